From an optimization exercise on the open Yosys and OpenROAD flow, aimed at small area and a short achievable clock period; shortcuts taken in it are not production practice.
At most, simulation tests tie the RTL to the original design; equivalence was not proved.
Runs are listed by start time; runs that overlapped did not see each other's results, and the first one shown may already differ from the original design.
Not every run is shown, and edits may drop behaviour that the tests do not exercise.
No functional check of the RTL was part of runs 2 to 4, 9, 13 and 14.
Power and IR drop assume default switching activity.

## flow/design.v

```verilog
module if_npc_btb #(
   parameter int         IDX_W     = 4,
   parameter logic [1:0] INIT_CTR  = 2'b01,
   parameter logic [1:0] ALLOC_CTR = 2'b10
) (
   input  logic        cpu_clk,
   input  logic        cpu_rstn,
   input  logic [31:0] pc,
   input  logic        if_valid,
   output logic        pred_taken,
   output logic [31:0] pred_target,
   output logic [31:0] npc,
   input  logic        ex_valid,
   input  logic [31:0] ex_pc,
   input  logic        ex_taken,
   input  logic [31:0] ex_target,
   input  logic        ex_pred_taken,
   input  logic [31:0] ex_pred_target,
   output logic        pred_error,
   output logic        jump_taken,
   output logic [31:0] mispred_cnt
);
   localparam int N     = 1 << IDX_W;
   localparam int TAG_W = 30 - IDX_W;
   logic             r_valid  [N];
   logic [1:0]       r_ctr    [N];
   logic [TAG_W-1:0] r_tag    [N];
   logic [29:0]      r_target [N];
   logic [31:0]      r_mispred_cnt;
   logic [IDX_W-1:0] w_idx;
   logic [TAG_W-1:0] w_tag;
   logic [IDX_W-1:0] w_ex_idx;
   logic [TAG_W-1:0] w_ex_tag;
   logic             w_hit;
   logic             w_ex_hit;
   logic [N-1:0]     w_ex_sel;
   logic [31:0]      w_pc_plus4;
   logic [31:0]      w_redirect;
   assign w_idx      = pc[IDX_W+1:2];
   assign w_tag      = pc[31:IDX_W+2];
   assign w_ex_idx   = ex_pc[IDX_W+1:2];
   assign w_ex_tag   = ex_pc[31:IDX_W+2];
   assign w_pc_plus4 = pc + 32'd4;
   assign w_hit       = if_valid & r_valid[w_idx] & (r_tag[w_idx] == w_tag);
   assign pred_taken  = cpu_rstn & w_hit & r_ctr[w_idx][1];
   assign pred_target = pred_taken ? {r_target[w_idx], 2'b00} : w_pc_plus4;
   assign pred_error = cpu_rstn & ex_valid &
                       ((ex_taken != ex_pred_taken) |
                        (ex_taken & (ex_target != ex_pred_target)));
   assign jump_taken = cpu_rstn & ex_valid & ex_taken & ~pred_error;
   assign w_redirect = ex_taken ? ex_target : (ex_pc + 32'd4);
   assign npc        = pred_error ? w_redirect : pred_target;
   assign w_ex_hit = r_valid[w_ex_idx] & (r_tag[w_ex_idx] == w_ex_tag);
   genvar gi;
   generate
      for (gi = 0; gi < N; gi++) begin : g_entry
         assign w_ex_sel[gi] = ex_valid & (w_ex_idx == IDX_W'(gi));
         always_ff @(posedge cpu_clk or negedge cpu_rstn) begin
            if (!cpu_rstn) begin
               r_valid[gi] <= 1'b0;
               r_ctr[gi]   <= INIT_CTR;
            end else if (w_ex_sel[gi]) begin
               if (w_ex_hit) begin
                  if (ex_taken && r_ctr[gi] != 2'b11)
                     r_ctr[gi] <= r_ctr[gi] + 2'd1;
                  else if (!ex_taken && r_ctr[gi] != 2'b00)
                     r_ctr[gi] <= r_ctr[gi] - 2'd1;
               end else if (ex_taken) begin
                  r_valid[gi] <= 1'b1;
                  r_ctr[gi]   <= ALLOC_CTR;
               end
            end
         end
      end
   endgenerate
   always_ff @(posedge cpu_clk) begin
      if (cpu_rstn && ex_valid && ex_taken) begin
         r_tag[w_ex_idx]    <= w_ex_tag;
         r_target[w_ex_idx] <= ex_target[31:2];
      end
   end
   always_ff @(posedge cpu_clk or negedge cpu_rstn) begin
      if (!cpu_rstn)
         r_mispred_cnt <= 32'd0;
      else if (pred_error)
         r_mispred_cnt <= r_mispred_cnt + 32'd1;
   end
   assign mispred_cnt = r_mispred_cnt;
endmodule
```

## flow/run.sh

```bash
#!/bin/bash
# synth_recipe.tcl (not shown) runs the flow's synth.tcl, then flattens the netlist and writes it again
# the make line also repeats each setting of config.mk as NAME=value (left out here)
make -C /OpenROAD-flow-scripts/flow DESIGN_CONFIG=/design/flow/config.mk WORK_HOME=/design/flow/orfs CLKGATE_MAP_FILE= SYNTH_SCRIPT=/design/flow/synth_recipe.tcl finish
```

## flow/config.mk

```make
export PLATFORM = sky130hd
export DESIGN_NAME = if_npc_btb
export DESIGN_NICKNAME = if_npc_btb
export VERILOG_FILES = /design/flow/design.v
export SDC_FILE = /design/flow/constraint.sdc
export NUM_CORES = 4
export LEC_CHECK = 0
export CAP_MARGIN = 20
export CORE_MARGIN = 2
export CORE_UTILIZATION = 40
export SETUP_SLACK_MARGIN = 1.5
export SLEW_MARGIN = 20
```

## flow/constraint.sdc

```tcl
create_clock -name core_clock -period 6.5 [get_ports {cpu_clk}]
set_input_delay 1.3000 -clock core_clock [delete_from_list [all_inputs] [get_ports {cpu_clk}]]
set_output_delay 1.3000 -clock core_clock [all_outputs]
set_load 0.01 [all_outputs]
```

==> out/metrics.yaml, run 1 <==
tritoncts: "done"
drtPass1Iterations: 6
fp.dieArea_um2: 116000
drive_gt1_share_pct: 35.9
grt_pass1_vias: 29118
synth.yosys.seq_area_share_pct: 63.8
drc_errors: 0
vias: 29214
routed_wl_um: 154000
synthToLayoutAreaGrowth_pct: 26.0
rsz0062_at_grt: "yes"
synth_top_area_share_pct: 59.4
final_area_um2: 57100
worstMarginPinSlew_ns: 0.980
grt_max_degree: 110
fmax_mhz: 167
overflow: 0
final_cells: 4692
tns_ns: 0
clock_sinks: 976
place.port_buffers: 232
status: "no timing/DRC/antenna violations"
rows: 123
post-route-util_pct: 50.8
final_antenna_net_count: 0
yosysTopAreaCell: "edfxtp_1"
min_period_ns: 5.99
crit_type: "in2out"
htreeDepth: 3
p_leak_uw: 0.0193
path_clk_slew_ns: 0.06
clk_latency_ns: 0.71
post_dp_cell_area_um2: 51600
cts_buffers: 102
cp.arrival_ns: 4.69
power.total_uw: 14800
routed_via_density: 6.23
max-slew-margin-rel_pct: 34.5
path_max_fanout: 5
pin_count: 233
path_cells: "buf_16, buf_12, buf_12, buf_8, buf_16, mux2i_2, a22oi_2, nand3_2, and3_4, or2_4, or4b_4, buf_12, buf_4, nor3_4, buf_6, buf_4, buf_6, o31ai_2, buf_2"
ys.flop_type: "edfxtp_1"
ir_drop_v: 0.000211
cap_violations: 0
p_per_area_nw_per_um2: 260
die_h_um: 341
ctsLongestPathBuffers: 3
ctsRootBufferMaster: "clkbuf_16"
core_area_um2: 112000
critical_path.startpoint_type: "primary input"
critPathBufInv: 11
die_w_um: 341
cpMaxStageDelayCell: "or4b_4"
synth-edff-count: 896
worst_setup_path_end_kind: "output pin"
drt_iter0_drc: 3977
required_ns: 5.20
hp-class: "reg2reg"
place_congestion: 0.920
fillers: 9082
hpwl_um: 95500
grt_first_pass_wirelength_um: 216000
num-nets-final: 3250
drv_slew: 0
synthCells: 2619
cpPeakStageDelay_ns: 0.59
dp_cells: 4379
antenna_found_initial: 11
wl_per_cell_um: 32.8
hold_violations: 0
grt_usage_pct: 26.1
finalSetupViolCount: 0
syn_area_um2: 45300
worst_clock_skew_ns: 0.0393
synth_area_leaders: "edfxtp_1 59%, mux4_2 18%, dfrtp_1 3.5%"
multi_input_area_um2: 17000
crit_family: "simple AND/OR/NAND/NOR gates"
synth_cell_types: 67
path_common_cell: "buf_12"
finalCritPeriodShare_pct: 92.1
synth-seq-cells: 976
initial_core_util_pct: 40.3
synthArstFlopShare_pct: 8.20
ys_warn_count: 3
seq_area_um2: 28900
cts_hold_buf: 0
syn_area_per_cell_um2: 17.3
-- repair_timing --
item | CTS | global route
pin swaps | 36 | 45
endpoints found under the hold margin | 0 | 0
gates cloned | 11 | 2
endpoints found under the setup margin | 67 | 66
setup buffers | 72 | 38
resized for setup | 342 | 112
-- routing by layer --
metal | vias up | track usage, % | routed length (um)
met3 | 244 | 4.85 | 15500
met2 | 1751 | 41.3 | 72700
met5 | - | 0 | 21
met4 | 4 | 7.44 | 4180
met1 | 15502 | 37.1 | 61300
li1 | 11713 | - | -
-- cells by family after synthesis --
logic type	count (synthesis)	synth area share [%]
buf+inv	203	2.06
fa+ha+maj	9	0.248
flops	976	63.8
compound gates	248	3.99
xor+xnor	186	3.59
mux	484	20.5
simple gates	513	5.81
-- cell type report --
class | count | area share (%)
Inverter | 18 | 0.149
Clock inverter | 66 | 1.47
Clock buffer | 121 | 4.67
Tap cell | 1500 | 3.28
Antenna cell | 2 | 0.00876
Timing Repair Buffer | 567 | 9.99
Multi-Input combinational cell | 1442 | 29.8
Sequential cell | 976 | 50.6
-- worst register-to-register path, stage by stage, from the launching register on --
cell       delay, ns
edfxtp_1        0.38
mux4_2          0.48
mux2i_1         0.22
xor2_1          0.50
nand4_1         0.34
nor4_1          0.35
o2111ai_2       0.18
or2_1           0.60
buf_4           0.33
a21o_1          0.18
-- synthesized netlist by cell type (all sizes together) (46+ instances only) --
cell,number
clkbuf,95
mux2i,118
nand3,72
nand2,112
xnor2,116
buf,90
mux4,354
edfxtp,896
nor2,106
a31oi,46
dfrtp,64
xor2,70
-- path summary, 6_finish.rpt --
check	startpoint	to	slack, ns	cells past startpoint
worst max-delay path	pc[3]	npc[1]	0.51	19
worst min-delay path	r_valid[2]	r_valid[2]	0.48	1
worst max register to register	r_tag[15][20]	r_valid[6]	2.83	9
worst min register to register	r_valid[2]	r_valid[2]	0.48	1
max in group asynchronous	cpu_rstn	r_ctr[3][1]	4.66	3
min in group asynchronous	cpu_rstn	r_ctr[2][1]	0.73	2
-- stage by stage --
stage / hold WS (ns) / worst slack [ns]
global route: 0.507 / 0.446
global placement: 0.464 / -0.171
finish: 0.484 / 0.513
detailed placement: 0.469 / -0.186
CTS: 0.485 / 0.370
floorplan: 0.440 / 1.03
-- cell usage in the layout, fill, tap and decap left out, types with 18 or more instances in the layout --
cell,count
nor2_4,21
nor3_1,27
nand2_1,111
xnor2_1,108
mux2i_1,104
xor2_1,68
nand4_1,34
a31oi_1,27
clkinv_1,19
buf_12,51
nor2_2,26
dlygate4sd2_1,18
a22oi_1,26
dfrtp_1,64
nor4_4,32
a21o_1,19
mux4_2,354
nor2_1,59
and3_1,27
clkbuf_16,106
buf_4,244
nand3_1,68
o31ai_2,29
or3_1,18
buf_2,44
bufinv_16,18
o21ai_0,22
clkdlybuf4s50_1,137
edfxtp_1,896
nor2b_1,24
buf_6,36
-- report_power, final --
group / internal (uW) / switching (uW) / leakage (uW)
sequential: 6950 / 97.8 / 0.00903
clock: 3650 / 2500 / 0.00170
combinational: 737 / 900 / 0.00861
-- state kept, by name (all words and copies together), names as in the netlist --
register / cells
r_target: 480
r_tag: 416
r_ctr: 32
r_mispred_cnt: 32
r_valid: 16
==> run 2: changes to the inputs <==
==> flow/design.v (replaced) <==
module if_npc_btb (
   input  logic        cpu_clk,
   input  logic        cpu_rstn,
   input  logic [31:0] pc,
   input  logic        if_valid,
   output logic        pred_taken,
   output logic [31:0] pred_target,
   output logic [31:0] npc,
   input  logic        ex_valid,
   input  logic [31:0] ex_pc,
   input  logic        ex_taken,
   input  logic [31:0] ex_target,
   input  logic        ex_pred_taken,
   input  logic [31:0] ex_pred_target,
   output logic        pred_error,
   output logic        jump_taken,
   output logic [31:0] mispred_cnt
);
   logic [15:0] r_valid;
   logic [1:0]  r_ctr    [16];
   logic [25:0] r_tag    [16];
   logic [29:0] r_target [16];
   logic [31:0] r_mispred_cnt;
   logic [15:0] w_sel, w_ex_sel;
   logic [25:0] w_rd_tag, w_ex_rd_tag;
   logic [29:0] w_rd_target;
   logic        w_rd_tk, w_ex_rd_valid;
   logic [1:0]  w_ex_rd_ctr;
   logic [15:0] w_tk;
   assign w_tk = r_valid & {r_ctr[15][1], r_ctr[14][1], r_ctr[13][1], r_ctr[12][1],
                            r_ctr[11][1], r_ctr[10][1], r_ctr[9][1],  r_ctr[8][1],
                            r_ctr[7][1],  r_ctr[6][1],  r_ctr[5][1],  r_ctr[4][1],
                            r_ctr[3][1],  r_ctr[2][1],  r_ctr[1][1],  r_ctr[0][1]};
   always_comb for (int e = 0; e < 16; e++) begin
      w_sel[e]    = (pc[5:2] == 4'(e));
      w_ex_sel[e] = (ex_pc[5:2] == 4'(e));
   end
   logic [16*58-1:0] w_pc_rd_in;
   logic [16*29-1:0] w_ex_rd_in;
   always_comb for (int e = 0; e < 16; e++) begin
      w_pc_rd_in[e*58 +: 58] = {w_tk[e], r_target[e], r_tag[e]};
      w_ex_rd_in[e*29 +: 29] = {r_valid[e], r_ctr[e], r_tag[e]};
   end
   btb_rdmux #(58) u_pc_rd (.sel(w_sel), .d(w_pc_rd_in), .q({w_rd_tk, w_rd_target, w_rd_tag}));
   btb_rdmux #(29) u_ex_rd (.sel(w_ex_sel), .d(w_ex_rd_in), .q({w_ex_rd_valid, w_ex_rd_ctr, w_ex_rd_tag}));
   logic [31:0] w_pc_plus4, w_alt;
   assign w_pc_plus4 = pc + 32'd4;
   assign pred_taken = cpu_rstn & if_valid & w_rd_tk & (w_rd_tag == pc[31:6]);
   assign pred_error = cpu_rstn & ex_valid &
                       ((ex_taken != ex_pred_taken) |
                        (ex_taken & (ex_target != ex_pred_target)));
   assign jump_taken = cpu_rstn & ex_valid & ex_taken & ~pred_error;
   assign w_alt      = pred_error ? (ex_taken ? ex_target : (ex_pc + 32'd4)) : w_pc_plus4;
   assign pred_target = pred_taken ? {w_rd_target, 2'b00} : w_pc_plus4;
   assign npc         = (pred_taken & ~pred_error) ? {w_rd_target, 2'b00} : w_alt;
   logic       w_ex_hit, w_ctr_we, w_ent_we;
   logic [1:0] w_ctr_nxt;
   assign w_ex_hit = w_ex_rd_valid & (w_ex_rd_tag == ex_pc[31:6]);
   assign w_ctr_we = cpu_rstn & ex_valid & (w_ex_hit | ex_taken);
   assign w_ent_we = cpu_rstn & ex_valid & ex_taken;
   always_comb begin
      if (!w_ex_hit)
         w_ctr_nxt = 2'b10;
      else if (ex_taken)
         w_ctr_nxt = (w_ex_rd_ctr == 2'b11) ? 2'b11 : w_ex_rd_ctr + 2'd1;
      else
         w_ctr_nxt = (w_ex_rd_ctr == 2'b00) ? 2'b00 : w_ex_rd_ctr - 2'd1;
   end
   always_ff @(posedge cpu_clk or negedge cpu_rstn) begin
      if (!cpu_rstn)
         r_valid <= '0;
      else
         r_valid <= r_valid | (w_ex_sel & {16{w_ent_we}});
   end
   always_ff @(posedge cpu_clk) begin
      for (int e = 0; e < 16; e++) begin
         if (w_ex_sel[e] && w_ctr_we) r_ctr[e] <= w_ctr_nxt;
         if (w_ex_sel[e] && w_ent_we) begin
            r_tag[e]    <= ex_pc[31:6];
            r_target[e] <= ex_target[31:2];
         end
      end
   end
   always_ff @(posedge cpu_clk or negedge cpu_rstn) begin
      if (!cpu_rstn)
         r_mispred_cnt <= 32'd0;
      else if (pred_error)
         r_mispred_cnt <= r_mispred_cnt + 32'd1;
   end
   assign mispred_cnt = r_mispred_cnt;
endmodule
module btb_rdmux #(parameter int W = 1) (
   input  logic [15:0]  sel,
   input  logic [16*W-1:0] d,
   output logic [W-1:0] q
);
   always_comb begin
      q = '0;
      for (int e = 0; e < 16; e++) q = q | ({W{sel[e]}} & d[e*W +: W]);
   end
endmodule
--- a/flow/config.mk
+++ b/flow/config.mk
@@ -10,3 +10,4 @@
 export CORE_UTILIZATION = 40
 export SETUP_SLACK_MARGIN = 1.5
 export SLEW_MARGIN = 20
+export SYNTH_HIERARCHICAL = 1
==> out/metrics.yaml, run 2 <==
status: "no timing/DRC/antenna violations"
cap_violations: 0  # unchanged
power.share.switching_pct: 23.5  # -0.068 points
hpwl_um: 103000  # +8.1%
synthCells: 2571  # -1.8%
grt_first_pass_wirelength_um: 225000  # +4.2%
seqPwrFrac_pct: 49.5  # +2.0 points
path_max_fanout: 10  # +5
required_ns: 5.20  # about the same
antenna_found_initial: 6  # -5
pin_count: 233  # unchanged
drv_slew: 0  # unchanged
grt_usage_pct: 30.0  # +3.8 points
final_antenna_net_count: 0  # unchanged
top_regs: "r_target: 480 flops, r_tag: 416 flops"
wl_per_cell_um: 34.9  # +6.6%
cpPeakStageDelay_ns: 0.44  # -0.15 ns
drive_gt1_share_pct: 28.9  # -7.0 points
ctsRootBufferMaster: "clkbuf_16"
syn_area_per_cell_um2: 16.0  # -7.6%
htreeDepth: 3  # unchanged
initial_core_util_pct: 40.3  # +0.046 points
hold_violations: 0  # unchanged
power.total_uw: 14200  # -4.5%
ir_drop_v: 0.000204  # -3.2%
num-nets-final: 3336  # +2.6%
worst_clock_skew_ns: 0.0252  # -0.0140 ns
place.port_buffers: 232  # unchanged
finalSetupViolCount: 0  # unchanged
critPathBufInv: 7  # -4
path_cells: "buf_6, inv_2, ha_4, and2_2, buf_4, a221oi_2, nand4_1, xor2_1, nor4_1, nand4_1, nor2_4, buf_12, buf_12, buf_16, mux2_4, mux2_4, buf_6"
p_leak_uw: 0.0185  # -4.5%
place_congestion: 0.951  # +3.4%
vias: 30249  # +3.5%
core_area_um2: 102000  # -9.4%
cp.arrival_ns: 4.99  # +0.30 ns
overflow: 0  # unchanged
rows: 117  # -4.9%
p_int_uw: 10800  # -4.5%
max-slew-margin-rel_pct: 22.6  # -12 points
clkPwrFrac_pct: 40.8  # -0.7 points
critical_path.startpoint_type: "primary input"
clock_sinks: 976  # unchanged
die_w_um: 325  # -4.7%
path_clk_slew_ns: 0.06  # about the same
grt_max_degree: 58  # -47%
hp-class: "reg2reg"
tritoncts: "done"
drtPass1Iterations: 6  # unchanged
top_register: "r_target"
synthToLayoutAreaGrowth_pct: 29.5
syn_area_um2: 41100  # -9.3%
clk_latency_ns: 0.69  # -0.02 ns
crit_type: "in2out"
fmax_mhz: 159  # -4.8%
cts_hold_buf: 0  # unchanged
worstMarginPinSlew_ns: 1.16  # +0.180 ns
p_per_area_nw_per_um2: 266  # +2.4%
drt_iter0_drc: 4936  # +24%
cts_buffers: 101  # -0.98%
crit_family: "simple AND/OR/NAND/NOR gates"
cpMaxStageDelayCell: "and2_2"
min_period_ns: 6.29  # +0.304 ns
final_cell_mix: "928 x edfxtp_1, 349 x buf_4, 344 x a22o_1"
worst_setup_path_end_kind: "output pin"
routed_via_density: 6.51  # +4.6%
drc_errors: 0  # unchanged
routed_wl_um: 162000  # +5.6%
final_common_cell: "edfxtp_1"
die_h_um: 325  # -4.7%
ctsLongestPathBuffers: 3  # unchanged
grt_pass1_vias: 29431  # +1.1%
largest_reg_flops: 480  # unchanged
finalCritPeriodShare_pct: 96.8  # +4.7 points
p_switching_uw: 3330  # -4.8%
tns_ns: 0  # unchanged
comb_power_share_pct: 9.7  # -1.3 points
fp.dieArea_um2: 105000  # -9.2%
rsz0062_at_grt: "yes"
ys_warn_count: 13  # +10
[run 2: final cells by class]
| class | instances | area (um2) |
|---|---|---|
| fillers | 8352 | 48600 |
| flip-flops and latches | 976 | 29100 |
| multi-input cells | 1394 | 12400 |
| repair buffers | 684 | 6660 |
| clock buffers | 126 | 2650 |
| well taps | 1368 | 1710 |
| clock inverters | 59 | 594 |
| inverters | 36 | 151 |
| diodes | 3 | 7.51 |
[run 2: power groups by stage]
stage | Sequential [uW] | Combinational (uW) | Clock [uW]
after CTS | 7010 | 1330 | 5810
after detailed placement | 7140 | 1250 | 0
after floorplan | 7140 | 504 | 0
final | 7010 | 1380 | 5770
after global placement | 7140 | 1240 | 0
after global routing | 7020 | 1420 | 6050
[run 2: final timing paths]
check	from	endpoint	slack (ns)	depth (start not counted)
max	pc[3]	npc[14]	0.21	17
min reg2reg	r_mispred_cnt[31]	r_mispred_cnt[31]	0.47	1
max reg2reg	r_tag[5][11]	r_ctr[15][1]	3.10	11
min	r_mispred_cnt[31]	r_mispred_cnt[31]	0.47	1
min in group asynchronous	cpu_rstn	r_valid[5]	0.98	2
max in group asynchronous	cpu_rstn	r_mispred_cnt[10]	5.04	2
[run 2: layer usage]
metal	part of all wire [%]	track usage, %	vias up
met2	45	45.6	2378
met1	37	40.1	15342
met5	0.0049	0	-
met4	5.6	14.7	2
li1	-	-	12105
met3	12	7.55	422
[run 2: repair_timing]
action | in CTS | in global routing
gates resized for setup | 452 | 56
pin swaps | 55 | 27
gates cloned | 13 | 0
endpoints found under the hold margin | 0 | 0
setup buffers | 81 | 9
endpoints found under the setup margin | 131 | 121
[run 2: metrics by stage]
| step | utilization (%) | hold WS [ns] | area [um2] | setup slack, ns | std cells |
|---|---|---|---|---|---|
| 2_1_floorplan | - | 0.454 | 41900 | 1.29 | 2571 |
| 3_3_place_gp | 47.3 | 0.459 | 48200 | -0.519 | 4353 |
| 3_5_place_dp | 47.3 | 0.469 | 48200 | -0.471 | 4355 |
| 4_1_cts | 51.9 | 0.479 | 52900 | 0.351 | 4634 |
| 5_1_grt | 52.2 | 0.509 | 53200 | 0.165 | 4643 |
| 6_report | 52.3 | 0.472 | 53200 | 0.209 | 4646 |
[run 2: worst register-to-register path: stages (launching register included)]
cell and delay (ns):
edfxtp_1 0.40, a22o_1 0.26, a221oi_2 0.26, nand4_1 0.23, xnor2_2 0.26, buf_4 0.14
nand4_1 0.12, or4_4 0.56, nor4_4 0.35, o211ai_4 0.11, buf_12 0.20, nor2_1 0.19
==> run 3: changes to the inputs <==
==> flow/design.v (replaced) <==
module if_npc_btb (
   input  logic        cpu_clk,
   input  logic        cpu_rstn,
   input  logic [31:0] pc,
   input  logic        if_valid,
   output logic        pred_taken,
   output logic [31:0] pred_target,
   output logic [31:0] npc,
   input  logic        ex_valid,
   input  logic [31:0] ex_pc,
   input  logic        ex_taken,
   input  logic [31:0] ex_target,
   input  logic        ex_pred_taken,
   input  logic [31:0] ex_pred_target,
   output logic        pred_error,
   output logic        jump_taken,
   output logic [31:0] mispred_cnt
);
   logic [15:0] r_valid;
   logic [1:0]  r_ctr    [16];
   logic [25:0] r_tag    [16];
   logic [29:0] r_target [16];
   logic [31:0] r_mispred_cnt;
   logic [15:0]      w_sel, w_hsel, w_ex_sel, w_tk;
   logic [16*26-1:0] w_tags;
   logic [16*30-1:0] w_tgt_in;
   logic [16*29-1:0] w_ex_in;
   always_comb begin
      for (int e = 0; e < 16; e++) begin
         w_sel[e]    = (pc[5:2] == 4'(e));
         w_hsel[e]   = (pc[5:2] == 4'(e));
         w_ex_sel[e] = (ex_pc[5:2] == 4'(e));
         w_tk[e]     = r_valid[e] & r_ctr[e][1];
         w_tags[e*26 +: 26]   = r_tag[e];
         w_tgt_in[e*30 +: 30] = r_target[e];
         w_ex_in[e*29 +: 29]  = {r_valid[e], r_ctr[e], r_tag[e]};
      end
   end
   logic        w_hit;
   logic [29:0] w_rd_target;
   btb_hit u_hit (.sel(w_hsel), .tk(w_tk), .tags(w_tags), .tag(pc[31:6]), .hit(w_hit));
   btb_rdmux #(30) u_pc_rd (.sel(w_sel), .d(w_tgt_in), .q(w_rd_target));
   assign pred_taken = cpu_rstn & if_valid & w_hit;
   logic [31:0] w_pc_plus4, w_tgt, w_redir, w_npc_t, w_npc_n;
   assign w_pc_plus4 = pc + 32'd4;
   assign w_tgt      = {w_rd_target, 2'b00};
   assign pred_error = cpu_rstn & ex_valid &
                       ((ex_taken != ex_pred_taken) |
                        (ex_taken & (ex_target != ex_pred_target)));
   assign jump_taken = cpu_rstn & ex_valid & ex_taken & ~pred_error;
   assign w_redir    = ex_taken ? ex_target : (ex_pc + 32'd4);
   assign w_npc_t    = pred_error ? w_redir : w_tgt;
   assign w_npc_n    = pred_error ? w_redir : w_pc_plus4;
   btb_mux2 #(64) u_out (.s(pred_taken), .a({w_tgt, w_npc_t}), .b({w_pc_plus4, w_npc_n}),
                         .y({pred_target, npc}));
   logic       w_ex_rd_valid, w_ex_hit, w_ctr_we, w_ent_we;
   logic [1:0] w_ex_rd_ctr, w_ctr_nxt;
   logic [25:0] w_ex_rd_tag;
   btb_rdmux #(29) u_ex_rd (.sel(w_ex_sel), .d(w_ex_in), .q({w_ex_rd_valid, w_ex_rd_ctr, w_ex_rd_tag}));
   assign w_ex_hit = w_ex_rd_valid & (w_ex_rd_tag == ex_pc[31:6]);
   assign w_ctr_we = cpu_rstn & ex_valid & (w_ex_hit | ex_taken);
   assign w_ent_we = cpu_rstn & ex_valid & ex_taken;
   always_comb begin
      if (!w_ex_hit)
         w_ctr_nxt = 2'b10;
      else if (ex_taken)
         w_ctr_nxt = (w_ex_rd_ctr == 2'b11) ? 2'b11 : w_ex_rd_ctr + 2'd1;
      else
         w_ctr_nxt = (w_ex_rd_ctr == 2'b00) ? 2'b00 : w_ex_rd_ctr - 2'd1;
   end
   always_ff @(posedge cpu_clk or negedge cpu_rstn) begin
      if (!cpu_rstn)
         r_valid <= '0;
      else
         r_valid <= r_valid | (w_ex_sel & {16{w_ent_we}});
   end
   always_ff @(posedge cpu_clk) begin
      for (int e = 0; e < 16; e++) begin
         if (w_ex_sel[e] && w_ctr_we) r_ctr[e] <= w_ctr_nxt;
         if (w_ex_sel[e] && w_ent_we) begin
            r_tag[e]    <= ex_pc[31:6];
            r_target[e] <= ex_target[31:2];
         end
      end
   end
   always_ff @(posedge cpu_clk or negedge cpu_rstn) begin
      if (!cpu_rstn)
         r_mispred_cnt <= 32'd0;
      else if (pred_error)
         r_mispred_cnt <= r_mispred_cnt + 32'd1;
   end
   assign mispred_cnt = r_mispred_cnt;
endmodule
module btb_rdmux #(parameter int W = 1) (
   input  logic [15:0]     sel,
   input  logic [16*W-1:0] d,
   output logic [W-1:0]    q
);
   always_comb begin
      q = '0;
      for (int e = 0; e < 16; e++) q = q | ({W{sel[e]}} & d[e*W +: W]);
   end
endmodule
module btb_hit (
   input  logic [15:0]      sel,
   input  logic [15:0]      tk,
   input  logic [16*26-1:0] tags,
   input  logic [25:0]      tag,
   output logic             hit
);
   always_comb begin
      hit = 1'b0;
      for (int e = 0; e < 16; e++)
         hit = hit | (sel[e] & tk[e] & (tags[e*26 +: 26] == tag));
   end
endmodule
module btb_mux2 #(parameter int W = 1) (
   input  logic         s,
   input  logic [W-1:0] a,
   input  logic [W-1:0] b,
   output logic [W-1:0] y
);
   assign y = s ? a : b;
endmodule
==> out/metrics.yaml, run 3 <==
finalSetupViolCount: 0  # unchanged
ctsRootBufferMaster: "clkbuf_16"
grt_first_pass_wirelength_um: 257000  # +14%
core_area_um2: 112000  # +10%
path_common_cell: "buf_12"
synth_comb_area_leader: "XOR/XNOR gates"
pin_count: 233  # unchanged
drc_errors: 0  # unchanged
synthArstFlopShare_pct: 4.92
fillers: 9306  # +11%
path_max_fanout: 9  # -1
post_dp_cell_area_um2: 50900  # +5.5%
seq_area_um2: 29100  # unchanged
cts_hold_buf: 0  # unchanged
synth_area_leaders: "edfxtp_1 62%, xnor2_1 8.0%, a22o_1 4.6%"
worstHoldPathCells: 1  # unchanged
routed.top_layer: "met5"
syn_area_per_cell_um2: 15.0  # -6.1%
min_from: "r_mispred_cnt[31]"
die_h_um: 340  # +4.7%
hp-class: "reg2reg"
critPathBufInv: 7  # unchanged
drv_slew: 0  # unchanged
rows: 123  # +5.1%
clk_latency_ns: 0.73  # +0.04 ns
tritoncts: "done"
crit_type: "in2out"
worstMarginPinSlew_ns: 1.09  # -0.0711 ns
post-synth-top-count-cell: "edfxtp_1"
power.total_uw: 14700  # +3.6%
reg2reg_depth: 12  # +1
r2r-end: "r_ctr[9][0]"
synth_mux_area_share_pct: 2.53
synthAdderAreaFrac_pct: 0.272
synth_xor_xnor_area_share_pct: 10.9
overflow: 0  # unchanged
ir_drop_v: 0.000234  # +14%
clock_sinks: 976  # unchanged
final_cell_mix: "928 x edfxtp_1, 341 x buf_4, 336 x xnor2_1"
synth-seq-cells: 976
routed_wl_um: 190000  # +17%
fp.dieArea_um2: 116000  # +9.7%
synth.yosys.seq_area_share_pct: 64.4
max-slew-margin-rel_pct: 27.2  # +4.6 points
wl_met1_um: 69900  # +15%
rsz0062_at_grt: "yes"
worst_clock_skew_ns: 0.0683  # +0.0430 ns
cpMaxStageDelayCell: "nor4_2"
wl_met3_um: 22100  # +10%
grt_usage_pct: 31.9  # +1.9 points
routed_via_density: 6.33  # -2.8%
final_antenna_net_count: 0  # unchanged
cpPeakStageDelay_ns: 0.33  # -0.11 ns
largest_reg_flops: 480  # unchanged
final_area_um2: 58100  # +9.2%
whs_ns: 0.474  # +0.00230 ns
num-nets-final: 3769  # +13%
syn_area_um2: 45100  # +9.8%
critical_path.startpoint_type: "primary input"
path_cells: "buf_2, buf_12, xnor2_2, nand4_1, nor4_2, buf_4, nand3_4, nand4_1, or4_4, and3_4, buf_12, buf_8, buf_12, mux2_4, buf_6"
cap_violations: 0  # unchanged
final_common_cell: "edfxtp_1"
antenna_found_initial: 9  # +3
cts_buffers: 105  # +4.0%
r2r-start: "r_tag[0][3]"
path_clk_slew_ns: 0.06  # about the same
p_leak_uw: 0.0199  # +7.8%
synth_compound_area_share_pct: 10.5
drive_gt1_share_pct: 28.5  # -0.31 points
r2r_slack_ns: 2.84  # -0.26 ns
top_regs: "r_target: 480 flops, r_tag: 416 flops"
tns_ns: 0  # unchanged
wl_per_cell_um: 36.4  # +4.1%
cp.arrival_ns: 4.15  # -0.84 ns
place.port_buffers: 232  # unchanged
htreeDepth: 3  # unchanged
finalCritPeriodShare_pct: 83.9  # -13 points
ys.flop_type: "edfxtp_1"
wl_met2_um: 85100  # +17%
drt_iter0_drc: 4883  # -1.1%
synthSimpleGateAreaFrac_pct: 7.32
synth_cell_types: 55
yosysTopAreaCell: "edfxtp_1"
die_w_um: 340  # +4.7%
drtPass1Iterations: 6  # unchanged
top_register: "r_target"
cp.depth: 15  # -2
fmax_mhz: 183  # +15%
worst_setup_path_end_kind: "output pin"
hold_end: "r_mispred_cnt[31]"
place_congestion: 1.03  # +8.2%
synthCells: 3009  # +17%
status: "no timing/DRC/antenna violations"
grt_pass1_vias: 32054  # +8.9%
grt_max_degree: 47  # -19%
synthToLayoutAreaGrowth_pct: 28.8
required_ns: 5.20  # about the same
hold_violations: 0  # unchanged
ctsLongestPathBuffers: 3  # unchanged
initial_core_util_pct: 40.2  # -0.099 points
synth-edff-count: 928
ys_warn_count: 13  # unchanged
p_per_area_nw_per_um2: 252  # -5.1%
synth_top_area_share_pct: 61.7
hpwl_um: 120000  # +16%
vias: 33005  # +9.1%
yosys-top-cells-count: "928 x edfxtp_1, 413 x xnor2_1, 236 x a22o_1, 231 x a221oi_1, 182 x nand4_1"
crit_family: "simple AND/OR/NAND/NOR gates"
multi_input_area_um2: 16000  # +29%
min_period_ns: 5.45  # -0.837 ns
run 3: per-layer routing:
metal	vias to the layer above	global-route usage (%)
li1	13175	-
met1	16873	41.1
met2	2423	48.9
met3	528	8.24
met4	6	18.3
met5	-	0
run 3: metrics by stage:
step	util (%)	setup slack (ns)	instances
floorplan	-	1.63	3010
finish	51.8	1.05	5217
detailed placement	45.3	-0.0212	4859
global route	51.8	0.993	5213
CTS	51.0	1.12	5194
global placement	45.3	-0.142	4859
run 3: modules after synthesis (local to each module, per instance), excerpt:
module      times used  flip-flops and latches  cell area [um2]
btb_hit              1                       0             5410
if_npc_btb           1                     976            33500
run 3: worst max path at each step:
| stage | from | to | slack [ns] |
|---|---|---|---|
| after floorplan | ex_pc[2] | r_tag[3][0] | 1.63 |
| after global placement | pc[5] | npc[1] | -0.14 |
| after detailed placement | pc[5] | npc[1] | -0.02 |
| after CTS | pc[12] | pred_target[20] | 1.12 |
| after global routing | ex_pc[6] | npc[22] | 0.99 |
| final | pc[7] | pred_target[5] | 1.05 |
run 3: power breakdown:
part	switching [uW]	internal [uW]
Sequential	65.9	6960
Combinational	991	737
Clock	2600	3330
Total	3660	11000
run 3: cell families (layout without fill, tap and decap cells):
family          count (synthesis)  in the layout
fa+ha+maj                      10             10
buf+inv                       223            926
simple gates                  596            596
flops                         976            976
compound gates                562            562
other cells                     1              6
mux                            80             80
xor+xnor                      561            561
run 3: layout make-up:
class | instances | share of cell area, %
sequential | 976 | 50.0
multi-input combinational | 1811 | 27.5
timing repair buffer | 703 | 13.3
clock buffer | 139 | 4.74
tap | 1500 | 3.23
clock inverter | 55 | 1.06
inverter | 29 | 0.226
antenna | 4 | 0.0172
run 3: what timing repair did:
action / CTS / global route
endpoints found under the setup margin: 131 / 98
cloned: 34 / 4
setup buffers: 107 / 15
pin swaps: 53 / 36
resized for setup: 713 / 157
==> run 4: changes to the inputs <==
--- a/flow/config.mk
+++ b/flow/config.mk
@@ -7,7 +7,8 @@
 export LEC_CHECK = 0
 export CAP_MARGIN = 20
 export CORE_MARGIN = 2
-export CORE_UTILIZATION = 40
+export CORE_UTILIZATION = 55
+export CTS_BUF_LIST = sky130_fd_sc_hd__clkbuf_4 sky130_fd_sc_hd__clkbuf_8
 export SETUP_SLACK_MARGIN = 1.5
 export SLEW_MARGIN = 20
 export SYNTH_HIERARCHICAL = 1
==> out/metrics.yaml, run 4 <==
htreeDepth: 4  # +1
grt_pass1_vias: 32493  # +1.4%
crit_type: "in2out"
tns_ns: 0  # unchanged
whs_ns: 0.468  # -0.00674 ns
fmax_mhz: 178  # -3.1%
cap_violations: 0  # unchanged
finalCritPeriodShare_pct: 86.6  # +2.7 points
cpMaxStageDelayCell: "or4_4"
r2r_slack_ns: 2.74  # -0.10 ns
min_period_ns: 5.63  # +0.174 ns
finalSetupViolCount: 0  # unchanged
cts_buffers: 161  # +53%
synth_top_area_share_pct: 61.7  # unchanged
vias: 33665  # +2.0%
die_h_um: 291  # -15%
p_int_uw: 10500  # -4.9%
worst_clock_skew_ns: 0.0548  # -0.0135 ns
hold_violations: 0  # unchanged
worst_setup_path_end_kind: "output pin"
wl_per_cell_um: 38.0  # +4.4%
path_max_fanout: 6  # -3
pin_count: 233  # unchanged
drtPass1Iterations: 6  # unchanged
synthArstFlopShare_pct: 4.92  # unchanged
r2r-start: "r_tag[0][6]"
r2r-end: "r_ctr[5][1]"
synth-seq-cells: 976  # unchanged
num-nets-final: 3842  # +1.9%
final_cells: 4911  # -5.9%
die_w_um: 291  # -15%
place.port_buffers: 232  # unchanged
p_per_area_nw_per_um2: 248  # -1.7%
largest_reg_flops: 480  # unchanged
clk_latency_ns: 0.88  # +0.15 ns
clkPwrFrac_pct: 38.3  # -2.1 points
drv_slew: 0  # unchanged
place_congestion: 1.03  # -0.33%
min_from: "r_mispred_cnt[31]"
power.share.switching_pct: 25.8  # +0.87 points
ys_warn_count: 13  # unchanged
final_common_cell: "edfxtp_1"
required_ns: 5.20  # about the same
worstMarginPinSlew_ns: 1.07  # -0.0167 ns
ir_drop_v: 0.000234  # +0.22%
hold_end: "r_mispred_cnt[31]"
synth_cell_types: 55  # unchanged
tritoncts: "done"
ys.flop_type: "edfxtp_1"
syn_area_um2: 45100  # unchanged
hp-class: "reg2reg"
rows: 105  # -15%
ctsRootBufferMaster: "clkbuf_8"
initial_core_util_pct: 55.3  # +15 points
yosysTopAreaCell: "edfxtp_1"
cts_hold_buf: 0  # unchanged
drive_gt1_share_pct: 29.4  # +0.83 points
grt_max_degree: 58  # +23%
status: "no timing/DRC/antenna violations"
grt_first_pass_wirelength_um: 256000  # -0.54%
routed_wl_um: 187000  # -1.7%
drt_iter0_drc: 5153  # +5.5%
routed_via_density: 6.86  # +8.4%
cp.arrival_ns: 4.33  # +0.18 ns
path_cells: "buf_8, buf_12, buf_12, buf_4, xor2_1, nor3_1, nand3_1, nand4_1, or4_4, and3_4, buf_12, buf_6, buf_12, buf_16, mux2_4, buf_6"
post-route-util_pct: 69.6  # +18 points
ctsLongestPathBuffers: 3  # unchanged
worstHoldPathCells: 1  # unchanged
core_area_um2: 81700  # -27%
final_antenna_net_count: 0  # unchanged
top_register: "r_target"
max-slew-margin-rel_pct: 28.3  # +1.1 points
synthCells: 3009  # unchanged
antenna_found_initial: 9  # unchanged
power.total_uw: 14100  # -3.8%
yosys-top-cells-count: "928 x edfxtp_1, 413 x xnor2_1, 236 x a22o_1, 231 x a221oi_1, 182 x nand4_1"
cpPeakStageDelay_ns: 0.59  # +0.26 ns
overflow: 0  # unchanged
synth-edff-count: 928  # unchanged
hpwl_um: 121000  # +1.0%
rsz0062_at_grt: "yes"
synth_area_leaders: "edfxtp_1 62%, xnor2_1 8.0%, a22o_1 4.6%"
seqPwrFrac_pct: 49.7  # +1.8 points
synthToLayoutAreaGrowth_pct: 26.0
synth.yosys.seq_area_share_pct: 64.4  # unchanged
final_cell_mix: "928 x edfxtp_1, 362 x xnor2_1, 352 x buf_4"
p_switching_uw: 3640  # -0.41%
comb_power_share_pct: 12.0  # +0.2 points
reg2reg_depth: 11  # -1
dp_cells: 4452  # -8.4%
path_clk_slew_ns: 0.06  # about the same
grt_usage_pct: 43.8  # +12 points
fp.dieArea_um2: 84400  # -27%
p_leak_uw: 0.0199  # -0.31%
syn_area_per_cell_um2: 15.0  # unchanged
drc_errors: 0  # unchanged
critical_path.startpoint_type: "primary input"
path_common_cell: "buf_12"
clock_sinks: 976  # unchanged
post-synth-top-count-cell: "edfxtp_1"
top_regs: "r_target: 480 flops, r_tag: 416 flops"
==> run 4: cells by family after synthesis <==
family	synth area share [%]
DFF	64.4
other	0.00831
AOI/OAI and AO/OA	10.5
adders and majority gates	0.272
muxes	2.53
and+or+nand+nor	7.32
xor gates and xnor gates	10.9
buffers and inverters	4.05
==> run 4: routing by layer <==
metal  track usage [%]  vias to the layer above  routed length [um]
li1                  -                    13351                   -
met4              32.5                       12               17600
met1              55.6                    16846               64600
met3              10.4                      667               21300
met2              66.1                     2789               83100
met5                 0                        -                  69
==> run 4: repair_timing <==
| item | 4_1_cts | 5_1_grt |
|---|---|---|
| setup buffers | 101 | 28 |
| cloned | 24 | 1 |
| hold endpoints to repair | 0 | 0 |
| gates resized for setup | 611 | 121 |
| setup endpoints to repair | 130 | 131 |
| pin swaps | 45 | 41 |
==> run 4: cell type report <==
type	count	area, um2
well taps	1070	1340
inverters	29	139
multi-input cells	1811	15500
flip-flops and latches	976	29100
repair buffers	720	7660
clock inverters	83	529
fillers	5626	24800
diodes	5	12.5
clock buffers	217	2660
==> run 4: metrics by stage <==
| step | area [um2] | setup slack, ns |
|---|---|---|
| 6_report | 56900 | 0.872 |
| 5_1_grt | 56900 | 0.886 |
| 4_1_cts | 56100 | 0.927 |
| 3_5_place_dp | 50400 | -0.0213 |
| 3_3_place_gp | 50400 | -0.118 |
| 2_1_floorplan | 45200 | 1.63 |
==> run 4: power by group through the flow <==
stage / sequential [uW] / clock [uW] / combinational [uW]
2_1_floorplan: 7150 / 0 / 661
3_5_place_dp: 7150 / 0 / 1450
6_report: 7020 / 5410 / 1690
5_1_grt: 7030 / 5690 / 1710
3_3_place_gp: 7150 / 0 / 1440
4_1_cts: 7020 / 5410 / 1600
==> run 4: modules after synthesis, one instance, submodules excluded, excerpt <==
module      flops+latches  times used  cells  area, um2
if_npc_btb            976           1   1678      33500
btb_hit                 0           1    633       5410
==> run 4: how the worst max path moves through the flow <==
stage                                 end  slack (ns)  cells after the start      from
final                             npc[26]        0.87                     16    pc[24]
after detailed placement           npc[8]       -0.02                     13     pc[2]
after global placement            npc[14]       -0.12                     13     pc[2]
after global routing      pred_target[25]        0.89                     16     pc[8]
after CTS                         npc[26]        0.93                     18    pc[24]
after floorplan               r_tag[3][0]        1.63                      3  ex_pc[2]
==> run 4: critical path: cells and delay by family <==
kind	cells	cell delay (ns)
buffers and inverters	9	1.21
multiplexers	1	0.30
AND/OR/NAND/NOR	5	1.14
XOR/XNOR	1	0.34
==> run 5: changes to the inputs <==
--- a/flow/design.v
+++ b/flow/design.v
@@ -28,7 +28,7 @@
    always_comb begin
       for (int e = 0; e < 16; e++) begin
          w_sel[e]    = (pc[5:2] == 4'(e));
-         w_hsel[e]   = (pc[5:2] == 4'(e));
+         w_hsel[e]   = cpu_rstn & if_valid & (pc[5:2] == 4'(e));
          w_ex_sel[e] = (ex_pc[5:2] == 4'(e));
          w_tk[e]     = r_valid[e] & r_ctr[e][1];
          w_tags[e*26 +: 26]   = r_tag[e];
@@ -36,11 +36,16 @@
          w_ex_in[e*29 +: 29]  = {r_valid[e], r_ctr[e], r_tag[e]};
       end
    end
-   logic        w_hit;
+   logic [15:0] w_hv;
+   logic [3:0]  w_pt;
    logic [29:0] w_rd_target;
-   btb_hit u_hit (.sel(w_hsel), .tk(w_tk), .tags(w_tags), .tag(pc[31:6]), .hit(w_hit));
+   btb_match u_match (.tk(w_tk), .tags(w_tags), .tag(pc[31:6]), .hv(w_hv));
+   btb_selor u_pt0 (.sel(w_hsel), .hv(w_hv), .y(w_pt[0]));
+   btb_selor u_pt1 (.sel(w_hsel), .hv(w_hv), .y(w_pt[1]));
+   btb_selor u_pt2 (.sel(w_hsel), .hv(w_hv), .y(w_pt[2]));
+   btb_selor u_pt3 (.sel(w_hsel), .hv(w_hv), .y(w_pt[3]));
    btb_rdmux #(30) u_pc_rd (.sel(w_sel), .d(w_tgt_in), .q(w_rd_target));
-   assign pred_taken = cpu_rstn & if_valid & w_hit;
+   assign pred_taken = w_pt[0];
    logic [31:0] w_pc_plus4, w_tgt, w_redir, w_npc_t, w_npc_n;
    assign w_pc_plus4 = pc + 32'd4;
    assign w_tgt      = {w_rd_target, 2'b00};
@@ -51,8 +56,10 @@
    assign w_redir    = ex_taken ? ex_target : (ex_pc + 32'd4);
    assign w_npc_t    = pred_error ? w_redir : w_tgt;
    assign w_npc_n    = pred_error ? w_redir : w_pc_plus4;
-   btb_mux2 #(64) u_out (.s(pred_taken), .a({w_tgt, w_npc_t}), .b({w_pc_plus4, w_npc_n}),
-                         .y({pred_target, npc}));
+   btb_mux2 #(16) u_out0 (.s(w_pt[0]), .a(w_tgt[15:0]),      .b(w_pc_plus4[15:0]),  .y(pred_target[15:0]));
+   btb_mux2 #(16) u_out1 (.s(w_pt[1]), .a(w_tgt[31:16]),     .b(w_pc_plus4[31:16]), .y(pred_target[31:16]));
+   btb_mux2 #(16) u_out2 (.s(w_pt[2]), .a(w_npc_t[15:0]),    .b(w_npc_n[15:0]),     .y(npc[15:0]));
+   btb_mux2 #(16) u_out3 (.s(w_pt[3]), .a(w_npc_t[31:16]),   .b(w_npc_n[31:16]),    .y(npc[31:16]));
    logic       w_ex_rd_valid, w_ex_hit, w_ctr_we, w_ent_we;
    logic [1:0] w_ex_rd_ctr, w_ctr_nxt;
    logic [25:0] w_ex_rd_tag;
@@ -101,18 +108,22 @@
       for (int e = 0; e < 16; e++) q = q | ({W{sel[e]}} & d[e*W +: W]);
    end
 endmodule
-module btb_hit (
-   input  logic [15:0]      sel,
+module btb_match (
    input  logic [15:0]      tk,
    input  logic [16*26-1:0] tags,
    input  logic [25:0]      tag,
-   output logic             hit
+   output logic [15:0]      hv
 );
-   always_comb begin
-      hit = 1'b0;
+   always_comb
       for (int e = 0; e < 16; e++)
-         hit = hit | (sel[e] & tk[e] & (tags[e*26 +: 26] == tag));
-   end
+         hv[e] = tk[e] & (tags[e*26 +: 26] == tag);
+endmodule
+module btb_selor (
+   input  logic [15:0] sel,
+   input  logic [15:0] hv,
+   output logic        y
+);
+   assign y = |(sel & hv);
 endmodule
 module btb_mux2 #(parameter int W = 1) (
    input  logic         s,
==> flow/flow/run.sh (new file) <==
#!/bin/bash
# Standard synthesis and layout (standard.sh), with the extra ORFS settings
# in flow/extra.mk: port buffer cell, clock tree buffers without dummy loads,
# and power (area) recovery after global routing.
set -uo pipefail
cat flow/extra.mk >> config.mk
bash standard.sh > flow_standard.log 2>&1
==> flow/flow/extra.mk (new file) <==
export BUFFER_PORTS_ARGS = -buffer_cell sky130_fd_sc_hd__buf_1
export CTS_ARGS = -sink_clustering_enable -repair_clock_nets -dont_use_dummy_load -buf_list {sky130_fd_sc_hd__clkbuf_4 sky130_fd_sc_hd__clkbuf_8}
export RECOVER_POWER = 100
==> flow/standard.sh (new file) <==
#!/bin/bash
# synth_recipe.tcl (not shown) runs the flow's synth.tcl, then flattens the netlist and writes it again
# the make line also repeats each setting of config.mk as NAME=value (left out here)
make -C /OpenROAD-flow-scripts/flow DESIGN_CONFIG=/design/flow/config.mk WORK_HOME=/design/flow/orfs CLKGATE_MAP_FILE= SYNTH_SCRIPT=/design/flow/synth_recipe.tcl "${@:-finish}"
==> flow/config.mk (replaced) <==
export PLATFORM = sky130hd
export DESIGN_NAME = if_npc_btb
export DESIGN_NICKNAME = if_npc_btb
export VERILOG_FILES = /design/flow/design.v
export SDC_FILE = /design/flow/constraint.sdc
export NUM_CORES = 4
export LEC_CHECK = 0
export CAP_MARGIN = 20
export CORE_MARGIN = 2
export CORE_UTILIZATION = 40
export SETUP_SLACK_MARGIN = 0.8
export SLEW_MARGIN = 20
export SYNTH_HIERARCHICAL = 1
export BUFFER_PORTS_ARGS = -buffer_cell sky130_fd_sc_hd__buf_1
export CTS_ARGS = -sink_clustering_enable -repair_clock_nets -dont_use_dummy_load -buf_list {sky130_fd_sc_hd__clkbuf_4 sky130_fd_sc_hd__clkbuf_8}
export RECOVER_POWER = 100
removed: flow/run.sh
==> out/metrics.yaml, run 5 <==
status: "failed layout checks"
violations: "max-capacitance violations, max-slew violations"
wl_per_cell_um: 33.1  # -13%
multi_input_area_um2: 14900  # -3.8%
synth_top_area_share_pct: 61.5  # -0.21 points
yosys-top-cells-count: "928 x edfxtp_1, 476 x xnor2_1, 252 x a22o_1, 231 x a221oi_1, 186 x nand4_1"
drt_iter0_drc: 4061  # -21%
r2r_slack_ns: 2.51  # -0.23 ns
die_h_um: 341  # +17%
crit_type: "in2out"
fp.dieArea_um2: 116000  # +37%
final_cells: 4972  # +1.2%
path_clk_slew_ns: 0.04  # -0.02 ns
place_congestion: 1.01  # -1.7%
seq_area_um2: 29100  # unchanged
synthToLayoutAreaGrowth_pct: 12.3
grt_first_pass_wirelength_um: 227000  # -11%
worst_setup_path_end_kind: "output pin"
fillers: 10238  # +82%
clk_latency_ns: 0.86  # -0.02 ns
worstMarginPinSlew_ns: 3.25  # +2.18 ns
yosysTopAreaCell: "edfxtp_1"
cp.arrival_ns: 4.68  # +0.35 ns
finalCritPeriodShare_pct: 92.1  # +5.5 points
reg2reg_depth: 11  # unchanged
vias: 31297  # -7.0%
synthArstFlopShare_pct: 4.92  # unchanged
tns_ns: 0  # unchanged
max-slew-margin-rel_pct: -118  # -150 points
synth.yosys.seq_area_share_pct: 64.2  # -0.22 points
hold_violations: 0  # unchanged
num-nets-final: 3610  # -6.0%
tritoncts: "done"
top_regs: "r_target: 480 flops, r_tag: 416 flops"
rows: 123  # +17%
worst_clock_skew_ns: 0.0851  # +0.0303 ns
grt_pass1_vias: 30315  # -6.7%
fmax_mhz: 167  # -6.0%
clock_sinks: 976  # unchanged
drc_errors: 0  # unchanged
grt_usage_pct: 27.6  # -16 points
dp_cells: 4781  # +7.4%
die_w_um: 341  # +17%
min_from: "r_mispred_cnt[17]"
ys_warn_count: 13  # unchanged
ctsRootBufferMaster: "clkbuf_8"
worstHoldPathCells: 1  # unchanged
synth-seq-cells: 976  # unchanged
post-synth-top-count-cell: "edfxtp_1"
hold_end: "r_mispred_cnt[17]"
hp-class: "reg2reg"
synth_area_leaders: "edfxtp_1 62%, xnor2_1 9.2%, a22o_1 4.9%"
grt_max_degree: 58  # unchanged
drtPass1Iterations: 6  # unchanged
final_common_cell: "edfxtp_1"
wl_met3_um: 15700  # -26%
required_ns: 5.20  # about the same
overflow: 0  # unchanged
p_per_area_nw_per_um2: 250  # +0.61%
drv_slew: 886  # +886
finalSetupViolCount: 0  # unchanged
critical_path.startpoint_type: "primary input"
ir_drop_v: 0.000163  # -30%
routed_wl_um: 165000  # -12%
wl_met2_um: 75100  # -9.6%
syn_area_um2: 45300  # +0.34%
core_area_um2: 112000  # +37%
antenna_found_initial: 15  # +6
p_leak_uw: 0.0161  # -19%
min_period_ns: 5.98  # +0.357 ns
routed.top_layer: "met5"
synthCells: 3035  # +0.86%
rsz0062_at_grt: "yes"
final_antenna_net_count: 0  # unchanged
top_register: "r_target"
path_max_fanout: 24  # +18
cts_buffers: 163  # +1.2%
synth-edff-count: 928  # unchanged
drive_gt1_share_pct: 15.0  # -14 points
hpwl_um: 115000  # -4.8%
cap_violations: 28  # +28
htreeDepth: 4  # unchanged
syn_area_per_cell_um2: 14.9  # -0.52%
wl_met1_um: 64400  # -0.32%
r2r-end: "r_ctr[3][1]"
pin_count: 233  # unchanged
initial_core_util_pct: 40.3  # -15 points
synth_cell_types: 58  # +5.5%
ctsLongestPathBuffers: 3  # unchanged
ys.flop_type: "edfxtp_1"
place.port_buffers: 232  # unchanged
final_cell_mix: "928 x edfxtp_1, 450 x xnor2_1, 252 x a22o_1"
r2r-start: "r_tag[5][8]"
routed_via_density: 6.29  # -8.2%
largest_reg_flops: 480  # unchanged
run 5: area by class of cell:
cell class              count  share of cell area, %
well taps                1500                   3.69
clock buffers             163                   4.41
inverters                  29                  0.244
multi-input cells        1837                   29.3
repair buffers            457                   5.14
flip-flops and latches    976                   57.2
repair inverters            3                 0.0295
diodes                      7                 0.0344
run 5: timing repair:
action,in CTS,in global routing
pin swaps,4,4
gates cloned,0,3
endpoints found under the hold margin,0,0
hold buffers,0,0
gates resized for setup,44,61
setup buffers,5,13
setup endpoints to repair,65,112
run 5: worst max-delay path, stage by stage:
cell	delay [ns]
buf_1	0.07
clkbuf_1	0.66
xor2_1	0.19
nor2_2	0.36
nand4_1	0.26
or4_1	0.66
nand2_4	0.12
buf_4	0.42
o21ai_0	0.22
mux2_4	0.30
buf_1	0.12
run 5: logic make-up (layout without fill, tap and decap cells):
kind of cell    after synthesis  after routing  synth area share, %
other cells                   1              9              0.00828
fa+ha+maj                     9              9                0.249
buf+inv                     223            652                 3.51
simple gates                584            584                 7.31
flops                       976            976                 64.2
xor+xnor                    556            556                 10.8
mux                          88             88                 2.51
compound gates              598            598                 11.5
run 5: through the flow:
step	hold WS (ns)	instance area (um2)	utilization, %	setup slack (ns)	total power (uW)
after floorplan	0.454	45300	-	1.29	7800
after global placement	0.456	48500	43.2	0.187	8360
after detailed placement	0.473	48500	43.2	0.172	8370
after CTS	0.485	51000	45.4	0.805	12700
after global routing	0.505	50900	45.3	0.411	13000
final	0.484	50900	45.3	0.515	12700
run 5: worst max path at each step:
stage / start / to / slack (ns) / depth (start not counted)
final: ex_target[19] / npc[4] / 0.52 / 11
after global placement: ex_pc[8] / npc[27] / 0.19 / 9
after CTS: pc[7] / pred_target[3] / 0.80 / 14
after detailed placement: ex_pc[2] / r_ctr[10][1] / 0.17 / 17
after global routing: ex_target[24] / npc[4] / 0.41 / 11
after floorplan: pc[26] / pred_target[10] / 1.29 / 11
run 5: modules after synthesis (local to each module, per instance), a selection:
module,copies in the design,cell area (um2),cells inside
btb_selor,4,101,9
if_npc_btb,1,33600,1688
btb_match,1,5150,612
run 5: power by group:
group	leakage (uW)	internal [uW]	switching (uW)
Combinational	0.00590	417	822
Clock	0.00117	2200	2230
Sequential	0.00902	6970	63.8
Total	0.0161	9580	3120
run 5: metal layers:
metal,up-vias,GRT usage [%]
li1,12858,-
met1,15946,37.1
met2,2066,43.0
met3,415,5.30
met4,12,14.0
met5,-,0
==> run 6: changes to the inputs <==
--- a/flow/config.mk
+++ b/flow/config.mk
@@ -8,7 +8,7 @@
 export CAP_MARGIN = 20
 export CORE_MARGIN = 2
 export CORE_UTILIZATION = 40
-export SETUP_SLACK_MARGIN = 0.8
+export SETUP_SLACK_MARGIN = 1.5
 export SLEW_MARGIN = 20
 export SYNTH_HIERARCHICAL = 1
 export BUFFER_PORTS_ARGS = -buffer_cell sky130_fd_sc_hd__buf_1
==> out/metrics.yaml, run 6 <==
status: "failed layout checks"
violations: "max-capacitance violations, max-slew violations"
synth-seq-cells: 976  # unchanged
fillers: 10109  # -1.3%
critical_path.startpoint_type: "primary input"
crit_type: "in2reg"
synthCells: 3035  # unchanged
synth.yosys.seq_area_share_pct: 64.2  # unchanged
place.port_buffers: 232  # unchanged
cp.arrival_ns: 6.39  # +1.71 ns
final_common_cell: "edfxtp_1"
required_ns: 6.94  # +1.74 ns
hold_violations: 0  # unchanged
ys_warn_count: 13  # unchanged
antenna_found_initial: 11  # -4
initial_core_util_pct: 40.3  # unchanged
ys.flop_type: "edfxtp_1"
die_h_um: 341  # unchanged
final_cell_mix: "928 x edfxtp_1, 392 x xnor2_1, 252 x a22o_1"
ctsRootBufferMaster: "clkbuf_8"
ctsLongestPathBuffers: 3  # unchanged
seqPwrFrac_pct: 54.6  # -0.8 points
tns_ns: 0  # unchanged
drt_iter0_drc: 4172  # +2.7%
cpMaxStageDelayCell: "nor2_1"
post-synth-top-count-cell: "edfxtp_1"
place_congestion: 0.953  # -5.6%
r2r-start: "r_tag[4][4]"
rows: 123  # unchanged
max-slew-margin-rel_pct: -107  # +11 points
wl_met1_um: 67000  # +4.0%
synth_cell_types: 58  # unchanged
path_max_fanout: 50  # +110%
whs_ns: 0.469  # -0.0141 ns
pin_count: 233  # unchanged
grt_first_pass_wirelength_um: 233000  # +2.5%
synth_xor_xnor_area_share_pct: 10.8  # unchanged
yosysTopAreaCell: "edfxtp_1"
wl_per_cell_um: 33.9  # +2.3%
reg2reg_depth: 10  # -1
critPathBufInv: 3  # -1
routed.top_layer: "met5"
cts_buffers: 165  # +1.2%
cts_hold_buf: 0  # unchanged
path_clk_slew_ns: 0.05  # about the same
synth_top_area_share_pct: 61.5  # unchanged
path_common_cell: "clkbuf_1"
synth-edff-count: 928  # unchanged
tritoncts: "done"
synth_compound_area_share_pct: 11.5  # unchanged
worstHoldPathCells: 1  # unchanged
post-route-util_pct: 47.3  # +2.1 points
r2r-end: "r_ctr[6][0]"
p_int_uw: 9690  # +1.1%
top_regs: "r_target: 480 flops, r_tag: 416 flops"
drive_gt1_share_pct: 20.2  # +5.2 points
finalCritPeriodShare_pct: 91.5  # -0.59 points
fp.dieArea_um2: 116000  # unchanged
min_from: "r_mispred_cnt[31]"
cap_violations: 32  # +14%
clock_sinks: 976  # unchanged
worst_setup_path_end_kind: "flop"
grt_pass1_vias: 30647  # +1.1%
synthSimpleGateAreaFrac_pct: 7.31  # unchanged
hpwl_um: 117000  # +1.6%
num-nets-final: 3685  # +2.1%
synth_area_leaders: "edfxtp_1 62%, xnor2_1 9.2%, a22o_1 4.9%"
dp_cells: 4780  # -0.021%
comb_power_share_pct: 10.5  # +0.7 points
routed_via_density: 6.29  # -0.12%
hp-class: "reg2reg"
synthAdderAreaFrac_pct: 0.249  # unchanged
top_register: "r_target"
fmax_mhz: 168  # +0.64%
die_w_um: 341  # unchanged
grt_max_degree: 51  # -12%
startpoint: "cpu_rstn"
finalSetupViolCount: 0  # unchanged
clk_latency_ns: 0.83  # -0.03 ns
syn_area_um2: 45300  # unchanged
power.share.switching_pct: 24.8  # +0.25 points
synthArstFlopShare_pct: 4.92  # unchanged
synthToLayoutAreaGrowth_pct: 17.4
ir_drop_v: 0.000171  # +4.8%
core_area_um2: 112000  # unchanged
drc_errors: 0  # unchanged
synth_mux_area_share_pct: 2.51  # unchanged
vias: 31718  # +1.3%
path_cells: "clkbuf_1, buf_4, nand3_4, nor2_1, clkbuf_1"
p_switching_uw: 3190  # +2.5%
wl_met3_um: 16000  # +1.9%
crit_family: "simple AND/OR/NAND/NOR gates"
syn_area_per_cell_um2: 14.9  # unchanged
drv_slew: 794  # -10%
synth_comb_area_leader: "compound AO/OA/AOI/OAI gates"
rsz0062_at_grt: "yes"
clkPwrFrac_pct: 34.9  # about the same
overflow: 0  # unchanged
min_period_ns: 5.95  # -0.0382 ns
drtPass1Iterations: 5  # -1
htreeDepth: 4  # unchanged
worst_clock_skew_ns: 0.0931  # +0.00795 ns
routed_wl_um: 171000  # +3.8%
worstMarginPinSlew_ns: 3.10  # -0.153 ns
p_leak_uw: 0.0173  # +7.5%
wl_met2_um: 78700  # +4.8%
p_per_area_nw_per_um2: 242  # -2.9%
grt_usage_pct: 28.5  # +0.85 points
yosys-top-cells-count: "928 x edfxtp_1, 476 x xnor2_1, 252 x a22o_1, 231 x a221oi_1, 186 x nand4_1"
hold_end: "r_mispred_cnt[31]"
final_antenna_net_count: 0  # unchanged
cpPeakStageDelay_ns: 2.31  # +1.65 ns
final_cells: 5045  # +1.5%
r2r_slack_ns: 2.43  # -0.08 ns
largest_reg_flops: 480  # unchanged
## run 6: area by class of cell
| type | count | area [um2] | area share [%] |
|---|---|---|---|
| antenna | 5 | 12.5 | 0.0235 |
| clock buffer | 165 | 2270 | 4.27 |
| inverter | 29 | 149 | 0.280 |
| multi-input combinational | 1837 | 16000 | 30.2 |
| sequential | 976 | 29100 | 54.7 |
| tap | 1500 | 1880 | 3.53 |
| timing repair buffer | 523 | 3680 | 6.92 |
| timing repair inverter | 10 | 72.6 | 0.136 |
## run 6: through the flow
| step | total power [uW] | cell area (um2) | setup slack (ns) |
|---|---|---|---|
| after global routing | 13200 | 53200 | 0.518 |
| after global placement | 8360 | 48600 | 0.363 |
| after detailed placement | 8360 | 48700 | 0.327 |
| after floorplan | 7800 | 45400 | 1.50 |
| after CTS | 12900 | 53200 | 1.19 |
| final | 12900 | 53200 | 0.553 |
## run 6: routing by layer
metal,GRT usage (%),vias to the layer above
met5,0,-
met4,13.3,6
met3,4.75,398
met2,45.0,2053
met1,38.4,16226
li1,-,13035
## run 6: Yosys stat by module (local to each module, per instance), a selection
module,times used,cells,area [um2],flops+latches
btb_match,1,612,5150,0
if_npc_btb,1,1688,33600,976
btb_selor,4,9,101,0
## run 6: cells by family (layout without fill, tap and decap cells)
group           count (synthesis)  count (layout)
compound gates                598             598
xor+xnor                      556             556
fa+ha+maj                       9               9
buf+inv                       223             727
flops                         976             976
mux                            88              88
other cells                     1               7
simple gates                  584             584
## run 6: power groups by stage
stage	clock network, uW	registers, uW	logic (uW)
after CTS	4540	7030	1330
after global placement	0	7150	1210
after detailed placement	0	7150	1210
final	4490	7040	1360
after floorplan	0	7150	653
after global routing	4780	7040	1400
## run 6: worst max-delay path by stage
| stage | slack, ns | end | depth (start not counted) |
|---|---|---|---|
| detailed placement | 0.33 | npc[4] | 11 |
| finish | 0.55 | r_target[13][22] | 5 |
| global placement | 0.36 | pred_target[4] | 11 |
| floorplan | 1.50 | pred_target[10] | 11 |
| CTS | 1.19 | pred_target[18] | 13 |
| global route | 0.52 | pred_target[13] | 9 |
## run 6: what timing repair did
| action | in CTS | in global routing |
|---|---|---|
| setup buffers | 59 | 23 |
| cloned | 7 | 5 |
| endpoints found under the setup margin | 99 | 98 |
| gates resized for setup | 319 | 108 |
| pin swaps | 47 | 10 |
==> run 7: changes to the inputs <==
==> flow/flow/run.sh (replaced) <==
#!/bin/bash
# Standard synthesis and layout (standard.sh), with the extra ORFS settings
# in flow/extra.mk (port buffer cell, clock tree options).
set -uo pipefail
cat flow/extra.mk >> config.mk
bash standard.sh > flow_standard.log 2>&1
==> flow/flow/extra.mk (replaced) <==
export BUFFER_PORTS_ARGS = -buffer_cell sky130_fd_sc_hd__buf_1
export CTS_ARGS = -sink_clustering_enable -repair_clock_nets -dont_use_dummy_load -buf_list {sky130_fd_sc_hd__clkbuf_4 sky130_fd_sc_hd__clkbuf_8}
--- a/flow/config.mk
+++ b/flow/config.mk
@@ -13,4 +13,3 @@
 export SYNTH_HIERARCHICAL = 1
 export BUFFER_PORTS_ARGS = -buffer_cell sky130_fd_sc_hd__buf_1
 export CTS_ARGS = -sink_clustering_enable -repair_clock_nets -dont_use_dummy_load -buf_list {sky130_fd_sc_hd__clkbuf_4 sky130_fd_sc_hd__clkbuf_8}
-export RECOVER_POWER = 100
==> out/metrics.yaml, run 7 <==
antenna_found_initial: 11  # unchanged
final_cell_mix: "928 x edfxtp_1, 391 x xnor2_1, 252 x a22o_1"
core_area_um2: 112000  # unchanged
drive_gt1_share_pct: 24.7  # +4.5 points
worst_setup_path_end_kind: "output pin"
routed_via_density: 6.28  # -0.18%
min_from: "r_mispred_cnt[31]"
rows: 123  # unchanged
wl_per_cell_um: 33.9  # about the same
yosys-top-cells-count: "928 x edfxtp_1, 476 x xnor2_1, 252 x a22o_1, 231 x a221oi_1, 186 x nand4_1"
worstHoldPathCells: 1  # unchanged
post-synth-top-count-cell: "edfxtp_1"
multi_input_area_um2: 16300  # +1.7%
synth_top_area_share_pct: 61.5  # unchanged
grt_pass1_vias: 30647  # unchanged
final_common_cell: "edfxtp_1"
clk_latency_ns: 0.84  # about the same
grt_first_pass_wirelength_um: 233000  # unchanged
htreeDepth: 4  # unchanged
cts_hold_buf: 0  # unchanged
pre_cts_ws_ns: 0.327  # unchanged
ir_drop_v: 0.000170  # -0.37%
synth-edff-count: 928  # unchanged
max-slew-margin-rel_pct: 27.8  # +130 points
post_dp_cell_area_um2: 48700  # unchanged
r2r-end: "r_ctr[1][1]"
place_congestion: 0.953  # unchanged
num-nets-final: 3685  # unchanged
r2r-start: "r_tag[4][4]"
initial_core_util_pct: 40.3  # unchanged
final_antenna_net_count: 0  # unchanged
r2r_slack_ns: 2.87  # +0.44 ns
fillers: 9934  # -1.7%
final_area_um2: 54000  # +1.5%
whs_ns: 0.470  # +0.000585 ns
vias: 31667  # -0.16%
top_regs: "r_target: 480 flops, r_tag: 416 flops"
setup_slack_ns: 1.05  # +0.500 ns
syn_area_um2: 45300  # unchanged
drc_errors: 0  # unchanged
grt_usage_pct: 28.5  # unchanged
reg2reg_depth: 11  # +1
synthArstFlopShare_pct: 4.92  # unchanged
synthToLayoutAreaGrowth_pct: 19.1
p_per_area_nw_per_um2: 239  # -1.2%
drtPass1Iterations: 5  # unchanged
cpPeakStageDelay_ns: 0.54  # -1.77 ns
ctsLongestPathBuffers: 3  # unchanged
pin_count: 233  # unchanged
cpMaxStageDelayCell: "or4_4"
hp-class: "reg2reg"
crit_type: "in2out"
ys_warn_count: 13  # unchanged
hold_violations: 0  # unchanged
drt_iter0_drc: 4066  # -2.5%
drv_slew: 0  # -100%
synth.yosys.seq_area_share_pct: 64.2  # unchanged
routed_wl_um: 171000  # about the same
cap_violations: 0  # -100%
critPathBufInv: 7  # +4
hpwl_um: 117000  # unchanged
die_w_um: 341  # unchanged
status: "no timing/DRC/antenna violations"
place.port_buffers: 232  # unchanged
path_clk_slew_ns: 0.05  # about the same
seq_area_um2: 29100  # unchanged
top_register: "r_target"
clock_sinks: 976  # unchanged
path_max_fanout: 8  # -84%
grt_max_degree: 51  # unchanged
tns_ns: 0  # unchanged
worstMarginPinSlew_ns: 1.08  # -2.02 ns
finalCritPeriodShare_pct: 83.8  # -7.7 points
required_ns: 5.20  # -1.74 ns
finalSetupViolCount: 0  # unchanged
fmax_mhz: 184  # +9.2%
yosysTopAreaCell: "edfxtp_1"
synth_area_leaders: "edfxtp_1 62%, xnor2_1 9.2%, a22o_1 4.9%"
syn_area_per_cell_um2: 14.9  # unchanged
critical_path.startpoint_type: "primary input"
synth-seq-cells: 976  # unchanged
hold_end: "r_mispred_cnt[31]"
fp.dieArea_um2: 116000  # unchanged
ctsRootBufferMaster: "clkbuf_8"
rsz0062_at_grt: "yes"
worst_clock_skew_ns: 0.0993  # +0.00619 ns
min_period_ns: 5.45  # -0.500 ns
ys.flop_type: "edfxtp_1"
p_leak_uw: 0.0178  # +3.0%
tritoncts: "done"
overflow: 0  # unchanged
largest_reg_flops: 480  # unchanged
synth_cell_types: 58  # unchanged
cp.arrival_ns: 4.15  # -2.24 ns
path_cells: "buf_4, buf_12, xnor2_2, nand4_1, or4_4, nor4_4, buf_4, buf_4, a22o_1, a221oi_2, nand4_1, buf_12, buf_12, mux2_2, buf_1"
crit_family: "buffers and inverters"
cts_buffers: 165  # unchanged
synthCells: 3035  # unchanged
die_h_um: 341  # unchanged
==> run 7: worst max path at each step <==
stage | start | end | slack [ns] | cells past startpoint
floorplan | pc[31] | pred_target[10] | 1.50 | 11
global placement | pc[18] | pred_target[4] | 0.36 | 11
detailed placement | pc[18] | npc[4] | 0.33 | 11
CTS | pc[31] | pred_target[18] | 1.19 | 13
global route | pc[16] | npc[15] | 1.01 | 15
finish | pc[13] | npc[18] | 1.05 | 15
==> run 7: cell families (layout without fill, tap and decap cells) <==
family          count (synthesis)  count (layout)  share of synthesized area (%)
flops                         976             976                           64.2
compound gates                598             598                           11.5
simple gates                  584             584                           7.31
xor+xnor                      556             556                           10.8
buf+inv                       223             727                           3.51
mux                            88              88                           2.51
fa+ha+maj                       9               9                          0.249
other cells                     1               8                        0.00828
==> run 7: through the flow <==
stage	power, uW	utilization, %	std cells
CTS	12900	47.4	5011
detailed placement	8360	43.3	4780
finish	12900	48.0	5046
global route	13300	48.0	5044
global placement	8360	43.2	4776
floorplan	7800	-	3036
==> run 7: final cells by class <==
class / count / area share, %
multi-input combinational: 1837 / 30.2
antenna: 6 / 0.0278
timing repair buffer: 523 / 7.80
timing repair inverter: 10 / 0.134
tap: 1500 / 3.48
sequential: 976 / 53.9
clock buffer: 165 / 4.21
inverter: 29 / 0.276
==> run 7: repair_timing <==
| item | CTS | global route |
|---|---|---|
| pin swaps | 47 | 10 |
| endpoints found under the setup margin | 99 | 98 |
| setup buffers | 59 | 23 |
| cloned | 7 | 5 |
| gates resized for setup | 319 | 108 |
==> run 7: worst reg2reg max path, stage by stage, from the launching register on <==
cell	delay (ns)
edfxtp_1	0.40
a22o_1	0.30
a221oi_1	0.35
nand4_1	0.20
xnor2_2	0.28
nand4_1	0.14
or4_1	0.53
nor4_1	0.33
buf_4	0.21
o211ai_1	0.11
buf_4	0.24
nor2_1	0.17
==> run 7: metal layers <==
metal	global-route usage [%]	vias to the layer above	wire (um)
met4	13.3	6	8870
met5	0	-	41
li1	-	13042	-
met1	38.4	16157	67200
met2	45.0	2076	79100
met3	4.75	386	15700
==> run 7: report_power, final <==
part	switching [uW]	internal, uW	total, uW
combinational	866	533	1400
sequential	66.3	6960	7030
clock	2270	2220	4490
==> run 7: Yosys stat by module, one instance, submodules excluded, excerpt <==
module | flops+latches | cells | copies in the design | cell area (um2)
btb_selor | 0 | 9 | 4 | 101
if_npc_btb | 976 | 1688 | 1 | 33600
btb_match | 0 | 612 | 1 | 5150
==> run 8: changes to the inputs <==
--- a/flow/config.mk
+++ b/flow/config.mk
@@ -8,7 +8,7 @@
 export CAP_MARGIN = 20
 export CORE_MARGIN = 2
 export CORE_UTILIZATION = 40
-export SETUP_SLACK_MARGIN = 1.5
+export SETUP_SLACK_MARGIN = 0.8
 export SLEW_MARGIN = 20
 export SYNTH_HIERARCHICAL = 1
 export BUFFER_PORTS_ARGS = -buffer_cell sky130_fd_sc_hd__buf_1
==> out/metrics.yaml, run 8 <==
status: "no timing/DRC/antenna violations"
cp.arrival_ns: 4.36  # +0.21 ns
power.share.switching_pct: 24.5  # -0.26 points
finalSetupViolCount: 0  # unchanged
routed_via_density: 6.31  # +0.53%
wl_per_cell_um: 33.1  # -2.3%
min_period_ns: 5.66  # +0.212 ns
path_common_cell: "buf_4"
synth_comb_area_leader: "compound AO/OA/AOI/OAI gates"
critPathBufInv: 6  # -1
num-nets-final: 3610  # -2.0%
final_antenna_net_count: 0  # unchanged
synth_mux_area_share_pct: 2.51  # unchanged
post-synth-top-count-cell: "edfxtp_1"
die_w_um: 341  # unchanged
grt_usage_pct: 27.6  # -0.85 points
path_max_fanout: 14  # +6
synthArstFlopShare_pct: 4.92  # unchanged
top_register: "r_target"
rows: 123  # unchanged
crit_end: "npc[15]"
drc_errors: 0  # unchanged
ctsRootBufferMaster: "clkbuf_8"
overflow: 0  # unchanged
setup_slack_ns: 0.841  # -0.212 ns
routed_wl_um: 165000  # -3.7%
p_switching_uw: 3120  # -2.6%
yosysTopAreaCell: "edfxtp_1"
synthSimpleGateAreaFrac_pct: 7.31  # unchanged
vias: 31382  # -0.90%
busiest_layer: "met2"
hpwl_um: 115000  # -1.6%
grtUsageMet3_pct: 5.30  # +0.55 points
path_cells: "buf_1, buf_4, xnor2_1, nand4_1, or4_1, nor4_2, buf_4, a22o_1, a221oi_2, nand4_1, buf_4, buf_12, mux2_2, buf_1"
comb_power_share_pct: 10.0  # -0.8 points
p_int_uw: 9600  # -1.2%
p_leak_uw: 0.0165  # -7.5%
final_area_um2: 51400  # -4.7%
p_per_area_nw_per_um2: 248  # +3.4%
ctsLongestPathBuffers: 3  # unchanged
antenna_found_initial: 14  # +3
startpoint: "pc[21]"
place.port_buffers: 232  # unchanged
crit_family: "simple AND/OR/NAND/NOR gates"
r2r-start: "r_tag[5][8]"
cp.depth: 14  # -1
final_common_cell: "edfxtp_1"
ir_drop_v: 0.000163  # -4.5%
path_clk_slew_ns: 0.04  # about the same
top_regs: "r_target: 480 flops, r_tag: 416 flops"
synth_area_leaders: "edfxtp_1 62%, xnor2_1 9.2%, a22o_1 4.9%"
drive_gt1_share_pct: 18.5  # -6.2 points
ys_warn_count: 13  # unchanged
synth_xor_xnor_area_share_pct: 10.8  # unchanged
r2r-end: "r_ctr[12][1]"
fmax_mhz: 177  # -3.7%
hold_violations: 0  # unchanged
synthAdderAreaFrac_pct: 0.249  # unchanged
synth-edff-count: 928  # unchanged
drt_iter0_drc: 4205  # +3.4%
grt_pass1_vias: 30315  # -1.1%
drv_slew: 0  # unchanged
core_area_um2: 112000  # unchanged
synth.yosys.seq_area_share_pct: 64.2  # unchanged
synth_compound_area_share_pct: 11.5  # unchanged
finalCritPeriodShare_pct: 87.1  # +3.3 points
clock_sinks: 976  # unchanged
tritoncts: "done"
tns_ns: 0  # unchanged
yosys-top-cells-count: "928 x edfxtp_1, 476 x xnor2_1, 252 x a22o_1, 231 x a221oi_1, 186 x nand4_1"
cap_violations: 0  # unchanged
rsz0062_at_grt: "yes"
synthToLayoutAreaGrowth_pct: 13.5
worst_setup_path_end_kind: "output pin"
grt_first_pass_wirelength_um: 227000  # -2.5%
cts_buffers: 163  # -1.2%
hp-class: "reg2reg"
largest_reg_flops: 480  # unchanged
required_ns: 5.20  # about the same
worst_clock_skew_ns: 0.0847  # -0.0145 ns
htreeDepth: 4  # unchanged
cpPeakStageDelay_ns: 0.56  # +0.02 ns
crit_type: "in2out"
worstMarginPinSlew_ns: 1.11  # +0.0332 ns
synth-seq-cells: 976  # unchanged
syn_area_per_cell_um2: 14.9  # unchanged
syn_area_um2: 45300  # unchanged
initial_core_util_pct: 40.3  # unchanged
max-slew-margin-rel_pct: 25.6  # -2.2 points
critical_path.startpoint_type: "primary input"
drtPass1Iterations: 6  # +1
final_cell_mix: "928 x edfxtp_1, 450 x xnor2_1, 252 x a22o_1"
post_dp_cell_area_um2: 48500  # -0.29%
die_h_um: 341  # unchanged
r2r_slack_ns: 2.63  # -0.24 ns
synthCells: 3035  # unchanged
synth_cell_types: 58  # unchanged
met2_usage_pct: 43.0  # -2.1 points
pin_count: 233  # unchanged
ys.flop_type: "edfxtp_1"
reg2reg_depth: 11  # unchanged
grt_max_degree: 58  # +14%
clkPwrFrac_pct: 34.8  # about the same
pre_cts_ws_ns: 0.172  # -0.154 ns
fp.dieArea_um2: 116000  # unchanged
seqPwrFrac_pct: 55.2  # +0.8 points
synth_top_area_share_pct: 61.5  # unchanged
grt_use_met1_pct: 37.1  # -1.4 points
clk_latency_ns: 0.85  # about the same
cpMaxStageDelayCell: "or4_1"
place_congestion: 1.01  # +5.9%
[run 8: cell types whose count changed in the layout (fill, tap and decap cells not counted), sizes merged]
cell	before	now
buf	488	439
diode	6	9
clkdlybuf4s15	0	1
inv	19	25
clkbuf	200	180
clkinvlp	20	7
[run 8: kinds of logic after synthesis]
group                    after synthesis
other                                  1
buffers and inverters                223
flip-flops                           976
multiplexers                          88
AND/OR/NAND/NOR                      584
AO/OA/AOI/OAI                        598
adder cells (fa/ha/maj)                9
XOR/XNOR                             556
[run 8: cell type report]
| class | instances | area (um2) |
|---|---|---|
| Antenna cell | 9 | 22.5 |
| Clock buffer | 163 | 2240 |
| Inverter | 29 | 126 |
| Timing Repair Buffer | 457 | 2940 |
| Fill cell | 10095 | 60900 |
| Timing Repair inverter | 3 | 15.0 |
| Sequential cell | 976 | 29100 |
| Multi-Input combinational cell | 1837 | 15100 |
| Tap cell | 1500 | 1880 |
[run 8: worst min path at each step]
stage,start,to,slack (ns),cells after the start
6_report,r_mispred_cnt[17],r_mispred_cnt[17],0.48,1
5_1_grt,r_mispred_cnt[31],r_mispred_cnt[31],0.50,1
4_1_cts,r_valid[12],r_valid[12],0.48,1
3_5_place_dp,r_valid[12],r_valid[12],0.47,1
3_3_place_gp,r_mispred_cnt[31],r_mispred_cnt[31],0.46,1
2_1_floorplan,r_valid[2],r_valid[2],0.45,1
[run 8: metrics by stage]
step,hold slack (ns),std cells,utilization (%),total power [uW]
after floorplan,0.454,3036,-,7800
after global placement,0.456,4780,43.2,8360
final,0.485,4974,45.8,12700
after detailed placement,0.473,4781,43.2,8370
after global routing,0.505,4971,45.8,13100
after CTS,0.485,4949,45.4,12700
[run 8: power groups by stage]
stage	Clock, uW	Combinational [uW]	Sequential [uW]
after CTS	4480	1230	7030
after global routing	4710	1320	7030
after detailed placement	0	1220	7150
after floorplan	0	650	7150
after global placement	0	1210	7150
final	4430	1270	7030
[run 8: repair_timing]
item / in CTS / in global routing
endpoints found under the setup margin: 65 / 112
hold buffers: 0 / 0
resized for setup: 44 / 61
cloned: 0 / 3
setup buffers: 5 / 13
pin swaps: 4 / 4
[run 8: per-layer routing]
metal	up-vias	share of wire [%]
met4	14	5.6
met5	-	0.056
met3	430	9.7
met2	2096	46
met1	15962	39
li1	12880	-
[run 8: Yosys stat by module, one instance, submodules excluded, a selection]
module,flops+latches,copies in the design,cells inside
btb_match,0,1,612
if_npc_btb,976,1,1688
btb_selor,0,4,9
==> run 9: changes to the inputs <==
--- a/flow/design.v
+++ b/flow/design.v
@@ -36,16 +36,20 @@
          w_ex_in[e*29 +: 29]  = {r_valid[e], r_ctr[e], r_tag[e]};
       end
    end
-   logic [15:0] w_hv;
-   logic [3:0]  w_pt;
+   logic [15:0] w_m1, w_m2;
+   logic [3:0]  w_ptn;
+   logic        w_pt;
    logic [29:0] w_rd_target;
-   btb_match u_match (.tk(w_tk), .tags(w_tags), .tag(pc[31:6]), .hv(w_hv));
-   btb_selor u_pt0 (.sel(w_hsel), .hv(w_hv), .y(w_pt[0]));
-   btb_selor u_pt1 (.sel(w_hsel), .hv(w_hv), .y(w_pt[1]));
-   btb_selor u_pt2 (.sel(w_hsel), .hv(w_hv), .y(w_pt[2]));
-   btb_selor u_pt3 (.sel(w_hsel), .hv(w_hv), .y(w_pt[3]));
+   for (genvar e = 0; e < 16; e++) begin : g_match
+      btb_match u_match (.a(r_tag[e]), .b(pc[31:6]), .tk(w_tk[e]), .sel(w_hsel[e]),
+                         .m1(w_m1[e]), .m2(w_m2[e]));
+   end
+   btb_hitor u_pt0 (.m1(w_m1), .m2(w_m2), .ptn(w_ptn[0]), .pt(w_pt));
+   btb_hitor u_pt1 (.m1(w_m1), .m2(w_m2), .ptn(w_ptn[1]), .pt());
+   btb_hitor u_pt2 (.m1(w_m1), .m2(w_m2), .ptn(w_ptn[2]), .pt());
+   btb_hitor u_pt3 (.m1(w_m1), .m2(w_m2), .ptn(w_ptn[3]), .pt());
+   assign pred_taken = w_pt;
    btb_rdmux #(30) u_pc_rd (.sel(w_sel), .d(w_tgt_in), .q(w_rd_target));
-   assign pred_taken = w_pt[0];
    logic [31:0] w_pc_plus4, w_tgt, w_redir, w_npc_t, w_npc_n;
    assign w_pc_plus4 = pc + 32'd4;
    assign w_tgt      = {w_rd_target, 2'b00};
@@ -56,10 +60,10 @@
    assign w_redir    = ex_taken ? ex_target : (ex_pc + 32'd4);
    assign w_npc_t    = pred_error ? w_redir : w_tgt;
    assign w_npc_n    = pred_error ? w_redir : w_pc_plus4;
-   btb_mux2 #(16) u_out0 (.s(w_pt[0]), .a(w_tgt[15:0]),      .b(w_pc_plus4[15:0]),  .y(pred_target[15:0]));
-   btb_mux2 #(16) u_out1 (.s(w_pt[1]), .a(w_tgt[31:16]),     .b(w_pc_plus4[31:16]), .y(pred_target[31:16]));
-   btb_mux2 #(16) u_out2 (.s(w_pt[2]), .a(w_npc_t[15:0]),    .b(w_npc_n[15:0]),     .y(npc[15:0]));
-   btb_mux2 #(16) u_out3 (.s(w_pt[3]), .a(w_npc_t[31:16]),   .b(w_npc_n[31:16]),    .y(npc[31:16]));
+   btb_mux2 #(16) u_out0 (.s(w_ptn[0]), .a(w_pc_plus4[15:0]),  .b(w_tgt[15:0]),    .y(pred_target[15:0]));
+   btb_mux2 #(16) u_out1 (.s(w_ptn[1]), .a(w_pc_plus4[31:16]), .b(w_tgt[31:16]),   .y(pred_target[31:16]));
+   btb_mux2 #(16) u_out2 (.s(w_ptn[2]), .a(w_npc_n[15:0]),     .b(w_npc_t[15:0]),  .y(npc[15:0]));
+   btb_mux2 #(16) u_out3 (.s(w_ptn[3]), .a(w_npc_n[31:16]),    .b(w_npc_t[31:16]), .y(npc[31:16]));
    logic       w_ex_rd_valid, w_ex_hit, w_ctr_we, w_ent_we;
    logic [1:0] w_ex_rd_ctr, w_ctr_nxt;
    logic [25:0] w_ex_rd_tag;
@@ -109,21 +113,62 @@
    end
 endmodule
 module btb_match (
-   input  logic [15:0]      tk,
-   input  logic [16*26-1:0] tags,
-   input  logic [25:0]      tag,
-   output logic [15:0]      hv
+   input  logic [25:0] a,
+   input  logic [25:0] b,
+   input  logic        tk,
+   input  logic        sel,
+   output logic        m1,
+   output logic        m2
 );
-   always_comb
-      for (int e = 0; e < 16; e++)
-         hv[e] = tk[e] & (tags[e*26 +: 26] == tag);
+   logic [27:0] t;
+   logic [6:0]  n;
+   for (genvar k = 0; k < 26; k++) begin : g_eq
+      btb_xnor2 u_x (.a(a[k]), .b(b[k]), .y(t[k]));
+   end
+   assign t[26] = tk;
+   assign t[27] = sel;
+   for (genvar j = 0; j < 7; j++) begin : g_n
+      btb_nand4 u_n (.a(t[4*j]), .b(t[4*j+1]), .c(t[4*j+2]), .d(t[4*j+3]), .y(n[j]));
+   end
+   btb_nor4 u_m1 (.a(n[0]), .b(n[1]), .c(n[2]), .d(n[3]), .y(m1));
+   btb_nor3 u_m2 (.a(n[4]), .b(n[5]), .c(n[6]), .y(m2));
 endmodule
-module btb_selor (
-   input  logic [15:0] sel,
-   input  logic [15:0] hv,
-   output logic        y
+module btb_hitor (
+   input  logic [15:0] m1,
+   input  logic [15:0] m2,
+   output logic        ptn,
+   output logic        pt
 );
-   assign y = |(sel & hv);
+   logic [7:0] a;
+   logic [1:0] p;
+   for (genvar j = 0; j < 8; j++) begin : g_a
+      btb_a22oi u_a (.a1(m1[2*j]), .a2(m2[2*j]), .b1(m1[2*j+1]), .b2(m2[2*j+1]), .y(a[j]));
+   end
+   btb_nand4 u_p0 (.a(a[0]), .b(a[1]), .c(a[2]), .d(a[3]), .y(p[0]));
+   btb_nand4 u_p1 (.a(a[4]), .b(a[5]), .c(a[6]), .d(a[7]), .y(p[1]));
+   btb_nor2 u_ptn (.a(p[0]), .b(p[1]), .y(ptn));
+   btb_or2  u_pt  (.a(p[0]), .b(p[1]), .y(pt));
+endmodule
+module btb_xnor2 (input logic a, b, output logic y);
+   assign y = ~(a ^ b);
+endmodule
+module btb_nand4 (input logic a, b, c, d, output logic y);
+   assign y = ~(a & b & c & d);
+endmodule
+module btb_nor4 (input logic a, b, c, d, output logic y);
+   assign y = ~(a | b | c | d);
+endmodule
+module btb_nor3 (input logic a, b, c, output logic y);
+   assign y = ~(a | b | c);
+endmodule
+module btb_nor2 (input logic a, b, output logic y);
+   assign y = ~(a | b);
+endmodule
+module btb_or2 (input logic a, b, output logic y);
+   assign y = a | b;
+endmodule
+module btb_a22oi (input logic a1, a2, b1, b2, output logic y);
+   assign y = ~((a1 & a2) | (b1 & b2));
 endmodule
 module btb_mux2 #(parameter int W = 1) (
    input  logic         s,
==> out/metrics.yaml, run 9 <==
ctsLongestPathBuffers: 3  # unchanged
critical_path.startpoint_type: "primary input"
drive_gt1_share_pct: 18.0  # -0.47 points
ir_drop_v: 0.000167  # +2.8%
rows: 122  # -0.81%
core_area_um2: 111000  # -1.2%
reg2reg_depth: 10  # -1
initial_core_util_pct: 40.5  # +0.15 points
hold_violations: 0  # unchanged
r2r-end: "r_ctr[5][0]"
post-route-util_pct: 46.2  # +0.45 points
grt_first_pass_wirelength_um: 226000  # -0.28%
min_period_ns: 5.61  # -0.0491 ns
grt_max_degree: 56  # -3.4%
p_per_area_nw_per_um2: 248  # +0.20%
wl_per_cell_um: 32.6  # -1.5%
cts_buffers: 166  # +1.8%
fp.dieArea_um2: 115000  # -0.83%
worst_setup_path_end_kind: "output pin"
finalCritPeriodShare_pct: 86.3  # -0.76 points
r2r_slack_ns: 2.64  # about the same
ctsRootBufferMaster: "clkbuf_8"
routed_via_density: 6.23  # -1.2%
max-slew-margin-rel_pct: 23.7  # -1.8 points
grt_pass1_vias: 30417  # +0.34%
clk_latency_ns: 0.86  # about the same
vias: 30919  # -1.5%
place_congestion: 0.958  # -5.1%
worstMarginPinSlew_ns: 1.14  # +0.0271 ns
cpMaxStageDelayCell: "and4_1"
overflow: 0  # unchanged
drc_errors: 0  # unchanged
hpwl_um: 111000  # -3.3%
ys_warn_count: 15  # +2
htreeDepth: 4  # unchanged
worstHoldPathCells: 1  # unchanged
path_common_cell: "buf_1"
finalSetupViolCount: 0  # unchanged
final_cell_mix: "928 x edfxtp_1, 478 x xnor2_1, 236 x a22o_1"
syn_area_um2: 44900  # -0.84%
cpPeakStageDelay_ns: 0.54  # -0.02 ns
hp-class: "reg2reg"
r2r-start: "r_tag[1][0]"
die_h_um: 339  # -0.42%
drtPass1Iterations: 5  # -1
hold_end: "r_mispred_cnt[31]"
final_antenna_net_count: 0  # unchanged
cp.arrival_ns: 4.31  # -0.05 ns
place.port_buffers: 232  # unchanged
fmax_mhz: 178  # +0.88%
routed_wl_um: 162000  # -1.8%
tritoncts: "done"
status: "no timing/DRC/antenna violations"
p_leak_uw: 0.0164  # -0.51%
die_w_um: 339  # -0.42%
required_ns: 5.20  # about the same
tns_ns: 0  # unchanged
syn_area_per_cell_um2: 15.0  # +0.58%
rsz0062_at_grt: "no"
fillers: 9794  # -3.0%
final_common_cell: "edfxtp_1"
top_regs: "r_target: 480 flops, r_tag: 416 flops"
crit_type: "in2out"
pin_count: 233  # unchanged
post_dp_cell_area_um2: 48800  # +0.64%
path_clk_slew_ns: 0.04  # about the same
cap_violations: 0  # unchanged
path_max_fanout: 6  # -8
grt_usage_pct: 27.5  # -0.11 points
clock_sinks: 976  # unchanged
min_from: "r_mispred_cnt[31]"
final_area_um2: 51300  # -0.24%
synthCells: 2992  # -1.4%
largest_reg_flops: 480  # unchanged
cts_hold_buf: 0  # unchanged
top_register: "r_target"
antenna_found_initial: 17  # +3
worst_clock_skew_ns: 0.101  # +0.0166 ns
synthToLayoutAreaGrowth_pct: 14.2
drt_iter0_drc: 4076  # -3.1%
path_cells: "buf_1, and4_1, and3_1, nand3_1, xnor2_1, o2111ai_1, a21bo_2, mux2_2, buf_1"
drv_slew: 0  # unchanged
num-nets-final: 3612  # +0.055%
-- run 9: cell types whose count changed in the layout (fill, tap and decap cells not counted), sizes merged, moves of 7 or more --
cell      delta
a221oi      -16
a22o        -16
a22oi       +32
clkinvlp     -7
nand3       -16
nand4       +20
nor3        +16
or4         -16
-- run 9: worst max path at each step --
stage / from / endpoint / slack, ns
3_5_place_dp: ex_pc[2] / r_ctr[2][1] / 0.18
6_report: ex_pc[25] / npc[29] / 0.89
4_1_cts: pc[2] / npc[23] / 0.81
5_1_grt: pc[15] / npc[18] / 0.80
3_3_place_gp: ex_pc[2] / r_ctr[2][1] / 0.16
2_1_floorplan: ex_taken / r_tag[12][0] / 1.58
-- run 9: cell type report --
class                   instances  area, um2  share of cell area [%]
flip-flops and latches        976      29100                    56.7
multi-input cells            1846      15100                    29.4
well taps                    1488       1860                    3.63
repair buffers                450       2870                    5.60
diodes                          5       12.5                  0.0244
inverters                      29        111                   0.217
clock buffers                 166       2280                    4.45
-- run 9: where the power goes --
part	switching (uW)	total (uW)	internal, uW
Sequential	64.4	7030	6970
Combinational	797	1220	427
Clock	2230	4470	2230
Total	3090	12700	9630
-- run 9: per-stage QoR --
step	hold slack [ns]	cells	setup WS (ns)	power [uW]
4_1_cts	0.485	4955	0.814	12800
3_3_place_gp	0.456	4781	0.164	8340
6_report	0.484	4960	0.890	12700
5_1_grt	0.506	4956	0.801	13100
2_1_floorplan	0.454	2993	1.58	7720
3_5_place_dp	0.473	4784	0.183	8350
-- run 9: timing repair --
action,in CTS,in global routing
pin swaps,2,1
endpoints found under the setup margin,60,100
hold endpoints to repair,0,0
setup buffers,5,0
resized for setup,11,13
-- run 9: metal layers --
layer | global-route usage [%] | share of wire, %
met4 | 11.1 | 4.1
met2 | 43.2 | 46
met5 | 0 | 0.064
met1 | 36.7 | 40
met3 | 6.77 | 10
-- run 9: critical path, delay by kind of cell --
| kind | cells | cell delay [ns] |
|---|---|---|
| AO/OA/AOI/OAI | 2 | 0.64 |
| multiplexers | 1 | 0.27 |
| XOR/XNOR | 1 | 0.25 |
| buffers and inverters | 2 | 0.65 |
| AND/OR/NAND/NOR | 3 | 1.19 |
==> run 10: changes to the inputs <==
--- a/flow/design.v
+++ b/flow/design.v
@@ -107,9 +107,18 @@
    input  logic [16*W-1:0] d,
    output logic [W-1:0]    q
 );
-   always_comb begin
-      q = '0;
-      for (int e = 0; e < 16; e++) q = q | ({W{sel[e]}} & d[e*W +: W]);
+   for (genvar i = 0; i < W; i++) begin : g_bit
+      logic [5:0] y;
+      logic [1:0] z;
+      for (genvar j = 0; j < 5; j++) begin : g_a
+         btb_a222oi u_a (.a1(sel[3*j]),   .a2(d[(3*j)*W+i]),
+                         .b1(sel[3*j+1]), .b2(d[(3*j+1)*W+i]),
+                         .c1(sel[3*j+2]), .c2(d[(3*j+2)*W+i]), .y(y[j]));
+      end
+      btb_nand2 u_n15 (.a(sel[15]), .b(d[15*W+i]), .y(y[5]));
+      btb_nand3 u_z0 (.a(y[0]), .b(y[1]), .c(y[2]), .y(z[0]));
+      btb_nand3 u_z1 (.a(y[3]), .b(y[4]), .c(y[5]), .y(z[1]));
+      btb_or2   u_q  (.a(z[0]), .b(z[1]), .y(q[i]));
    end
 endmodule
 module btb_match (
@@ -167,6 +176,15 @@
 module btb_or2 (input logic a, b, output logic y);
    assign y = a | b;
 endmodule
+module btb_a222oi (input logic a1, a2, b1, b2, c1, c2, output logic y);
+   assign y = ~((a1 & a2) | (b1 & b2) | (c1 & c2));
+endmodule
+module btb_nand2 (input logic a, b, output logic y);
+   assign y = ~(a & b);
+endmodule
+module btb_nand3 (input logic a, b, c, output logic y);
+   assign y = ~(a & b & c);
+endmodule
 module btb_a22oi (input logic a1, a2, b1, b2, output logic y);
    assign y = ~((a1 & a2) | (b1 & b2));
 endmodule
--- a/flow/config.mk
+++ b/flow/config.mk
@@ -8,7 +8,7 @@
 export CAP_MARGIN = 20
 export CORE_MARGIN = 2
 export CORE_UTILIZATION = 40
-export SETUP_SLACK_MARGIN = 0.8
+export SETUP_SLACK_MARGIN = 1.5
 export SLEW_MARGIN = 20
 export SYNTH_HIERARCHICAL = 1
 export BUFFER_PORTS_ARGS = -buffer_cell sky130_fd_sc_hd__buf_1
==> out/metrics.yaml, run 10 <==
final_area_um2: 53900  # +5.0%
grt_pass1_vias: 30342  # -0.25%
synthCells: 2905  # -2.9%
overflow: 0  # unchanged
routed_via_density: 6.35  # +1.9%
die_h_um: 336  # -0.99%
die_w_um: 336  # -0.99%
seq_area_um2: 29100  # unchanged
ys_warn_count: 13  # -2
p_per_area_nw_per_um2: 239  # -3.5%
drt_iter0_drc: 5275  # +29%
hpwl_um: 101000  # -8.9%
p_leak_uw: 0.0182  # +11%
worst_clock_skew_ns: 0.0872  # -0.0141 ns
cap_violations: 0  # unchanged
path_cells: "clkbuf_4, buf_12, nor2b_4, and2_4, a222oi_1, nand3_1, or2_1, o21ai_0, o21ai_2, mux2_4, buf_1"
fillers: 9410  # -3.9%
initial_core_util_pct: 40.4  # -0.087 points
num-nets-final: 3739  # +3.5%
power.total_uw: 12900  # +1.4%
vias: 31819  # +2.9%
synthToLayoutAreaGrowth_pct: 22.3
finalSetupViolCount: 0  # unchanged
crit_type: "in2out"
grt_first_pass_wirelength_um: 221000  # -2.2%
ctsLongestPathBuffers: 3  # unchanged
hold_violations: 0  # unchanged
drtPass1Iterations: 9  # +4
rsz0062_at_grt: "yes"
drive_gt1_share_pct: 24.8  # +6.7 points
post_dp_cell_area_um2: 47700  # -2.2%
htreeDepth: 4  # unchanged
worstMarginPinSlew_ns: 1.12  # -0.0244 ns
r2r_slack_ns: 2.56  # -0.08 ns
grt_use_met1_pct: 36.8  # +0.13 points
startpoint: "pc[5]"
worst_setup_path_end_kind: "output pin"
busiest_layer: "met2"
grt_max_degree: 58  # +3.6%
ir_drop_v: 0.000142  # -15%
pin_count: 233  # unchanged
core_area_um2: 109000  # -1.8%
cp.arrival_ns: 3.84  # -0.47 ns
top_regs: "r_target: 480 flops, r_tag: 416 flops"
status: "no timing/DRC/antenna violations"
drc_errors: 0  # unchanged
reg2reg_depth: 10  # unchanged
path_max_fanout: 15  # +9
post-route-util_pct: 49.4  # +3.2 points
path_clk_slew_ns: 0.05  # about the same
cts_buffers: 163  # -1.8%
drv_slew: 0  # unchanged
tritoncts: "done"
crit_end: "npc[6]"
r2r-end: "r_ctr[9][0]"
final_common_cell: "edfxtp_1"
tns_ns: 0  # unchanged
r2r-start: "r_tag[6][23]"
fmax_mhz: 194  # +9.1%
ctsRootBufferMaster: "clkbuf_8"
grt_usage_pct: 27.5  # about the same
place_congestion: 0.936  # -2.3%
clk_latency_ns: 0.83  # -0.03 ns
critical_path.startpoint_type: "primary input"
cpPeakStageDelay_ns: 0.49  # -0.05 ns
antenna_found_initial: 7  # -10
syn_area_um2: 44000  # -2.0%
required_ns: 5.20  # about the same
routed_wl_um: 161000  # -0.49%
multi_input_area_um2: 15800  # +5.1%
final_antenna_net_count: 0  # unchanged
grtUsageMet3_pct: 7.22  # +0.45 points
finalCritPeriodShare_pct: 79.1  # -7.2 points
whs_ns: 0.463  # -0.0213 ns
top_register: "r_target"
final_cell_mix: "928 x edfxtp_1, 476 x xnor2_1, 295 x a222oi_1"
cpMaxStageDelayCell: "a222oi_1"
syn_area_per_cell_um2: 15.2  # +0.95%
rows: 121  # -0.82%
largest_reg_flops: 480  # unchanged
met2_usage_pct: 42.9  # -0.26 points
wl_per_cell_um: 32.1  # -1.5%
fp.dieArea_um2: 113000  # -2.0%
clock_sinks: 976  # unchanged
hp-class: "reg2reg"
max-slew-margin-rel_pct: 25.4  # +1.6 points
place.port_buffers: 232  # unchanged
min_period_ns: 5.14  # -0.466 ns
[run 10: worst max-delay path, delay by kind of cell]
family / cells / cell delay [ns]
AOI/OAI and AO/OA: 3 / 0.78
buffers and inverters: 3 / 0.47
muxes: 1 / 0.29
and+or+nand+nor: 4 / 0.98
[run 10: timing repair]
action,4_1_cts,5_1_grt
gates resized for setup,252,232
hold buffers,0,0
pin swaps,85,57
setup endpoints to repair,130,94
setup buffers,90,72
gates cloned,21,10
[run 10: where the power goes]
group	internal [uW]	total, uW	switching (uW)
sequential	6960	7020	63.3
clock	2200	4450	2250
combinational	551	1420	873
total	9710	12900	3180
[run 10: area by class of cell]
type                       instances  share of cell area (%)
timing repair inverter             2                  0.0418
inverter                          27                   0.269
tap                             1414                    3.28
multi-input combinational       1871                    29.4
sequential                       976                    54.0
clock buffer                     163                    4.17
antenna                            2                 0.00929
timing repair buffer             555                    8.84
[run 10: worst min-delay path by stage]
| stage | startpoint | to | slack (ns) | cells after the start |
|---|---|---|---|---|
| 3_5_place_dp | r_mispred_cnt[31] | r_mispred_cnt[31] | 0.46 | 1 |
| 5_1_grt | r_mispred_cnt[31] | r_mispred_cnt[31] | 0.48 | 1 |
| 2_1_floorplan | r_valid[0] | r_valid[0] | 0.45 | 1 |
| 3_3_place_gp | r_mispred_cnt[31] | r_mispred_cnt[31] | 0.46 | 1 |
| 4_1_cts | r_mispred_cnt[31] | r_mispred_cnt[31] | 0.47 | 1 |
| 6_report | r_mispred_cnt[31] | r_mispred_cnt[31] | 0.46 | 1 |
[run 10: metrics by stage]
stage / std cells / worst slack (ns)
after detailed placement: 4651 / 0.219
after CTS: 4925 / 1.45
final: 5010 / 1.36
after global placement: 4650 / 0.251
after global routing: 5009 / 1.35
after floorplan: 2906 / 1.53
[run 10: layer usage]
metal	routed length [um]	part of all wire, %	vias up
li1	-	-	13149
met1	62100	39	16160
met2	73300	46	2150
met3	18800	12	350
met4	6640	4.1	10
met5	116	0.072	-
==> run 11: changes to the inputs <==
--- a/flow/design.v
+++ b/flow/design.v
@@ -21,14 +21,13 @@
    logic [25:0] r_tag    [16];
    logic [29:0] r_target [16];
    logic [31:0] r_mispred_cnt;
-   logic [15:0]      w_sel, w_hsel, w_ex_sel, w_tk;
+   logic [15:0]      w_sel, w_ex_sel, w_tk;
    logic [16*26-1:0] w_tags;
    logic [16*30-1:0] w_tgt_in;
    logic [16*29-1:0] w_ex_in;
    always_comb begin
       for (int e = 0; e < 16; e++) begin
          w_sel[e]    = (pc[5:2] == 4'(e));
-         w_hsel[e]   = cpu_rstn & if_valid & (pc[5:2] == 4'(e));
          w_ex_sel[e] = (ex_pc[5:2] == 4'(e));
          w_tk[e]     = r_valid[e] & r_ctr[e][1];
          w_tags[e*26 +: 26]   = r_tag[e];
@@ -36,23 +35,28 @@
          w_ex_in[e*29 +: 29]  = {r_valid[e], r_ctr[e], r_tag[e]};
       end
    end
+   logic [3:0]  w_dlo, w_dhi;
+   logic        w_en;
    logic [15:0] w_m1, w_m2;
    logic [3:0]  w_ptn;
    logic        w_pt;
-   logic [29:0] w_rd_target;
+   btb_dec2 u_dlo (.a(pc[3:2]), .y(w_dlo));
+   btb_dec2 u_dhi (.a(pc[5:4]), .y(w_dhi));
+   assign w_en = cpu_rstn & if_valid;
    for (genvar e = 0; e < 16; e++) begin : g_match
-      btb_match u_match (.a(r_tag[e]), .b(pc[31:6]), .tk(w_tk[e]), .sel(w_hsel[e]),
-                         .m1(w_m1[e]), .m2(w_m2[e]));
+      btb_match u_match (.a(r_tag[e]), .b(pc[31:6]), .tk(w_tk[e]), .lo(w_dlo[e%4]),
+                         .hi(w_dhi[e/4]), .en(w_en), .m1(w_m1[e]), .m2(w_m2[e]));
    end
    btb_hitor u_pt0 (.m1(w_m1), .m2(w_m2), .ptn(w_ptn[0]), .pt(w_pt));
    btb_hitor u_pt1 (.m1(w_m1), .m2(w_m2), .ptn(w_ptn[1]), .pt());
    btb_hitor u_pt2 (.m1(w_m1), .m2(w_m2), .ptn(w_ptn[2]), .pt());
    btb_hitor u_pt3 (.m1(w_m1), .m2(w_m2), .ptn(w_ptn[3]), .pt());
    assign pred_taken = w_pt;
-   btb_rdmux #(30) u_pc_rd (.sel(w_sel), .d(w_tgt_in), .q(w_rd_target));
+   logic [29:0] w_rd_target_n;
+   btb_rdmux #(30) u_pc_rd (.sel(w_sel), .d(w_tgt_in), .qn(w_rd_target_n));
    logic [31:0] w_pc_plus4, w_tgt, w_redir, w_npc_t, w_npc_n;
    assign w_pc_plus4 = pc + 32'd4;
-   assign w_tgt      = {w_rd_target, 2'b00};
+   assign w_tgt      = {~w_rd_target_n, 2'b00};
    assign pred_error = cpu_rstn & ex_valid &
                        ((ex_taken != ex_pred_taken) |
                         (ex_taken & (ex_target != ex_pred_target)));
@@ -60,14 +64,16 @@
    assign w_redir    = ex_taken ? ex_target : (ex_pc + 32'd4);
    assign w_npc_t    = pred_error ? w_redir : w_tgt;
    assign w_npc_n    = pred_error ? w_redir : w_pc_plus4;
-   btb_mux2 #(16) u_out0 (.s(w_ptn[0]), .a(w_pc_plus4[15:0]),  .b(w_tgt[15:0]),    .y(pred_target[15:0]));
-   btb_mux2 #(16) u_out1 (.s(w_ptn[1]), .a(w_pc_plus4[31:16]), .b(w_tgt[31:16]),   .y(pred_target[31:16]));
-   btb_mux2 #(16) u_out2 (.s(w_ptn[2]), .a(w_npc_n[15:0]),     .b(w_npc_t[15:0]),  .y(npc[15:0]));
-   btb_mux2 #(16) u_out3 (.s(w_ptn[3]), .a(w_npc_n[31:16]),    .b(w_npc_t[31:16]), .y(npc[31:16]));
+   btb_muxi #(16) u_out0 (.s(w_ptn[0]), .an(~w_pc_plus4[15:0]),  .bn(~w_tgt[15:0]),    .y(pred_target[15:0]));
+   btb_muxi #(16) u_out1 (.s(w_ptn[1]), .an(~w_pc_plus4[31:16]), .bn(~w_tgt[31:16]),   .y(pred_target[31:16]));
+   btb_muxi #(16) u_out2 (.s(w_ptn[2]), .an(~w_npc_n[15:0]),     .bn(~w_npc_t[15:0]),  .y(npc[15:0]));
+   btb_muxi #(16) u_out3 (.s(w_ptn[3]), .an(~w_npc_n[31:16]),    .bn(~w_npc_t[31:16]), .y(npc[31:16]));
    logic       w_ex_rd_valid, w_ex_hit, w_ctr_we, w_ent_we;
    logic [1:0] w_ex_rd_ctr, w_ctr_nxt;
    logic [25:0] w_ex_rd_tag;
-   btb_rdmux #(29) u_ex_rd (.sel(w_ex_sel), .d(w_ex_in), .q({w_ex_rd_valid, w_ex_rd_ctr, w_ex_rd_tag}));
+   logic [28:0] w_ex_rd_n;
+   btb_rdmux #(29) u_ex_rd (.sel(w_ex_sel), .d(w_ex_in), .qn(w_ex_rd_n));
+   assign {w_ex_rd_valid, w_ex_rd_ctr, w_ex_rd_tag} = ~w_ex_rd_n;
    assign w_ex_hit = w_ex_rd_valid & (w_ex_rd_tag == ex_pc[31:6]);
    assign w_ctr_we = cpu_rstn & ex_valid & (w_ex_hit | ex_taken);
    assign w_ent_we = cpu_rstn & ex_valid & ex_taken;
@@ -105,7 +111,7 @@
 module btb_rdmux #(parameter int W = 1) (
    input  logic [15:0]     sel,
    input  logic [16*W-1:0] d,
-   output logic [W-1:0]    q
+   output logic [W-1:0]    qn
 );
    for (genvar i = 0; i < W; i++) begin : g_bit
       logic [5:0] y;
@@ -118,29 +124,38 @@
       btb_nand2 u_n15 (.a(sel[15]), .b(d[15*W+i]), .y(y[5]));
       btb_nand3 u_z0 (.a(y[0]), .b(y[1]), .c(y[2]), .y(z[0]));
       btb_nand3 u_z1 (.a(y[3]), .b(y[4]), .c(y[5]), .y(z[1]));
-      btb_or2   u_q  (.a(z[0]), .b(z[1]), .y(q[i]));
+      btb_nor2  u_q  (.a(z[0]), .b(z[1]), .y(qn[i]));
    end
 endmodule
 module btb_match (
    input  logic [25:0] a,
    input  logic [25:0] b,
    input  logic        tk,
-   input  logic        sel,
+   input  logic        lo,
+   input  logic        hi,
+   input  logic        en,
    output logic        m1,
    output logic        m2
 );
    logic [27:0] t;
-   logic [6:0]  n;
+   logic [7:0]  n;
    for (genvar k = 0; k < 26; k++) begin : g_eq
       btb_xnor2 u_x (.a(a[k]), .b(b[k]), .y(t[k]));
    end
    assign t[26] = tk;
-   assign t[27] = sel;
+   assign t[27] = lo;
    for (genvar j = 0; j < 7; j++) begin : g_n
       btb_nand4 u_n (.a(t[4*j]), .b(t[4*j+1]), .c(t[4*j+2]), .d(t[4*j+3]), .y(n[j]));
    end
+   btb_nand2 u_n7 (.a(hi), .b(en), .y(n[7]));
    btb_nor4 u_m1 (.a(n[0]), .b(n[1]), .c(n[2]), .d(n[3]), .y(m1));
-   btb_nor3 u_m2 (.a(n[4]), .b(n[5]), .c(n[6]), .y(m2));
+   btb_nor4 u_m2 (.a(n[4]), .b(n[5]), .c(n[6]), .d(n[7]), .y(m2));
+endmodule
+module btb_dec2 (
+   input  logic [1:0] a,
+   output logic [3:0] y
+);
+   assign y = 4'b0001 << a;
 endmodule
 module btb_hitor (
    input  logic [15:0] m1,
@@ -188,11 +203,11 @@
 module btb_a22oi (input logic a1, a2, b1, b2, output logic y);
    assign y = ~((a1 & a2) | (b1 & b2));
 endmodule
-module btb_mux2 #(parameter int W = 1) (
+module btb_muxi #(parameter int W = 1) (
    input  logic         s,
-   input  logic [W-1:0] a,
-   input  logic [W-1:0] b,
+   input  logic [W-1:0] an,
+   input  logic [W-1:0] bn,
    output logic [W-1:0] y
 );
-   assign y = s ? a : b;
-endmodule
+   assign y = ~(s ? an : bn);
+endmodule
==> flow/flow/extra.mk (replaced) <==
export BUFFER_PORTS_ARGS = -buffer_cell sky130_fd_sc_hd__buf_1
export CTS_ARGS = -sink_clustering_enable -repair_clock_nets -dont_use_dummy_load -sink_clustering_size 16 -sink_clustering_max_diameter 100 -buf_list {sky130_fd_sc_hd__clkbuf_8}
==> flow/config.mk (replaced) <==
export PLATFORM = sky130hd
export DESIGN_NAME = if_npc_btb
export DESIGN_NICKNAME = if_npc_btb
export VERILOG_FILES = /design/flow/design.v
export SDC_FILE = /design/flow/constraint.sdc
export NUM_CORES = 4
export LEC_CHECK = 0
export CAP_MARGIN = 20
export CORE_MARGIN = 2
export CORE_UTILIZATION = 40
export SETUP_SLACK_MARGIN = 1.8
export SLEW_MARGIN = 20
export SYNTH_HIERARCHICAL = 1
export BUFFER_PORTS_ARGS = -buffer_cell sky130_fd_sc_hd__buf_1
export CTS_ARGS = -sink_clustering_enable -repair_clock_nets -dont_use_dummy_load -sink_clustering_size 16 -sink_clustering_max_diameter 100 -buf_list {sky130_fd_sc_hd__clkbuf_8}
==> out/metrics.yaml, run 11 <==
final_cell_mix: "928 x edfxtp_1, 363 x xnor2_1, 321 x buf_4"
drive_gt1_share_pct: 30.2  # +5.5 points
drtPass1Iterations: 10  # +1
crit_type: "in2out"
die_w_um: 334  # -0.42%
cp.arrival_ns: 3.89  # +0.05 ns
cpMaxStageDelayCell: "or4_4"
core_area_um2: 109000  # -0.42%
largest_reg_flops: 480  # unchanged
overflow: 0  # unchanged
ir_drop_v: 0.000153  # +7.5%
critical_path.startpoint_type: "primary input"
min_period_ns: 5.19  # +0.0462 ns
fmax_mhz: 193  # -0.89%
fp.dieArea_um2: 112000  # -0.84%
worst_clock_skew_ns: 0.0682  # -0.0190 ns
syn_area_per_cell_um2: 15.1  # -0.50%
drc_errors: 0  # unchanged
ctsLongestPathBuffers: 3  # unchanged
cts_hold_buf: 0  # unchanged
ctsRootBufferMaster: "clkbuf_8"
synthToLayoutAreaGrowth_pct: 26.3
path_clk_slew_ns: 0.06  # about the same
vias: 31893  # +0.23%
htreeDepth: 3  # -1
required_ns: 5.20  # about the same
clk_latency_ns: 0.74  # -0.09 ns
cap_violations: 0  # unchanged
hold_violations: 0  # unchanged
wl_per_cell_um: 32.4  # +0.87%
place.port_buffers: 232  # unchanged
path_common_cell: "buf_2"
max-slew-margin-rel_pct: 24.4  # -0.93 points
place_congestion: 0.905  # -3.3%
drt_iter0_drc: 5272  # -0.057%
num-nets-final: 3775  # +0.96%
seq_area_um2: 29100  # unchanged
tns_ns: 0  # unchanged
hp-class: "reg2reg"
hpwl_um: 101000  # -0.77%
p_leak_uw: 0.0187  # +2.8%
path_cells: "buf_2, xor2_2, nor4_2, nand4_1, or4_4, nand2_8, buf_4, inv_8, mux2_2, mux2i_1, buf_2"
final_common_cell: "edfxtp_1"
grt_usage_pct: 27.9  # +0.41 points
worst_setup_path_end_kind: "output pin"
initial_core_util_pct: 40.2  # -0.17 points
tritoncts: "done"
crit_family: "simple AND/OR/NAND/NOR gates"
cpPeakStageDelay_ns: 0.58  # +0.09 ns
antenna_found_initial: 5  # -2
status: "no timing/DRC/antenna violations"
rsz0062_at_grt: "yes"
critPathBufInv: 4  # +1
drv_slew: 0  # unchanged
clock_sinks: 976  # unchanged
r2r_slack_ns: 2.98  # +0.42 ns
worstMarginPinSlew_ns: 1.13  # +0.0166 ns
finalCritPeriodShare_pct: 79.8  # +0.71 points
multi_input_area_um2: 16600  # +5.0%
top_regs: "r_target: 480 flops, r_tag: 416 flops"
grt_pass1_vias: 30235  # -0.35%
routed_via_density: 6.31  # -0.58%
pin_count: 233  # unchanged
cts_buffers: 71  # -56%
finalSetupViolCount: 0  # unchanged
synthCells: 2895  # -0.34%
path_max_fanout: 13  # -2
p_per_area_nw_per_um2: 208  # -13%
power.total_uw: 11500  # -11%
die_h_um: 334  # -0.42%
ys_warn_count: 13  # unchanged
routed_wl_um: 164000  # +1.7%
final_antenna_net_count: 0  # unchanged
fillers: 9028  # -4.1%
syn_area_um2: 43700  # -0.84%
top_register: "r_target"
grt_max_degree: 58  # unchanged
rows: 121  # unchanged
grt_first_pass_wirelength_um: 224000  # +1.1%
==> run 11: cell types whose count changed in the layout (fill, tap and decap cells not counted), moves of 27 or more <==
cell,previous run,this run
clkbuf_8,164,73
xnor2_1,476,363
buf_4,224,321
nor2_1,58,85
mux2_4,59,15
or2_1,53,0
buf_1,154,126
mux2i_1,4,40
xnor2_2,14,102
==> run 11: layout make-up <==
type | count | share of cell area, %
sequential | 976 | 52.7
timing repair inverter | 8 | 0.138
tap | 1414 | 3.21
timing repair buffer | 686 | 11.6
multi-input combinational | 1858 | 30.2
antenna | 7 | 0.0318
inverter | 31 | 0.361
clock buffer | 71 | 1.77
==> run 11: stage by stage <==
step,area [um2],instances,hold WS (ns),utilization (%),setup WS [ns]
final,55100,5051,0.464,50.8,1.31
after global routing,55100,5047,0.493,50.8,1.30
after CTS,53200,4938,0.470,49.0,1.48
after detailed placement,47700,4675,0.461,43.9,0.414
after global placement,47700,4675,0.456,43.9,0.463
after floorplan,43700,2896,0.453,-,1.59
==> run 11: metal layers <==
metal  wire [um]  part of all wire, %  track usage (%)
met5           0                    0                0
met3       17700                   11             5.47
met1       64400                   39             38.4
met4        7500                  4.6             11.1
met2       74100                   45             43.7
==> run 11: final timing paths <==
| check | startpoint | endpoint | depth (start not counted) |
|---|---|---|---|
| max in group asynchronous | cpu_rstn | r_valid[9] | 3 |
| worst min register to register | r_mispred_cnt[31] | r_mispred_cnt[31] | 1 |
| worst min-delay path | r_mispred_cnt[31] | r_mispred_cnt[31] | 1 |
| worst max-delay path | ex_target[15] | npc[7] | 11 |
| worst max register to register | r_tag[6][4] | r_ctr[5][1] | 11 |
| min in group asynchronous | cpu_rstn | r_mispred_cnt[21] | 2 |
==> run 11: what timing repair did <==
item / CTS / global route
gates cloned: 39 / 13
pin swaps: 141 / 59
setup buffers: 153 / 88
gates resized for setup: 534 / 213
endpoints found under the setup margin: 130 / 97
==> run 11: worst register-to-register path, stage by stage (launching register included) <==
cell and delay (ns):
edfxtp_1 0.43, a222oi_1 0.54, nand3_1 0.21, nor2_1 0.16, xnor2_1 0.17, nor4_2 0.35, nand4_1 0.26, nor4_2 0.34
buf_4 0.21, o211ai_1 0.18, buf_4 0.24, nor2_2 0.15
==> run 11: power by group <==
| group | switching [uW] | leakage, uW | internal, uW |
|---|---|---|---|
| combinational | 923 | 0.00918 | 631 |
| clock | 1940 | 0.000511 | 986 |
| sequential | 62.9 | 0.00903 | 6940 |
| total | 2920 | 0.0187 | 8560 |
==> run 12: changes to the inputs <==
--- a/flow/config.mk
+++ b/flow/config.mk
@@ -8,7 +8,7 @@
 export CAP_MARGIN = 20
 export CORE_MARGIN = 2
 export CORE_UTILIZATION = 40
-export SETUP_SLACK_MARGIN = 1.8
+export SETUP_SLACK_MARGIN = 2.5
 export SLEW_MARGIN = 20
 export SYNTH_HIERARCHICAL = 1
 export BUFFER_PORTS_ARGS = -buffer_cell sky130_fd_sc_hd__buf_1
==> out/metrics.yaml, run 12 <==
status: "no timing/DRC/antenna violations"
final_antenna_net_count: 0  # unchanged
clock_sinks: 976  # unchanged
ctsRootBufferMaster: "clkbuf_8"
drc_errors: 0  # unchanged
wl_per_cell_um: 31.1  # -3.9%
cpPeakStageDelay_ns: 0.64  # +0.06 ns
fmax_mhz: 191  # -0.93%
num-nets-final: 3688  # -2.3%
place_congestion: 0.907  # +0.24%
grt_pass1_vias: 29721  # -1.7%
fillers: 9083  # +0.61%
top_regs: "r_target: 480 flops, r_tag: 416 flops"
grt_use_met1_pct: 36.8  # -1.5 points
routed_via_density: 6.25  # -1.1%
busiest_layer: "met2"
cp.arrival_ns: 3.94  # +0.05 ns
seq_area_um2: 29100  # unchanged
die_h_um: 334  # unchanged
overflow: 0  # unchanged
max-slew-margin-rel_pct: 25.5  # +1.1 points
required_ns: 5.20  # about the same
cts_hold_buf: 0  # unchanged
largest_reg_flops: 480  # unchanged
finalCritPeriodShare_pct: 80.6  # +0.75 points
final_cells: 4961  # -1.8%
ir_drop_v: 0.000144  # -5.7%
path_clk_slew_ns: 0.11  # +0.05 ns
finalSetupViolCount: 0  # unchanged
hpwl_um: 101000  # +0.27%
top_register: "r_target"
cap_violations: 0  # unchanged
htreeDepth: 3  # unchanged
syn_area_per_cell_um2: 15.1  # unchanged
path_max_fanout: 5  # -8
antenna_found_initial: 7  # +2
critPathBufInv: 3  # -1
drive_gt1_share_pct: 29.7  # -0.53 points
syn_area_um2: 43700  # unchanged
worst_clock_skew_ns: 0.0851  # +0.0169 ns
path_cells: "buf_1, xor2_2, nor4_2, nand4_1, or4_4, nand2_8, buf_6, mux2_4, mux2i_4, buf_2"
p_per_area_nw_per_um2: 209  # +0.43%
drtPass1Iterations: 10  # unchanged
power.share.switching_pct: 25.4  # -0.079 points
synthToLayoutAreaGrowth_pct: 25.0
tns_ns: 0  # unchanged
final_cell_mix: "928 x edfxtp_1, 362 x xnor2_1, 295 x a222oi_1"
critical_path.startpoint_type: "primary input"
p_leak_uw: 0.0182  # -2.9%
tritoncts: "done"
ys_warn_count: 13  # unchanged
fp.dieArea_um2: 112000  # unchanged
crit_type: "in2out"
worstMarginPinSlew_ns: 1.12  # -0.0159 ns
multi_input_area_um2: 17200  # +3.5%
pin_count: 233  # unchanged
hold_violations: 0  # unchanged
dp_cells: 4667  # -0.17%
synthCells: 2895  # unchanged
ctsLongestPathBuffers: 3  # unchanged
grt_usage_pct: 26.8  # -1.1 points
final_common_cell: "edfxtp_1"
comb_power_share_pct: 13.1  # -0.4 points
drt_iter0_drc: 5169  # -2.0%
initial_core_util_pct: 40.2  # unchanged
min_period_ns: 5.24  # +0.0486 ns
seqPwrFrac_pct: 61.3  # +0.3 points
clk_latency_ns: 0.75  # about the same
clkPwrFrac_pct: 25.5  # about the same
grtUsageMet3_pct: 4.16  # -1.3 points
met2_usage_pct: 42.5  # -1.2 points
rows: 121  # unchanged
drv_slew: 0  # unchanged
place.port_buffers: 232  # unchanged
grt_max_degree: 58  # unchanged
hp-class: "reg2reg"
grt_first_pass_wirelength_um: 215000  # -3.8%
cts_buffers: 71  # unchanged
p_int_uw: 8520  # -0.46%
worst_setup_path_end_kind: "output pin"
cpMaxStageDelayCell: "or4_4"
crit_family: "simple AND/OR/NAND/NOR gates"
die_w_um: 334  # unchanged
rsz0062_at_grt: "yes"
routed_wl_um: 154000  # -5.7%
core_area_um2: 109000  # unchanged
vias: 30990  # -2.8%
p_switching_uw: 2900  # -0.88%
run 12: metrics by stage:
stage	power [uW]	area [um2]	hold WS, ns	worst slack [ns]	utilization (%)
global route	11700	54600	0.506	1.22	50.3
global placement	8400	49400	0.458	0.270	45.6
finish	11400	54600	0.474	1.26	50.3
floorplan	7790	45600	0.453	1.59	-
CTS	11400	53800	0.485	1.32	49.5
detailed placement	8400	49400	0.469	0.209	45.6
run 12: per-layer routing:
metal	share of wire, %	up-vias	wire [um]
li1	-	13046	-
met1	40	15774	61700
met2	46	1891	71500
met3	9.4	275	14500
met4	4.3	4	6680
met5	0.015	-	23
run 12: area by class of cell:
| cell class | count | share of cell area (%) |
|---|---|---|
| Antenna cell | 4 | 0.0183 |
| Timing Repair Buffer | 611 | 9.71 |
| Timing Repair inverter | 5 | 0.0757 |
| Clock buffer | 71 | 1.79 |
| Multi-Input combinational cell | 1849 | 31.6 |
| Sequential cell | 976 | 53.3 |
| Inverter | 31 | 0.346 |
| Tap cell | 1414 | 3.24 |
run 12: power groups by stage:
stage / Combinational (uW) / Sequential (uW) / Clock [uW]
3_5_place_dp: 1260 / 7150 / 0
4_1_cts: 1430 / 7000 / 2940
3_3_place_gp: 1250 / 7150 / 0
5_1_grt: 1570 / 7010 / 3130
6_report: 1500 / 7010 / 2910
2_1_floorplan: 653 / 7140 / 0
run 12: worst paths after layout:
path	from	to	slack, ns	depth (start not counted)
max	ex_target[29]	npc[16]	1.26	10
min	r_mispred_cnt[31]	r_mispred_cnt[31]	0.47	1
max reg2reg	r_tag[6][20]	r_ctr[4][1]	2.97	11
min reg2reg	r_mispred_cnt[31]	r_mispred_cnt[31]	0.47	1
max in group asynchronous	cpu_rstn	r_mispred_cnt[25]	5.62	2
min in group asynchronous	cpu_rstn	r_valid[8]	0.57	2
run 12: what timing repair did:
item,4_1_cts,5_1_grt
setup endpoints to repair,131,131
pin swaps,113,44
resized for setup,403,95
setup buffers,160,32
cloned,21,3
==> run 13: changes to the inputs <==
--- a/flow/design.v
+++ b/flow/design.v
@@ -57,13 +57,22 @@
    logic [31:0] w_pc_plus4, w_tgt, w_redir, w_npc_t, w_npc_n;
    assign w_pc_plus4 = pc + 32'd4;
    assign w_tgt      = {~w_rd_target_n, 2'b00};
-   assign pred_error = cpu_rstn & ex_valid &
-                       ((ex_taken != ex_pred_taken) |
-                        (ex_taken & (ex_target != ex_pred_target)));
+   logic [1:0] w_tne;
+   logic [3:0] w_perr;
+   logic       w_vn, w_tmis;
+   btb_tcmp u_tcmp (.a(ex_target), .b(ex_pred_target), .ne(w_tne));
+   assign w_vn   = ~(cpu_rstn & ex_valid);
+   assign w_tmis = ex_taken ^ ex_pred_taken;
+   for (genvar c = 0; c < 4; c++) begin : g_perr
+      btb_perr u_perr (.ne(w_tne), .taken(ex_taken), .tmis(w_tmis), .vn(w_vn), .perr(w_perr[c]));
+   end
+   assign pred_error = w_perr[0];
    assign jump_taken = cpu_rstn & ex_valid & ex_taken & ~pred_error;
    assign w_redir    = ex_taken ? ex_target : (ex_pc + 32'd4);
-   assign w_npc_t    = pred_error ? w_redir : w_tgt;
-   assign w_npc_n    = pred_error ? w_redir : w_pc_plus4;
+   btb_mux2 #(16) u_nt0 (.s(w_perr[0]), .a(w_redir[15:0]),  .b(w_tgt[15:0]),       .y(w_npc_t[15:0]));
+   btb_mux2 #(16) u_nt1 (.s(w_perr[1]), .a(w_redir[31:16]), .b(w_tgt[31:16]),      .y(w_npc_t[31:16]));
+   btb_mux2 #(16) u_nn0 (.s(w_perr[2]), .a(w_redir[15:0]),  .b(w_pc_plus4[15:0]),  .y(w_npc_n[15:0]));
+   btb_mux2 #(16) u_nn1 (.s(w_perr[3]), .a(w_redir[31:16]), .b(w_pc_plus4[31:16]), .y(w_npc_n[31:16]));
    btb_muxi #(16) u_out0 (.s(w_ptn[0]), .an(~w_pc_plus4[15:0]),  .bn(~w_tgt[15:0]),    .y(pred_target[15:0]));
    btb_muxi #(16) u_out1 (.s(w_ptn[1]), .an(~w_pc_plus4[31:16]), .bn(~w_tgt[31:16]),   .y(pred_target[31:16]));
    btb_muxi #(16) u_out2 (.s(w_ptn[2]), .an(~w_npc_n[15:0]),     .bn(~w_npc_t[15:0]),  .y(npc[15:0]));
@@ -203,6 +212,39 @@
 module btb_a22oi (input logic a1, a2, b1, b2, output logic y);
    assign y = ~((a1 & a2) | (b1 & b2));
 endmodule
+module btb_tcmp (
+   input  logic [31:0] a,
+   input  logic [31:0] b,
+   output logic [1:0]  ne
+);
+   logic [31:0] x;
+   logic [7:0]  q;
+   for (genvar k = 0; k < 32; k++) begin : g_x
+      btb_xor2 u_x (.a(a[k]), .b(b[k]), .y(x[k]));
+   end
+   for (genvar j = 0; j < 8; j++) begin : g_q
+      btb_nor4 u_q (.a(x[4*j]), .b(x[4*j+1]), .c(x[4*j+2]), .d(x[4*j+3]), .y(q[j]));
+   end
+   btb_nand4 u_ne0 (.a(q[0]), .b(q[1]), .c(q[2]), .d(q[3]), .y(ne[0]));
+   btb_nand4 u_ne1 (.a(q[4]), .b(q[5]), .c(q[6]), .d(q[7]), .y(ne[1]));
+endmodule
+module btb_perr (
+   input  logic [1:0] ne,
+   input  logic       taken,
+   input  logic       tmis,
+   input  logic       vn,
+   output logic       perr
+);
+   logic y;
+   btb_a221oi u_a (.a1(taken), .a2(ne[0]), .b1(taken), .b2(ne[1]), .c1(tmis), .y(y));
+   btb_nor2   u_p (.a(y), .b(vn), .y(perr));
+endmodule
+module btb_xor2 (input logic a, b, output logic y);
+   assign y = a ^ b;
+endmodule
+module btb_a221oi (input logic a1, a2, b1, b2, c1, output logic y);
+   assign y = ~((a1 & a2) | (b1 & b2) | c1);
+endmodule
 module btb_muxi #(parameter int W = 1) (
    input  logic         s,
    input  logic [W-1:0] an,
@@ -211,3 +253,11 @@
 );
    assign y = ~(s ? an : bn);
 endmodule
+module btb_mux2 #(parameter int W = 1) (
+   input  logic         s,
+   input  logic [W-1:0] a,
+   input  logic [W-1:0] b,
+   output logic [W-1:0] y
+);
+   assign y = s ? a : b;
+endmodule
==> flow/flow/extra.mk (replaced) <==
export BUFFER_PORTS_ARGS = -buffer_cell sky130_fd_sc_hd__buf_1
export CTS_ARGS = -sink_clustering_enable -repair_clock_nets -dont_use_dummy_load -sink_clustering_size 24 -sink_clustering_max_diameter 120 -buf_list {sky130_fd_sc_hd__clkbuf_16}
==> flow/config.mk (replaced) <==
export PLATFORM = sky130hd
export DESIGN_NAME = if_npc_btb
export DESIGN_NICKNAME = if_npc_btb
export VERILOG_FILES = /design/flow/design.v
export SDC_FILE = /design/flow/constraint.sdc
export NUM_CORES = 4
export LEC_CHECK = 0
export CAP_MARGIN = 20
export CORE_MARGIN = 2
export CORE_UTILIZATION = 40
export SETUP_SLACK_MARGIN = 2.2
export SLEW_MARGIN = 20
export SYNTH_HIERARCHICAL = 1
export BUFFER_PORTS_ARGS = -buffer_cell sky130_fd_sc_hd__buf_1
export CTS_ARGS = -sink_clustering_enable -repair_clock_nets -dont_use_dummy_load -sink_clustering_size 24 -sink_clustering_max_diameter 120 -buf_list {sky130_fd_sc_hd__clkbuf_16}
==> out/metrics.yaml, run 13 <==
final_area_um2: 54700  # +0.29%
pin_count: 233  # unchanged
routed_via_density: 6.10  # -2.3%
p_per_area_nw_per_um2: 215  # +2.7%
grt_pass1_vias: 30021  # +1.0%
clock_sinks: 976  # unchanged
die_h_um: 338  # +1.2%
routed.top_layer: "met5"
ctsRootBufferMaster: "clkbuf_16"
syn_area_per_cell_um2: 14.8  # -1.6%
power.total_uw: 11800  # +3.0%
critPathBufInv: 7  # +4
antenna_found_initial: 2  # -5
rows: 122  # +0.83%
hpwl_um: 99700  # -1.3%
finalCritPeriodShare_pct: 79.2  # -1.4 points
fmax_mhz: 194  # +1.8%
htreeDepth: 2  # -1
crit_family: "buffers and inverters"
initial_core_util_pct: 40.4  # +0.16 points
finalSetupViolCount: 0  # unchanged
final_common_cell: "edfxtp_1"
core_area_um2: 111000  # +2.0%
die_w_um: 338  # +1.2%
whs_ns: 0.479  # +0.00507 ns
post_dp_cell_area_um2: 49000  # -0.93%
drtPass1Iterations: 12  # +2
path_max_fanout: 8  # +3
min_period_ns: 5.14  # -0.0940 ns
wl_met3_um: 14500  # -0.56%
final_antenna_net_count: 0  # unchanged
p_leak_uw: 0.0184  # +1.4%
path_clk_slew_ns: 0.10  # about the same
hp-class: "reg2reg"
drt_iter0_drc: 4889  # -5.4%
largest_reg_flops: 480  # unchanged
overflow: 0  # unchanged
synthToLayoutAreaGrowth_pct: 22.5
cap_violations: 0  # unchanged
cpMaxStageDelayCell: "mux2i_4"
seq_area_um2: 29100  # unchanged
syn_area_um2: 44700  # +2.4%
path_cells: "buf_8, buf_12, buf_6, xnor2_2, nand4_1, nor4_4, buf_4, a22oi_2, nand4_1, nor2_4, buf_12, buf_4, mux2i_4, buf_6"
tns_ns: 0  # unchanged
worst_setup_path_end_kind: "output pin"
post-route-util_pct: 49.5  # -0.82 points
wl_met1_um: 62200  # +0.91%
grt_usage_pct: 25.9  # -0.89 points
routed_wl_um: 154000  # -0.44%
grt_max_degree: 51  # -12%
vias: 31366  # +1.2%
worstMarginPinSlew_ns: 1.08  # -0.0348 ns
fp.dieArea_um2: 114000  # +2.3%
hold_violations: 0  # unchanged
clk_latency_ns: 0.69  # -0.06 ns
top_regs: "r_target: 480 flops, r_tag: 416 flops"
drc_errors: 0  # unchanged
ir_drop_v: 0.000210  # +46%
ctsLongestPathBuffers: 3  # unchanged
crit_type: "in2out"
drive_gt1_share_pct: 27.0  # -2.7 points
required_ns: 5.20  # about the same
final_cell_mix: "928 x edfxtp_1, 457 x xnor2_1, 295 x a222oi_1"
drv_slew: 0  # unchanged
ys_warn_count: 13  # unchanged
worst_clock_skew_ns: 0.0487  # -0.0365 ns
place.port_buffers: 232  # unchanged
grt_first_pass_wirelength_um: 217000  # +0.84%
max-slew-margin-rel_pct: 27.8  # +2.3 points
top_register: "r_target"
synthCells: 3012  # +4.0%
multi_input_area_um2: 16700  # -3.0%
place_congestion: 0.891  # -1.8%
cp.arrival_ns: 3.84  # -0.10 ns
cts_buffers: 46  # -35%
fillers: 9564  # +5.3%
wl_per_cell_um: 29.9  # -3.9%
status: "no timing/DRC/antenna violations"
cpPeakStageDelay_ns: 0.36  # -0.28 ns
critical_path.startpoint_type: "primary input"
num-nets-final: 3796  # +2.9%
rsz0062_at_grt: "yes"
tritoncts: "done"
wl_met2_um: 72600  # +1.6%
-- run 13: routing by layer --
layer / vias up / global-route usage [%]
met2: 1710 / 42.1
met5: - / 0
met3: 202 / 4.44
met4: 2 / 7.30
li1: 13350 / -
met1: 16102 / 35.8
-- run 13: area by class of cell --
| class | count | share of cell area (%) |
|---|---|---|
| multi-input combinational | 1871 | 30.5 |
| tap | 1488 | 3.40 |
| inverter | 137 | 1.01 |
| antenna | 1 | 0.00457 |
| clock buffer | 46 | 2.10 |
| timing repair inverter | 7 | 0.0914 |
| timing repair buffer | 614 | 9.75 |
| sequential | 976 | 53.1 |
-- run 13: per-stage QoR --
step                setup WS, ns  cells
detailed placement         0.340   4881
global placement           0.297   4880
floorplan                   1.75   3014
global route                1.34   5139
CTS                         1.37   5098
finish                      1.36   5140
-- run 13: power by group --
| part | leakage (uW) | switching (uW) | internal (uW) |
|---|---|---|---|
| sequential | 0.00903 | 54.9 | 6940 |
| clock | 0.000567 | 1920 | 1270 |
| combinational | 0.00884 | 940 | 630 |
-- run 13: final timing paths --
| check | slack, ns | cells past startpoint | from | to |
|---|---|---|---|---|
| max | 1.36 | 14 | pc[29] | npc[19] |
| min | 0.48 | 1 | r_mispred_cnt[31] | r_mispred_cnt[31] |
| max reg2reg | 3.44 | 7 | r_tag[0][12] | r_ctr[7][1] |
| min reg2reg | 0.48 | 1 | r_mispred_cnt[31] | r_mispred_cnt[31] |
| max in group asynchronous | 5.14 | 2 | cpu_rstn | r_valid[12] |
| min in group asynchronous | 0.86 | 2 | cpu_rstn | r_mispred_cnt[29] |
-- run 13: timing repair --
item | CTS | global route
gates cloned | 38 | 4
gates resized for setup | 483 | 156
hold buffers | 0 | 0
pin swaps | 101 | 71
setup buffers | 133 | 37
endpoints found under the setup margin | 131 | 131
==> run 14: changes to the inputs <==
--- a/flow/config.mk
+++ b/flow/config.mk
@@ -8,7 +8,7 @@
 export CAP_MARGIN = 20
 export CORE_MARGIN = 2
 export CORE_UTILIZATION = 40
-export SETUP_SLACK_MARGIN = 2.2
+export SETUP_SLACK_MARGIN = 3.0
 export SLEW_MARGIN = 20
 export SYNTH_HIERARCHICAL = 1
 export BUFFER_PORTS_ARGS = -buffer_cell sky130_fd_sc_hd__buf_1
==> out/metrics.yaml, run 14 <==
status: "no timing/DRC/antenna violations"
min_period_ns: 5.07  # -0.0718 ns
worst_clock_skew_ns: 0.0349  # -0.0138 ns
p_per_area_nw_per_um2: 208  # -3.2%
max-slew-margin-rel_pct: 39.5  # +12 points
power.total_uw: 11900  # +0.96%
hold_violations: 0  # unchanged
crit_type: "in2out"
num-nets-final: 3839  # +1.1%
final_antenna_net_count: 0  # unchanged
ctsLongestPathBuffers: 3  # unchanged
crit_family: "buffers and inverters"
ctsRootBufferMaster: "clkbuf_16"
fillers: 9282  # -2.9%
wl_per_cell_um: 31.2  # +4.2%
finalCritPeriodShare_pct: 78.0  # -1.1 points
syn_area_per_cell_um2: 14.8  # unchanged
pin_count: 233  # unchanged
required_ns: 5.20  # about the same
grt_max_degree: 58  # +14%
final_area_um2: 57100  # +4.3%
critical_path.startpoint_type: "primary input"
die_w_um: 338  # unchanged
hp-class: "reg2reg"
clock_sinks: 976  # unchanged
ys_warn_count: 13  # unchanged
routed_via_density: 6.14  # +0.57%
drive_gt1_share_pct: 32.9  # +5.9 points
finalSetupViolCount: 0  # unchanged
top_regs: "r_target: 480 flops, r_tag: 416 flops"
grt_first_pass_wirelength_um: 227000  # +4.4%
synthToLayoutAreaGrowth_pct: 27.7
place_congestion: 0.878  # -1.4%
place.port_buffers: 232  # unchanged
grt_pass1_vias: 30617  # +2.0%
cpPeakStageDelay_ns: 0.32  # -0.04 ns
fmax_mhz: 197  # +1.4%
largest_reg_flops: 480  # unchanged
cap_violations: 0  # unchanged
critPathBufInv: 7  # unchanged
p_leak_uw: 0.0194  # +5.3%
vias: 31832  # +1.5%
path_common_cell: "buf_12"
clk_latency_ns: 0.65  # -0.04 ns
rows: 122  # unchanged
rsz0062_at_grt: "yes"
drc_errors: 0  # unchanged
worst_setup_path_end_kind: "output pin"
drtPass1Iterations: 8  # -4
initial_core_util_pct: 40.4  # unchanged
routed_wl_um: 162000  # +5.2%
overflow: 0  # unchanged
grt_usage_pct: 27.3  # +1.4 points
final_cell_mix: "928 x edfxtp_1, 348 x xnor2_1, 295 x a222oi_1"
hpwl_um: 97700  # -2.0%
path_clk_slew_ns: 0.11  # about the same
antenna_found_initial: 7  # +5
ir_drop_v: 0.000192  # -8.4%
syn_area_um2: 44700  # unchanged
drv_slew: 0  # unchanged
die_h_um: 338  # unchanged
worstMarginPinSlew_ns: 0.907  # -0.176 ns
fp.dieArea_um2: 114000  # unchanged
whs_ns: 0.488  # +0.00919 ns
post-route-util_pct: 51.6  # +2.1 points
drt_iter0_drc: 4696  # -3.9%
final_common_cell: "edfxtp_1"
cts_buffers: 46  # unchanged
top_register: "r_target"
cpMaxStageDelayCell: "nand4_1"
tritoncts: "done"
post_dp_cell_area_um2: 50200  # +2.5%
synthCells: 3012  # unchanged
core_area_um2: 111000  # unchanged
tns_ns: 0  # unchanged
path_max_fanout: 8  # unchanged
htreeDepth: 2  # unchanged
path_cells: "buf_12, buf_12, buf_16, xnor2_2, nand4_1, nor4_4, buf_4, a22oi_2, nand4_1, nor2_4, buf_12, buf_16, mux2i_4, buf_2"
cp.arrival_ns: 3.77  # -0.07 ns
[run 14: final cells by class]
class	count	area, um2	share of cell area (%)
repair inverters	11	77.6	0.136
diodes	5	12.5	0.0219
well taps	1488	1860	3.26
inverters	137	611	1.07
repair buffers	637	6000	10.5
clock buffers	46	1150	2.02
multi-input cells	1887	18300	32.1
flip-flops and latches	976	29100	50.9
[run 14: power by group]
group	switching (uW)	total, uW	internal [uW]
Sequential	55.4	7000	6940
Combinational	993	1710	716
Clock	1900	3170	1270
[run 14: worst paths after layout]
check / startpoint / slack (ns) / depth (start not counted) / end
worst max-delay path: pc[12] / 1.43 / 14 / npc[2]
worst min-delay path: r_mispred_cnt[31] / 0.49 / 1 / r_mispred_cnt[31]
worst max register to register: r_tag[6][12] / 3.47 / 9 / r_ctr[7][0]
worst min register to register: r_mispred_cnt[31] / 0.49 / 1 / r_mispred_cnt[31]
max in group asynchronous: cpu_rstn / 5.38 / 2 / r_mispred_cnt[22]
min in group asynchronous: cpu_rstn / 0.75 / 2 / r_mispred_cnt[31]
[run 14: layer usage]
metal  GRT usage, %  routed length (um)
met5              0                  54
met3           5.17               16100
met4           10.1                7010
met2           43.9               75400
met1           36.7               63200
[run 14: metrics by stage]
| step | std cells | setup slack [ns] |
|---|---|---|
| detailed placement | 4836 | 0.610 |
| floorplan | 3014 | 2.06 |
| CTS | 5128 | 1.53 |
| global route | 5182 | 1.38 |
| finish | 5187 | 1.43 |
| global placement | 4834 | 0.565 |
[run 14: timing repair]
action                     4_1_cts  5_1_grt
pin swaps                      242      105
hold buffers                     0        0
setup endpoints to repair      772      336
cloned                          54        4
resized for setup              587       96
hold endpoints to repair         0        0
setup buffers                  192       50
==> run 15: changes to the inputs <==
==> flow/design.v: back to that of run 10 <==
==> flow/flow/extra.mk (replaced) <==
export BUFFER_PORTS_ARGS = -buffer_cell sky130_fd_sc_hd__buf_1
export CTS_ARGS = -sink_clustering_enable -repair_clock_nets -dont_use_dummy_load -buf_list {sky130_fd_sc_hd__clkbuf_4 sky130_fd_sc_hd__clkbuf_8}
==> flow/config.mk (replaced) <==
export PLATFORM = sky130hd
export DESIGN_NAME = if_npc_btb
export DESIGN_NICKNAME = if_npc_btb
export VERILOG_FILES = /design/flow/design.v
export SDC_FILE = /design/flow/constraint.sdc
export NUM_CORES = 4
export LEC_CHECK = 0
export CAP_MARGIN = 20
export CORE_MARGIN = 2
export CORE_UTILIZATION = 40
export SETUP_SLACK_MARGIN = 2.2
export SLEW_MARGIN = 20
export SYNTH_HIERARCHICAL = 1
export BUFFER_PORTS_ARGS = -buffer_cell sky130_fd_sc_hd__buf_1
export CTS_ARGS = -sink_clustering_enable -repair_clock_nets -dont_use_dummy_load -buf_list {sky130_fd_sc_hd__clkbuf_4 sky130_fd_sc_hd__clkbuf_8}
==> out/metrics.yaml, run 15 <==
die_h_um: 336  # -0.73%
pin_count: 233  # unchanged
drv_slew: 0  # unchanged
p_leak_uw: 0.0175  # -9.9%
multi_input_area_um2: 15800  # -14%
reg2reg_depth: 11  # +2
clk_latency_ns: 0.85  # +0.20 ns
r2r-start: "r_tag[9][17]"
fillers: 9441  # +1.7%
synthToLayoutAreaGrowth_pct: 21.0
top_regs: "r_target: 480 flops, r_tag: 416 flops"
startpoint: "pc[2]"
initial_core_util_pct: 40.4  # about the same
grt_pass1_vias: 30209  # -1.3%
htreeDepth: 4  # +2
tns_ns: 0  # unchanged
status: "no timing/DRC/antenna violations"
hold_violations: 0  # unchanged
rsz0062_at_grt: "yes"
wl_per_cell_um: 30.8  # -1.0%
rows: 121  # -0.82%
seq_area_um2: 29100  # unchanged
core_area_um2: 109000  # -1.5%
routed_via_density: 6.24  # +1.6%
worstMarginPinSlew_ns: 1.01  # +0.100 ns
ctsRootBufferMaster: "clkbuf_8"
routed_wl_um: 154000  # -5.0%
min_from: "r_mispred_cnt[31]"
place_congestion: 0.907  # +3.4%
drtPass1Iterations: 9  # +1
critical_path.startpoint_type: "primary input"
p_per_area_nw_per_um2: 240  # +15%
path_clk_slew_ns: 0.06  # -0.05 ns
cts_buffers: 162  # +250%
cpMaxStageDelayCell: "nor2_4"
ctsLongestPathBuffers: 3  # unchanged
syn_area_per_cell_um2: 15.2  # +2.2%
vias: 31039  # -2.5%
largest_reg_flops: 480  # unchanged
hold_end: "r_mispred_cnt[31]"
ir_drop_v: 0.000150  # -22%
final_common_cell: "edfxtp_1"
wl_met1_um: 61400  # -2.7%
worst_clock_skew_ns: 0.0730  # +0.0382 ns
path_cells: "buf_8, buf_8, ha_4, nand3_4, nor2_4, nand4_1, nor3_4, a22oi_2, nand4_1, nor2_4, clkbuf_16, mux2_4, buf_6"
hp-class: "reg2reg"
overflow: 0  # unchanged
top_register: "r_target"
r2r_slack_ns: 2.80  # -0.67 ns
place.port_buffers: 232  # unchanged
cp.arrival_ns: 3.86  # +0.09 ns
fmax_mhz: 194  # -1.6%
drc_errors: 0  # unchanged
grt_max_degree: 58  # unchanged
syn_area_um2: 44000  # -1.5%
worstHoldPathCells: 1  # unchanged
critPathBufInv: 4  # -3
post-route-util_pct: 48.9  # -2.7 points
worst_setup_path_end_kind: "output pin"
clock_sinks: 976  # unchanged
die_w_um: 336  # -0.73%
num-nets-final: 3700  # -3.6%
grt_first_pass_wirelength_um: 215000  # -5.0%
finalCritPeriodShare_pct: 79.3  # +1.3 points
final_cell_mix: "928 x edfxtp_1, 483 x xnor2_1, 295 x a222oi_1"
wl_met2_um: 71200  # -5.5%
r2r-end: "r_ctr[0][0]"
wl_met3_um: 15800  # -1.3%
cpPeakStageDelay_ns: 0.38  # +0.06 ns
routed.top_layer: "met5"
path_max_fanout: 8  # unchanged
fp.dieArea_um2: 113000  # -1.4%
tritoncts: "done"
min_period_ns: 5.16  # +0.0824 ns
final_antenna_net_count: 0  # unchanged
required_ns: 5.20  # about the same
finalSetupViolCount: 0  # unchanged
crit_type: "in2out"
grt_usage_pct: 26.6  # -0.71 points
drt_iter0_drc: 4747  # +1.1%
ys_warn_count: 13  # unchanged
antenna_found_initial: 4  # -3
cap_violations: 0  # unchanged
synthCells: 2905  # -3.6%
hpwl_um: 98300  # +0.59%
max-slew-margin-rel_pct: 32.9  # -6.6 points
drive_gt1_share_pct: 24.5  # -8.4 points
crit_family: "simple AND/OR/NAND/NOR gates"
[run 15: how the worst max path moves through the flow]
stage	end	slack [ns]	cells after the start
after CTS	pred_target[17]	1.44	15
after global routing	npc[17]	1.35	11
after global placement	r_ctr[10][1]	0.37	15
after detailed placement	r_ctr[15][0]	0.32	15
final	npc[26]	1.34	13
after floorplan	r_tag[9][0]	1.53	4
[run 15: metrics by stage]
step / std cells / cell area [um2] / hold WS (ns) / power, uW / setup WS (ns)
2_1_floorplan: 2906 / 44400 / 0.453 / 7730 / 1.53
4_1_cts: 4925 / 52400 / 0.480 / 12800 / 1.44
5_1_grt: 4974 / 53300 / 0.511 / 13200 / 1.35
6_report: 4976 / 53300 / 0.487 / 12800 / 1.34
3_5_place_dp: 4669 / 48100 / 0.469 / 8310 / 0.324
3_3_place_gp: 4669 / 48100 / 0.457 / 8300 / 0.371
[run 15: final cells by class]
| class | count | area share [%] |
|---|---|---|
| sequential | 976 | 54.6 |
| multi-input combinational | 1858 | 29.6 |
| timing repair buffer | 525 | 7.82 |
| clock buffer | 162 | 4.19 |
| tap | 1414 | 3.32 |
| inverter | 27 | 0.362 |
| timing repair inverter | 7 | 0.106 |
| antenna | 7 | 0.0329 |
[run 15: timing repair]
| action | 4_1_cts | 5_1_grt |
|---|---|---|
| cloned | 14 | 7 |
| gates resized for setup | 272 | 125 |
| hold buffers | 0 | 0 |
| setup buffers | 80 | 36 |
| setup endpoints to repair | 131 | 124 |
| pin swaps | 70 | 45 |
[run 15: layer usage]
| layer | up-vias | track usage [%] |
|---|---|---|
| met5 | - | 0 |
| met4 | 4 | 9.88 |
| li1 | 13073 | - |
| met3 | 318 | 5.89 |
| met1 | 15748 | 36.0 |
| met2 | 1896 | 41.9 |
[run 15: power by group]
part | internal (uW) | total (uW) | leakage (uW) | switching [uW]
Combinational | 529 | 1340 | 0.00731 | 815
Sequential | 6960 | 7020 | 0.00903 | 59.9
Clock | 2190 | 4420 | 0.00116 | 2240
==> run 16: changes to the inputs <==
==> flow/flow/extra.mk (replaced) <==
export BUFFER_PORTS_ARGS = -buffer_cell sky130_fd_sc_hd__buf_1
export CTS_ARGS = -sink_clustering_enable -repair_clock_nets -dont_use_dummy_load -sink_clustering_size 24 -sink_clustering_max_diameter 120 -buf_list {sky130_fd_sc_hd__clkbuf_16}
==> flow/config.mk (replaced) <==
export PLATFORM = sky130hd
export DESIGN_NAME = if_npc_btb
export DESIGN_NICKNAME = if_npc_btb
export VERILOG_FILES = /design/flow/design.v
export SDC_FILE = /design/flow/constraint.sdc
export NUM_CORES = 4
export LEC_CHECK = 0
export CAP_MARGIN = 20
export CORE_MARGIN = 2
export CORE_UTILIZATION = 60
export SETUP_SLACK_MARGIN = 2.2
export SLEW_MARGIN = 20
export SYNTH_HIERARCHICAL = 1
export BUFFER_PORTS_ARGS = -buffer_cell sky130_fd_sc_hd__buf_1
export CTS_ARGS = -sink_clustering_enable -repair_clock_nets -dont_use_dummy_load -sink_clustering_size 24 -sink_clustering_max_diameter 120 -buf_list {sky130_fd_sc_hd__clkbuf_16}
==> out/metrics.yaml, run 16 <==
hpwl_um: 96900  # -1.4%
r2r-end: "r_ctr[1][1]"
fp.dieArea_um2: 75600  # -33%
p_leak_uw: 0.0178  # +1.7%
whs_ns: 0.473  # -0.0142 ns
status: "no timing/DRC/antenna violations"
place.port_buffers: 232  # unchanged
pin_count: 233  # unchanged
p_per_area_nw_per_um2: 218  # -9.1%
finalCritPeriodShare_pct: 78.8  # -0.48 points
worstMarginPinSlew_ns: 1.18  # +0.170 ns
syn_area_per_cell_um2: 15.2  # unchanged
overflow: 0  # unchanged
tns_ns: 0  # unchanged
worst_clock_skew_ns: 0.0437  # -0.0293 ns
tritoncts: "done"
core_area_um2: 72800  # -33%
drtPass1Iterations: 9  # unchanged
required_ns: 5.20  # about the same
grt_usage_pct: 39.8  # +13 points
path_clk_slew_ns: 0.08  # +0.02 ns
htreeDepth: 2  # -2
worst_setup_path_end_kind: "output pin"
synthCells: 2905  # unchanged
fmax_mhz: 195  # +0.61%
die_w_um: 275  # -18%
r2r_slack_ns: 2.82  # +0.02 ns
syn_area_um2: 44000  # unchanged
diodes: 0  # -7
reg2reg_depth: 11  # unchanged
grt_first_pass_wirelength_um: 214000  # -0.73%
synthToLayoutAreaGrowth_pct: 20.6
grt_max_degree: 58  # unchanged
largest_reg_flops: 480  # unchanged
routed_via_density: 7.16  # +15%
final_common_cell: "edfxtp_1"
ys_warn_count: 13  # unchanged
clk_latency_ns: 0.65  # -0.20 ns
die_h_um: 275  # -18%
cts_buffers: 46  # -72%
drc_errors: 0  # unchanged
drt_iter0_drc: 5934  # +25%
finalSetupViolCount: 0  # unchanged
hold_violations: 0  # unchanged
ir_drop_v: 0.000242  # +61%
grt_pass1_vias: 30736  # +1.7%
top_register: "r_target"
crit_type: "in2out"
final_area_um2: 53100  # -0.33%
top_regs: "r_target: 480 flops, r_tag: 416 flops"
clock_sinks: 976  # unchanged
initial_core_util_pct: 60.4  # +20 points
drv_slew: 0  # unchanged
num-nets-final: 3649  # -1.4%
hp-class: "reg2reg"
cp.arrival_ns: 3.82  # -0.04 ns
max-slew-margin-rel_pct: 21.5  # -11 points
r2r-start: "r_tag[0][17]"
critical_path.startpoint_type: "primary input"
ctsLongestPathBuffers: 3  # unchanged
min_period_ns: 5.12  # -0.0315 ns
wl_per_cell_um: 34.6  # +12%
rows: 99  # -18%
drive_gt1_share_pct: 24.8  # +0.27 points
post_dp_cell_area_um2: 47700  # -0.79%
final_antenna_net_count: 0  # unchanged
crit_end: "npc[15]"
vias: 31966  # +3.0%
antenna_found_initial: 1  # -3
ctsRootBufferMaster: "clkbuf_16"
rsz0062_at_grt: "yes"
cts_hold_buf: 0  # unchanged
path_max_fanout: 16  # +8
routed_wl_um: 155000  # +0.70%
startpoint: "ex_target[28]"
final_cell_mix: "928 x edfxtp_1, 448 x xnor2_1, 295 x a222oi_1"
place_congestion: 0.961  # +5.9%
cap_violations: 0  # unchanged
## run 16: metrics by stage
stage	util (%)	std cells	total power (uW)	worst slack, ns
2_1_floorplan	-	2906	7730	1.53
3_3_place_gp	65.5	4232	8290	0.513
3_5_place_dp	65.5	4232	8310	0.408
4_1_cts	71.2	4423	11500	1.48
5_1_grt	72.9	4463	11800	1.36
6_report	72.9	4463	11600	1.38
## run 16: cell type report
type	instances	area, um2
fill	4664	19800
tap	959	1200
multi-input combinational	1859	16300
clock buffer	46	1150
sequential	976	29100
timing repair buffer	595	5180
inverter	27	190
timing repair inverter	1	7.51
## run 16: power breakdown
group | leakage (uW) | switching [uW] | internal, uW | total, uW
logic | 0.00820 | 862 | 578 | 1440
clock network | 0.000567 | 1870 | 1270 | 3140
registers | 0.00903 | 58.3 | 6940 | 7000
total | 0.0178 | 2790 | 8790 | 11600
## run 16: critical path, stage by stage
cell	delay [ns]
clkbuf_2	0.17
xor2_1	0.21
nor4_2	0.28
nand3_1	0.13
or4_4	0.68
nand2_8	0.18
inv_16	0.07
mux2_2	0.34
mux2_4	0.29
buf_2	0.14
## run 16: timing repair
| item | CTS | global route |
|---|---|---|
| cloned | 16 | 8 |
| resized for setup | 340 | 199 |
| pin swaps | 103 | 66 |
| setup endpoints to repair | 131 | 131 |
| setup buffers | 129 | 31 |
## run 16: worst min-delay path by stage
stage	startpoint	to	slack (ns)	depth (start not counted)
finish	r_mispred_cnt[31]	r_mispred_cnt[31]	0.47	1
detailed placement	r_mispred_cnt[31]	r_mispred_cnt[31]	0.46	1
global placement	r_mispred_cnt[31]	r_mispred_cnt[31]	0.46	1
CTS	r_mispred_cnt[31]	r_mispred_cnt[31]	0.47	1
floorplan	r_valid[0]	r_valid[0]	0.45	1
global route	r_mispred_cnt[31]	r_mispred_cnt[31]	0.51	1
## run 16: metal layers
layer	vias to the layer above	wire length [um]	track usage, %	share of wire [%]
met5	-	11	0	0.0071
met4	2	9950	22.2	6.4
met3	449	18600	6.70	12
met2	2532	71600	62.7	46
met1	16014	54500	53.2	35
li1	12969	-	-	-
==> run 17: changes to the inputs <==
--- a/flow/config.mk
+++ b/flow/config.mk
@@ -7,9 +7,10 @@
 export LEC_CHECK = 0
 export CAP_MARGIN = 20
 export CORE_MARGIN = 2
-export CORE_UTILIZATION = 60
+export CORE_UTILIZATION = 40
 export SETUP_SLACK_MARGIN = 2.2
 export SLEW_MARGIN = 20
 export SYNTH_HIERARCHICAL = 1
+export TNS_END_PERCENT = 0
 export BUFFER_PORTS_ARGS = -buffer_cell sky130_fd_sc_hd__buf_1
 export CTS_ARGS = -sink_clustering_enable -repair_clock_nets -dont_use_dummy_load -sink_clustering_size 24 -sink_clustering_max_diameter 120 -buf_list {sky130_fd_sc_hd__clkbuf_16}
==> out/metrics.yaml, run 17 <==
status: "no timing/DRC/antenna violations"
p_leak_uw: 0.0168  # -5.8%
grt_first_pass_wirelength_um: 218000  # +2.0%
drive_gt1_share_pct: 19.1  # -5.7 points
tns_ns: 0  # unchanged
worst_clock_skew_ns: 0.0723  # +0.0285 ns
tritoncts: "done"
rsz0062_at_grt: "yes"
top_regs: "r_target: 480 flops, r_tag: 416 flops"
critPathBufInv: 4  # +1
antenna_found_initial: 6  # +5
path_common_cell: "buf_4"
pin_count: 233  # unchanged
p_int_uw: 8690  # -1.2%
fp.dieArea_um2: 113000  # +49%
finalCritPeriodShare_pct: 81.5  # +2.7 points
ir_drop_v: 0.000172  # -29%
finalSetupViolCount: 0  # unchanged
worstMarginPinSlew_ns: 1.13  # -0.0446 ns
drc_errors: 0  # unchanged
final_cell_mix: "928 x edfxtp_1, 485 x xnor2_1, 295 x a222oi_1"
drv_slew: 0  # unchanged
hpwl_um: 101000  # +4.7%
p_switching_uw: 2830  # +1.3%
grt_usage_pct: 27.0  # -13 points
overflow: 0  # unchanged
clock_sinks: 976  # unchanged
initial_core_util_pct: 40.4  # -20 points
largest_reg_flops: 480  # unchanged
max-slew-margin-rel_pct: 24.3  # +2.8 points
ctsRootBufferMaster: "clkbuf_16"
grt_pass1_vias: 29444  # -4.2%
ys_warn_count: 13  # unchanged
fmax_mhz: 189  # -3.3%
cap_violations: 0  # unchanged
clk_latency_ns: 0.68  # +0.03 ns
final_area_um2: 51300  # -3.3%
routed_via_density: 6.39  # -11%
path_clk_slew_ns: 0.10  # +0.02 ns
core_area_um2: 109000  # +50%
rows: 121  # +22%
place_congestion: 0.936  # -2.6%
power.share.switching_pct: 24.6  # +0.46 points
top_register: "r_target"
die_h_um: 336  # +22%
r2r-start: "r_tag[6][23]"
wl_per_cell_um: 32.4  # -6.5%
grt_max_degree: 58  # unchanged
seq_area_um2: 29100  # unchanged
clkPwrFrac_pct: 27.8  # +0.7 points
comb_power_share_pct: 11.4  # -1.0 points
cts_buffers: 46  # unchanged
syn_area_per_cell_um2: 15.2  # unchanged
multi_input_area_um2: 15500  # -4.7%
drt_iter0_drc: 4834  # -19%
drtPass1Iterations: 9  # unchanged
startpoint: "ex_pc[2]"
path_max_fanout: 8  # -8
crit_family: "buffers and inverters"
hp-class: "reg2reg"
routed_wl_um: 156000  # +1.2%
min_from: "r_mispred_cnt[31]"
crit_type: "in2out"
ctsLongestPathBuffers: 3  # unchanged
seqPwrFrac_pct: 60.8  # +0.4 points
critical_path.startpoint_type: "primary input"
syn_area_um2: 44000  # unchanged
die_w_um: 336  # +22%
post_dp_cell_area_um2: 47700  # about the same
cp.arrival_ns: 4.00  # +0.18 ns
p_per_area_nw_per_um2: 224  # +2.9%
cpPeakStageDelay_ns: 0.58  # -0.10 ns
vias: 30877  # -3.4%
fillers: 9659  # +110%
final_common_cell: "edfxtp_1"
num-nets-final: 3561  # -2.4%
required_ns: 5.20  # about the same
final_antenna_net_count: 0  # unchanged
place.port_buffers: 232  # unchanged
cpMaxStageDelayCell: "inv_1"
synthCells: 2905  # unchanged
hold_violations: 0  # unchanged
path_cells: "buf_4, ha_4, nand3_1, buf_4, inv_1, xnor2_1, nor2_1, a21oi_1, o21ai_0, mux2_4, buf_1"
htreeDepth: 2  # unchanged
min_period_ns: 5.30  # +0.175 ns
worst_setup_path_end_kind: "output pin"
synthToLayoutAreaGrowth_pct: 16.6
==> run 17: cell types whose count changed in the layout (fill, tap and decap cells not counted), moves of 20 or more <==
cell     before  now
buf_1       162  193
buf_4       237  207
buf_6        85   25
mux2_2       10   30
mux2_4       69   49
xnor2_1     448  485
xnor2_2      42    6
==> run 17: power by group through the flow <==
stage	Clock (uW)	Combinational, uW	Sequential (uW)
final	3200	1310	7010
after global routing	3440	1370	7020
after CTS	3230	1260	7010
after detailed placement	0	1180	7150
after global placement	0	1180	7150
after floorplan	0	571	7140
==> run 17: worst register-to-register path, stage by stage, from the launching register on <==
cell	delay [ns]
edfxtp_1	0.44
a222oi_1	0.68
nand3_1	0.31
or2_1	0.31
xnor2_1	0.16
nand4_1	0.15
or4_4	0.60
nor4_4	0.40
o211ai_1	0.15
buf_6	0.23
nor2_1	0.18
==> run 17: path summary, 6_finish.rpt <==
| kind | to | depth (start not counted) | slack [ns] |
|---|---|---|---|
| worst min-delay path | r_mispred_cnt[31] | 1 | 0.47 |
| min in group asynchronous | r_mispred_cnt[24] | 2 | 0.85 |
| worst min register to register | r_mispred_cnt[31] | 1 | 0.47 |
| max in group asynchronous | r_valid[11] | 3 | 4.86 |
| worst max-delay path | npc[6] | 11 | 1.20 |
| worst max register to register | r_ctr[14][0] | 10 | 2.55 |
==> run 17: area by class of cell <==
class,instances,share of cell area (%)
well taps,1414,3.45
repair buffers,500,7.12
inverters,27,0.261
multi-input cells,1867,30.3
flip-flops and latches,976,56.6
diodes,4,0.0195
clock buffers,46,2.24
==> run 17: through the flow <==
step | std cells | hold slack, ns | worst slack, ns | total power [uW] | util [%]
after detailed placement | 4651 | 0.457 | 0.219 | 8320 | 43.8
after global placement | 4650 | 0.455 | 0.251 | 8320 | 43.8
after floorplan | 2906 | 0.453 | 1.53 | 7710 | -
after global routing | 4830 | 0.484 | 1.26 | 11800 | 47.1
final | 4834 | 0.473 | 1.20 | 11500 | 47.1
after CTS | 4804 | 0.474 | 1.45 | 11500 | 46.6
==> run 17: repair_timing <==
action                                  in CTS  in global routing
pin swaps                                   74                 25
hold buffers                                 0                  0
endpoints found under the setup margin     130                130
setup buffers                               88                 23
gates cloned                                19                  2
resized for setup                          204                 55
==> run 17: routing by layer <==
| layer | GRT usage (%) | part of all wire, % | vias up |
|---|---|---|---|
| li1 | - | - | 12809 |
| met1 | 36.8 | 39 | 15844 |
| met2 | 42.6 | 46 | 1923 |
| met3 | 6.08 | 11 | 295 |
| met4 | 9.40 | 3.8 | 6 |
| met5 | 0 | 0.026 | - |
==> run 18: changes to the inputs <==
==> flow/design.v: back to that of run 11 <==
==> flow/flow/run.sh (replaced) <==
#!/bin/bash
# Standard synthesis and layout (standard.sh), with the extra ORFS settings
# in flow/extra.mk (port buffer cell, clock tree options) and the pin
# placement constraints in flow/io.tcl.
set -uo pipefail
cat flow/extra.mk >> config.mk
echo "export IO_CONSTRAINTS = $PWD/flow/io.tcl" >> config.mk
bash standard.sh > flow_standard.log 2>&1
==> flow/flow/io.tcl (new file) <==
# All signal pins on the bottom edge.
set_io_pin_constraint -pin_names [all_inputs] -region bottom:*
set_io_pin_constraint -pin_names [all_outputs] -region bottom:*
--- a/flow/config.mk
+++ b/flow/config.mk
@@ -6,6 +6,7 @@
 export NUM_CORES = 4
 export LEC_CHECK = 0
 export CAP_MARGIN = 20
+export CORE_ASPECT_RATIO = 0.5
 export CORE_MARGIN = 2
 export CORE_UTILIZATION = 40
 export SETUP_SLACK_MARGIN = 2.2
@@ -14,3 +15,4 @@
 export TNS_END_PERCENT = 0
 export BUFFER_PORTS_ARGS = -buffer_cell sky130_fd_sc_hd__buf_1
 export CTS_ARGS = -sink_clustering_enable -repair_clock_nets -dont_use_dummy_load -sink_clustering_size 24 -sink_clustering_max_diameter 120 -buf_list {sky130_fd_sc_hd__clkbuf_16}
+export IO_CONSTRAINTS = /design/flow/flow/io.tcl
==> out/metrics.yaml, run 18 <==
seqPwrFrac_pct: 61.0  # +0.2 points
path_cells: "buf_1, nand2_1, nor2_1, nand4_1, or4_4, nand2_8, buf_12, mux2_4, mux2i_2, buf_2"
cpMaxStageDelayCell: "or4_4"
overflow: 0  # unchanged
largest_reg_flops: 480  # unchanged
routed_via_density: 6.30  # -1.3%
p_leak_uw: 0.0164  # -2.3%
ctsLongestPathBuffers: 3  # unchanged
worstMarginPinSlew_ns: 1.14  # +0.0120 ns
synthCells: 2895  # -0.34%
fmax_mhz: 194  # +2.8%
drtPass1Iterations: 8  # -1
pin_count: 233  # unchanged
grt_first_pass_wirelength_um: 215000  # -1.7%
die_h_um: 238  # -29%
clk_latency_ns: 0.68  # about the same
ys_warn_count: 13  # unchanged
routed_wl_um: 152000  # -2.7%
final_antenna_net_count: 0  # unchanged
hp-class: "reg2reg"
htreeDepth: 2  # unchanged
min_period_ns: 5.15  # -0.146 ns
top_register: "r_target"
die_w_um: 471  # +40%
synthToLayoutAreaGrowth_pct: 15.5
ir_drop_v: 0.000177  # +2.9%
cts_buffers: 46  # unchanged
clkPwrFrac_pct: 27.4  # -0.4 points
grt_usage_pct: 26.5  # -0.48 points
worst_setup_path_end_kind: "output pin"
multi_input_area_um2: 15000  # -3.5%
power.total_uw: 11500  # -0.39%
place.port_buffers: 232  # unchanged
initial_core_util_pct: 40.5  # +0.091 points
drv_slew: 0  # unchanged
final_common_cell: "edfxtp_1"
p_int_uw: 8670  # -0.18%
wl_per_cell_um: 31.6  # -2.5%
status: "no timing/DRC/antenna violations"
seq_area_um2: 29100  # unchanged
tns_ns: 0  # unchanged
drc_errors: 0  # unchanged
critical_path.startpoint_type: "primary input"
power.share.switching_pct: 24.4  # -0.16 points
tritoncts: "done"
comb_power_share_pct: 11.6  # +0.2 points
worst_clock_skew_ns: 0.0617  # -0.0106 ns
top_regs: "r_target: 480 flops, r_tag: 416 flops"
clock_sinks: 976  # unchanged
final_cell_mix: "928 x edfxtp_1, 468 x xnor2_1, 295 x a222oi_1"
cpPeakStageDelay_ns: 0.67  # +0.09 ns
p_per_area_nw_per_um2: 228  # +1.4%
cp.arrival_ns: 3.85  # -0.15 ns
rsz0062_at_grt: "yes"
path_max_fanout: 8  # unchanged
drt_iter0_drc: 5149  # +6.5%
p_switching_uw: 2800  # -1.0%
core_area_um2: 108000  # -1.1%
drive_gt1_share_pct: 17.0  # -2.1 points
syn_area_um2: 43700  # -0.84%
place_congestion: 0.977  # +4.4%
hold_violations: 0  # unchanged
syn_area_per_cell_um2: 15.1  # -0.50%
hpwl_um: 107000  # +5.2%
max-slew-margin-rel_pct: 23.7  # -0.62 points
grt_pass1_vias: 28807  # -2.2%
post-route-util_pct: 46.8  # -0.32 points
num-nets-final: 3535  # -0.73%
vias: 30413  # -1.5%
cap_violations: 0  # unchanged
rows: 85  # -30%
finalSetupViolCount: 0  # unchanged
crit_type: "in2out"
fp.dieArea_um2: 112000  # -0.69%
ctsRootBufferMaster: "clkbuf_16"
path_clk_slew_ns: 0.10  # about the same
grt_max_degree: 58  # unchanged
required_ns: 5.20  # about the same
finalCritPeriodShare_pct: 79.3  # -2.2 points
antenna_found_initial: 4  # -2
fillers: 9505  # -1.6%
run 18: critical path: cells and delay by family:
family,cells,cell delay [ns]
multiplexers,2,0.50
AND/OR/NAND/NOR,5,1.41
buffers and inverters,3,0.63
run 18: metrics by stage:
stage / setup WS [ns] / hold slack [ns] / std cells / cell area, um2
detailed placement: 0.483 / 0.470 / 4731 / 47900
finish: 1.35 / 0.492 / 4826 / 50400
CTS: 1.44 / 0.490 / 4813 / 50100
global route: 1.28 / 0.503 / 4826 / 50400
global placement: 0.510 / 0.457 / 4731 / 47900
floorplan: 1.59 / 0.453 / 2896 / 43700
run 18: area by class of cell:
class                           count  share of cell area, %
Timing Repair Buffer              489                   6.51
Multi-Input combinational cell   1848                   29.7
Antenna cell                        1                0.00496
Clock buffer                       46                   2.28
Sequential cell                   976                   57.6
Inverter                           31                  0.278
Tap cell                         1435                   3.56
run 18: per-layer routing:
| metal | vias up | share of wire, % | global-route usage [%] |
|---|---|---|---|
| met5 | - | 0.0085 | 0 |
| met4 | 2 | 3.1 | 7.60 |
| met3 | 207 | 11 | 4.96 |
| met2 | 1758 | 44 | 40.3 |
| met1 | 15734 | 42 | 38.8 |
| li1 | 12712 | - | - |
run 18: timing repair:
action                                  CTS  global route
hold buffers                              0             0
pin swaps                                26             9
gates cloned                              4             0
resized for setup                       194            34
setup buffers                            32            12
endpoints found under the setup margin  131           131
run 18: final timing paths:
check | slack, ns | end | cells past startpoint | start
min | 0.49 | r_mispred_cnt[31] | 1 | r_mispred_cnt[31]
min in group asynchronous | 0.81 | r_mispred_cnt[3] | 2 | cpu_rstn
max | 1.35 | npc[28] | 10 | ex_pred_taken
max reg2reg | 2.90 | r_ctr[0][0] | 12 | r_tag[12][21]
max in group asynchronous | 5.16 | r_mispred_cnt[31] | 2 | cpu_rstn
min reg2reg | 0.49 | r_mispred_cnt[31] | 1 | r_mispred_cnt[31]
run 18: power by group through the flow:
stage | combinational, uW | sequential (uW) | clock [uW]
final | 1330 | 7000 | 3150
after global routing | 1380 | 7010 | 3410
after CTS | 1280 | 7000 | 3200
after detailed placement | 1210 | 7140 | 0
after global placement | 1200 | 7140 | 0
after floorplan | 545 | 7140 | 0
==> run 19: changes to the inputs <==
==> flow/flow/io.tcl (replaced) <==
# All signal pins on the bottom edge, as bit slices in order.
set_io_pin_constraint -region bottom:* -group -order -pin_names {cpu_clk cpu_rstn if_valid ex_valid ex_taken pc[0] ex_pc[0] ex_target[0] ex_pred_target[0] pred_target[0] npc[0] mispred_cnt[0] pc[1] ex_pc[1] ex_target[1] ex_pred_target[1] pred_target[1] npc[1] mispred_cnt[1] pc[2] ex_pc[2] ex_target[2] ex_pred_target[2] pred_target[2] npc[2] mispred_cnt[2] pc[3] ex_pc[3] ex_target[3] ex_pred_target[3] pred_target[3] npc[3] mispred_cnt[3] pc[4] ex_pc[4] ex_target[4] ex_pred_target[4] pred_target[4] npc[4] mispred_cnt[4] pc[5] ex_pc[5] ex_target[5] ex_pred_target[5] pred_target[5] npc[5] mispred_cnt[5] pc[6] ex_pc[6] ex_target[6] ex_pred_target[6] pred_target[6] npc[6] mispred_cnt[6] pc[7] ex_pc[7] ex_target[7] ex_pred_target[7] pred_target[7] npc[7] mispred_cnt[7] pc[8] ex_pc[8] ex_target[8] ex_pred_target[8] pred_target[8] npc[8] mispred_cnt[8] pc[9] ex_pc[9] ex_target[9] ex_pred_target[9] pred_target[9] npc[9] mispred_cnt[9] pc[10] ex_pc[10] ex_target[10] ex_pred_target[10] pred_target[10] npc[10] mispred_cnt[10] pc[11] ex_pc[11] ex_target[11] ex_pred_target[11] pred_target[11] npc[11] mispred_cnt[11] pc[12] ex_pc[12] ex_target[12] ex_pred_target[12] pred_target[12] npc[12] mispred_cnt[12] pc[13] ex_pc[13] ex_target[13] ex_pred_target[13] pred_target[13] npc[13] mispred_cnt[13] pc[14] ex_pc[14] ex_target[14] ex_pred_target[14] pred_target[14] npc[14] mispred_cnt[14] pc[15] ex_pc[15] ex_target[15] ex_pred_target[15] pred_target[15] npc[15] mispred_cnt[15] ex_pred_taken pred_taken pred_error jump_taken pc[16] ex_pc[16] ex_target[16] ex_pred_target[16] pred_target[16] npc[16] mispred_cnt[16] pc[17] ex_pc[17] ex_target[17] ex_pred_target[17] pred_target[17] npc[17] mispred_cnt[17] pc[18] ex_pc[18] ex_target[18] ex_pred_target[18] pred_target[18] npc[18] mispred_cnt[18] pc[19] ex_pc[19] ex_target[19] ex_pred_target[19] pred_target[19] npc[19] mispred_cnt[19] pc[20] ex_pc[20] ex_target[20] ex_pred_target[20] pred_target[20] npc[20] mispred_cnt[20] pc[21] ex_pc[21] ex_target[21] ex_pred_target[21] pred_target[21] npc[21] mispred_cnt[21] pc[22] ex_pc[22] ex_target[22] ex_pred_target[22] pred_target[22] npc[22] mispred_cnt[22] pc[23] ex_pc[23] ex_target[23] ex_pred_target[23] pred_target[23] npc[23] mispred_cnt[23] pc[24] ex_pc[24] ex_target[24] ex_pred_target[24] pred_target[24] npc[24] mispred_cnt[24] pc[25] ex_pc[25] ex_target[25] ex_pred_target[25] pred_target[25] npc[25] mispred_cnt[25] pc[26] ex_pc[26] ex_target[26] ex_pred_target[26] pred_target[26] npc[26] mispred_cnt[26] pc[27] ex_pc[27] ex_target[27] ex_pred_target[27] pred_target[27] npc[27] mispred_cnt[27] pc[28] ex_pc[28] ex_target[28] ex_pred_target[28] pred_target[28] npc[28] mispred_cnt[28] pc[29] ex_pc[29] ex_target[29] ex_pred_target[29] pred_target[29] npc[29] mispred_cnt[29] pc[30] ex_pc[30] ex_target[30] ex_pred_target[30] pred_target[30] npc[30] mispred_cnt[30] pc[31] ex_pc[31] ex_target[31] ex_pred_target[31] pred_target[31] npc[31] mispred_cnt[31]}
--- a/flow/config.mk
+++ b/flow/config.mk
@@ -6,7 +6,6 @@
 export NUM_CORES = 4
 export LEC_CHECK = 0
 export CAP_MARGIN = 20
-export CORE_ASPECT_RATIO = 0.5
 export CORE_MARGIN = 2
 export CORE_UTILIZATION = 40
 export SETUP_SLACK_MARGIN = 2.2
==> out/metrics.yaml, run 19 <==
setup_slack_ns: 1.44  # +0.0901 ns
multi_input_area_um2: 15000  # -0.16%
hold_violations: 0  # unchanged
pin_count: 233  # unchanged
cap_violations: 0  # unchanged
top_register: "r_target"
place_congestion: 0.972  # -0.54%
largest_reg_flops: 480  # unchanged
whs_ns: 0.479  # -0.0136 ns
cpPeakStageDelay_ns: 0.26  # -0.41 ns
grt_first_pass_wirelength_um: 207000  # -3.5%
routed_wl_um: 147000  # -3.7%
post_dp_cell_area_um2: 47600  # -0.59%
min_period_ns: 5.06  # -0.0902 ns
finalSetupViolCount: 0  # unchanged
path_clk_slew_ns: 0.09  # about the same
final_common_cell: "edfxtp_1"
p_leak_uw: 0.0165  # +0.62%
place.port_buffers: 232  # unchanged
worstHoldPathCells: 1  # unchanged
grt_usage_pct: 25.6  # -0.97 points
critical_path.startpoint_type: "primary input"
cts_hold_buf: 0  # unchanged
cts_buffers: 47  # +2.2%
r2r_slack_ns: 2.98  # +0.08 ns
min_from: "r_mispred_cnt[31]"
antenna_found_initial: 13  # +9
synthCells: 2895  # unchanged
hp-class: "reg2reg"
p_per_area_nw_per_um2: 228  # about the same
seq_area_um2: 29100  # unchanged
syn_area_per_cell_um2: 15.1  # unchanged
initial_core_util_pct: 40.2  # -0.26 points
wl_met2_um: 70500  # +4.8%
vias: 29980  # -1.4%
fp.dieArea_um2: 112000  # -0.15%
rsz0062_at_grt: "yes"
ctsLongestPathBuffers: 3  # unchanged
worst_clock_skew_ns: 0.0818  # +0.0201 ns
wl_per_cell_um: 30.5  # -3.3%
clock_sinks: 976  # unchanged
synthToLayoutAreaGrowth_pct: 15.4  # about the same
final_cell_mix: "928 x edfxtp_1, 467 x xnor2_1, 295 x a222oi_1"
worstMarginPinSlew_ns: 1.13  # -0.0123 ns
reg2reg_depth: 11  # -1
drt_iter0_drc: 4621  # -10%
wl_met1_um: 58500  # -8.9%
cpMaxStageDelayCell: "nor2_4"
ctsRootBufferMaster: "clkbuf_16"
top_regs: "r_target: 480 flops, r_tag: 416 flops"
num-nets-final: 3526  # -0.25%
ir_drop_v: 0.000232  # +32%
worst_setup_path_end_kind: "output pin"
final_antenna_net_count: 0  # unchanged
wl_met3_um: 12900  # -20%
drv_slew: 0  # unchanged
crit_type: "in2out"
required_ns: 5.20  # about the same
syn_area_um2: 43700  # unchanged
drive_gt1_share_pct: 16.4  # -0.55 points
status: "no timing/DRC/antenna violations"
finalCritPeriodShare_pct: 77.9  # -1.4 points
r2r-start: "r_tag[9][0]"
max-slew-margin-rel_pct: 24.5  # +0.82 points
hpwl_um: 100000  # -6.3%
grt_pass1_vias: 28832  # +0.087%
fillers: 9523  # +0.19%
cp.arrival_ns: 3.76  # -0.09 ns
die_w_um: 334  # -29%
overflow: 0  # unchanged
ys_warn_count: 13  # unchanged
die_h_um: 334  # +41%
routed.top_layer: "met4"
r2r-end: "r_ctr[8][0]"
clk_latency_ns: 0.69  # about the same
path_cells: "buf_6, buf_12, buf_8, buf_4, xnor2_1, nand4_1, nor4_4, buf_4, a22oi_2, nand4_1, nor2_4, buf_12, buf_16, mux2i_2, buf_2"
core_area_um2: 109000  # +0.66%
grt_max_degree: 58  # unchanged
htreeDepth: 2  # unchanged
hold_end: "r_mispred_cnt[31]"
tritoncts: "done"
pre_cts_ws_ns: 0.591  # +0.107 ns
drtPass1Iterations: 8  # unchanged
drc_errors: 0  # unchanged
final_area_um2: 50400  # about the same
routed_via_density: 6.24  # -1.0%
tns_ns: 0  # unchanged
fmax_mhz: 198  # +1.8%
path_max_fanout: 8  # unchanged
rows: 121  # +42%
## run 19: cell type report
type / instances / area share (%)
antenna: 12 / 0.0596
sequential: 976 / 57.7
clock buffer: 47 / 2.33
inverter: 31 / 0.248
tap: 1414 / 3.51
timing repair buffer: 476 / 6.46
multi-input combinational: 1851 / 29.7
## run 19: stage by stage
stage / utilization (%) / power [uW] / cells
after detailed placement: 43.9 / 8290 / 4676
after CTS: 46.1 / 11500 / 4780
after global placement: 43.9 / 8280 / 4675
after global routing: 46.4 / 11800 / 4806
after floorplan: - / 7680 / 2896
final: 46.4 / 11500 / 4807
## run 19: worst max-delay path by stage
stage	start	end	slack, ns	cells after the start
final	pc[7]	pred_target[5]	1.44	15
after global placement	pc[3]	npc[18]	0.59	10
after CTS	pc[7]	pred_target[5]	1.54	15
after global routing	pc[7]	pred_target[25]	1.41	13
after floorplan	ex_taken	r_tag[12][0]	1.59	4
after detailed placement	pc[3]	pred_target[28]	0.59	10
## run 19: routing by layer
metal / GRT usage, % / vias to the layer above
met5: 0 / -
met1: 34.9 / 15471
met4: 7.58 / 0
met2: 42.5 / 1568
met3: 3.55 / 230
li1: - / 12711
## run 19: worst max-delay path, delay by kind of cell
kind / cells / cell delay [ns]
buf+inv: 8 / 1.17
simple gates: 4 / 0.75
mux: 1 / 0.20
compound gates: 1 / 0.18
xor+xnor: 1 / 0.12
## run 19: power breakdown
group	leakage [uW]	total, uW	internal [uW]	switching, uW
combinational	0.00686	1260	448	808
clock	0.000579	3210	1300	1920
sequential	0.00903	7000	6940	53.5
total	0.0165	11500	8690	2780
## run 19: timing repair
action,CTS,global route
endpoints found under the hold margin,0,0
pin swaps,50,16
endpoints found under the setup margin,130,131
gates cloned,6,0
setup buffers,51,15
gates resized for setup,208,29
==> run 20: changes to the inputs <==
--- a/flow/config.mk
+++ b/flow/config.mk
@@ -8,7 +8,7 @@
 export CAP_MARGIN = 20
 export CORE_MARGIN = 2
 export CORE_UTILIZATION = 40
-export SETUP_SLACK_MARGIN = 2.2
+export SETUP_SLACK_MARGIN = 2.6
 export SLEW_MARGIN = 20
 export SYNTH_HIERARCHICAL = 1
 export TNS_END_PERCENT = 0
==> out/metrics.yaml, run 20 <==
status: "no timing/DRC/antenna violations"
r2r-end: "r_ctr[0][0]"
path_clk_slew_ns: 0.10  # about the same
ctsLongestPathBuffers: 3  # unchanged
final_cell_mix: "928 x edfxtp_1, 467 x xnor2_1, 295 x a222oi_1"
p_per_area_nw_per_um2: 227  # about the same
worst_clock_skew_ns: 0.0693  # -0.0125 ns
min_from: "r_mispred_cnt[31]"
rows: 121  # unchanged
antenna_found_initial: 10  # -3
cts_hold_buf: 0  # unchanged
drt_iter0_drc: 4602  # -0.41%
hp-class: "reg2reg"
initial_core_util_pct: 40.2  # unchanged
p_int_uw: 8680  # about the same
die_h_um: 334  # unchanged
rsz0062_at_grt: "yes"
seqPwrFrac_pct: 61.3  # +0.3 points
hold_violations: 0  # unchanged
worstHoldPathCells: 1  # unchanged
ctsRootBufferMaster: "clkbuf_16"
clock_sinks: 976  # unchanged
r2r-start: "r_tag[12][21]"
fillers: 9595  # +0.76%
fp.dieArea_um2: 112000  # unchanged
synthToLayoutAreaGrowth_pct: 15.0
grt_pass1_vias: 28495  # -1.2%
largest_reg_flops: 480  # unchanged
routed_wl_um: 144000  # -2.0%
drc_errors: 0  # unchanged
cp.arrival_ns: 3.76  # about the same
crit_type: "in2out"
finalSetupViolCount: 0  # unchanged
finalCritPeriodShare_pct: 77.8  # about the same
max-slew-margin-rel_pct: 24.6  # +0.061 points
core_area_um2: 109000  # unchanged
grt_first_pass_wirelength_um: 204000  # -1.3%
whs_ns: 0.475  # -0.00346 ns
tritoncts: "done"
ir_drop_v: 0.000225  # -3.3%
top_register: "r_target"
final_antenna_net_count: 0  # unchanged
hold_end: "r_mispred_cnt[31]"
required_ns: 5.20  # about the same
final_common_cell: "edfxtp_1"
grt_max_degree: 47  # -19%
cap_violations: 0  # unchanged
htreeDepth: 2  # unchanged
num-nets-final: 3494  # -0.91%
vias: 29525  # -1.5%
fmax_mhz: 198  # about the same
drtPass1Iterations: 9  # +1
p_leak_uw: 0.0163  # -1.1%
critical_path.startpoint_type: "primary input"
worstMarginPinSlew_ns: 1.13  # -0.00360 ns
drv_slew: 0  # unchanged
worst_setup_path_end_kind: "output pin"
die_w_um: 334  # unchanged
overflow: 0  # unchanged
r2r_slack_ns: 2.95  # -0.03 ns
min_period_ns: 5.06  # -0.00481 ns
ys_warn_count: 13  # unchanged
grt_usage_pct: 25.1  # -0.48 points
pin_count: 233  # unchanged
clk_latency_ns: 0.67  # -0.02 ns
syn_area_per_cell_um2: 15.1  # unchanged
path_max_fanout: 8  # unchanged
p_switching_uw: 2740  # -1.5%
cts_buffers: 47  # unchanged
comb_power_share_pct: 10.8  # -0.2 points
place.port_buffers: 232  # unchanged
top_regs: "r_target: 480 flops, r_tag: 416 flops"
drive_gt1_share_pct: 15.5  # -0.92 points
routed_via_density: 6.18  # -0.86%
syn_area_um2: 43700  # unchanged
reg2reg_depth: 11  # unchanged
synthCells: 2895  # unchanged
tns_ns: 0  # unchanged
power.share.switching_pct: 24.0  # -0.25 points
clkPwrFrac_pct: 27.9  # about the same
hpwl_um: 99700  # -0.28%
place_congestion: 0.951  # -2.2%
wl_per_cell_um: 30.1  # -1.3%
## run 20: worst max-delay path by stage
stage                            start           end  slack, ns
global route                  ex_pc[2]   r_ctr[6][1]       1.35
global placement              ex_pc[2]   r_ctr[6][1]       0.59
floorplan                     ex_taken  r_tag[15][0]       1.80
finish              ex_pred_target[28]       npc[11]       1.44
detailed placement            ex_pc[2]   r_ctr[6][1]       0.56
CTS                      ex_target[27]       npc[11]       1.55
## run 20: cell type report
| cell class | count | area (um2) | area share (%) |
|---|---|---|---|
| sequential | 976 | 29100 | 57.9 |
| multi-input combinational | 1847 | 14900 | 29.8 |
| timing repair buffer | 447 | 3070 | 6.11 |
| tap | 1414 | 1770 | 3.52 |
| clock buffer | 47 | 1180 | 2.34 |
| inverter | 31 | 146 | 0.292 |
| antenna | 12 | 30.0 | 0.0598 |
| timing repair inverter | 1 | 7.51 | 0.0150 |
## run 20: what timing repair did
action                     4_1_cts  5_1_grt
setup endpoints to repair      131      131
pin swaps                       40        5
resized for setup              196       20
setup buffers                   39        9
cloned                           2        0
## run 20: worst max-delay path, stage by stage
cell     delay, ns
buf_1         0.15
xor2_4        0.23
nor4_4        0.31
nand4_1       0.17
or4_4         0.62
nand2_8       0.15
buf_8         0.16
mux2_4        0.30
mux2i_1       0.20
buf_2         0.17
## run 20: routing by layer
| metal | vias to the layer above | routed length, um | global-route usage (%) |
|---|---|---|---|
| li1 | 12642 | - | - |
| met1 | 15158 | 58300 | 34.7 |
| met2 | 1518 | 69600 | 41.9 |
| met3 | 207 | 11600 | 2.90 |
| met4 | 0 | 4290 | 6.61 |
| met5 | - | 0 | 0 |
## run 20: through the flow
stage | setup slack [ns] | power [uW] | cell area [um2] | instances | util (%)
global placement | 0.588 | 8270 | 47500 | 4661 | 43.8
finish | 1.44 | 11400 | 50200 | 4775 | 46.3
global route | 1.35 | 11700 | 50200 | 4773 | 46.2
detailed placement | 0.556 | 8280 | 47600 | 4663 | 43.8
CTS | 1.55 | 11400 | 49900 | 4751 | 46.0
floorplan | 1.80 | 7680 | 43700 | 2896 | -
## run 20: power groups by stage
stage | clock [uW] | sequential (uW) | combinational (uW)
global route | 3440 | 7010 | 1300
CTS | 3240 | 7000 | 1200
detailed placement | 0 | 7140 | 1140
floorplan | 0 | 7140 | 546
finish | 3190 | 7000 | 1230
global placement | 0 | 7140 | 1130
==> run 21: changes to the inputs <==
--- a/flow/config.mk
+++ b/flow/config.mk
@@ -7,8 +7,8 @@
 export LEC_CHECK = 0
 export CAP_MARGIN = 20
 export CORE_MARGIN = 2
-export CORE_UTILIZATION = 40
-export SETUP_SLACK_MARGIN = 2.6
+export CORE_UTILIZATION = 50
+export SETUP_SLACK_MARGIN = 2.4
 export SLEW_MARGIN = 20
 export SYNTH_HIERARCHICAL = 1
 export TNS_END_PERCENT = 0
==> out/metrics.yaml, run 21 <==
cts_hold_buf: 0  # unchanged
p_switching_uw: 2730  # -0.24%
clkPwrFrac_pct: 27.4  # -0.5 points
largest_reg_flops: 480  # unchanged
final_cell_mix: "928 x edfxtp_1, 467 x xnor2_1, 295 x a222oi_1"
final_cells: 4526  # -5.2%
grt_first_pass_wirelength_um: 209000  # +2.0%
cp.arrival_ns: 3.85  # +0.09 ns
ir_drop_v: 0.000266  # +18%
critPathBufInv: 4  # +1
finalSetupViolCount: 0  # unchanged
top_regs: "r_target: 480 flops, r_tag: 416 flops"
worst_clock_skew_ns: 0.0357  # -0.0335 ns
routed_wl_um: 146000  # +1.9%
grt_usage_pct: 32.0  # +7.0 points
path_max_fanout: 18  # +10
p_per_area_nw_per_um2: 227  # -0.27%
ctsLongestPathBuffers: 3  # unchanged
hp-class: "reg2reg"
fmax_mhz: 194  # -1.7%
wl_per_cell_um: 32.4  # +7.5%
die_h_um: 299  # -10%
crit_family: "simple AND/OR/NAND/NOR gates"
cap_violations: 0  # unchanged
vias: 30239  # +2.4%
clock_sinks: 976  # unchanged
clk_latency_ns: 0.65  # -0.02 ns
rows: 108  # -11%
die_w_um: 299  # -10%
htreeDepth: 2  # unchanged
hold_violations: 0  # unchanged
drc_errors: 0  # unchanged
pin_count: 233  # unchanged
place_congestion: 1.08  # +14%
syn_area_um2: 43700  # unchanged
critical_path.startpoint_type: "primary input"
hpwl_um: 103000  # +3.2%
tritoncts: "done"
num-nets-final: 3503  # +0.26%
drtPass1Iterations: 9  # unchanged
p_int_uw: 8670  # -0.13%
rsz0062_at_grt: "yes"
place.port_buffers: 232  # unchanged
path_clk_slew_ns: 0.09  # about the same
top_register: "r_target"
dp_cells: 4420  # -5.2%
worst_setup_path_end_kind: "output pin"
power.share.switching_pct: 24.0  # about the same
cts_buffers: 46  # -2.1%
final_common_cell: "edfxtp_1"
synthToLayoutAreaGrowth_pct: 15.1
seqPwrFrac_pct: 61.4  # about the same
overflow: 0  # unchanged
grt_pass1_vias: 29386  # +3.1%
comb_power_share_pct: 11.2  # +0.4 points
cpMaxStageDelayCell: "or4_4"
min_period_ns: 5.15  # +0.0884 ns
post-route-util_pct: 58.0  # +12 points
fp.dieArea_um2: 89700  # -20%
grt_max_degree: 53  # +13%
drive_gt1_share_pct: 15.4  # -0.10 points
drv_slew: 0  # unchanged
ys_warn_count: 13  # unchanged
status: "no timing/DRC/antenna violations"
path_cells: "buf_1, buf_6, xor2_1, nor2_1, nand4_1, or4_4, nand2_8, buf_4, mux2_2, mux2i_1, clkbuf_2"
drt_iter0_drc: 5105  # +11%
max-slew-margin-rel_pct: 26.0  # +1.4 points
finalCritPeriodShare_pct: 79.2  # +1.4 points
worstMarginPinSlew_ns: 1.11  # -0.0212 ns
required_ns: 5.20  # about the same
p_leak_uw: 0.0165  # +1.5%
synthCells: 2895  # unchanged
antenna_found_initial: 15  # +5
core_area_um2: 86600  # -20%
routed_via_density: 6.68  # +8.1%
ctsRootBufferMaster: "clkbuf_16"
final_antenna_net_count: 0  # unchanged
initial_core_util_pct: 50.4  # +10 points
cpPeakStageDelay_ns: 0.64  # +0.02 ns
crit_type: "in2out"
syn_area_per_cell_um2: 15.1  # unchanged
tns_ns: 0  # unchanged
## run 21: path summary, 6_finish.rpt
kind                              startpoint           endpoint  slack (ns)  cells past startpoint
max                             ex_target[9]             npc[8]        1.35                     11
min                        r_mispred_cnt[31]  r_mispred_cnt[31]        0.48                      1
max reg2reg                    r_tag[12][21]        r_ctr[7][0]        3.00                     11
min reg2reg                r_mispred_cnt[31]  r_mispred_cnt[31]        0.48                      1
max in group asynchronous           cpu_rstn         r_valid[4]        5.27                      2
min in group asynchronous           cpu_rstn   r_mispred_cnt[3]        0.71                      2
## run 21: what timing repair did
| item | 4_1_cts | 5_1_grt |
|---|---|---|
| endpoints found under the setup margin | 131 | 131 |
| setup buffers | 29 | 11 |
| pin swaps | 41 | 18 |
| gates cloned | 4 | 0 |
| gates resized for setup | 172 | 68 |
## run 21: layout make-up
type                            instances  area, um2
Antenna cell                           13       32.5
Clock buffer                           46       1150
Fill cell                            6744      36400
Inverter                               31        124
Multi-Input combinational cell       1848      15000
Sequential cell                       976      29100
Tap cell                             1155       1450
Timing Repair Buffer                  457       3460
## run 21: stage by stage
step	total power, uW	hold slack, ns	setup slack, ns	area (um2)
after floorplan	7680	0.453	1.59	43700
after global placement	8280	0.457	0.527	47300
after detailed placement	8300	0.463	0.532	47600
after CTS	11400	0.482	1.49	49800
after global routing	11700	0.514	1.34	50300
final	11400	0.483	1.35	50300
## run 21: layer usage
layer	wire length, um	part of all wire [%]	track usage [%]
met1	57300	39	44.4
met2	70200	48	52.6
met3	13600	9.3	4.28
met4	5370	3.7	10.7
met5	8	0.0055	0
## run 21: power by group through the flow
| stage | sequential (uW) | combinational, uW | clock (uW) |
|---|---|---|---|
| CTS | 7000 | 1220 | 3180 |
| finish | 7000 | 1280 | 3120 |
| floorplan | 7140 | 545 | 0 |
| global route | 7010 | 1330 | 3370 |
| global placement | 7140 | 1140 | 0 |
| detailed placement | 7140 | 1160 | 0 |

port drivers added, routing unchanged:
In the flow no input, the clock included, has a driving cell. The finished layouts below were timed again as built, in two steps. Step 1, drivers: a clkbuf_16 drives cpu_clk and a buf_2 each remaining input, both assumed. Step 2 times the ports against the registers' clock, not the clock port: input delays grow and output delays shrink by t, the midpoint of the rising clock arrivals with the driver on. Slacks: no drivers / after step 1 / after step 2; pairs: no drivers / after step 1.
run | t (ns) | slack for setup (ns) | hold WS [ns] | slew at the worst register clock pin (ns)
run 1 | 0.756 | 0.513 / 0.263 / 0.263 | 0.484 / 0.484 / 0.484 | 0.07 / 0.07
run 2 | 0.748 | 0.209 / 0.150 / 0.150 | 0.472 / 0.472 / 0.472 | 0.07 / 0.07
run 3 | 0.775 | 1.046 / 1.003 / 0.877 | 0.474 / 0.474 / 0.474 | 0.07 / 0.07
run 4 | 0.912 | 0.872 / 0.781 / 0.679 | 0.468 / 0.468 / 0.468 | 0.07 / 0.07
run 5 | 0.886 | 0.515 / 0.443 / -0.181 | 0.484 / 0.484 / 0.484 | 0.07 / 0.07
run 6 | 0.874 | 0.553 / 0.530 / -0.279 | 0.469 / 0.469 / 0.469 | 0.07 / 0.07
run 7 | 0.873 | 1.053 / 0.977 / 0.716 | 0.470 / 0.470 / 0.470 | 0.06 / 0.06
run 8 | 0.881 | 0.841 / 0.760 / 0.091 | 0.485 / 0.485 / 0.485 | 0.07 / 0.07
run 9 | 0.881 | 0.890 / 0.844 / 0.246 | 0.484 / 0.484 / 0.484 | 0.06 / 0.06
run 10 | 0.872 | 1.356 / 1.276 / 0.590 | 0.463 / 0.463 / 0.463 | 0.06 / 0.06
run 11 | 0.795 | 1.310 / 1.255 / 0.971 | 0.464 / 0.464 / 0.464 | 0.12 / 0.12
run 12 | 0.791 | 1.261 / 1.224 / 1.224 | 0.474 / 0.474 / 0.474 | 0.12 / 0.12
run 13 | 0.738 | 1.355 / 1.318 / 1.318 | 0.479 / 0.479 / 0.479 | 0.10 / 0.10
run 14 | 0.697 | 1.427 / 1.346 / 1.346 | 0.488 / 0.488 / 0.488 | 0.11 / 0.11
run 15 | 0.877 | 1.345 / 1.255 / 1.029 | 0.487 / 0.487 / 0.487 | 0.07 / 0.07
run 16 | 0.693 | 1.376 / 1.343 / 0.894 | 0.473 / 0.473 / 0.473 | 0.10 / 0.10
run 17 | 0.710 | 1.201 / 1.073 / 0.595 | 0.473 / 0.473 / 0.473 | 0.10 / 0.10
run 18 | 0.713 | 1.347 / 1.292 / 0.761 | 0.492 / 0.492 / 0.492 | 0.11 / 0.11
run 19 | 0.716 | 1.437 / 1.390 / 0.883 | 0.479 / 0.479 / 0.479 | 0.10 / 0.10
run 20 | 0.717 | 1.442 / 1.397 / 0.810 | 0.475 / 0.475 / 0.475 | 0.11 / 0.11
run 21 | 0.684 | 1.353 / 1.331 / 0.905 | 0.483 / 0.483 / 0.483 | 0.12 / 0.12
The setup slack of run 6, which loses most, moves by -0.023 ns with the drivers and by -0.832 ns with both steps.
